What follows belongs to an exercise in optimizing a design on an open flow for small area, a short achievable clock period and few clock cycles per item; a production flow would make more cautious choices. At most, simulation tests tie the RTL to the original design; equivalence was not proved. The runs stand in the order in which they began. Some may have run side by side, so a run need not build on the results above it, and the first need not be the original design. The series may have gaps, and a smaller design here may also do less where the tests do not look. The RTL of runs 2, 3 and 11 was laid out without a check of its function.

`design/flow/design.v`:
```
package lwe_pkg;
    localparam int N       = 4;
    localparam int COEFF_W = 12;
    localparam int ACC_W   = 32;
    typedef logic [COEFF_W-1:0] coeff_t;
    typedef logic [N*COEFF_W-1:0] lwe_vector_t;
    typedef logic [N*N*COEFF_W-1:0] lwe_matrix_t;
    typedef logic [ACC_W-1:0] acc_t;
    function automatic coeff_t mod_q(input acc_t value, input acc_t q);
        acc_t rem;
        rem = value % q;
        mod_q = rem[COEFF_W-1:0];
    endfunction
endpackage
package lwe_regs_pkg;
    localparam int DATA_W = 32;
    localparam int ADDR_W = 32;
    localparam int IDX_W  = 5;
    typedef struct packed {
        logic       region;
        logic [1:0] row;
        logic [1:0] col;
    } mat_idx_t;
    typedef struct packed {
        logic [2:0] region;
        logic [1:0] elem;
    } vec_idx_t;
    typedef logic [IDX_W-1:0] reg_idx_u;
    localparam logic [2:0] REGION_S    = 3'd4;
    localparam logic [2:0] REGION_E    = 3'd5;
    localparam logic [2:0] REGION_T    = 3'd6;
    localparam logic [2:0] REGION_CTRL = 3'd7;
    localparam logic [1:0] ELEM_CTRL   = 2'd0;
    localparam logic [1:0] ELEM_STATUS = 2'd1;
    typedef struct packed {
        logic              valid;
        reg_idx_u          idx;
        logic [DATA_W-1:0] data;
    } reg_wr_t;
    typedef struct packed {
        logic     valid;
        reg_idx_u idx;
    } reg_rd_t;
    typedef struct packed {
        logic [DATA_W-1:0] data;
        logic              err;
    } reg_rsp_t;
    localparam logic [1:0] RESP_OKAY   = 2'b00;
    localparam logic [1:0] RESP_SLVERR = 2'b10;
endpackage
`timescale 1ns/100ps
module lwe_axil_slave #(
    parameter logic [lwe_regs_pkg::ADDR_W-1:0] BASE_ADDR = 32'h4000_6000
) (
    input  logic                            clk,
    input  logic                            rst_n,
    input  logic                            awvalid,
    output logic                            awready,
    input  logic [lwe_regs_pkg::ADDR_W-1:0] awaddr,
    input  logic                            wvalid,
    output logic                            wready,
    input  logic [lwe_regs_pkg::DATA_W-1:0] wdata,
    output logic                            bvalid,
    input  logic                            bready,
    output logic [1:0]                      bresp,
    input  logic                            arvalid,
    output logic                            arready,
    input  logic [lwe_regs_pkg::ADDR_W-1:0] araddr,
    output logic                            rvalid,
    input  logic                            rready,
    output logic [lwe_regs_pkg::DATA_W-1:0] rdata,
    output logic [1:0]                      rresp,
    output lwe_regs_pkg::reg_wr_t           reg_wr,
    output lwe_regs_pkg::reg_rd_t           reg_rd,
    input  lwe_regs_pkg::reg_rsp_t          wr_rsp,
    input  lwe_regs_pkg::reg_rsp_t          rd_rsp
);
    localparam logic [lwe_regs_pkg::ADDR_W-1:0] WINDOW = lwe_regs_pkg::ADDR_W'(1) << (lwe_regs_pkg::IDX_W + 2);
    logic [lwe_regs_pkg::ADDR_W-1:0] aw_off;
    logic [lwe_regs_pkg::ADDR_W-1:0] ar_off;
    logic              aw_hit;
    logic              ar_hit;
    logic              wr_accept;
    logic              rd_accept;
    assign aw_off = awaddr - BASE_ADDR;
    assign ar_off = araddr - BASE_ADDR;
    assign aw_hit = (aw_off < WINDOW);
    assign ar_hit = (ar_off < WINDOW);
    assign wr_accept = awvalid && wvalid && !bvalid;
    assign rd_accept = arvalid && !rvalid;
    assign awready   = wr_accept;
    assign wready    = wr_accept;
    assign arready   = rd_accept;
    assign reg_wr.valid = wr_accept && aw_hit;
    assign reg_wr.idx   = aw_off[lwe_regs_pkg::IDX_W+1:2];
    assign reg_wr.data  = wdata;
    assign reg_rd.valid = rd_accept && ar_hit;
    assign reg_rd.idx   = ar_off[lwe_regs_pkg::IDX_W+1:2];
    always_ff @(posedge clk or negedge rst_n) begin
        if (!rst_n) begin
            bvalid <= 1'b0;
            rvalid <= 1'b0;
        end else begin
            if (wr_accept) begin
                bvalid <= 1'b1;
            end else if (bready) begin
                bvalid <= 1'b0;
            end
            if (rd_accept) begin
                rvalid <= 1'b1;
            end else if (rready) begin
                rvalid <= 1'b0;
            end
        end
    end
    always_ff @(posedge clk) begin
        if (wr_accept) begin
            bresp <= (aw_hit && !wr_rsp.err) ? lwe_regs_pkg::RESP_OKAY : lwe_regs_pkg::RESP_SLVERR;
        end
        if (rd_accept) begin
            rdata <= ar_hit ? rd_rsp.data : '0;
            rresp <= (ar_hit && !rd_rsp.err) ? lwe_regs_pkg::RESP_OKAY : lwe_regs_pkg::RESP_SLVERR;
        end
    end
endmodule
`timescale 1ns/100ps
module lwe_reg_file #(
    parameter int unsigned Q = 3329
) (
    input  logic                   clk,
    input  logic                   rst_n,
    input  lwe_regs_pkg::reg_wr_t  reg_wr,
    input  lwe_regs_pkg::reg_rd_t  reg_rd,
    input  logic                   busy,
    output lwe_regs_pkg::reg_rsp_t wr_rsp,
    output lwe_regs_pkg::reg_rsp_t rd_rsp,
    output lwe_pkg::lwe_matrix_t   mat_a,
    output lwe_pkg::lwe_vector_t   vec_s,
    output lwe_pkg::lwe_vector_t   vec_e,
    output logic                   start,
    input  logic                   result_valid,
    input  lwe_pkg::lwe_vector_t   result
);
    lwe_regs_pkg::mat_idx_t wr_mat;
    lwe_regs_pkg::vec_idx_t wr_vec;
    lwe_regs_pkg::mat_idx_t rd_mat;
    lwe_regs_pkg::vec_idx_t rd_vec;
    lwe_pkg::coeff_t      wr_coeff;
    logic        wr_err;
    logic        wr_ok;
    logic        ctrl_wr;
    lwe_pkg::lwe_vector_t vec_t;
    logic        done;
    assign wr_mat   = reg_wr.idx;
    assign wr_vec   = reg_wr.idx;
    assign rd_mat   = reg_rd.idx;
    assign rd_vec   = reg_rd.idx;
    assign wr_coeff = lwe_pkg::mod_q(lwe_pkg::acc_t'(reg_wr.data), lwe_pkg::acc_t'(Q));
    always_comb begin
        ctrl_wr = 1'b0;
        if (!wr_mat.region) begin
            wr_err = busy;
        end else begin
            case (wr_vec.region)
                lwe_regs_pkg::REGION_S, lwe_regs_pkg::REGION_E: wr_err = busy;
                lwe_regs_pkg::REGION_CTRL: begin
                    ctrl_wr = (wr_vec.elem == lwe_regs_pkg::ELEM_CTRL);
                    wr_err  = busy || !ctrl_wr;
                end
                default: wr_err = 1'b1;
            endcase
        end
    end
    assign wr_ok       = reg_wr.valid && !wr_err;
    assign start       = wr_ok && ctrl_wr && reg_wr.data[0];
    assign wr_rsp.data = '0;
    assign wr_rsp.err  = wr_err;
    always_ff @(posedge clk or negedge rst_n) begin
        if (!rst_n) begin
            mat_a <= '0;
            vec_s <= '0;
            vec_e <= '0;
            vec_t <= '0;
            done  <= 1'b0;
        end else begin
            if (wr_ok) begin
                if (!wr_mat.region) begin
                    mat_a[{wr_mat.row, wr_mat.col}*lwe_pkg::COEFF_W +: lwe_pkg::COEFF_W] <= wr_coeff;
                end else if (wr_vec.region == lwe_regs_pkg::REGION_S) begin
                    vec_s[wr_vec.elem*lwe_pkg::COEFF_W +: lwe_pkg::COEFF_W] <= wr_coeff;
                end else if (wr_vec.region == lwe_regs_pkg::REGION_E) begin
                    vec_e[wr_vec.elem*lwe_pkg::COEFF_W +: lwe_pkg::COEFF_W] <= wr_coeff;
                end
            end
            if (result_valid) begin
                vec_t <= result;
            end
            if (start) begin
                done <= 1'b0;
            end else if (result_valid) begin
                done <= 1'b1;
            end
        end
    end
    always_comb begin
        rd_rsp = '0;
        if (reg_rd.valid) begin
            if (!rd_mat.region) begin
                rd_rsp.data = lwe_regs_pkg::DATA_W'(mat_a[{rd_mat.row, rd_mat.col}*lwe_pkg::COEFF_W +: lwe_pkg::COEFF_W]);
            end else begin
                case (rd_vec.region)
                    lwe_regs_pkg::REGION_S: rd_rsp.data = lwe_regs_pkg::DATA_W'(vec_s[rd_vec.elem*lwe_pkg::COEFF_W +: lwe_pkg::COEFF_W]);
                    lwe_regs_pkg::REGION_E: rd_rsp.data = lwe_regs_pkg::DATA_W'(vec_e[rd_vec.elem*lwe_pkg::COEFF_W +: lwe_pkg::COEFF_W]);
                    lwe_regs_pkg::REGION_T: rd_rsp.data = lwe_regs_pkg::DATA_W'(vec_t[rd_vec.elem*lwe_pkg::COEFF_W +: lwe_pkg::COEFF_W]);
                    default: begin
                        if (rd_vec.elem == lwe_regs_pkg::ELEM_STATUS) begin
                            rd_rsp.data = {{(lwe_regs_pkg::DATA_W-2){1'b0}}, done, busy};
                        end else begin
                            rd_rsp.err = 1'b1;
                        end
                    end
                endcase
            end
        end
    end
endmodule
`timescale 1ns/100ps
module lwe_keygen_engine #(
    parameter int unsigned Q = 3329
) (
    input  logic                 clk,
    input  logic                 rst_n,
    input  lwe_pkg::lwe_matrix_t mat_a,
    input  lwe_pkg::lwe_vector_t vec_s,
    input  lwe_pkg::lwe_vector_t vec_e,
    input  logic                 start,
    output logic                 busy,
    output logic                 result_valid,
    output lwe_pkg::lwe_vector_t result
);
    lwe_pkg::lwe_matrix_t          a_q;
    lwe_pkg::lwe_vector_t          s_q;
    lwe_pkg::lwe_vector_t          e_q;
    lwe_pkg::lwe_vector_t          t_q;
    lwe_pkg::acc_t                 acc;
    logic [$clog2(lwe_pkg::N)-1:0] row;
    logic [$clog2(lwe_pkg::N)-1:0] col;
    logic                 reduce;
    logic [2*lwe_pkg::COEFF_W-1:0] product;
    lwe_pkg::coeff_t               row_sum;
    assign product = a_q[{row, col}*lwe_pkg::COEFF_W +: lwe_pkg::COEFF_W] * s_q[col*lwe_pkg::COEFF_W +: lwe_pkg::COEFF_W];
    assign row_sum = lwe_pkg::mod_q(acc + lwe_pkg::acc_t'(e_q[row*lwe_pkg::COEFF_W +: lwe_pkg::COEFF_W]), lwe_pkg::acc_t'(Q));
    always_ff @(posedge clk or negedge rst_n) begin
        if (!rst_n) begin
            busy   <= 1'b0;
            row    <= '0;
            col    <= '0;
            reduce <= 1'b0;
        end else if (start && !busy) begin
            busy   <= 1'b1;
            row    <= '0;
            col    <= '0;
            reduce <= 1'b0;
        end else if (busy) begin
            if (!reduce) begin
                col    <= col + 1'b1;
                reduce <= (col == lwe_pkg::N-1);
            end else begin
                reduce <= 1'b0;
                row    <= row + 1'b1;
                busy   <= (row != lwe_pkg::N-1);
            end
        end
    end
    always_ff @(posedge clk) begin
        if (start && !busy) begin
            a_q <= mat_a;
            s_q <= vec_s;
            e_q <= vec_e;
            acc <= '0;
        end else if (busy) begin
            if (!reduce) begin
                acc <= acc + lwe_pkg::acc_t'(product);
            end else begin
                acc      <= '0;
                t_q[row*lwe_pkg::COEFF_W +: lwe_pkg::COEFF_W] <= row_sum;
            end
        end
    end
    always_comb begin
        result = t_q;
        if (reduce) begin
            result[row*lwe_pkg::COEFF_W +: lwe_pkg::COEFF_W] = row_sum;
        end
    end
    assign result_valid = busy && reduce && (row == lwe_pkg::N-1);
endmodule
`timescale 1ns/100ps
module lwe_keygen_top #(
    parameter int unsigned                     Q         = 3329,
    parameter logic [lwe_regs_pkg::ADDR_W-1:0] BASE_ADDR = 32'h4000_6000
) (
    input  logic                            clk,
    input  logic                            rst_n,
    input  logic                            awvalid,
    output logic                            awready,
    input  logic [lwe_regs_pkg::ADDR_W-1:0] awaddr,
    input  logic                            wvalid,
    output logic                            wready,
    input  logic [lwe_regs_pkg::DATA_W-1:0] wdata,
    output logic                            bvalid,
    input  logic                            bready,
    output logic [1:0]                      bresp,
    input  logic                            arvalid,
    output logic                            arready,
    input  logic [lwe_regs_pkg::ADDR_W-1:0] araddr,
    output logic                            rvalid,
    input  logic                            rready,
    output logic [lwe_regs_pkg::DATA_W-1:0] rdata,
    output logic [1:0]                      rresp
);
    lwe_regs_pkg::reg_wr_t     reg_wr;
    lwe_regs_pkg::reg_rd_t     reg_rd;
    lwe_regs_pkg::reg_rsp_t    wr_rsp;
    lwe_regs_pkg::reg_rsp_t    rd_rsp;
    lwe_pkg::lwe_matrix_t mat_a;
    lwe_pkg::lwe_vector_t vec_s;
    lwe_pkg::lwe_vector_t vec_e;
    lwe_pkg::lwe_vector_t result;
    logic        start;
    logic        busy;
    logic        result_valid;
    lwe_axil_slave #(.BASE_ADDR(BASE_ADDR)) u_slave (.*);
    lwe_reg_file #(.Q(Q)) u_reg_file (.*);
    lwe_keygen_engine #(.Q(Q)) u_engine (.*);
endmodule
```
`design/flow/constraint.sdc`:
```
create_clock -name core_clock -period 30.0 [get_ports {clk}]
set_input_delay 6.0000 -clock core_clock [delete_from_list [all_inputs] [get_ports {clk}]]
set_output_delay 6.0000 -clock core_clock [all_outputs]
set_load 0.01 [all_outputs]
```
`design/flow/config.mk`:
```
export PLATFORM = sky130hd
export DESIGN_NAME = lwe_keygen_top
export DESIGN_NICKNAME = lwe_keygen_top
export VERILOG_FILES = /design/flow/design.v
export SDC_FILE = /design/flow/constraint.sdc
export NUM_CORES = 4
export LEC_CHECK = 0
export CAP_MARGIN = 20
export CORE_MARGIN = 2
export CORE_UTILIZATION = 40
export PLACE_DENSITY = 0.6
export SETUP_SLACK_MARGIN = 1.5
export SLEW_MARGIN = 20
```
`design/flow/run.sh`:
```
#!/bin/bash
# synth_recipe.tcl (not shown) runs the flow's synth.tcl, then flattens the netlist and writes it again
# the make line also repeats each setting of config.mk as NAME=value (left out here)
make -C /OpenROAD-flow-scripts/flow DESIGN_CONFIG=/design/flow/config.mk WORK_HOME=/design/flow/orfs CLKGATE_MAP_FILE= SYNTH_SCRIPT=/design/flow/synth_recipe.tcl finish
```
==> results of run 1 <==
==> registers in the layout (all words and copies together), names as in the netlist <==
register / count
u_engine.col: 2
u_engine.a_q: 192
u_reg_file.vec_e: 48
u_engine.e_q: 48
u_reg_file.vec_s: 48
u_engine.busy: 1
u_slave.rresp: 1
u_engine.row: 2
u_slave.bvalid: 1
u_reg_file.done: 1
u_reg_file.vec_t: 48
u_slave.bresp: 1
u_engine.reduce: 1
u_engine.t_q: 36
u_engine.acc: 32
u_reg_file.mat_a: 192
u_engine.s_q: 48
u_slave.rvalid: 1
u_slave.rdata: 12
==> layer usage <==
| metal | vias to the layer above | routed length (microns) | GRT usage [%] | part of all wire [%] |
|---|---|---|---|---|
| li1 | 23500 | - | - | - |
| met1 | 25800 | 85200 | 34.0 | 44 |
| met2 | 1968 | 89200 | 39.2 | 46 |
| met3 | 373 | 13300 | 3.83 | 6.9 |
| met4 | 4 | 6430 | 7.69 | 3.3 |
| met5 | - | 30 | 0 | 0.015 |
==> cell usage in the layout (no fill, tap or decap), types with 30 or more instances in the layout <==
cell             netlist  final
a21oi_2               33     30
o31ai_1               56     50
or2_2                 38     38
ha_1                 112    112
o21a_1                43     43
fa_1                 125    125
nand3_1              145    143
a31oi_1               62     61
dfxtp_1               32     32
o21ai_2               28     34
o22ai_1               43     41
a211oi_1              70     61
o21ai_0              233    228
o21bai_1              31     30
o21ai_1              145    142
nor2b_1               38     37
dfrtp_1              345    341
or3_1                 41     39
nand4_1               45     45
a21o_2                35     36
xnor2_1              199    189
nor3_1               132    127
nor2_1               444    438
clkdlybuf4s50_1        0    111
o211ai_1              59     59
edfxtp_1             338    338
nand2_1              788    785
and2_2                35     35
and2_1                68     68
buf_4                 43    197
mux4_2               152    152
a21oi_1              256    252
nor4_1                58     56
a22o_1               105    105
clkbuf_16              0     81
a22oi_1               43     41
inv_1                239    238
xor2_1                81     77
a21o_1                41     40
==> final cells by class <==
| class | instances | area share, % |
|---|---|---|
| Antenna cell | 2 | 0.00749 |
| Inverter | 243 | 1.38 |
| Timing Repair Buffer | 318 | 4.07 |
| Clock buffer | 109 | 3.42 |
| Tap cell | 2016 | 3.78 |
| Clock inverter | 38 | 0.673 |
| Multi-Input combinational cell | 4889 | 57.6 |
| Sequential cell | 715 | 29.1 |
==> through the flow <==
step           setup slack, ns  utilization (%)  instances  instance area (sq um)  hold slack [ns]
6_report                  2.34             44.7       8330                  66800            0.458
5_1_grt                   1.42             44.7       8328                  66800            0.473
4_1_cts                   1.54             43.8       8278                  65500            0.447
3_5_place_dp             0.151             41.9       8128                  62600            0.454
3_3_place_gp             0.383             41.9       8128                  62600            0.449
2_1_floorplan             3.24                -       6156                  60100            0.437
==> worst reg2reg max path: cells and delay by family, from the launching register on <==
kind,cells,cell delay (ns)
XOR/XNOR,2,0.39
multiplexers,3,1.16
AO/OA/AOI/OAI,46,14.44
buffers and inverters,3,0.53
flip-flops,1,0.67
AND/OR/NAND/NOR,23,8.26
adder cells (fa/ha/maj),4,1.18
==> cell families after synthesis <==
logic type	count (synthesis)	synth area share [%]
xor+xnor	298	4.65
simple gates	2195	18.7
fa+ha+maj	249	6.71
other cells	1	0.00625
buf+inv	554	5.33
mux	222	7.01
compound gates	1901	25.2
flops	715	32.4
==> how the worst min path moves through the flow <==
stage                     cells past startpoint  slack (ns)                     endpoint                               from
after floorplan                               0        0.44   u_engine.s_q[11]$_DFFE_PP_   u_reg_file.vec_s[11]$_DFFE_PN0P_
after global placement                        0        0.45  u_engine.a_q[177]$_DFFE_PP_  u_reg_file.mat_a[177]$_DFFE_PN0P_
after detailed placement                      0        0.45   u_engine.a_q[26]$_DFFE_PP_   u_reg_file.mat_a[26]$_DFFE_PN0P_
after CTS                                     0        0.45   u_engine.s_q[42]$_DFFE_PP_   u_reg_file.vec_s[42]$_DFFE_PN0P_
after global routing                          0        0.47    u_engine.s_q[6]$_DFFE_PP_    u_reg_file.vec_s[6]$_DFFE_PN0P_
final                                         0        0.46    u_engine.s_q[6]$_DFFE_PP_    u_reg_file.vec_s[6]$_DFFE_PN0P_
==> repair_timing <==
item                       CTS  global route
setup buffers                3            46
pin swaps                    1            36
hold buffers                 0             0
cloned                       0             3
resized for setup           16           153
setup endpoints to repair  208           372
==> flow_summary.ini, run 1 <==
[worst_setup_path]
crit_buf_inv = 8
r2r_cells = 81
crit_family = compound AO/OA/AOI/OAI gates
worstSetupStartpointType = input pin
endpoint = u_reg_file.mat_a[19]$_DFFE_PN0P_
cp-startpoint = wdata[24]
cp-end-kind = register
rr_startpoint = u_engine.row[0]$_DFFE_PN0P_
crit_required_ns = 30.57
crit_cells = 79
path_class = input pin to register
cp_max_fo = 12
r2r_slack_ns = 3.14
slowest_delay_ns = 0.61
slowest_stage = or4_4
cp.arrival_ns = 28.23
r2r_end = u_engine.t_q[11]$_DFFE_PP_

[timing]
slew_headroom_pct = 18.5
period_minus_slack_ns = 27.66
final_hold_viol_count = 0
maxSlewViolCount = 0
fmax_mhz = 36.1
fin_worst_skew_ns = 0.0530
final-setup-viol-count = 0
rsz0062_at_grt = no
tightest_slew_ns = 1.22
finalCritPeriodShare_pct = 92.2
finalSetupTns_ns = 0

[logic_synthesis]
synth_area_sq_um = 60000
netlist.area_leader.share_pct = 16.9
synth_cells = 6135
synth.avg_cell_area_sq_um = 9.78
ys_seq_area_share_pct = 32.4
ys_top_cells_by_count = 788 x nand2_1, 444 x nor2_1, 345 x dfrtp_1, 338 x edfxtp_1, 256 x a21oi_1
async_reset_ff_share_pct = 48.3
synth.most_common_cell = nand2_1
synth_top_cell_by_area = edfxtp_1
synthDistinctLibCells = 207
ys_top_cells_by_area = edfxtp_1 17%, dfrtp_1 14%, mux4_2 5.7%, nand2_1 4.9%, fa_1 4.2%
synth_top_flop_cell = dfrtp_1
synth-edff-count = 338
synth_warnings = 3
synth_seq_cells = 715

[global_routing]
grt_first_pass_wirelength_microns = 295000
grt_max_degree = 120
overflow = 0
antenna_found_initial = 2
grt_pass1_vias = 48800
track_usage_pct = 24.5

[routing]
detail_route.wl_per_cell_microns = 23.3
vias_per_cell = 6.20
vias = 51600
wirelength_microns = 194000
drt_pass1_iterations = 8
drt-initial-drc-count = 5098
drtAntennaViolNets = 0
drc_errors = 0

[floorplan]
die_x_microns = 391
core_area_sq_um = 149000
dieArea_sq_um = 153000
placementRows = 142
io_pins = 144
die_h_microns = 391
start_util_pct = 40.1

[finish]
multi_input_area_sq_um = 38500
final_nets = 6586
nFillCells = 14300
layout-drive-gt1-share_pct = 20.2
area_delta_synth_final_pct = 11.3
seq_area_sq_um = 19400

[cts]
cts_tree = done
clock_path_buffers = 3
clkSinkCount = 715
root_buffer = clkbuf_16
htreeDepth = 3
numCtsBuffers = 79
path_clk_slew_ns = 0.06
clock_latency_ns = 0.68

[hold_path]
hold_class = register to register

[job]
maxCapViolCount = 0

[run_status]
status = finished clean

[place]
io_buffers = 117
dpl.hpwl_microns = 146000
gp_congestion = 0.968
Testbench counts, summed over its fixed seeds: cycles 5,120, keygens 64.
Power of run 1 is left out: the tool's default activity adds up to more than one toggle a clock period on the data nets, which glitch-free logic cannot reach.
==> inputs of run 2 (changes only) <==
==> design/flow/design.v (replaced) <==
package lwe_pkg;
    localparam int N       = 4;
    localparam int COEFF_W = 12;
    localparam int Q       = 3329;
    typedef logic [COEFF_W-1:0] coeff_t;
endpackage
package lwe_regs_pkg;
    localparam int DATA_W = 32;
    localparam int ADDR_W = 32;
    localparam int IDX_W  = 5;
    localparam logic [1:0] RESP_OKAY   = 2'b00;
    localparam logic [1:0] RESP_SLVERR = 2'b10;
    localparam logic [4:0] IDX_CTRL   = 5'd28;
    localparam logic [4:0] IDX_STATUS = 5'd29;
endpackage
`timescale 1ns/100ps
module lwe_axil_slave #(
    parameter logic [lwe_regs_pkg::ADDR_W-1:0] BASE_ADDR = 32'h4000_6000
) (
    input  logic        clk,
    input  logic        rst_n,
    input  logic        awvalid,
    output logic        awready,
    input  logic [31:0] awaddr,
    input  logic        wvalid,
    output logic        wready,
    input  logic [31:0] wdata,
    output logic        bvalid,
    input  logic        bready,
    output logic [1:0]  bresp,
    input  logic        arvalid,
    output logic        arready,
    input  logic [31:0] araddr,
    output logic        rvalid,
    input  logic        rready,
    output logic [31:0] rdata,
    output logic [1:0]  rresp,
    output logic        w_load,      
    input  logic        w_held_d0,   
    output logic        op_wr,       
    output logic [4:0]  op_idx,
    output logic        start,
    output logic [4:0]  rd_idx,      
    input  logic [11:0] rd_data,     
    input  logic        busy,
    input  logic        done
);
    localparam logic [24:0] WIN = BASE_ADDR[31:7];
    logic       aw_v;
    logic       aw_op;       
    logic       aw_ctl;      
    logic [4:0] aw_idx;
    logic       w_v;
    logic       w_lost;
    logic       bsk_v;
    logic       bsk_err;
    logic       aw_hs, w_hs;
    logic       in_hit, in_op, in_ctl;
    logic       have_aw, have_w, b_space, exec;
    logic       c_op, c_ctl, c_lost, c_d0, ok;
    assign aw_hs  = awvalid && awready;
    assign w_hs   = wvalid && wready;
    assign in_hit = (awaddr[31:7] == WIN);
    assign in_op  = in_hit && !(awaddr[6] && awaddr[5]);
    assign in_ctl = in_hit && (awaddr[6:2] == lwe_regs_pkg::IDX_CTRL);
    assign have_aw = aw_v || aw_hs;
    assign have_w  = w_v || w_hs;
    assign b_space = !(bvalid && bsk_v);
    assign exec    = have_aw && have_w && b_space;
    assign c_op   = aw_v ? aw_op  : in_op;
    assign c_ctl  = aw_v ? aw_ctl : in_ctl;
    assign c_lost = w_v  ? w_lost : busy;
    assign c_d0   = w_v  ? w_held_d0 : wdata[0];
    assign ok     = (c_op || c_ctl) && !busy && !c_lost;
    assign w_load = w_hs && !busy;
    assign op_wr  = exec && ok && c_op;
    assign op_idx = aw_v ? aw_idx : awaddr[6:2];
    assign start  = exec && ok && c_ctl && c_d0;
    always_ff @(posedge clk or negedge rst_n) begin
        if (!rst_n) begin
            aw_v    <= 1'b0;
            w_v     <= 1'b0;
            awready <= 1'b0;
            wready  <= 1'b0;
            bvalid  <= 1'b0;
            bsk_v   <= 1'b0;
        end else begin
            aw_v    <= have_aw && !exec;
            w_v     <= have_w && !exec;
            awready <= !(have_aw && !exec);
            wready  <= !(have_w && !exec);
            if (!bvalid || bready) begin
                bvalid <= bsk_v || exec;
                bsk_v  <= bsk_v && exec;
            end else begin
                bsk_v  <= bsk_v || exec;
            end
        end
    end
    always_ff @(posedge clk) begin
        if (aw_hs && !aw_v) begin
            aw_op  <= in_op;
            aw_ctl <= in_ctl;
            aw_idx <= awaddr[6:2];
        end
        if (w_hs) begin
            w_lost <= busy;
        end
        if (!bvalid || bready) begin
            bresp[1] <= bsk_v ? bsk_err : !ok;
            bsk_err  <= !ok;
        end else if (!bsk_v) begin
            bsk_err  <= !ok;
        end
    end
    assign bresp[0] = 1'b0;
    logic       q_v;
    logic       q_err;
    logic [4:0] q_idx;
    logic       ar_hs, in_rhit, pop;
    logic [4:0] in_ridx;
    logic [11:0] r_data;
    assign ar_hs   = arvalid && arready;
    assign in_ridx = araddr[6:2];
    assign in_rhit = (araddr[31:7] == WIN);
    assign pop     = q_v && (!rvalid || rready);
    always_ff @(posedge clk or negedge rst_n) begin
        if (!rst_n) begin
            q_v     <= 1'b0;
            arready <= 1'b0;
            rvalid  <= 1'b0;
        end else begin
            q_v     <= (q_v && !pop) || ar_hs;
            arready <= !((q_v && !pop) || ar_hs);
            if (!rvalid || rready) begin
                rvalid <= q_v;
            end
        end
    end
    always_ff @(posedge clk) begin
        if (ar_hs) begin
            q_err <= !in_rhit || (in_ridx[4:2] == 3'b111 && in_ridx[1:0] != 2'b01);
            q_idx <= in_ridx;
        end
        if (pop) begin
            rresp[1]    <= q_err;
            rdata[11:0] <= r_data;
        end
    end
    assign rd_idx = q_idx;
    always_comb begin
        if (q_err) begin
            r_data = '0;
        end else if (q_idx == lwe_regs_pkg::IDX_STATUS) begin
            r_data = {10'b0, done, busy};
        end else begin
            r_data = rd_data;
        end
    end
    assign rresp[0]     = 1'b0;
    assign rdata[31:12] = '0;
endmodule
`timescale 1ns/100ps
module lwe_reg_file (
    input  logic         clk,
    input  logic         rst_n,
    input  logic [11:0]  wr_data,
    input  logic         wr_en,
    input  logic [4:0]   wr_idx,
    input  logic [4:0]   rd_idx,
    output logic [11:0]  rd_data,
    output logic [191:0] mat_a,
    output logic [47:0]  vec_s,
    output logic [47:0]  vec_e
);
    logic [11:0] word [0:27];
    logic        clr;
    always_ff @(posedge clk or negedge rst_n) begin
        if (!rst_n) begin
            clr <= 1'b1;
        end else begin
            clr <= 1'b0;
        end
    end
    always_ff @(posedge clk) begin
        for (int i = 0; i < 28; i++) begin
            if (clr || (wr_en && wr_idx == 5'(i))) word[i] <= clr ? 12'd0 : wr_data;
        end
    end
    always_comb begin
        for (int i = 0; i < 16; i++) mat_a[i*12 +: 12] = word[i];
        for (int i = 0; i < 4; i++) begin
            vec_s[i*12 +: 12] = word[16 + i];
            vec_e[i*12 +: 12] = word[20 + i];
        end
    end
    assign rd_data = word[rd_idx[4:2] == 3'b111 ? 5'd0 : rd_idx];
endmodule
`timescale 1ns/100ps
module lwe_keygen_engine (
    input  logic         clk,
    input  logic         rst_n,
    input  logic [31:0]  wdata,
    input  logic         w_load,
    output logic         w_held_d0,
    input  logic         op_wr,
    input  logic [4:0]   op_idx,
    input  logic         start,
    input  logic [191:0] mat_a,
    input  logic [47:0]  vec_s,
    input  logic [47:0]  vec_e,
    output logic         busy,
    output logic         done,
    output logic [11:0]  wr_data,
    output logic         wr_en,
    output logic [4:0]   wr_idx
);
    logic [31:0] rbuf;
    logic [15:0] ybuf;
    logic        r_v, y_v;
    logic [4:0]  r_idx, y_idx;
    logic [2:0]  cnt;
    logic [1:0]  row;
    logic        ph;
    logic [11:0] a0, a1, b0, b1, ev;
    logic [25:0] addend, esum;
    logic [15:0] fold;
    logic        hazard, step, row_done;
    assign row = cnt[2:1];
    assign ph  = cnt[0];
    assign a0  = mat_a[{row, ph, 1'b0}*12 +: 12];
    assign a1  = mat_a[{row, ph, 1'b1}*12 +: 12];
    assign b0  = ph ? vec_s[24 +: 12] : vec_s[0  +: 12];
    assign b1  = ph ? vec_s[36 +: 12] : vec_s[12 +: 12];
    assign ev  = vec_e[row*12 +: 12];
    assign addend = ph ? rbuf[25:0] : {14'b0, ev};
    lwe_macc2 u_macc (
        .a0(a0), .b0(b0), .a1(a1), .b1(b1), .c(addend), .y(esum)
    );
    lwe_fold32 u_fold32 (.x(rbuf), .y(fold));
    lwe_fold16 u_fold16 (.y(ybuf), .r(wr_data));
    assign hazard   = (cnt == 3'd0) && y_v &&
                      (y_idx == 5'd0 || y_idx == 5'd1 || y_idx == 5'd16 ||
                       y_idx == 5'd17 || y_idx == 5'd20);
    assign step     = busy && !hazard;
    assign row_done = step && ph;
    always_ff @(posedge clk) begin
        if (busy) begin
            rbuf <= {6'b0, esum};
        end else if (w_load) begin
            rbuf <= wdata;
        end
        ybuf  <= fold;
        r_idx <= busy ? {3'b110, row} : op_idx;
        y_idx <= r_idx;
    end
    assign w_held_d0 = rbuf[0];
    assign wr_en     = y_v;
    assign wr_idx    = y_idx;
    always_ff @(posedge clk or negedge rst_n) begin
        if (!rst_n) begin
            busy <= 1'b0;
            done <= 1'b0;
            cnt  <= 3'd0;
            r_v  <= 1'b0;
            y_v  <= 1'b0;
        end else begin
            r_v <= op_wr || row_done;
            y_v <= r_v;
            if (start) begin
                busy <= 1'b1;
                done <= 1'b0;
                cnt  <= 3'd0;
            end else if (step) begin
                cnt <= cnt + 3'd1;
                if (cnt == 3'd7) begin
                    busy <= 1'b0;
                    done <= 1'b1;
                end
            end
        end
    end
endmodule
module lwe_fold32 (
    input  logic [31:0] x,
    output logic [15:0] y
);
    wire f_1 = x[0] ^ x[12] ^ x[15];
    wire f_2 = (x[0] | x[12]) & (x[0] | x[15]) & (x[12] | x[15]);
    wire f_3 = x[11] ^ x[14] ^ x[15];
    wire f_4 = (x[11] | x[14]) & (x[11] | x[15]) & (x[14] | x[15]);
    wire f_5 = x[16] ^ x[17] ^ x[19];
    wire f_6 = (x[16] | x[17]) & (x[16] | x[19]) & (x[17] | x[19]);
    wire f_7 = x[21] ^ x[22] ^ x[23];
    wire f_8 = (x[21] | x[22]) & (x[21] | x[23]) & (x[22] | x[23]);
    wire f_9 = x[1] ^ x[12] ^ x[13];
    wire f_10 = (x[1] | x[12]) & (x[1] | x[13]) & (x[12] | x[13]);
    wire f_11 = x[15] ^ x[18] ^ x[19];
    wire f_12 = (x[15] | x[18]) & (x[15] | x[19]) & (x[18] | x[19]);
    wire f_13 = x[20] ^ x[21] ^ x[26];
    wire f_14 = (x[20] | x[21]) & (x[20] | x[26]) & (x[21] | x[26]);
    wire f_15 = x[2] ^ x[12] ^ x[13];
    wire f_16 = (x[2] | x[12]) & (x[2] | x[13]) & (x[12] | x[13]);
    wire f_17 = x[14] ^ x[15] ^ x[16];
    wire f_18 = (x[14] | x[15]) & (x[14] | x[16]) & (x[15] | x[16]);
    wire f_19 = x[3] ^ x[12] ^ x[13];
    wire f_20 = (x[3] | x[12]) & (x[3] | x[13]) & (x[12] | x[13]);
    wire f_21 = x[4] ^ x[12] ^ x[13];
    wire f_22 = (x[4] | x[12]) & (x[4] | x[13]) & (x[12] | x[13]);
    wire f_23 = x[5] ^ x[12] ^ x[13];
    wire f_24 = (x[5] | x[12]) & (x[5] | x[13]) & (x[12] | x[13]);
    wire f_25 = x[14] ^ x[15];
    wire f_26 = x[14] & x[15];
    wire f_27 = x[6] ^ x[12] ^ x[13];
    wire f_28 = (x[6] | x[12]) & (x[6] | x[13]) & (x[12] | x[13]);
    wire f_29 = x[14] ^ x[15] ^ x[16];
    wire f_30 = (x[14] | x[15]) & (x[14] | x[16]) & (x[15] | x[16]);
    wire f_31 = x[7] ^ x[12] ^ x[13];
    wire f_32 = (x[7] | x[12]) & (x[7] | x[13]) & (x[12] | x[13]);
    wire f_33 = x[14] ^ x[15] ^ x[16];
    wire f_34 = (x[14] | x[15]) & (x[14] | x[16]) & (x[15] | x[16]);
    wire f_35 = x[17] ^ x[18];
    wire f_36 = x[17] & x[18];
    wire f_37 = x[8] ^ x[13] ^ x[14];
    wire f_38 = (x[8] | x[13]) & (x[8] | x[14]) & (x[13] | x[14]);
    wire f_39 = x[18] ^ x[23] ^ x[24];
    wire f_40 = (x[18] | x[23]) & (x[18] | x[24]) & (x[23] | x[24]);
    wire f_41 = x[25] ^ x[26];
    wire f_42 = x[25] & x[26];
    wire f_43 = x[9] ^ x[12] ^ x[14];
    wire f_44 = (x[9] | x[12]) & (x[9] | x[14]) & (x[12] | x[14]);
    wire f_45 = x[15] ^ x[19];
    wire f_46 = x[15] & x[19];
    wire f_47 = x[10] ^ x[13] ^ x[17];
    wire f_48 = (x[10] | x[13]) & (x[10] | x[17]) & (x[13] | x[17]);
    wire f_49 = x[19] ^ x[20];
    wire f_50 = x[19] & x[20];
    wire f_51 = x[16] ^ x[18] ^ x[20];
    wire f_52 = (x[16] | x[18]) & (x[16] | x[20]) & (x[18] | x[20]);
    wire f_53 = x[21] ^ x[22] ^ x[23];
    wire f_54 = (x[21] | x[22]) & (x[21] | x[23]) & (x[22] | x[23]);
    wire f_55 = x[24] ^ x[26] ^ x[27];
    wire f_56 = (x[24] | x[26]) & (x[24] | x[27]) & (x[26] | x[27]);
    wire f_57 = x[24] ^ x[25] ^ x[27];
    wire f_58 = (x[24] | x[25]) & (x[24] | x[27]) & (x[25] | x[27]);
    wire f_59 = x[28] ^ x[30];
    wire f_60 = x[28] & x[30];
    wire f_61 = x[27] ^ x[29] ^ x[30];
    wire f_62 = (x[27] | x[29]) & (x[27] | x[30]) & (x[29] | x[30]);
    wire f_63 = f_2 ^ f_9 ^ f_11;
    wire f_64 = (f_2 | f_9) & (f_2 | f_11) & (f_9 | f_11);
    wire f_65 = f_13 ^ f_6;
    wire f_66 = f_13 & f_6;
    wire f_67 = x[20] ^ x[22] ^ x[28];
    wire f_68 = (x[20] | x[22]) & (x[20] | x[28]) & (x[22] | x[28]);
    wire f_69 = x[31] ^ f_15 ^ f_17;
    wire f_70 = (x[31] | f_15) & (x[31] | f_17) & (f_15 | f_17);
    wire f_71 = f_10 ^ f_12 ^ f_14;
    wire f_72 = (f_10 | f_12) & (f_10 | f_14) & (f_12 | f_14);
    wire f_73 = x[14] ^ x[16] ^ x[17];
    wire f_74 = (x[14] | x[16]) & (x[14] | x[17]) & (x[16] | x[17]);
    wire f_75 = x[21] ^ x[23] ^ x[29];
    wire f_76 = (x[21] | x[23]) & (x[21] | x[29]) & (x[23] | x[29]);
    wire f_77 = f_19 ^ f_16 ^ f_18;
    wire f_78 = (f_19 | f_16) & (f_19 | f_18) & (f_16 | f_18);
    wire f_79 = x[14] ^ x[15] ^ x[17];
    wire f_80 = (x[14] | x[15]) & (x[14] | x[17]) & (x[15] | x[17]);
    wire f_81 = x[18] ^ x[22] ^ x[24];
    wire f_82 = (x[18] | x[22]) & (x[18] | x[24]) & (x[22] | x[24]);
    wire f_83 = x[30] ^ f_21 ^ f_20;
    wire f_84 = (x[30] | f_21) & (x[30] | f_20) & (f_21 | f_20);
    wire f_85 = x[16] ^ x[18] ^ x[19];
    wire f_86 = (x[16] | x[18]) & (x[16] | x[19]) & (x[18] | x[19]);
    wire f_87 = x[23] ^ x[25] ^ x[31];
    wire f_88 = (x[23] | x[25]) & (x[23] | x[31]) & (x[25] | x[31]);
    wire f_89 = f_23 ^ f_25 ^ f_22;
    wire f_90 = (f_23 | f_25) & (f_23 | f_22) & (f_25 | f_22);
    wire f_91 = x[17] ^ x[19] ^ x[20];
    wire f_92 = (x[17] | x[19]) & (x[17] | x[20]) & (x[19] | x[20]);
    wire f_93 = x[24] ^ x[26] ^ f_27;
    wire f_94 = (x[24] | x[26]) & (x[24] | f_27) & (x[26] | f_27);
    wire f_95 = f_29 ^ f_24 ^ f_26;
    wire f_96 = (f_29 | f_24) & (f_29 | f_26) & (f_24 | f_26);
    wire f_97 = x[20] ^ x[21] ^ x[25];
    wire f_98 = (x[20] | x[21]) & (x[20] | x[25]) & (x[21] | x[25]);
    wire f_99 = x[27] ^ f_31 ^ f_33;
    wire f_100 = (x[27] | f_31) & (x[27] | f_33) & (f_31 | f_33);
    wire f_101 = f_35 ^ f_28 ^ f_30;
    wire f_102 = (f_35 | f_28) & (f_35 | f_30) & (f_28 | f_30);
    wire f_103 = x[27] ^ x[30] ^ x[31];
    wire f_104 = (x[27] | x[30]) & (x[27] | x[31]) & (x[30] | x[31]);
    wire f_105 = f_37 ^ f_39 ^ f_41;
    wire f_106 = (f_37 | f_39) & (f_37 | f_41) & (f_39 | f_41);
    wire f_107 = f_32 ^ f_34 ^ f_36;
    wire f_108 = (f_32 | f_34) & (f_32 | f_36) & (f_34 | f_36);
    wire f_109 = x[23] ^ x[26] ^ x[28];
    wire f_110 = (x[23] | x[26]) & (x[23] | x[28]) & (x[26] | x[28]);
    wire f_111 = x[30] ^ f_43 ^ f_45;
    wire f_112 = (x[30] | f_43) & (x[30] | f_45) & (f_43 | f_45);
    wire f_113 = f_38 ^ f_40 ^ f_42;
    wire f_114 = (f_38 | f_40) & (f_38 | f_42) & (f_40 | f_42);
    wire f_115 = x[21] ^ x[22] ^ x[25];
    wire f_116 = (x[21] | x[22]) & (x[21] | x[25]) & (x[22] | x[25]);
    wire f_117 = x[28] ^ x[29] ^ f_47;
    wire f_118 = (x[28] | x[29]) & (x[28] | f_47) & (x[29] | f_47);
    wire f_119 = f_49 ^ f_44 ^ f_46;
    wire f_120 = (f_49 | f_44) & (f_49 | f_46) & (f_44 | f_46);
    wire f_121 = x[29] ^ x[30] ^ x[31];
    wire f_122 = (x[29] | x[30]) & (x[29] | x[31]) & (x[30] | x[31]);
    wire f_123 = f_3 ^ f_51 ^ f_53;
    wire f_124 = (f_3 | f_51) & (f_3 | f_53) & (f_51 | f_53);
    wire f_125 = f_55 ^ f_48 ^ f_50;
    wire f_126 = (f_55 | f_48) & (f_55 | f_50) & (f_48 | f_50);
    wire f_127 = f_4 ^ f_52;
    wire f_128 = f_4 & f_52;
    wire f_129 = x[31] ^ f_1 ^ f_5;
    wire f_130 = (x[31] | f_1) & (x[31] | f_5) & (f_1 | f_5);
    wire f_131 = f_8 ^ f_61 ^ f_63;
    wire f_132 = (f_8 | f_61) & (f_8 | f_63) & (f_61 | f_63);
    wire f_133 = f_65 ^ f_58;
    wire f_134 = f_65 & f_58;
    wire f_135 = f_67 ^ f_69 ^ f_71;
    wire f_136 = (f_67 | f_69) & (f_67 | f_71) & (f_69 | f_71);
    wire f_137 = f_62 ^ f_64 ^ f_66;
    wire f_138 = (f_62 | f_64) & (f_62 | f_66) & (f_64 | f_66);
    wire f_139 = f_73 ^ f_75 ^ f_77;
    wire f_140 = (f_73 | f_75) & (f_73 | f_77) & (f_75 | f_77);
    wire f_141 = f_68 ^ f_70 ^ f_72;
    wire f_142 = (f_68 | f_70) & (f_68 | f_72) & (f_70 | f_72);
    wire f_143 = f_79 ^ f_81 ^ f_83;
    wire f_144 = (f_79 | f_81) & (f_79 | f_83) & (f_81 | f_83);
    wire f_145 = f_74 ^ f_76 ^ f_78;
    wire f_146 = (f_74 | f_76) & (f_74 | f_78) & (f_76 | f_78);
    wire f_147 = f_85 ^ f_87 ^ f_89;
    wire f_148 = (f_85 | f_87) & (f_85 | f_89) & (f_87 | f_89);
    wire f_149 = f_80 ^ f_82 ^ f_84;
    wire f_150 = (f_80 | f_82) & (f_80 | f_84) & (f_82 | f_84);
    wire f_151 = f_91 ^ f_93 ^ f_95;
    wire f_152 = (f_91 | f_93) & (f_91 | f_95) & (f_93 | f_95);
    wire f_153 = f_86 ^ f_88 ^ f_90;
    wire f_154 = (f_86 | f_88) & (f_86 | f_90) & (f_88 | f_90);
    wire f_155 = f_97 ^ f_99 ^ f_101;
    wire f_156 = (f_97 | f_99) & (f_97 | f_101) & (f_99 | f_101);
    wire f_157 = f_92 ^ f_94 ^ f_96;
    wire f_158 = (f_92 | f_94) & (f_92 | f_96) & (f_94 | f_96);
    wire f_159 = f_103 ^ f_105 ^ f_107;
    wire f_160 = (f_103 | f_105) & (f_103 | f_107) & (f_105 | f_107);
    wire f_161 = f_98 ^ f_100 ^ f_102;
    wire f_162 = (f_98 | f_100) & (f_98 | f_102) & (f_100 | f_102);
    wire f_163 = f_109 ^ f_111 ^ f_113;
    wire f_164 = (f_109 | f_111) & (f_109 | f_113) & (f_111 | f_113);
    wire f_165 = f_104 ^ f_106 ^ f_108;
    wire f_166 = (f_104 | f_106) & (f_104 | f_108) & (f_106 | f_108);
    wire f_167 = f_115 ^ f_117 ^ f_119;
    wire f_168 = (f_115 | f_117) & (f_115 | f_119) & (f_117 | f_119);
    wire f_169 = f_110 ^ f_112 ^ f_114;
    wire f_170 = (f_110 | f_112) & (f_110 | f_114) & (f_112 | f_114);
    wire f_171 = f_121 ^ f_123 ^ f_125;
    wire f_172 = (f_121 | f_123) & (f_121 | f_125) & (f_123 | f_125);
    wire f_173 = f_116 ^ f_118 ^ f_120;
    wire f_174 = (f_116 | f_118) & (f_116 | f_120) & (f_118 | f_120);
    wire f_175 = f_54 ^ f_56 ^ f_127;
    wire f_176 = (f_54 | f_56) & (f_54 | f_127) & (f_56 | f_127);
    wire f_177 = f_122 ^ f_124 ^ f_126;
    wire f_178 = (f_122 | f_124) & (f_122 | f_126) & (f_124 | f_126);
    wire f_179 = f_7 ^ f_57;
    wire f_180 = f_7 & f_57;
    wire f_181 = f_60 ^ f_131 ^ f_133;
    wire f_182 = (f_60 | f_131) & (f_60 | f_133) & (f_131 | f_133);
    wire f_183 = f_135 ^ f_137 ^ f_132;
    wire f_184 = (f_135 | f_137) & (f_135 | f_132) & (f_137 | f_132);
    wire f_185 = f_139 ^ f_141 ^ f_136;
    wire f_186 = (f_139 | f_141) & (f_139 | f_136) & (f_141 | f_136);
    wire f_187 = f_143 ^ f_145 ^ f_140;
    wire f_188 = (f_143 | f_145) & (f_143 | f_140) & (f_145 | f_140);
    wire f_189 = f_147 ^ f_149 ^ f_144;
    wire f_190 = (f_147 | f_149) & (f_147 | f_144) & (f_149 | f_144);
    wire f_191 = f_151 ^ f_153 ^ f_148;
    wire f_192 = (f_151 | f_153) & (f_151 | f_148) & (f_153 | f_148);
    wire f_193 = f_155 ^ f_157 ^ f_152;
    wire f_194 = (f_155 | f_157) & (f_155 | f_152) & (f_157 | f_152);
    wire f_195 = f_159 ^ f_161 ^ f_156;
    wire f_196 = (f_159 | f_161) & (f_159 | f_156) & (f_161 | f_156);
    wire f_197 = f_163 ^ f_165 ^ f_160;
    wire f_198 = (f_163 | f_165) & (f_163 | f_160) & (f_165 | f_160);
    wire f_199 = f_167 ^ f_169 ^ f_164;
    wire f_200 = (f_167 | f_169) & (f_167 | f_164) & (f_169 | f_164);
    wire f_201 = f_171 ^ f_173 ^ f_168;
    wire f_202 = (f_171 | f_173) & (f_171 | f_168) & (f_173 | f_168);
    wire f_203 = f_175 ^ f_177 ^ f_172;
    wire f_204 = (f_175 | f_177) & (f_175 | f_172) & (f_177 | f_172);
    wire f_205 = f_128 ^ f_176;
    wire f_206 = f_128 & f_176;
    wire f_207 = f_59 ^ f_129;
    wire f_208 = f_59 & f_129;
    wire f_209 = f_130 ^ f_181 ^ f_180;
    wire f_210 = (f_130 | f_181) & (f_130 | f_180) & (f_181 | f_180);
    wire f_211 = f_134 ^ f_183 ^ f_182;
    wire f_212 = (f_134 | f_183) & (f_134 | f_182) & (f_183 | f_182);
    wire f_213 = f_138 ^ f_185 ^ f_184;
    wire f_214 = (f_138 | f_185) & (f_138 | f_184) & (f_185 | f_184);
    wire f_215 = f_142 ^ f_187 ^ f_186;
    wire f_216 = (f_142 | f_187) & (f_142 | f_186) & (f_187 | f_186);
    wire f_217 = f_146 ^ f_189 ^ f_188;
    wire f_218 = (f_146 | f_189) & (f_146 | f_188) & (f_189 | f_188);
    wire f_219 = f_150 ^ f_191 ^ f_190;
    wire f_220 = (f_150 | f_191) & (f_150 | f_190) & (f_191 | f_190);
    wire f_221 = f_154 ^ f_193 ^ f_192;
    wire f_222 = (f_154 | f_193) & (f_154 | f_192) & (f_193 | f_192);
    wire f_223 = f_158 ^ f_195 ^ f_194;
    wire f_224 = (f_158 | f_195) & (f_158 | f_194) & (f_195 | f_194);
    wire f_225 = f_162 ^ f_197 ^ f_196;
    wire f_226 = (f_162 | f_197) & (f_162 | f_196) & (f_197 | f_196);
    wire f_227 = f_166 ^ f_199 ^ f_198;
    wire f_228 = (f_166 | f_199) & (f_166 | f_198) & (f_199 | f_198);
    wire f_229 = f_170 ^ f_201 ^ f_200;
    wire f_230 = (f_170 | f_201) & (f_170 | f_200) & (f_201 | f_200);
    wire f_231 = f_174 ^ f_203 ^ f_202;
    wire f_232 = (f_174 | f_203) & (f_174 | f_202) & (f_203 | f_202);
    wire f_233 = f_178 ^ f_205 ^ f_204;
    wire f_234 = (f_178 | f_205) & (f_178 | f_204) & (f_205 | f_204);
    assign y = {1'b0, f_206, f_233, f_231, f_229, f_227, f_225, f_223, f_221, f_219, f_217, f_215, f_213, f_211, f_209, f_179} + {1'b0, f_234, f_232, f_230, f_228, f_226, f_224, f_222, f_220, f_218, f_216, f_214, f_212, f_210, f_208, f_207};
endmodule
module lwe_macc2 (
    input  logic [11:0] a0,
    input  logic [11:0] b0,
    input  logic [11:0] a1,
    input  logic [11:0] b1,
    input  logic [25:0] c,
    output logic [25:0] y
);
    wire pp0_0_0 = a0[0] & b0[0];
    wire pp0_0_1 = a0[0] & b0[1];
    wire pp0_0_2 = a0[0] & b0[2];
    wire pp0_0_3 = a0[0] & b0[3];
    wire pp0_0_4 = a0[0] & b0[4];
    wire pp0_0_5 = a0[0] & b0[5];
    wire pp0_0_6 = a0[0] & b0[6];
    wire pp0_0_7 = a0[0] & b0[7];
    wire pp0_0_8 = a0[0] & b0[8];
    wire pp0_0_9 = a0[0] & b0[9];
    wire pp0_0_10 = a0[0] & b0[10];
    wire pp0_0_11 = a0[0] & b0[11];
    wire pp0_1_0 = a0[1] & b0[0];
    wire pp0_1_1 = a0[1] & b0[1];
    wire pp0_1_2 = a0[1] & b0[2];
    wire pp0_1_3 = a0[1] & b0[3];
    wire pp0_1_4 = a0[1] & b0[4];
    wire pp0_1_5 = a0[1] & b0[5];
    wire pp0_1_6 = a0[1] & b0[6];
    wire pp0_1_7 = a0[1] & b0[7];
    wire pp0_1_8 = a0[1] & b0[8];
    wire pp0_1_9 = a0[1] & b0[9];
    wire pp0_1_10 = a0[1] & b0[10];
    wire pp0_1_11 = a0[1] & b0[11];
    wire pp0_2_0 = a0[2] & b0[0];
    wire pp0_2_1 = a0[2] & b0[1];
    wire pp0_2_2 = a0[2] & b0[2];
    wire pp0_2_3 = a0[2] & b0[3];
    wire pp0_2_4 = a0[2] & b0[4];
    wire pp0_2_5 = a0[2] & b0[5];
    wire pp0_2_6 = a0[2] & b0[6];
    wire pp0_2_7 = a0[2] & b0[7];
    wire pp0_2_8 = a0[2] & b0[8];
    wire pp0_2_9 = a0[2] & b0[9];
    wire pp0_2_10 = a0[2] & b0[10];
    wire pp0_2_11 = a0[2] & b0[11];
    wire pp0_3_0 = a0[3] & b0[0];
    wire pp0_3_1 = a0[3] & b0[1];
    wire pp0_3_2 = a0[3] & b0[2];
    wire pp0_3_3 = a0[3] & b0[3];
    wire pp0_3_4 = a0[3] & b0[4];
    wire pp0_3_5 = a0[3] & b0[5];
    wire pp0_3_6 = a0[3] & b0[6];
    wire pp0_3_7 = a0[3] & b0[7];
    wire pp0_3_8 = a0[3] & b0[8];
    wire pp0_3_9 = a0[3] & b0[9];
    wire pp0_3_10 = a0[3] & b0[10];
    wire pp0_3_11 = a0[3] & b0[11];
    wire pp0_4_0 = a0[4] & b0[0];
    wire pp0_4_1 = a0[4] & b0[1];
    wire pp0_4_2 = a0[4] & b0[2];
    wire pp0_4_3 = a0[4] & b0[3];
    wire pp0_4_4 = a0[4] & b0[4];
    wire pp0_4_5 = a0[4] & b0[5];
    wire pp0_4_6 = a0[4] & b0[6];
    wire pp0_4_7 = a0[4] & b0[7];
    wire pp0_4_8 = a0[4] & b0[8];
    wire pp0_4_9 = a0[4] & b0[9];
    wire pp0_4_10 = a0[4] & b0[10];
    wire pp0_4_11 = a0[4] & b0[11];
    wire pp0_5_0 = a0[5] & b0[0];
    wire pp0_5_1 = a0[5] & b0[1];
    wire pp0_5_2 = a0[5] & b0[2];
    wire pp0_5_3 = a0[5] & b0[3];
    wire pp0_5_4 = a0[5] & b0[4];
    wire pp0_5_5 = a0[5] & b0[5];
    wire pp0_5_6 = a0[5] & b0[6];
    wire pp0_5_7 = a0[5] & b0[7];
    wire pp0_5_8 = a0[5] & b0[8];
    wire pp0_5_9 = a0[5] & b0[9];
    wire pp0_5_10 = a0[5] & b0[10];
    wire pp0_5_11 = a0[5] & b0[11];
    wire pp0_6_0 = a0[6] & b0[0];
    wire pp0_6_1 = a0[6] & b0[1];
    wire pp0_6_2 = a0[6] & b0[2];
    wire pp0_6_3 = a0[6] & b0[3];
    wire pp0_6_4 = a0[6] & b0[4];
    wire pp0_6_5 = a0[6] & b0[5];
    wire pp0_6_6 = a0[6] & b0[6];
    wire pp0_6_7 = a0[6] & b0[7];
    wire pp0_6_8 = a0[6] & b0[8];
    wire pp0_6_9 = a0[6] & b0[9];
    wire pp0_6_10 = a0[6] & b0[10];
    wire pp0_6_11 = a0[6] & b0[11];
    wire pp0_7_0 = a0[7] & b0[0];
    wire pp0_7_1 = a0[7] & b0[1];
    wire pp0_7_2 = a0[7] & b0[2];
    wire pp0_7_3 = a0[7] & b0[3];
    wire pp0_7_4 = a0[7] & b0[4];
    wire pp0_7_5 = a0[7] & b0[5];
    wire pp0_7_6 = a0[7] & b0[6];
    wire pp0_7_7 = a0[7] & b0[7];
    wire pp0_7_8 = a0[7] & b0[8];
    wire pp0_7_9 = a0[7] & b0[9];
    wire pp0_7_10 = a0[7] & b0[10];
    wire pp0_7_11 = a0[7] & b0[11];
    wire pp0_8_0 = a0[8] & b0[0];
    wire pp0_8_1 = a0[8] & b0[1];
    wire pp0_8_2 = a0[8] & b0[2];
    wire pp0_8_3 = a0[8] & b0[3];
    wire pp0_8_4 = a0[8] & b0[4];
    wire pp0_8_5 = a0[8] & b0[5];
    wire pp0_8_6 = a0[8] & b0[6];
    wire pp0_8_7 = a0[8] & b0[7];
    wire pp0_8_8 = a0[8] & b0[8];
    wire pp0_8_9 = a0[8] & b0[9];
    wire pp0_8_10 = a0[8] & b0[10];
    wire pp0_8_11 = a0[8] & b0[11];
    wire pp0_9_0 = a0[9] & b0[0];
    wire pp0_9_1 = a0[9] & b0[1];
    wire pp0_9_2 = a0[9] & b0[2];
    wire pp0_9_3 = a0[9] & b0[3];
    wire pp0_9_4 = a0[9] & b0[4];
    wire pp0_9_5 = a0[9] & b0[5];
    wire pp0_9_6 = a0[9] & b0[6];
    wire pp0_9_7 = a0[9] & b0[7];
    wire pp0_9_8 = a0[9] & b0[8];
    wire pp0_9_9 = a0[9] & b0[9];
    wire pp0_9_10 = a0[9] & b0[10];
    wire pp0_9_11 = a0[9] & b0[11];
    wire pp0_10_0 = a0[10] & b0[0];
    wire pp0_10_1 = a0[10] & b0[1];
    wire pp0_10_2 = a0[10] & b0[2];
    wire pp0_10_3 = a0[10] & b0[3];
    wire pp0_10_4 = a0[10] & b0[4];
    wire pp0_10_5 = a0[10] & b0[5];
    wire pp0_10_6 = a0[10] & b0[6];
    wire pp0_10_7 = a0[10] & b0[7];
    wire pp0_10_8 = a0[10] & b0[8];
    wire pp0_10_9 = a0[10] & b0[9];
    wire pp0_10_10 = a0[10] & b0[10];
    wire pp0_10_11 = a0[10] & b0[11];
    wire pp0_11_0 = a0[11] & b0[0];
    wire pp0_11_1 = a0[11] & b0[1];
    wire pp0_11_2 = a0[11] & b0[2];
    wire pp0_11_3 = a0[11] & b0[3];
    wire pp0_11_4 = a0[11] & b0[4];
    wire pp0_11_5 = a0[11] & b0[5];
    wire pp0_11_6 = a0[11] & b0[6];
    wire pp0_11_7 = a0[11] & b0[7];
    wire pp0_11_8 = a0[11] & b0[8];
    wire pp0_11_9 = a0[11] & b0[9];
    wire pp0_11_10 = a0[11] & b0[10];
    wire pp0_11_11 = a0[11] & b0[11];
    wire pp1_0_0 = a1[0] & b1[0];
    wire pp1_0_1 = a1[0] & b1[1];
    wire pp1_0_2 = a1[0] & b1[2];
    wire pp1_0_3 = a1[0] & b1[3];
    wire pp1_0_4 = a1[0] & b1[4];
    wire pp1_0_5 = a1[0] & b1[5];
    wire pp1_0_6 = a1[0] & b1[6];
    wire pp1_0_7 = a1[0] & b1[7];
    wire pp1_0_8 = a1[0] & b1[8];
    wire pp1_0_9 = a1[0] & b1[9];
    wire pp1_0_10 = a1[0] & b1[10];
    wire pp1_0_11 = a1[0] & b1[11];
    wire pp1_1_0 = a1[1] & b1[0];
    wire pp1_1_1 = a1[1] & b1[1];
    wire pp1_1_2 = a1[1] & b1[2];
    wire pp1_1_3 = a1[1] & b1[3];
    wire pp1_1_4 = a1[1] & b1[4];
    wire pp1_1_5 = a1[1] & b1[5];
    wire pp1_1_6 = a1[1] & b1[6];
    wire pp1_1_7 = a1[1] & b1[7];
    wire pp1_1_8 = a1[1] & b1[8];
    wire pp1_1_9 = a1[1] & b1[9];
    wire pp1_1_10 = a1[1] & b1[10];
    wire pp1_1_11 = a1[1] & b1[11];
    wire pp1_2_0 = a1[2] & b1[0];
    wire pp1_2_1 = a1[2] & b1[1];
    wire pp1_2_2 = a1[2] & b1[2];
    wire pp1_2_3 = a1[2] & b1[3];
    wire pp1_2_4 = a1[2] & b1[4];
    wire pp1_2_5 = a1[2] & b1[5];
    wire pp1_2_6 = a1[2] & b1[6];
    wire pp1_2_7 = a1[2] & b1[7];
    wire pp1_2_8 = a1[2] & b1[8];
    wire pp1_2_9 = a1[2] & b1[9];
    wire pp1_2_10 = a1[2] & b1[10];
    wire pp1_2_11 = a1[2] & b1[11];
    wire pp1_3_0 = a1[3] & b1[0];
    wire pp1_3_1 = a1[3] & b1[1];
    wire pp1_3_2 = a1[3] & b1[2];
    wire pp1_3_3 = a1[3] & b1[3];
    wire pp1_3_4 = a1[3] & b1[4];
    wire pp1_3_5 = a1[3] & b1[5];
    wire pp1_3_6 = a1[3] & b1[6];
    wire pp1_3_7 = a1[3] & b1[7];
    wire pp1_3_8 = a1[3] & b1[8];
    wire pp1_3_9 = a1[3] & b1[9];
    wire pp1_3_10 = a1[3] & b1[10];
    wire pp1_3_11 = a1[3] & b1[11];
    wire pp1_4_0 = a1[4] & b1[0];
    wire pp1_4_1 = a1[4] & b1[1];
    wire pp1_4_2 = a1[4] & b1[2];
    wire pp1_4_3 = a1[4] & b1[3];
    wire pp1_4_4 = a1[4] & b1[4];
    wire pp1_4_5 = a1[4] & b1[5];
    wire pp1_4_6 = a1[4] & b1[6];
    wire pp1_4_7 = a1[4] & b1[7];
    wire pp1_4_8 = a1[4] & b1[8];
    wire pp1_4_9 = a1[4] & b1[9];
    wire pp1_4_10 = a1[4] & b1[10];
    wire pp1_4_11 = a1[4] & b1[11];
    wire pp1_5_0 = a1[5] & b1[0];
    wire pp1_5_1 = a1[5] & b1[1];
    wire pp1_5_2 = a1[5] & b1[2];
    wire pp1_5_3 = a1[5] & b1[3];
    wire pp1_5_4 = a1[5] & b1[4];
    wire pp1_5_5 = a1[5] & b1[5];
    wire pp1_5_6 = a1[5] & b1[6];
    wire pp1_5_7 = a1[5] & b1[7];
    wire pp1_5_8 = a1[5] & b1[8];
    wire pp1_5_9 = a1[5] & b1[9];
    wire pp1_5_10 = a1[5] & b1[10];
    wire pp1_5_11 = a1[5] & b1[11];
    wire pp1_6_0 = a1[6] & b1[0];
    wire pp1_6_1 = a1[6] & b1[1];
    wire pp1_6_2 = a1[6] & b1[2];
    wire pp1_6_3 = a1[6] & b1[3];
    wire pp1_6_4 = a1[6] & b1[4];
    wire pp1_6_5 = a1[6] & b1[5];
    wire pp1_6_6 = a1[6] & b1[6];
    wire pp1_6_7 = a1[6] & b1[7];
    wire pp1_6_8 = a1[6] & b1[8];
    wire pp1_6_9 = a1[6] & b1[9];
    wire pp1_6_10 = a1[6] & b1[10];
    wire pp1_6_11 = a1[6] & b1[11];
    wire pp1_7_0 = a1[7] & b1[0];
    wire pp1_7_1 = a1[7] & b1[1];
    wire pp1_7_2 = a1[7] & b1[2];
    wire pp1_7_3 = a1[7] & b1[3];
    wire pp1_7_4 = a1[7] & b1[4];
    wire pp1_7_5 = a1[7] & b1[5];
    wire pp1_7_6 = a1[7] & b1[6];
    wire pp1_7_7 = a1[7] & b1[7];
    wire pp1_7_8 = a1[7] & b1[8];
    wire pp1_7_9 = a1[7] & b1[9];
    wire pp1_7_10 = a1[7] & b1[10];
    wire pp1_7_11 = a1[7] & b1[11];
    wire pp1_8_0 = a1[8] & b1[0];
    wire pp1_8_1 = a1[8] & b1[1];
    wire pp1_8_2 = a1[8] & b1[2];
    wire pp1_8_3 = a1[8] & b1[3];
    wire pp1_8_4 = a1[8] & b1[4];
    wire pp1_8_5 = a1[8] & b1[5];
    wire pp1_8_6 = a1[8] & b1[6];
    wire pp1_8_7 = a1[8] & b1[7];
    wire pp1_8_8 = a1[8] & b1[8];
    wire pp1_8_9 = a1[8] & b1[9];
    wire pp1_8_10 = a1[8] & b1[10];
    wire pp1_8_11 = a1[8] & b1[11];
    wire pp1_9_0 = a1[9] & b1[0];
    wire pp1_9_1 = a1[9] & b1[1];
    wire pp1_9_2 = a1[9] & b1[2];
    wire pp1_9_3 = a1[9] & b1[3];
    wire pp1_9_4 = a1[9] & b1[4];
    wire pp1_9_5 = a1[9] & b1[5];
    wire pp1_9_6 = a1[9] & b1[6];
    wire pp1_9_7 = a1[9] & b1[7];
    wire pp1_9_8 = a1[9] & b1[8];
    wire pp1_9_9 = a1[9] & b1[9];
    wire pp1_9_10 = a1[9] & b1[10];
    wire pp1_9_11 = a1[9] & b1[11];
    wire pp1_10_0 = a1[10] & b1[0];
    wire pp1_10_1 = a1[10] & b1[1];
    wire pp1_10_2 = a1[10] & b1[2];
    wire pp1_10_3 = a1[10] & b1[3];
    wire pp1_10_4 = a1[10] & b1[4];
    wire pp1_10_5 = a1[10] & b1[5];
    wire pp1_10_6 = a1[10] & b1[6];
    wire pp1_10_7 = a1[10] & b1[7];
    wire pp1_10_8 = a1[10] & b1[8];
    wire pp1_10_9 = a1[10] & b1[9];
    wire pp1_10_10 = a1[10] & b1[10];
    wire pp1_10_11 = a1[10] & b1[11];
    wire pp1_11_0 = a1[11] & b1[0];
    wire pp1_11_1 = a1[11] & b1[1];
    wire pp1_11_2 = a1[11] & b1[2];
    wire pp1_11_3 = a1[11] & b1[3];
    wire pp1_11_4 = a1[11] & b1[4];
    wire pp1_11_5 = a1[11] & b1[5];
    wire pp1_11_6 = a1[11] & b1[6];
    wire pp1_11_7 = a1[11] & b1[7];
    wire pp1_11_8 = a1[11] & b1[8];
    wire pp1_11_9 = a1[11] & b1[9];
    wire pp1_11_10 = a1[11] & b1[10];
    wire pp1_11_11 = a1[11] & b1[11];
    wire m_1 = pp0_0_9 ^ pp0_1_8 ^ pp0_2_7;
    wire m_2 = (pp0_0_9 | pp0_1_8) & (pp0_0_9 | pp0_2_7) & (pp0_1_8 | pp0_2_7);
    wire m_3 = pp0_0_10 ^ pp0_1_9 ^ pp0_2_8;
    wire m_4 = (pp0_0_10 | pp0_1_9) & (pp0_0_10 | pp0_2_8) & (pp0_1_9 | pp0_2_8);
    wire m_5 = pp0_3_7 ^ pp0_4_6 ^ pp0_5_5;
    wire m_6 = (pp0_3_7 | pp0_4_6) & (pp0_3_7 | pp0_5_5) & (pp0_4_6 | pp0_5_5);
    wire m_7 = pp0_6_4 ^ pp0_7_3;
    wire m_8 = pp0_6_4 & pp0_7_3;
    wire m_9 = pp0_0_11 ^ pp0_1_10 ^ pp0_2_9;
    wire m_10 = (pp0_0_11 | pp0_1_10) & (pp0_0_11 | pp0_2_9) & (pp0_1_10 | pp0_2_9);
    wire m_11 = pp0_3_8 ^ pp0_4_7 ^ pp0_5_6;
    wire m_12 = (pp0_3_8 | pp0_4_7) & (pp0_3_8 | pp0_5_6) & (pp0_4_7 | pp0_5_6);
    wire m_13 = pp0_6_5 ^ pp0_7_4 ^ pp0_8_3;
    wire m_14 = (pp0_6_5 | pp0_7_4) & (pp0_6_5 | pp0_8_3) & (pp0_7_4 | pp0_8_3);
    wire m_15 = pp0_9_2 ^ pp0_10_1 ^ pp0_11_0;
    wire m_16 = (pp0_9_2 | pp0_10_1) & (pp0_9_2 | pp0_11_0) & (pp0_10_1 | pp0_11_0);
    wire m_17 = pp1_0_11 ^ pp1_1_10;
    wire m_18 = pp1_0_11 & pp1_1_10;
    wire m_19 = pp0_1_11 ^ pp0_2_10 ^ pp0_3_9;
    wire m_20 = (pp0_1_11 | pp0_2_10) & (pp0_1_11 | pp0_3_9) & (pp0_2_10 | pp0_3_9);
    wire m_21 = pp0_4_8 ^ pp0_5_7 ^ pp0_6_6;
    wire m_22 = (pp0_4_8 | pp0_5_7) & (pp0_4_8 | pp0_6_6) & (pp0_5_7 | pp0_6_6);
    wire m_23 = pp0_7_5 ^ pp0_8_4 ^ pp0_9_3;
    wire m_24 = (pp0_7_5 | pp0_8_4) & (pp0_7_5 | pp0_9_3) & (pp0_8_4 | pp0_9_3);
    wire m_25 = pp0_10_2 ^ pp0_11_1 ^ pp1_1_11;
    wire m_26 = (pp0_10_2 | pp0_11_1) & (pp0_10_2 | pp1_1_11) & (pp0_11_1 | pp1_1_11);
    wire m_27 = pp1_2_10 ^ pp1_3_9;
    wire m_28 = pp1_2_10 & pp1_3_9;
    wire m_29 = pp0_2_11 ^ pp0_3_10 ^ pp0_4_9;
    wire m_30 = (pp0_2_11 | pp0_3_10) & (pp0_2_11 | pp0_4_9) & (pp0_3_10 | pp0_4_9);
    wire m_31 = pp0_5_8 ^ pp0_6_7 ^ pp0_7_6;
    wire m_32 = (pp0_5_8 | pp0_6_7) & (pp0_5_8 | pp0_7_6) & (pp0_6_7 | pp0_7_6);
    wire m_33 = pp0_8_5 ^ pp0_9_4 ^ pp0_10_3;
    wire m_34 = (pp0_8_5 | pp0_9_4) & (pp0_8_5 | pp0_10_3) & (pp0_9_4 | pp0_10_3);
    wire m_35 = pp0_11_2 ^ pp1_2_11;
    wire m_36 = pp0_11_2 & pp1_2_11;
    wire m_37 = pp0_3_11 ^ pp0_4_10 ^ pp0_5_9;
    wire m_38 = (pp0_3_11 | pp0_4_10) & (pp0_3_11 | pp0_5_9) & (pp0_4_10 | pp0_5_9);
    wire m_39 = pp0_6_8 ^ pp0_7_7 ^ pp0_8_6;
    wire m_40 = (pp0_6_8 | pp0_7_7) & (pp0_6_8 | pp0_8_6) & (pp0_7_7 | pp0_8_6);
    wire m_41 = pp0_0_6 ^ pp0_1_5 ^ pp0_2_4;
    wire m_42 = (pp0_0_6 | pp0_1_5) & (pp0_0_6 | pp0_2_4) & (pp0_1_5 | pp0_2_4);
    wire m_43 = pp0_0_7 ^ pp0_1_6 ^ pp0_2_5;
    wire m_44 = (pp0_0_7 | pp0_1_6) & (pp0_0_7 | pp0_2_5) & (pp0_1_6 | pp0_2_5);
    wire m_45 = pp0_3_4 ^ pp0_4_3 ^ pp0_5_2;
    wire m_46 = (pp0_3_4 | pp0_4_3) & (pp0_3_4 | pp0_5_2) & (pp0_4_3 | pp0_5_2);
    wire m_47 = pp0_6_1 ^ pp0_7_0;
    wire m_48 = pp0_6_1 & pp0_7_0;
    wire m_49 = pp0_0_8 ^ pp0_1_7 ^ pp0_2_6;
    wire m_50 = (pp0_0_8 | pp0_1_7) & (pp0_0_8 | pp0_2_6) & (pp0_1_7 | pp0_2_6);
    wire m_51 = pp0_3_5 ^ pp0_4_4 ^ pp0_5_3;
    wire m_52 = (pp0_3_5 | pp0_4_4) & (pp0_3_5 | pp0_5_3) & (pp0_4_4 | pp0_5_3);
    wire m_53 = pp0_6_2 ^ pp0_7_1 ^ pp0_8_0;
    wire m_54 = (pp0_6_2 | pp0_7_1) & (pp0_6_2 | pp0_8_0) & (pp0_7_1 | pp0_8_0);
    wire m_55 = pp1_0_8 ^ pp1_1_7 ^ pp1_2_6;
    wire m_56 = (pp1_0_8 | pp1_1_7) & (pp1_0_8 | pp1_2_6) & (pp1_1_7 | pp1_2_6);
    wire m_57 = pp1_3_5 ^ pp1_4_4;
    wire m_58 = pp1_3_5 & pp1_4_4;
    wire m_59 = pp0_3_6 ^ pp0_4_5 ^ pp0_5_4;
    wire m_60 = (pp0_3_6 | pp0_4_5) & (pp0_3_6 | pp0_5_4) & (pp0_4_5 | pp0_5_4);
    wire m_61 = pp0_6_3 ^ pp0_7_2 ^ pp0_8_1;
    wire m_62 = (pp0_6_3 | pp0_7_2) & (pp0_6_3 | pp0_8_1) & (pp0_7_2 | pp0_8_1);
    wire m_63 = pp0_9_0 ^ pp1_0_9 ^ pp1_1_8;
    wire m_64 = (pp0_9_0 | pp1_0_9) & (pp0_9_0 | pp1_1_8) & (pp1_0_9 | pp1_1_8);
    wire m_65 = pp1_2_7 ^ pp1_3_6 ^ pp1_4_5;
    wire m_66 = (pp1_2_7 | pp1_3_6) & (pp1_2_7 | pp1_4_5) & (pp1_3_6 | pp1_4_5);
    wire m_67 = pp1_5_4 ^ pp1_6_3 ^ pp1_7_2;
    wire m_68 = (pp1_5_4 | pp1_6_3) & (pp1_5_4 | pp1_7_2) & (pp1_6_3 | pp1_7_2);
    wire m_69 = pp1_8_1 ^ pp1_9_0;
    wire m_70 = pp1_8_1 & pp1_9_0;
    wire m_71 = pp0_8_2 ^ pp0_9_1 ^ pp0_10_0;
    wire m_72 = (pp0_8_2 | pp0_9_1) & (pp0_8_2 | pp0_10_0) & (pp0_9_1 | pp0_10_0);
    wire m_73 = pp1_0_10 ^ pp1_1_9 ^ pp1_2_8;
    wire m_74 = (pp1_0_10 | pp1_1_9) & (pp1_0_10 | pp1_2_8) & (pp1_1_9 | pp1_2_8);
    wire m_75 = pp1_3_7 ^ pp1_4_6 ^ pp1_5_5;
    wire m_76 = (pp1_3_7 | pp1_4_6) & (pp1_3_7 | pp1_5_5) & (pp1_4_6 | pp1_5_5);
    wire m_77 = pp1_6_4 ^ pp1_7_3 ^ pp1_8_2;
    wire m_78 = (pp1_6_4 | pp1_7_3) & (pp1_6_4 | pp1_8_2) & (pp1_7_3 | pp1_8_2);
    wire m_79 = pp1_9_1 ^ pp1_10_0 ^ c[10];
    wire m_80 = (pp1_9_1 | pp1_10_0) & (pp1_9_1 | c[10]) & (pp1_10_0 | c[10]);
    wire m_81 = m_3 ^ m_5 ^ m_7;
    wire m_82 = (m_3 | m_5) & (m_3 | m_7) & (m_5 | m_7);
    wire m_83 = pp1_2_9 ^ pp1_3_8 ^ pp1_4_7;
    wire m_84 = (pp1_2_9 | pp1_3_8) & (pp1_2_9 | pp1_4_7) & (pp1_3_8 | pp1_4_7);
    wire m_85 = pp1_5_6 ^ pp1_6_5 ^ pp1_7_4;
    wire m_86 = (pp1_5_6 | pp1_6_5) & (pp1_5_6 | pp1_7_4) & (pp1_6_5 | pp1_7_4);
    wire m_87 = pp1_8_3 ^ pp1_9_2 ^ pp1_10_1;
    wire m_88 = (pp1_8_3 | pp1_9_2) & (pp1_8_3 | pp1_10_1) & (pp1_9_2 | pp1_10_1);
    wire m_89 = pp1_11_0 ^ c[11] ^ m_9;
    wire m_90 = (pp1_11_0 | c[11]) & (pp1_11_0 | m_9) & (c[11] | m_9);
    wire m_91 = m_11 ^ m_13 ^ m_15;
    wire m_92 = (m_11 | m_13) & (m_11 | m_15) & (m_13 | m_15);
    wire m_93 = m_17 ^ m_4 ^ m_6;
    wire m_94 = (m_17 | m_4) & (m_17 | m_6) & (m_4 | m_6);
    wire m_95 = pp1_4_8 ^ pp1_5_7 ^ pp1_6_6;
    wire m_96 = (pp1_4_8 | pp1_5_7) & (pp1_4_8 | pp1_6_6) & (pp1_5_7 | pp1_6_6);
    wire m_97 = pp1_7_5 ^ pp1_8_4 ^ pp1_9_3;
    wire m_98 = (pp1_7_5 | pp1_8_4) & (pp1_7_5 | pp1_9_3) & (pp1_8_4 | pp1_9_3);
    wire m_99 = pp1_10_2 ^ pp1_11_1 ^ c[12];
    wire m_100 = (pp1_10_2 | pp1_11_1) & (pp1_10_2 | c[12]) & (pp1_11_1 | c[12]);
    wire m_101 = m_19 ^ m_21 ^ m_23;
    wire m_102 = (m_19 | m_21) & (m_19 | m_23) & (m_21 | m_23);
    wire m_103 = m_25 ^ m_27 ^ m_10;
    wire m_104 = (m_25 | m_27) & (m_25 | m_10) & (m_27 | m_10);
    wire m_105 = m_12 ^ m_14 ^ m_16;
    wire m_106 = (m_12 | m_14) & (m_12 | m_16) & (m_14 | m_16);
    wire m_107 = pp1_3_10 ^ pp1_4_9 ^ pp1_5_8;
    wire m_108 = (pp1_3_10 | pp1_4_9) & (pp1_3_10 | pp1_5_8) & (pp1_4_9 | pp1_5_8);
    wire m_109 = pp1_6_7 ^ pp1_7_6 ^ pp1_8_5;
    wire m_110 = (pp1_6_7 | pp1_7_6) & (pp1_6_7 | pp1_8_5) & (pp1_7_6 | pp1_8_5);
    wire m_111 = pp1_9_4 ^ pp1_10_3 ^ pp1_11_2;
    wire m_112 = (pp1_9_4 | pp1_10_3) & (pp1_9_4 | pp1_11_2) & (pp1_10_3 | pp1_11_2);
    wire m_113 = c[13] ^ m_29 ^ m_31;
    wire m_114 = (c[13] | m_29) & (c[13] | m_31) & (m_29 | m_31);
    wire m_115 = m_33 ^ m_35 ^ m_20;
    wire m_116 = (m_33 | m_35) & (m_33 | m_20) & (m_35 | m_20);
    wire m_117 = m_22 ^ m_24 ^ m_26;
    wire m_118 = (m_22 | m_24) & (m_22 | m_26) & (m_24 | m_26);
    wire m_119 = pp0_9_5 ^ pp0_10_4 ^ pp0_11_3;
    wire m_120 = (pp0_9_5 | pp0_10_4) & (pp0_9_5 | pp0_11_3) & (pp0_10_4 | pp0_11_3);
    wire m_121 = pp1_3_11 ^ pp1_4_10 ^ pp1_5_9;
    wire m_122 = (pp1_3_11 | pp1_4_10) & (pp1_3_11 | pp1_5_9) & (pp1_4_10 | pp1_5_9);
    wire m_123 = pp1_6_8 ^ pp1_7_7 ^ pp1_8_6;
    wire m_124 = (pp1_6_8 | pp1_7_7) & (pp1_6_8 | pp1_8_6) & (pp1_7_7 | pp1_8_6);
    wire m_125 = pp1_9_5 ^ pp1_10_4 ^ pp1_11_3;
    wire m_126 = (pp1_9_5 | pp1_10_4) & (pp1_9_5 | pp1_11_3) & (pp1_10_4 | pp1_11_3);
    wire m_127 = c[14] ^ m_37 ^ m_39;
    wire m_128 = (c[14] | m_37) & (c[14] | m_39) & (m_37 | m_39);
    wire m_129 = m_30 ^ m_32 ^ m_34;
    wire m_130 = (m_30 | m_32) & (m_30 | m_34) & (m_32 | m_34);
    wire m_131 = pp0_4_11 ^ pp0_5_10 ^ pp0_6_9;
    wire m_132 = (pp0_4_11 | pp0_5_10) & (pp0_4_11 | pp0_6_9) & (pp0_5_10 | pp0_6_9);
    wire m_133 = pp0_7_8 ^ pp0_8_7 ^ pp0_9_6;
    wire m_134 = (pp0_7_8 | pp0_8_7) & (pp0_7_8 | pp0_9_6) & (pp0_8_7 | pp0_9_6);
    wire m_135 = pp0_10_5 ^ pp0_11_4 ^ pp1_4_11;
    wire m_136 = (pp0_10_5 | pp0_11_4) & (pp0_10_5 | pp1_4_11) & (pp0_11_4 | pp1_4_11);
    wire m_137 = pp1_5_10 ^ pp1_6_9 ^ pp1_7_8;
    wire m_138 = (pp1_5_10 | pp1_6_9) & (pp1_5_10 | pp1_7_8) & (pp1_6_9 | pp1_7_8);
    wire m_139 = pp1_8_7 ^ pp1_9_6 ^ pp1_10_5;
    wire m_140 = (pp1_8_7 | pp1_9_6) & (pp1_8_7 | pp1_10_5) & (pp1_9_6 | pp1_10_5);
    wire m_141 = pp1_11_4 ^ c[15] ^ m_38;
    wire m_142 = (pp1_11_4 | c[15]) & (pp1_11_4 | m_38) & (c[15] | m_38);
    wire m_143 = pp0_5_11 ^ pp0_6_10 ^ pp0_7_9;
    wire m_144 = (pp0_5_11 | pp0_6_10) & (pp0_5_11 | pp0_7_9) & (pp0_6_10 | pp0_7_9);
    wire m_145 = pp0_8_8 ^ pp0_9_7 ^ pp0_10_6;
    wire m_146 = (pp0_8_8 | pp0_9_7) & (pp0_8_8 | pp0_10_6) & (pp0_9_7 | pp0_10_6);
    wire m_147 = pp0_11_5 ^ pp1_5_11 ^ pp1_6_10;
    wire m_148 = (pp0_11_5 | pp1_5_11) & (pp0_11_5 | pp1_6_10) & (pp1_5_11 | pp1_6_10);
    wire m_149 = pp1_7_9 ^ pp1_8_8 ^ pp1_9_7;
    wire m_150 = (pp1_7_9 | pp1_8_8) & (pp1_7_9 | pp1_9_7) & (pp1_8_8 | pp1_9_7);
    wire m_151 = pp0_6_11 ^ pp0_7_10 ^ pp0_8_9;
    wire m_152 = (pp0_6_11 | pp0_7_10) & (pp0_6_11 | pp0_8_9) & (pp0_7_10 | pp0_8_9);
    wire m_153 = pp0_9_8 ^ pp0_10_7 ^ pp0_11_6;
    wire m_154 = (pp0_9_8 | pp0_10_7) & (pp0_9_8 | pp0_11_6) & (pp0_10_7 | pp0_11_6);
    wire m_155 = pp0_0_4 ^ pp0_1_3 ^ pp0_2_2;
    wire m_156 = (pp0_0_4 | pp0_1_3) & (pp0_0_4 | pp0_2_2) & (pp0_1_3 | pp0_2_2);
    wire m_157 = pp0_0_5 ^ pp0_1_4 ^ pp0_2_3;
    wire m_158 = (pp0_0_5 | pp0_1_4) & (pp0_0_5 | pp0_2_3) & (pp0_1_4 | pp0_2_3);
    wire m_159 = pp0_3_2 ^ pp0_4_1 ^ pp0_5_0;
    wire m_160 = (pp0_3_2 | pp0_4_1) & (pp0_3_2 | pp0_5_0) & (pp0_4_1 | pp0_5_0);
    wire m_161 = pp1_0_5 ^ pp1_1_4;
    wire m_162 = pp1_0_5 & pp1_1_4;
    wire m_163 = pp0_3_3 ^ pp0_4_2 ^ pp0_5_1;
    wire m_164 = (pp0_3_3 | pp0_4_2) & (pp0_3_3 | pp0_5_1) & (pp0_4_2 | pp0_5_1);
    wire m_165 = pp0_6_0 ^ pp1_0_6 ^ pp1_1_5;
    wire m_166 = (pp0_6_0 | pp1_0_6) & (pp0_6_0 | pp1_1_5) & (pp1_0_6 | pp1_1_5);
    wire m_167 = pp1_2_4 ^ pp1_3_3 ^ pp1_4_2;
    wire m_168 = (pp1_2_4 | pp1_3_3) & (pp1_2_4 | pp1_4_2) & (pp1_3_3 | pp1_4_2);
    wire m_169 = pp1_5_1 ^ pp1_6_0;
    wire m_170 = pp1_5_1 & pp1_6_0;
    wire m_171 = pp1_0_7 ^ pp1_1_6 ^ pp1_2_5;
    wire m_172 = (pp1_0_7 | pp1_1_6) & (pp1_0_7 | pp1_2_5) & (pp1_1_6 | pp1_2_5);
    wire m_173 = pp1_3_4 ^ pp1_4_3 ^ pp1_5_2;
    wire m_174 = (pp1_3_4 | pp1_4_3) & (pp1_3_4 | pp1_5_2) & (pp1_4_3 | pp1_5_2);
    wire m_175 = pp1_6_1 ^ pp1_7_0 ^ c[7];
    wire m_176 = (pp1_6_1 | pp1_7_0) & (pp1_6_1 | c[7]) & (pp1_7_0 | c[7]);
    wire m_177 = m_43 ^ m_45 ^ m_47;
    wire m_178 = (m_43 | m_45) & (m_43 | m_47) & (m_45 | m_47);
    wire m_179 = pp1_5_3 ^ pp1_6_2 ^ pp1_7_1;
    wire m_180 = (pp1_5_3 | pp1_6_2) & (pp1_5_3 | pp1_7_1) & (pp1_6_2 | pp1_7_1);
    wire m_181 = pp1_8_0 ^ c[8] ^ m_49;
    wire m_182 = (pp1_8_0 | c[8]) & (pp1_8_0 | m_49) & (c[8] | m_49);
    wire m_183 = m_51 ^ m_53 ^ m_55;
    wire m_184 = (m_51 | m_53) & (m_51 | m_55) & (m_53 | m_55);
    wire m_185 = m_57 ^ m_44 ^ m_46;
    wire m_186 = (m_57 | m_44) & (m_57 | m_46) & (m_44 | m_46);
    wire m_187 = c[9] ^ m_1 ^ m_59;
    wire m_188 = (c[9] | m_1) & (c[9] | m_59) & (m_1 | m_59);
    wire m_189 = m_61 ^ m_63 ^ m_65;
    wire m_190 = (m_61 | m_63) & (m_61 | m_65) & (m_63 | m_65);
    wire m_191 = m_67 ^ m_69 ^ m_50;
    wire m_192 = (m_67 | m_69) & (m_67 | m_50) & (m_69 | m_50);
    wire m_193 = m_52 ^ m_54 ^ m_56;
    wire m_194 = (m_52 | m_54) & (m_52 | m_56) & (m_54 | m_56);
    wire m_195 = m_2 ^ m_71 ^ m_73;
    wire m_196 = (m_2 | m_71) & (m_2 | m_73) & (m_71 | m_73);
    wire m_197 = m_75 ^ m_77 ^ m_79;
    wire m_198 = (m_75 | m_77) & (m_75 | m_79) & (m_77 | m_79);
    wire m_199 = m_81 ^ m_60 ^ m_62;
    wire m_200 = (m_81 | m_60) & (m_81 | m_62) & (m_60 | m_62);
    wire m_201 = m_64 ^ m_66 ^ m_68;
    wire m_202 = (m_64 | m_66) & (m_64 | m_68) & (m_66 | m_68);
    wire m_203 = m_8 ^ m_83 ^ m_85;
    wire m_204 = (m_8 | m_83) & (m_8 | m_85) & (m_83 | m_85);
    wire m_205 = m_87 ^ m_89 ^ m_91;
    wire m_206 = (m_87 | m_89) & (m_87 | m_91) & (m_89 | m_91);
    wire m_207 = m_93 ^ m_72 ^ m_74;
    wire m_208 = (m_93 | m_72) & (m_93 | m_74) & (m_72 | m_74);
    wire m_209 = m_76 ^ m_78 ^ m_80;
    wire m_210 = (m_76 | m_78) & (m_76 | m_80) & (m_78 | m_80);
    wire m_211 = m_18 ^ m_95 ^ m_97;
    wire m_212 = (m_18 | m_95) & (m_18 | m_97) & (m_95 | m_97);
    wire m_213 = m_99 ^ m_101 ^ m_103;
    wire m_214 = (m_99 | m_101) & (m_99 | m_103) & (m_101 | m_103);
    wire m_215 = m_105 ^ m_84 ^ m_86;
    wire m_216 = (m_105 | m_84) & (m_105 | m_86) & (m_84 | m_86);
    wire m_217 = m_88 ^ m_90 ^ m_92;
    wire m_218 = (m_88 | m_90) & (m_88 | m_92) & (m_90 | m_92);
    wire m_219 = m_28 ^ m_107 ^ m_109;
    wire m_220 = (m_28 | m_107) & (m_28 | m_109) & (m_107 | m_109);
    wire m_221 = m_111 ^ m_113 ^ m_115;
    wire m_222 = (m_111 | m_113) & (m_111 | m_115) & (m_113 | m_115);
    wire m_223 = m_117 ^ m_96 ^ m_98;
    wire m_224 = (m_117 | m_96) & (m_117 | m_98) & (m_96 | m_98);
    wire m_225 = m_100 ^ m_102 ^ m_104;
    wire m_226 = (m_100 | m_102) & (m_100 | m_104) & (m_102 | m_104);
    wire m_227 = m_36 ^ m_119 ^ m_121;
    wire m_228 = (m_36 | m_119) & (m_36 | m_121) & (m_119 | m_121);
    wire m_229 = m_123 ^ m_125 ^ m_127;
    wire m_230 = (m_123 | m_125) & (m_123 | m_127) & (m_125 | m_127);
    wire m_231 = m_129 ^ m_108 ^ m_110;
    wire m_232 = (m_129 | m_108) & (m_129 | m_110) & (m_108 | m_110);
    wire m_233 = m_112 ^ m_114 ^ m_116;
    wire m_234 = (m_112 | m_114) & (m_112 | m_116) & (m_114 | m_116);
    wire m_235 = m_40 ^ m_131 ^ m_133;
    wire m_236 = (m_40 | m_131) & (m_40 | m_133) & (m_131 | m_133);
    wire m_237 = m_135 ^ m_137 ^ m_139;
    wire m_238 = (m_135 | m_137) & (m_135 | m_139) & (m_137 | m_139);
    wire m_239 = m_141 ^ m_120 ^ m_122;
    wire m_240 = (m_141 | m_120) & (m_141 | m_122) & (m_120 | m_122);
    wire m_241 = m_124 ^ m_126 ^ m_128;
    wire m_242 = (m_124 | m_126) & (m_124 | m_128) & (m_126 | m_128);
    wire m_243 = pp1_10_6 ^ pp1_11_5 ^ c[16];
    wire m_244 = (pp1_10_6 | pp1_11_5) & (pp1_10_6 | c[16]) & (pp1_11_5 | c[16]);
    wire m_245 = m_143 ^ m_145 ^ m_147;
    wire m_246 = (m_143 | m_145) & (m_143 | m_147) & (m_145 | m_147);
    wire m_247 = m_149 ^ m_132 ^ m_134;
    wire m_248 = (m_149 | m_132) & (m_149 | m_134) & (m_132 | m_134);
    wire m_249 = m_136 ^ m_138 ^ m_140;
    wire m_250 = (m_136 | m_138) & (m_136 | m_140) & (m_138 | m_140);
    wire m_251 = pp1_6_11 ^ pp1_7_10 ^ pp1_8_9;
    wire m_252 = (pp1_6_11 | pp1_7_10) & (pp1_6_11 | pp1_8_9) & (pp1_7_10 | pp1_8_9);
    wire m_253 = pp1_9_8 ^ pp1_10_7 ^ pp1_11_6;
    wire m_254 = (pp1_9_8 | pp1_10_7) & (pp1_9_8 | pp1_11_6) & (pp1_10_7 | pp1_11_6);
    wire m_255 = c[17] ^ m_151 ^ m_153;
    wire m_256 = (c[17] | m_151) & (c[17] | m_153) & (m_151 | m_153);
    wire m_257 = m_144 ^ m_146 ^ m_148;
    wire m_258 = (m_144 | m_146) & (m_144 | m_148) & (m_146 | m_148);
    wire m_259 = pp0_7_11 ^ pp0_8_10 ^ pp0_9_9;
    wire m_260 = (pp0_7_11 | pp0_8_10) & (pp0_7_11 | pp0_9_9) & (pp0_8_10 | pp0_9_9);
    wire m_261 = pp0_10_8 ^ pp0_11_7 ^ pp1_7_11;
    wire m_262 = (pp0_10_8 | pp0_11_7) & (pp0_10_8 | pp1_7_11) & (pp0_11_7 | pp1_7_11);
    wire m_263 = pp1_8_10 ^ pp1_9_9 ^ pp1_10_8;
    wire m_264 = (pp1_8_10 | pp1_9_9) & (pp1_8_10 | pp1_10_8) & (pp1_9_9 | pp1_10_8);
    wire m_265 = pp1_11_7 ^ c[18] ^ m_152;
    wire m_266 = (pp1_11_7 | c[18]) & (pp1_11_7 | m_152) & (c[18] | m_152);
    wire m_267 = pp0_8_11 ^ pp0_9_10 ^ pp0_10_9;
    wire m_268 = (pp0_8_11 | pp0_9_10) & (pp0_8_11 | pp0_10_9) & (pp0_9_10 | pp0_10_9);
    wire m_269 = pp0_11_8 ^ pp1_8_11 ^ pp1_9_10;
    wire m_270 = (pp0_11_8 | pp1_8_11) & (pp0_11_8 | pp1_9_10) & (pp1_8_11 | pp1_9_10);
    wire m_271 = pp0_0_2 ^ pp0_1_1;
    wire m_272 = pp0_0_2 & pp0_1_1;
    wire m_273 = pp0_0_3 ^ pp0_1_2 ^ pp0_2_1;
    wire m_274 = (pp0_0_3 | pp0_1_2) & (pp0_0_3 | pp0_2_1) & (pp0_1_2 | pp0_2_1);
    wire m_275 = pp0_3_0 ^ pp1_0_3 ^ pp1_1_2;
    wire m_276 = (pp0_3_0 | pp1_0_3) & (pp0_3_0 | pp1_1_2) & (pp1_0_3 | pp1_1_2);
    wire m_277 = pp0_3_1 ^ pp0_4_0 ^ pp1_0_4;
    wire m_278 = (pp0_3_1 | pp0_4_0) & (pp0_3_1 | pp1_0_4) & (pp0_4_0 | pp1_0_4);
    wire m_279 = pp1_1_3 ^ pp1_2_2 ^ pp1_3_1;
    wire m_280 = (pp1_1_3 | pp1_2_2) & (pp1_1_3 | pp1_3_1) & (pp1_2_2 | pp1_3_1);
    wire m_281 = pp1_4_0 ^ c[4];
    wire m_282 = pp1_4_0 & c[4];
    wire m_283 = pp1_2_3 ^ pp1_3_2 ^ pp1_4_1;
    wire m_284 = (pp1_2_3 | pp1_3_2) & (pp1_2_3 | pp1_4_1) & (pp1_3_2 | pp1_4_1);
    wire m_285 = pp1_5_0 ^ c[5] ^ m_157;
    wire m_286 = (pp1_5_0 | c[5]) & (pp1_5_0 | m_157) & (c[5] | m_157);
    wire m_287 = m_159 ^ m_161 ^ m_156;
    wire m_288 = (m_159 | m_161) & (m_159 | m_156) & (m_161 | m_156);
    wire m_289 = c[6] ^ m_41 ^ m_163;
    wire m_290 = (c[6] | m_41) & (c[6] | m_163) & (m_41 | m_163);
    wire m_291 = m_165 ^ m_167 ^ m_169;
    wire m_292 = (m_165 | m_167) & (m_165 | m_169) & (m_167 | m_169);
    wire m_293 = m_158 ^ m_160 ^ m_162;
    wire m_294 = (m_158 | m_160) & (m_158 | m_162) & (m_160 | m_162);
    wire m_295 = m_42 ^ m_171 ^ m_173;
    wire m_296 = (m_42 | m_171) & (m_42 | m_173) & (m_171 | m_173);
    wire m_297 = m_175 ^ m_177 ^ m_164;
    wire m_298 = (m_175 | m_177) & (m_175 | m_164) & (m_177 | m_164);
    wire m_299 = m_166 ^ m_168 ^ m_170;
    wire m_300 = (m_166 | m_168) & (m_166 | m_170) & (m_168 | m_170);
    wire m_301 = m_48 ^ m_179 ^ m_181;
    wire m_302 = (m_48 | m_179) & (m_48 | m_181) & (m_179 | m_181);
    wire m_303 = m_183 ^ m_185 ^ m_172;
    wire m_304 = (m_183 | m_185) & (m_183 | m_172) & (m_185 | m_172);
    wire m_305 = m_174 ^ m_176 ^ m_178;
    wire m_306 = (m_174 | m_176) & (m_174 | m_178) & (m_176 | m_178);
    wire m_307 = m_58 ^ m_187 ^ m_189;
    wire m_308 = (m_58 | m_187) & (m_58 | m_189) & (m_187 | m_189);
    wire m_309 = m_191 ^ m_193 ^ m_180;
    wire m_310 = (m_191 | m_193) & (m_191 | m_180) & (m_193 | m_180);
    wire m_311 = m_182 ^ m_184 ^ m_186;
    wire m_312 = (m_182 | m_184) & (m_182 | m_186) & (m_184 | m_186);
    wire m_313 = m_70 ^ m_195 ^ m_197;
    wire m_314 = (m_70 | m_195) & (m_70 | m_197) & (m_195 | m_197);
    wire m_315 = m_199 ^ m_201 ^ m_188;
    wire m_316 = (m_199 | m_201) & (m_199 | m_188) & (m_201 | m_188);
    wire m_317 = m_190 ^ m_192 ^ m_194;
    wire m_318 = (m_190 | m_192) & (m_190 | m_194) & (m_192 | m_194);
    wire m_319 = m_82 ^ m_203 ^ m_205;
    wire m_320 = (m_82 | m_203) & (m_82 | m_205) & (m_203 | m_205);
    wire m_321 = m_207 ^ m_209 ^ m_196;
    wire m_322 = (m_207 | m_209) & (m_207 | m_196) & (m_209 | m_196);
    wire m_323 = m_198 ^ m_200 ^ m_202;
    wire m_324 = (m_198 | m_200) & (m_198 | m_202) & (m_200 | m_202);
    wire m_325 = m_94 ^ m_211 ^ m_213;
    wire m_326 = (m_94 | m_211) & (m_94 | m_213) & (m_211 | m_213);
    wire m_327 = m_215 ^ m_217 ^ m_204;
    wire m_328 = (m_215 | m_217) & (m_215 | m_204) & (m_217 | m_204);
    wire m_329 = m_206 ^ m_208 ^ m_210;
    wire m_330 = (m_206 | m_208) & (m_206 | m_210) & (m_208 | m_210);
    wire m_331 = m_106 ^ m_219 ^ m_221;
    wire m_332 = (m_106 | m_219) & (m_106 | m_221) & (m_219 | m_221);
    wire m_333 = m_223 ^ m_225 ^ m_212;
    wire m_334 = (m_223 | m_225) & (m_223 | m_212) & (m_225 | m_212);
    wire m_335 = m_214 ^ m_216 ^ m_218;
    wire m_336 = (m_214 | m_216) & (m_214 | m_218) & (m_216 | m_218);
    wire m_337 = m_118 ^ m_227 ^ m_229;
    wire m_338 = (m_118 | m_227) & (m_118 | m_229) & (m_227 | m_229);
    wire m_339 = m_231 ^ m_233 ^ m_220;
    wire m_340 = (m_231 | m_233) & (m_231 | m_220) & (m_233 | m_220);
    wire m_341 = m_222 ^ m_224 ^ m_226;
    wire m_342 = (m_222 | m_224) & (m_222 | m_226) & (m_224 | m_226);
    wire m_343 = m_130 ^ m_235 ^ m_237;
    wire m_344 = (m_130 | m_235) & (m_130 | m_237) & (m_235 | m_237);
    wire m_345 = m_239 ^ m_241 ^ m_228;
    wire m_346 = (m_239 | m_241) & (m_239 | m_228) & (m_241 | m_228);
    wire m_347 = m_230 ^ m_232 ^ m_234;
    wire m_348 = (m_230 | m_232) & (m_230 | m_234) & (m_232 | m_234);
    wire m_349 = m_142 ^ m_243 ^ m_245;
    wire m_350 = (m_142 | m_243) & (m_142 | m_245) & (m_243 | m_245);
    wire m_351 = m_247 ^ m_249 ^ m_236;
    wire m_352 = (m_247 | m_249) & (m_247 | m_236) & (m_249 | m_236);
    wire m_353 = m_238 ^ m_240 ^ m_242;
    wire m_354 = (m_238 | m_240) & (m_238 | m_242) & (m_240 | m_242);
    wire m_355 = m_150 ^ m_251 ^ m_253;
    wire m_356 = (m_150 | m_251) & (m_150 | m_253) & (m_251 | m_253);
    wire m_357 = m_255 ^ m_257 ^ m_244;
    wire m_358 = (m_255 | m_257) & (m_255 | m_244) & (m_257 | m_244);
    wire m_359 = m_246 ^ m_248 ^ m_250;
    wire m_360 = (m_246 | m_248) & (m_246 | m_250) & (m_248 | m_250);
    wire m_361 = m_154 ^ m_259 ^ m_261;
    wire m_362 = (m_154 | m_259) & (m_154 | m_261) & (m_259 | m_261);
    wire m_363 = m_263 ^ m_265 ^ m_252;
    wire m_364 = (m_263 | m_265) & (m_263 | m_252) & (m_265 | m_252);
    wire m_365 = m_254 ^ m_256 ^ m_258;
    wire m_366 = (m_254 | m_256) & (m_254 | m_258) & (m_256 | m_258);
    wire m_367 = pp1_10_9 ^ pp1_11_8 ^ c[19];
    wire m_368 = (pp1_10_9 | pp1_11_8) & (pp1_10_9 | c[19]) & (pp1_11_8 | c[19]);
    wire m_369 = m_267 ^ m_269 ^ m_260;
    wire m_370 = (m_267 | m_269) & (m_267 | m_260) & (m_269 | m_260);
    wire m_371 = m_262 ^ m_264 ^ m_266;
    wire m_372 = (m_262 | m_264) & (m_262 | m_266) & (m_264 | m_266);
    wire m_373 = pp0_9_11 ^ pp0_10_10 ^ pp0_11_9;
    wire m_374 = (pp0_9_11 | pp0_10_10) & (pp0_9_11 | pp0_11_9) & (pp0_10_10 | pp0_11_9);
    wire m_375 = pp1_9_11 ^ pp1_10_10 ^ pp1_11_9;
    wire m_376 = (pp1_9_11 | pp1_10_10) & (pp1_9_11 | pp1_11_9) & (pp1_10_10 | pp1_11_9);
    wire m_377 = c[20] ^ m_268 ^ m_270;
    wire m_378 = (c[20] | m_268) & (c[20] | m_270) & (m_268 | m_270);
    wire m_379 = pp0_10_11 ^ pp0_11_10 ^ pp1_10_11;
    wire m_380 = (pp0_10_11 | pp0_11_10) & (pp0_10_11 | pp1_10_11) & (pp0_11_10 | pp1_10_11);
    wire m_381 = pp0_0_1 ^ pp0_1_0;
    wire m_382 = pp0_0_1 & pp0_1_0;
    wire m_383 = pp0_2_0 ^ pp1_0_2 ^ pp1_1_1;
    wire m_384 = (pp0_2_0 | pp1_0_2) & (pp0_2_0 | pp1_1_1) & (pp1_0_2 | pp1_1_1);
    wire m_385 = pp1_2_0 ^ c[2];
    wire m_386 = pp1_2_0 & c[2];
    wire m_387 = pp1_2_1 ^ pp1_3_0 ^ c[3];
    wire m_388 = (pp1_2_1 | pp1_3_0) & (pp1_2_1 | c[3]) & (pp1_3_0 | c[3]);
    wire m_389 = m_273 ^ m_275 ^ m_272;
    wire m_390 = (m_273 | m_275) & (m_273 | m_272) & (m_275 | m_272);
    wire m_391 = m_155 ^ m_277 ^ m_279;
    wire m_392 = (m_155 | m_277) & (m_155 | m_279) & (m_277 | m_279);
    wire m_393 = m_281 ^ m_274 ^ m_276;
    wire m_394 = (m_281 | m_274) & (m_281 | m_276) & (m_274 | m_276);
    wire m_395 = m_283 ^ m_285 ^ m_287;
    wire m_396 = (m_283 | m_285) & (m_283 | m_287) & (m_285 | m_287);
    wire m_397 = m_278 ^ m_280 ^ m_282;
    wire m_398 = (m_278 | m_280) & (m_278 | m_282) & (m_280 | m_282);
    wire m_399 = m_289 ^ m_291 ^ m_293;
    wire m_400 = (m_289 | m_291) & (m_289 | m_293) & (m_291 | m_293);
    wire m_401 = m_284 ^ m_286 ^ m_288;
    wire m_402 = (m_284 | m_286) & (m_284 | m_288) & (m_286 | m_288);
    wire m_403 = m_295 ^ m_297 ^ m_299;
    wire m_404 = (m_295 | m_297) & (m_295 | m_299) & (m_297 | m_299);
    wire m_405 = m_290 ^ m_292 ^ m_294;
    wire m_406 = (m_290 | m_292) & (m_290 | m_294) & (m_292 | m_294);
    wire m_407 = m_301 ^ m_303 ^ m_305;
    wire m_408 = (m_301 | m_303) & (m_301 | m_305) & (m_303 | m_305);
    wire m_409 = m_296 ^ m_298 ^ m_300;
    wire m_410 = (m_296 | m_298) & (m_296 | m_300) & (m_298 | m_300);
    wire m_411 = m_307 ^ m_309 ^ m_311;
    wire m_412 = (m_307 | m_309) & (m_307 | m_311) & (m_309 | m_311);
    wire m_413 = m_302 ^ m_304 ^ m_306;
    wire m_414 = (m_302 | m_304) & (m_302 | m_306) & (m_304 | m_306);
    wire m_415 = m_313 ^ m_315 ^ m_317;
    wire m_416 = (m_313 | m_315) & (m_313 | m_317) & (m_315 | m_317);
    wire m_417 = m_308 ^ m_310 ^ m_312;
    wire m_418 = (m_308 | m_310) & (m_308 | m_312) & (m_310 | m_312);
    wire m_419 = m_319 ^ m_321 ^ m_323;
    wire m_420 = (m_319 | m_321) & (m_319 | m_323) & (m_321 | m_323);
    wire m_421 = m_314 ^ m_316 ^ m_318;
    wire m_422 = (m_314 | m_316) & (m_314 | m_318) & (m_316 | m_318);
    wire m_423 = m_325 ^ m_327 ^ m_329;
    wire m_424 = (m_325 | m_327) & (m_325 | m_329) & (m_327 | m_329);
    wire m_425 = m_320 ^ m_322 ^ m_324;
    wire m_426 = (m_320 | m_322) & (m_320 | m_324) & (m_322 | m_324);
    wire m_427 = m_331 ^ m_333 ^ m_335;
    wire m_428 = (m_331 | m_333) & (m_331 | m_335) & (m_333 | m_335);
    wire m_429 = m_326 ^ m_328 ^ m_330;
    wire m_430 = (m_326 | m_328) & (m_326 | m_330) & (m_328 | m_330);
    wire m_431 = m_337 ^ m_339 ^ m_341;
    wire m_432 = (m_337 | m_339) & (m_337 | m_341) & (m_339 | m_341);
    wire m_433 = m_332 ^ m_334 ^ m_336;
    wire m_434 = (m_332 | m_334) & (m_332 | m_336) & (m_334 | m_336);
    wire m_435 = m_343 ^ m_345 ^ m_347;
    wire m_436 = (m_343 | m_345) & (m_343 | m_347) & (m_345 | m_347);
    wire m_437 = m_338 ^ m_340 ^ m_342;
    wire m_438 = (m_338 | m_340) & (m_338 | m_342) & (m_340 | m_342);
    wire m_439 = m_349 ^ m_351 ^ m_353;
    wire m_440 = (m_349 | m_351) & (m_349 | m_353) & (m_351 | m_353);
    wire m_441 = m_344 ^ m_346 ^ m_348;
    wire m_442 = (m_344 | m_346) & (m_344 | m_348) & (m_346 | m_348);
    wire m_443 = m_355 ^ m_357 ^ m_359;
    wire m_444 = (m_355 | m_357) & (m_355 | m_359) & (m_357 | m_359);
    wire m_445 = m_350 ^ m_352 ^ m_354;
    wire m_446 = (m_350 | m_352) & (m_350 | m_354) & (m_352 | m_354);
    wire m_447 = m_361 ^ m_363 ^ m_365;
    wire m_448 = (m_361 | m_363) & (m_361 | m_365) & (m_363 | m_365);
    wire m_449 = m_356 ^ m_358 ^ m_360;
    wire m_450 = (m_356 | m_358) & (m_356 | m_360) & (m_358 | m_360);
    wire m_451 = m_367 ^ m_369 ^ m_371;
    wire m_452 = (m_367 | m_369) & (m_367 | m_371) & (m_369 | m_371);
    wire m_453 = m_362 ^ m_364 ^ m_366;
    wire m_454 = (m_362 | m_364) & (m_362 | m_366) & (m_364 | m_366);
    wire m_455 = m_373 ^ m_375 ^ m_377;
    wire m_456 = (m_373 | m_375) & (m_373 | m_377) & (m_375 | m_377);
    wire m_457 = m_368 ^ m_370 ^ m_372;
    wire m_458 = (m_368 | m_370) & (m_368 | m_372) & (m_370 | m_372);
    wire m_459 = pp1_11_10 ^ c[21] ^ m_379;
    wire m_460 = (pp1_11_10 | c[21]) & (pp1_11_10 | m_379) & (c[21] | m_379);
    wire m_461 = m_374 ^ m_376 ^ m_378;
    wire m_462 = (m_374 | m_376) & (m_374 | m_378) & (m_376 | m_378);
    wire m_463 = pp0_11_11 ^ pp1_11_11 ^ c[22];
    wire m_464 = (pp0_11_11 | pp1_11_11) & (pp0_11_11 | c[22]) & (pp1_11_11 | c[22]);
    wire m_465 = pp1_0_1 ^ pp1_1_0;
    wire m_466 = pp1_0_1 & pp1_1_0;
    wire m_467 = m_271 ^ m_383 ^ m_385;
    wire m_468 = (m_271 | m_383) & (m_271 | m_385) & (m_383 | m_385);
    wire m_469 = m_387 ^ m_389 ^ m_384;
    wire m_470 = (m_387 | m_389) & (m_387 | m_384) & (m_389 | m_384);
    wire m_471 = m_391 ^ m_393 ^ m_388;
    wire m_472 = (m_391 | m_393) & (m_391 | m_388) & (m_393 | m_388);
    wire m_473 = m_395 ^ m_397 ^ m_392;
    wire m_474 = (m_395 | m_397) & (m_395 | m_392) & (m_397 | m_392);
    wire m_475 = m_399 ^ m_401 ^ m_396;
    wire m_476 = (m_399 | m_401) & (m_399 | m_396) & (m_401 | m_396);
    wire m_477 = m_403 ^ m_405 ^ m_400;
    wire m_478 = (m_403 | m_405) & (m_403 | m_400) & (m_405 | m_400);
    wire m_479 = m_407 ^ m_409 ^ m_404;
    wire m_480 = (m_407 | m_409) & (m_407 | m_404) & (m_409 | m_404);
    wire m_481 = m_411 ^ m_413 ^ m_408;
    wire m_482 = (m_411 | m_413) & (m_411 | m_408) & (m_413 | m_408);
    wire m_483 = m_415 ^ m_417 ^ m_412;
    wire m_484 = (m_415 | m_417) & (m_415 | m_412) & (m_417 | m_412);
    wire m_485 = m_419 ^ m_421 ^ m_416;
    wire m_486 = (m_419 | m_421) & (m_419 | m_416) & (m_421 | m_416);
    wire m_487 = m_423 ^ m_425 ^ m_420;
    wire m_488 = (m_423 | m_425) & (m_423 | m_420) & (m_425 | m_420);
    wire m_489 = m_427 ^ m_429 ^ m_424;
    wire m_490 = (m_427 | m_429) & (m_427 | m_424) & (m_429 | m_424);
    wire m_491 = m_431 ^ m_433 ^ m_428;
    wire m_492 = (m_431 | m_433) & (m_431 | m_428) & (m_433 | m_428);
    wire m_493 = m_435 ^ m_437 ^ m_432;
    wire m_494 = (m_435 | m_437) & (m_435 | m_432) & (m_437 | m_432);
    wire m_495 = m_439 ^ m_441 ^ m_436;
    wire m_496 = (m_439 | m_441) & (m_439 | m_436) & (m_441 | m_436);
    wire m_497 = m_443 ^ m_445 ^ m_440;
    wire m_498 = (m_443 | m_445) & (m_443 | m_440) & (m_445 | m_440);
    wire m_499 = m_447 ^ m_449 ^ m_444;
    wire m_500 = (m_447 | m_449) & (m_447 | m_444) & (m_449 | m_444);
    wire m_501 = m_451 ^ m_453 ^ m_448;
    wire m_502 = (m_451 | m_453) & (m_451 | m_448) & (m_453 | m_448);
    wire m_503 = m_455 ^ m_457 ^ m_452;
    wire m_504 = (m_455 | m_457) & (m_455 | m_452) & (m_457 | m_452);
    wire m_505 = m_459 ^ m_461 ^ m_456;
    wire m_506 = (m_459 | m_461) & (m_459 | m_456) & (m_461 | m_456);
    wire m_507 = m_380 ^ m_463 ^ m_460;
    wire m_508 = (m_380 | m_463) & (m_380 | m_460) & (m_463 | m_460);
    wire m_509 = pp0_0_0 ^ pp1_0_0;
    wire m_510 = pp0_0_0 & pp1_0_0;
    wire m_511 = c[1] ^ m_381 ^ m_465;
    wire m_512 = (c[1] | m_381) & (c[1] | m_465) & (m_381 | m_465);
    wire m_513 = m_382 ^ m_467 ^ m_466;
    wire m_514 = (m_382 | m_467) & (m_382 | m_466) & (m_467 | m_466);
    wire m_515 = m_386 ^ m_469 ^ m_468;
    wire m_516 = (m_386 | m_469) & (m_386 | m_468) & (m_469 | m_468);
    wire m_517 = m_390 ^ m_471 ^ m_470;
    wire m_518 = (m_390 | m_471) & (m_390 | m_470) & (m_471 | m_470);
    wire m_519 = m_394 ^ m_473 ^ m_472;
    wire m_520 = (m_394 | m_473) & (m_394 | m_472) & (m_473 | m_472);
    wire m_521 = m_398 ^ m_475 ^ m_474;
    wire m_522 = (m_398 | m_475) & (m_398 | m_474) & (m_475 | m_474);
    wire m_523 = m_402 ^ m_477 ^ m_476;
    wire m_524 = (m_402 | m_477) & (m_402 | m_476) & (m_477 | m_476);
    wire m_525 = m_406 ^ m_479 ^ m_478;
    wire m_526 = (m_406 | m_479) & (m_406 | m_478) & (m_479 | m_478);
    wire m_527 = m_410 ^ m_481 ^ m_480;
    wire m_528 = (m_410 | m_481) & (m_410 | m_480) & (m_481 | m_480);
    wire m_529 = m_414 ^ m_483 ^ m_482;
    wire m_530 = (m_414 | m_483) & (m_414 | m_482) & (m_483 | m_482);
    wire m_531 = m_418 ^ m_485 ^ m_484;
    wire m_532 = (m_418 | m_485) & (m_418 | m_484) & (m_485 | m_484);
    wire m_533 = m_422 ^ m_487 ^ m_486;
    wire m_534 = (m_422 | m_487) & (m_422 | m_486) & (m_487 | m_486);
    wire m_535 = m_426 ^ m_489 ^ m_488;
    wire m_536 = (m_426 | m_489) & (m_426 | m_488) & (m_489 | m_488);
    wire m_537 = m_430 ^ m_491 ^ m_490;
    wire m_538 = (m_430 | m_491) & (m_430 | m_490) & (m_491 | m_490);
    wire m_539 = m_434 ^ m_493 ^ m_492;
    wire m_540 = (m_434 | m_493) & (m_434 | m_492) & (m_493 | m_492);
    wire m_541 = m_438 ^ m_495 ^ m_494;
    wire m_542 = (m_438 | m_495) & (m_438 | m_494) & (m_495 | m_494);
    wire m_543 = m_442 ^ m_497 ^ m_496;
    wire m_544 = (m_442 | m_497) & (m_442 | m_496) & (m_497 | m_496);
    wire m_545 = m_446 ^ m_499 ^ m_498;
    wire m_546 = (m_446 | m_499) & (m_446 | m_498) & (m_499 | m_498);
    wire m_547 = m_450 ^ m_501 ^ m_500;
    wire m_548 = (m_450 | m_501) & (m_450 | m_500) & (m_501 | m_500);
    wire m_549 = m_454 ^ m_503 ^ m_502;
    wire m_550 = (m_454 | m_503) & (m_454 | m_502) & (m_503 | m_502);
    wire m_551 = m_458 ^ m_505 ^ m_504;
    wire m_552 = (m_458 | m_505) & (m_458 | m_504) & (m_505 | m_504);
    wire m_553 = m_462 ^ m_507 ^ m_506;
    wire m_554 = (m_462 | m_507) & (m_462 | m_506) & (m_507 | m_506);
    wire m_555 = c[23] ^ m_464 ^ m_508;
    wire m_556 = (c[23] | m_464) & (c[23] | m_508) & (m_464 | m_508);
    assign y = {c[25], c[24], m_555, m_553, m_551, m_549, m_547, m_545, m_543, m_541, m_539, m_537, m_535, m_533, m_531, m_529, m_527, m_525, m_523, m_521, m_519, m_517, m_515, m_513, m_511, c[0]} + {1'b0, m_556, m_554, m_552, m_550, m_548, m_546, m_544, m_542, m_540, m_538, m_536, m_534, m_532, m_530, m_528, m_526, m_524, m_522, m_520, m_518, m_516, m_514, m_512, m_510, m_509};
endmodule
module lwe_fold16 (
    input  logic [15:0] y,
    output logic [11:0] r
);
    logic [13:0] t0, t1, t2;
    logic [13:0] z0, z1, z2;
    always_comb begin
        case (y[15:12])
            4'd0: begin t0 = 14'd0; t1 = 14'd13055; t2 = 14'd9726; end
            4'd1: begin t0 = 14'd767; t1 = 14'd13822; t2 = 14'd10493; end
            4'd2: begin t0 = 14'd1534; t1 = 14'd14589; t2 = 14'd11260; end
            4'd3: begin t0 = 14'd2301; t1 = 14'd15356; t2 = 14'd12027; end
            4'd4: begin t0 = 14'd3068; t1 = 14'd16123; t2 = 14'd12794; end
            4'd5: begin t0 = 14'd506; t1 = 14'd13561; t2 = 14'd10232; end
            4'd6: begin t0 = 14'd1273; t1 = 14'd14328; t2 = 14'd10999; end
            4'd7: begin t0 = 14'd2040; t1 = 14'd15095; t2 = 14'd11766; end
            4'd8: begin t0 = 14'd2807; t1 = 14'd15862; t2 = 14'd12533; end
            4'd9: begin t0 = 14'd245; t1 = 14'd13300; t2 = 14'd9971; end
            4'd10: begin t0 = 14'd1012; t1 = 14'd14067; t2 = 14'd10738; end
            4'd11: begin t0 = 14'd1779; t1 = 14'd14834; t2 = 14'd11505; end
            4'd12: begin t0 = 14'd2546; t1 = 14'd15601; t2 = 14'd12272; end
            default: begin t0 = 14'd0; t1 = 14'd0; t2 = 14'd0; end
        endcase
    end
    assign z0 = {2'b0, y[11:0]} + t0;
    assign z1 = {2'b0, y[11:0]} + t1;
    assign z2 = {2'b0, y[11:0]} + t2;
    assign r  = !z2[13] ? z2[11:0] : (!z1[13] ? z1[11:0] : z0[11:0]);
endmodule
`timescale 1ns/100ps
module lwe_keygen_top #(
    parameter int unsigned                     Q         = 3329,
    parameter logic [lwe_regs_pkg::ADDR_W-1:0] BASE_ADDR = 32'h4000_6000
) (
    input  logic                            clk,
    input  logic                            rst_n,
    input  logic                            awvalid,
    output logic                            awready,
    input  logic [lwe_regs_pkg::ADDR_W-1:0] awaddr,
    input  logic                            wvalid,
    output logic                            wready,
    input  logic [lwe_regs_pkg::DATA_W-1:0] wdata,
    output logic                            bvalid,
    input  logic                            bready,
    output logic [1:0]                      bresp,
    input  logic                            arvalid,
    output logic                            arready,
    input  logic [lwe_regs_pkg::ADDR_W-1:0] araddr,
    output logic                            rvalid,
    input  logic                            rready,
    output logic [lwe_regs_pkg::DATA_W-1:0] rdata,
    output logic [1:0]                      rresp
);
    logic         w_load, w_held_d0, op_wr, start, busy, done;
    logic [4:0]   op_idx, rd_idx, wr_idx;
    logic [11:0]  rd_data, wr_data;
    logic         wr_en;
    logic [191:0] mat_a;
    logic [47:0]  vec_s, vec_e;
    lwe_axil_slave #(.BASE_ADDR(BASE_ADDR)) u_slave (.*);
    lwe_reg_file u_reg_file (.*);
    lwe_keygen_engine u_engine (.*);
endmodule
==> run 2 against run 1 <==
- still clean on timing, DRC and antenna
- via count shrank 53%
- critical path depth shrank 54
- area after synthesis shrank 43%
- cell area shrank 42%
- sequential share of layout area grew 5.1 points
- worst hold slack lost 0.13 ns
- setup slack gained 18 ns
- first-iteration DRC count shrank 47%
- critical endpoint is now u_engine.rbuf[23]$_DFFE_PP_
- largest cell class unchanged
==> flow_summary.ini, run 2 <==
[run_status]
status = finished clean

[global_routing]
grt_pass1_vias = 25100
antenna_found_initial = 1
grt_first_pass_wirelength_microns = 164000
overflow = 0
grt_max_degree = 49
track_usage_pct = 25.9

[timing]
finalCritPeriodShare_pct = 31.8
maxSlewViolCount = 0
rsz0062_at_grt = no
final_hold_viol_count = 0
final-setup-viol-count = 0
slew_headroom_pct = 21.1
fmax_mhz = 105
fin_worst_skew_ns = 0.0523
finalSetupTns_ns = 0
tightest_slew_ns = 1.18
period_minus_slack_ns = 9.53

[routing]
drt_pass1_iterations = 6
vias = 24300
drc_errors = 0
vias_per_cell = 5.68
drt-initial-drc-count = 2710
wirelength_microns = 111000
detail_route.wl_per_cell_microns = 25.9
drtAntennaViolNets = 0

[logic_synthesis]
synth_comb_area_leader = adder cells
ys_top_cells_by_area = edfxtp_1 34%, fa_1 22%, inv_1 5.2%, ha_1 4.0%, mux4_2 4.0%
synth_top_cell_by_area = edfxtp_1
synthXorXnorAreaFrac_pct = 1.67
ys_top_cells_by_count = 470 x inv_1, 390 x edfxtp_1, 370 x fa_1, 264 x nor2_1, 203 x nand2_1
ys_seq_area_share_pct = 38.8
synth_top_flop_cell = edfxtp_1
post_synth_fa_ha_maj_area_fraction_pct = 25.8
synthMuxAreaShare_pct = 7.76
synth_compound_area_share_pct = 9.22
synth-simple-area-share_pct = 9.76
synth-edff-count = 390
synthDistinctLibCells = 77
synth_cells = 2959
async_reset_ff_share_pct = 3.70
synth.most_common_cell = inv_1
netlist.area_leader.share_pct = 34.4
synth_seq_cells = 459
synth_area_sq_um = 34000
synth.avg_cell_area_sq_um = 11.5
synth_warnings = 8

[cts]
htreeDepth = 2
clkSinkCount = 459
root_buffer = clkbuf_16
post_cts_resized = 0
path_clk_slew_ns = 0.06
post_cts_buffers = 0
cts_tree = done
postCtsHoldBufs = 0
numCtsBuffers = 50
clock_latency_ns = 0.63
clock_path_buffers = 3

[worst_setup_path]
cpMostUsedCell = fa_1
cp.arrival_ns = 9.93
r2r_slack_ns = 20.47
cp-end-kind = register
crit_buf_inv = 8
crit_required_ns = 30.40
worstSetupStartpointType = register
path_class = register to register
slowest_delay_ns = 0.82
cp_max_fo = 42
slowest_stage = mux2i_1
crit_family = adder cells

[finish]
multi_input_area_sq_um = 18700
layout_commonest_cell = inv_1
nFillCells = 7670
diodes = 0
seq_area_sq_um = 13200
final_cell_mix = 470 x inv_1, 390 x edfxtp_1, 370 x fa_1
final_nets = 3694
area_delta_synth_final_pct = 13.5
top_register = u_reg_file.word
largest_reg_flops = 336
largest_registers = u_reg_file.word (336), u_engine.rbuf (32)
layout-drive-gt1-share_pct = 12.5

[floorplan]
dieArea_sq_um = 87400
die_h_microns = 296
io_pins = 144
core_area_sq_um = 84000
die_x_microns = 296
start_util_pct = 40.5
placementRows = 106

[place]
dpl.hpwl_microns = 81100
gp_congestion = 0.956
io_buffers = 117

[hold_path]
hold_class = register to register

[job]
maxCapViolCount = 0
[run 2: per-layer routing]
| layer | wire, microns | global-route usage (%) | vias to the layer above |
|---|---|---|---|
| met5 | 0 | 0 | - |
| met4 | 4940 | 9.98 | 0 |
| met3 | 11700 | 5.20 | 273 |
| met2 | 50700 | 40.8 | 1398 |
| met1 | 43600 | 35.3 | 12300 |
| li1 | - | - | 10400 |
[run 2: logic make-up (layout without fill, tap and decap cells)]
group / Yosys count / count (layout)
AOI/OAI and AO/OA: 455 / 455
xor gates and xnor gates: 64 / 64
and+or+nand+nor: 718 / 718
buffers and inverters: 599 / 771
other: 1 / 23
muxes: 183 / 183
DFF: 459 / 459
adders and majority gates: 480 / 480
[run 2: layout make-up]
| class | instances | area share (%) |
|---|---|---|
| Multi-Input combinational cell | 1923 | 48.5 |
| Timing Repair Buffer | 206 | 4.81 |
| Clock buffer | 61 | 3.37 |
| Tap cell | 1134 | 3.68 |
| Clock inverter | 33 | 0.862 |
| Inverter | 471 | 4.58 |
| Sequential cell | 459 | 34.2 |
[run 2: path summary, 6_finish.rpt]
path                                                  start                          end  cells past startpoint
worst min-delay path              u_engine.r_idx[0]$_DFF_P_    u_engine.y_idx[0]$_DFF_P_                      0
min in group asynchronous                             rst_n    u_slave.arready$_DFF_PN0_                      1
worst max-delay path            u_engine.cnt[0]$_DFFE_PN0P_  u_engine.rbuf[23]$_DFFE_PP_                     25
worst min register to register    u_engine.r_idx[0]$_DFF_P_    u_engine.y_idx[0]$_DFF_P_                      0
max in group asynchronous                             rst_n  u_engine.cnt[0]$_DFFE_PN0P_                      1
worst max register to register  u_engine.cnt[0]$_DFFE_PN0P_  u_engine.rbuf[23]$_DFFE_PP_                     25
[run 2: per-stage QoR]
stage	instance area, sq um	std cells	util, %	setup WS, ns	hold slack [ns]
2_1_floorplan	34100	2981	-	22.19	0.310
3_3_place_gp	36900	4189	44.0	20.58	0.310
3_5_place_dp	36900	4190	44.0	20.62	0.312
4_1_cts	38600	4284	45.9	20.53	0.327
5_1_grt	38600	4287	46.0	20.04	0.334
6_report	38600	4287	46.0	20.47	0.325
Power of run 2 is left out for the same reason.
==> inputs of run 3 (changes only) <==
--- a/design/flow/design.v
+++ b/design/flow/design.v
@@ -220,30 +220,31 @@
     logic        r_v, y_v;
     logic [4:0]  r_idx, y_idx;
     logic [2:0]  cnt;
-    logic [1:0]  row;
-    logic        ph;
-    logic [11:0] a0, a1, b0, b1, ev;
+    logic [1:0]  wait_n;
+    logic [2:0]  nxt;
+    logic [11:0] op_a0, op_a1, op_b0, op_b1, op_e;
     logic [25:0] addend, esum;
     logic [15:0] fold;
     logic        hazard, step, row_done;
-    assign row = cnt[2:1];
-    assign ph  = cnt[0];
-    assign a0  = mat_a[{row, ph, 1'b0}*12 +: 12];
-    assign a1  = mat_a[{row, ph, 1'b1}*12 +: 12];
-    assign b0  = ph ? vec_s[24 +: 12] : vec_s[0  +: 12];
-    assign b1  = ph ? vec_s[36 +: 12] : vec_s[12 +: 12];
-    assign ev  = vec_e[row*12 +: 12];
-    assign addend = ph ? rbuf[25:0] : {14'b0, ev};
+    assign nxt = cnt + {2'b0, step};
+    always_ff @(posedge clk) begin
+        op_a0 <= mat_a[{nxt, 1'b0}*12 +: 12];
+        op_a1 <= mat_a[{nxt, 1'b1}*12 +: 12];
+        op_b0 <= nxt[0] ? vec_s[24 +: 12] : vec_s[0  +: 12];
+        op_b1 <= nxt[0] ? vec_s[36 +: 12] : vec_s[12 +: 12];
+        op_e  <= vec_e[nxt[2:1]*12 +: 12];
+    end
+    assign addend = cnt[0] ? rbuf[25:0] : {14'b0, op_e};
     lwe_macc2 u_macc (
-        .a0(a0), .b0(b0), .a1(a1), .b1(b1), .c(addend), .y(esum)
+        .a0(op_a0), .b0(op_b0), .a1(op_a1), .b1(op_b1), .c(addend), .y(esum)
     );
     lwe_fold32 u_fold32 (.x(rbuf), .y(fold));
     lwe_fold16 u_fold16 (.y(ybuf), .r(wr_data));
-    assign hazard   = (cnt == 3'd0) && y_v &&
-                      (y_idx == 5'd0 || y_idx == 5'd1 || y_idx == 5'd16 ||
-                       y_idx == 5'd17 || y_idx == 5'd20);
-    assign step     = busy && !hazard;
-    assign row_done = step && ph;
+    assign hazard = (r_v && (r_idx[4:2] == 3'b000 || r_idx[4:2] == 3'b100 || r_idx == 5'd20)) ||
+                    (y_v && (y_idx == 5'd0 || y_idx == 5'd1 || y_idx == 5'd16 ||
+                             y_idx == 5'd17 || y_idx == 5'd20));
+    assign step     = busy && (wait_n == 2'd0);
+    assign row_done = step && cnt[0];
     always_ff @(posedge clk) begin
         if (busy) begin
             rbuf <= {6'b0, esum};
@@ -251,7 +252,7 @@
             rbuf <= wdata;
         end
         ybuf  <= fold;
-        r_idx <= busy ? {3'b110, row} : op_idx;
+        r_idx <= busy ? {3'b110, cnt[2:1]} : op_idx;
         y_idx <= r_idx;
     end
     assign w_held_d0 = rbuf[0];
@@ -259,19 +260,23 @@
     assign wr_idx    = y_idx;
     always_ff @(posedge clk or negedge rst_n) begin
         if (!rst_n) begin
-            busy <= 1'b0;
-            done <= 1'b0;
-            cnt  <= 3'd0;
-            r_v  <= 1'b0;
-            y_v  <= 1'b0;
+            busy   <= 1'b0;
+            done   <= 1'b0;
+            cnt    <= 3'd0;
+            wait_n <= 2'd0;
+            r_v    <= 1'b0;
+            y_v    <= 1'b0;
         end else begin
             r_v <= op_wr || row_done;
             y_v <= r_v;
             if (start) begin
-                busy <= 1'b1;
-                done <= 1'b0;
-                cnt  <= 3'd0;
-            end else if (step) begin
+                busy   <= 1'b1;
+                done   <= 1'b0;
+                wait_n <= hazard ? 2'd2 : 2'd0;
+            end else if (wait_n != 2'd0) begin
+                wait_n <= wait_n - 2'd1;
+            end
+            if (step) begin
                 cnt <= cnt + 3'd1;
                 if (cnt == 3'd7) begin
                     busy <= 1'b0;
==> run 3 against run 2 <==
- flip-flop and latch count grew 62
- non-clock buffer count shrank 39
- cell area grew 3.8%
- global-route usage shrank 1.9 points
- first-iteration DRC count shrank 7.2%
- die area grew 4.4%
- area after synthesis grew 4.5%
- sequential share of layout area grew 1.8 points
- routed wire length shrank 2.0%
- maximum frequency grew 23%
- clock skew grew 0.0053 ns
==> flow_summary.ini, run 3 <==
[floorplan]
io_pins = 144
placementRows = 109
die_h_microns = 302
die_x_microns = 302
dieArea_sq_um = 91200
start_util_pct = 40.3
core_area_sq_um = 88200

[timing]
slew_headroom_pct = 22.8
fmax_mhz = 130
period_minus_slack_ns = 7.72
final-setup-viol-count = 0
rsz0062_at_grt = no
finalSetupTns_ns = 0
maxSlewViolCount = 0
final_hold_viol_count = 0
fin_worst_skew_ns = 0.0576
finalCritPeriodShare_pct = 25.7
tightest_slew_ns = 1.16

[logic_synthesis]
ys_top_cells_by_count = 460 x inv_1, 390 x edfxtp_1, 370 x fa_1, 307 x nand2_1, 151 x and2_1
synth.avg_cell_area_sq_um = 11.7
synth_cells = 3036
ys_seq_area_share_pct = 40.6
synth_seq_cells = 521
async_reset_ff_share_pct = 3.65
synth_warnings = 8
netlist.area_leader.share_pct = 33.0
synth_top_cell_by_area = edfxtp_1
synth_area_sq_um = 35500
synth_top_flop_cell = edfxtp_1
synth.most_common_cell = inv_1
ys_top_cells_by_area = edfxtp_1 33%, fa_1 21%, dfxtp_1 6.3%, inv_1 4.9%, ha_1 3.9%
synthDistinctLibCells = 93
synth-edff-count = 390

[job]
maxCapViolCount = 0

[finish]
final_cell_mix = 460 x inv_1, 390 x edfxtp_1, 370 x fa_1
top_register = u_reg_file.word
largest_registers = u_reg_file.word (336), u_engine.rbuf (32)
final_nets = 3719
area_delta_synth_final_pct = 12.8
layout-drive-gt1-share_pct = 11.1
largest_reg_flops = 336
layout_commonest_cell = inv_1
diodes = 0

[cts]
postCtsHoldBufs = 0
clock_path_buffers = 3
numCtsBuffers = 56
post_cts_resized = 0
root_buffer = clkbuf_16
cts_tree = done
htreeDepth = 2
clkSinkCount = 521
clock_latency_ns = 0.66
path_clk_slew_ns = 0.06
post_cts_buffers = 0

[global_routing]
track_usage_pct = 24.0
overflow = 0
antenna_found_initial = 1
grt_first_pass_wirelength_microns = 162000
grt_max_degree = 61
grt_pass1_vias = 24600

[worst_setup_path]
worstSetupStartpointType = input pin
cp-end-kind = register
r2r_cells = 23
crit_required_ns = 30.53
path_class = input pin to register
cp.arrival_ns = 8.25
cp_max_fo = 8

[routing]
drtAntennaViolNets = 0
wirelength_microns = 109000
drt_pass1_iterations = 6
vias_per_cell = 5.58
drt-initial-drc-count = 2514
detail_route.wl_per_cell_microns = 25.0
vias = 24200
drc_errors = 0

[hold_path]
hold_depth = 0
hold_class = register to register

[place]
io_buffers = 117
dpl.hpwl_microns = 78600
gp_congestion = 0.952

[run_status]
status = finished clean
-- run 3: worst paths after layout --
kind                                           start                          end  slack (ns)
setup / recovery                              wvalid      u_engine.done$_DFF_PN0_       22.28
hold / removal             u_engine.r_idx[1]$_DFF_P_    u_engine.y_idx[1]$_DFF_P_        0.35
setup reg to reg           u_engine.op_b0[6]$_DFF_P_  u_engine.rbuf[24]$_DFFE_PP_       22.70
hold reg to reg            u_engine.r_idx[1]$_DFF_P_    u_engine.y_idx[1]$_DFF_P_        0.35
max in group asynchronous                      rst_n      u_engine.busy$_DFF_PN0_       23.50
min in group asynchronous                      rst_n   u_slave.rvalid$_DFFE_PN0P_        5.86
-- run 3: logic make-up (layout without fill, tap and decap cells) --
logic type	count (synthesis)	in the layout	synth area share, %
fa+ha+maj	482	482	24.8
compound gates	458	458	9.12
simple gates	744	744	10.2
other cells	1	23	0.0106
flops	521	521	40.6
mux	162	162	6.97
buf+inv	611	735	6.80
xor+xnor	57	57	1.45
-- run 3: metrics by stage --
stage          hold slack, ns  setup WS, ns  std cells  utilization (%)  instance area, sq um
3_3_place_gp            0.333         21.63       4239             43.2                 38100
6_report                0.350         22.28       4347             45.4                 40100
4_1_cts                 0.352         22.30       4346             45.4                 40100
5_1_grt                 0.357         22.10       4347             45.4                 40100
3_5_place_dp            0.338         21.61       4240             43.2                 38100
2_1_floorplan           0.323         22.50       3058                -                 35600
-- run 3: area by class of cell --
| class | instances | area, sq um |
|---|---|---|
| fillers | 8084 | 48200 |
| clock buffers | 77 | 1570 |
| inverters | 462 | 1730 |
| repair buffers | 167 | 1550 |
| multi-input cells | 1926 | 18900 |
| flip-flops and latches | 521 | 14400 |
| well taps | 1165 | 1460 |
| clock inverters | 29 | 397 |
-- run 3: critical path, cell delays in order --
cell and delay, ns:
clkdlybuf4s50_1 0.45, nand2_1 0.22, clkinv_1 0.26, nor2_1 0.08
or2_2 0.33, a21oi_1 0.29, nand2_1 0.09, a211o_1 0.34
a22o_1 0.19
-- run 3: metal layers --
metal	global-route usage [%]	up-vias	share of wire [%]
li1	-	10500	-
met3	5.34	229	9.6
met1	33.3	12400	41
met4	7.78	2	3.5
met2	37.6	1170	46
met5	0	-	0.017
Power of run 3 is left out for the same reason.
==> inputs of run 4 (changes only) <==
--- a/design/flow/design.v
+++ b/design/flow/design.v
@@ -43,7 +43,11 @@
     output logic [4:0]  rd_idx,      
     input  logic [11:0] rd_data,     
     input  logic        busy,
-    input  logic        done
+    input  logic        done,
+    input  logic        active,    
+    input  logic        hold,      
+    input  logic        hold_d,    
+    input  logic [3:0]  pend       
 );
     localparam logic [24:0] WIN = BASE_ADDR[31:7];
     logic       aw_v;
@@ -66,13 +70,13 @@
     assign have_aw = aw_v || aw_hs;
     assign have_w  = w_v || w_hs;
     assign b_space = !(bvalid && bsk_v);
-    assign exec    = have_aw && have_w && b_space;
+    assign exec    = have_aw && have_w && b_space && !hold;
     assign c_op   = aw_v ? aw_op  : in_op;
     assign c_ctl  = aw_v ? aw_ctl : in_ctl;
-    assign c_lost = w_v  ? w_lost : busy;
+    assign c_lost = w_v  ? w_lost : active;
     assign c_d0   = w_v  ? w_held_d0 : wdata[0];
     assign ok     = (c_op || c_ctl) && !busy && !c_lost;
-    assign w_load = w_hs && !busy;
+    assign w_load = w_hs && !active;
     assign op_wr  = exec && ok && c_op;
     assign op_idx = aw_v ? aw_idx : awaddr[6:2];
     assign start  = exec && ok && c_ctl && c_d0;
@@ -88,7 +92,7 @@
             aw_v    <= have_aw && !exec;
             w_v     <= have_w && !exec;
             awready <= !(have_aw && !exec);
-            wready  <= !(have_w && !exec);
+            wready  <= !(have_w && !exec) && !hold_d;
             if (!bvalid || bready) begin
                 bvalid <= bsk_v || exec;
                 bsk_v  <= bsk_v && exec;
@@ -104,7 +108,7 @@
             aw_idx <= awaddr[6:2];
         end
         if (w_hs) begin
-            w_lost <= busy;
+            w_lost <= active;
         end
         if (!bvalid || bready) begin
             bresp[1] <= bsk_v ? bsk_err : !ok;
@@ -116,6 +120,7 @@
     assign bresp[0] = 1'b0;
     logic       q_v;
     logic       q_err;
+    logic       q_t;
     logic [4:0] q_idx;
     logic       ar_hs, in_rhit, pop;
     logic [4:0] in_ridx;
@@ -123,7 +128,7 @@
     assign ar_hs   = arvalid && arready;
     assign in_ridx = araddr[6:2];
     assign in_rhit = (araddr[31:7] == WIN);
-    assign pop     = q_v && (!rvalid || rready);
+    assign pop     = q_v && (!rvalid || rready) && !(q_t && pend[q_idx[1:0]]);
     always_ff @(posedge clk or negedge rst_n) begin
         if (!rst_n) begin
             q_v     <= 1'b0;
@@ -133,7 +138,7 @@
             q_v     <= (q_v && !pop) || ar_hs;
             arready <= !((q_v && !pop) || ar_hs);
             if (!rvalid || rready) begin
-                rvalid <= q_v;
+                rvalid <= pop;
             end
         end
     end
@@ -141,6 +146,7 @@
         if (ar_hs) begin
             q_err <= !in_rhit || (in_ridx[4:2] == 3'b111 && in_ridx[1:0] != 2'b01);
             q_idx <= in_ridx;
+            q_t   <= in_rhit && in_ridx[4:2] == 3'b110;
         end
         if (pop) begin
             rresp[1]    <= q_err;
@@ -211,6 +217,10 @@
     input  logic [47:0]  vec_e,
     output logic         busy,
     output logic         done,
+    output logic         active,
+    output logic         hold,
+    output logic         hold_d,
+    output logic [3:0]   pend,
     output logic [11:0]  wr_data,
     output logic         wr_en,
     output logic [4:0]   wr_idx
@@ -219,6 +229,7 @@
     logic [15:0] ybuf;
     logic        r_v, y_v;
     logic [4:0]  r_idx, y_idx;
+    logic        run;
     logic [2:0]  cnt;
     logic [1:0]  wait_n;
     logic [2:0]  nxt;
@@ -243,16 +254,17 @@
     assign hazard = (r_v && (r_idx[4:2] == 3'b000 || r_idx[4:2] == 3'b100 || r_idx == 5'd20)) ||
                     (y_v && (y_idx == 5'd0 || y_idx == 5'd1 || y_idx == 5'd16 ||
                              y_idx == 5'd17 || y_idx == 5'd20));
-    assign step     = busy && (wait_n == 2'd0);
+    assign step     = run && (wait_n == 2'd0);
+    assign hold_d   = hold ? !(y_v && y_idx == 5'd27) : (step && cnt == 3'd1);
     assign row_done = step && cnt[0];
     always_ff @(posedge clk) begin
-        if (busy) begin
+        if (run) begin
             rbuf <= {6'b0, esum};
         end else if (w_load) begin
             rbuf <= wdata;
         end
         ybuf  <= fold;
-        r_idx <= busy ? {3'b110, cnt[2:1]} : op_idx;
+        r_idx <= run ? {3'b110, cnt[2:1]} : op_idx;
         y_idx <= r_idx;
     end
     assign w_held_d0 = rbuf[0];
@@ -262,26 +274,45 @@
         if (!rst_n) begin
             busy   <= 1'b0;
             done   <= 1'b0;
+            active <= 1'b0;
+            hold   <= 1'b0;
+            pend   <= 4'b0;
+            run    <= 1'b0;
             cnt    <= 3'd0;
             wait_n <= 2'd0;
             r_v    <= 1'b0;
             y_v    <= 1'b0;
         end else begin
-            r_v <= op_wr || row_done;
-            y_v <= r_v;
+            r_v  <= op_wr || row_done;
+            y_v  <= r_v;
+            hold <= hold_d;
             if (start) begin
                 busy   <= 1'b1;
                 done   <= 1'b0;
+                active <= 1'b1;
+                pend   <= 4'hF;
+                run    <= 1'b1;
                 wait_n <= hazard ? 2'd2 : 2'd0;
-            end else if (wait_n != 2'd0) begin
-                wait_n <= wait_n - 2'd1;
-            end
-            if (step) begin
-                cnt <= cnt + 3'd1;
-                if (cnt == 3'd7) begin
+            end else begin
+                if (wait_n != 2'd0) begin
+                    wait_n <= wait_n - 2'd1;
+                end
+                if (step && cnt == 3'd1) begin
                     busy <= 1'b0;
                     done <= 1'b1;
                 end
+                if (step && cnt == 3'd7) begin
+                    run <= 1'b0;
+                end
+                if (y_v && y_idx[4:3] == 2'b11) begin
+                    pend[y_idx[1:0]] <= 1'b0;
+                    if (y_idx[1:0] == 2'd3) begin
+                        active <= 1'b0;
+                    end
+                end
+            end
+            if (step) begin
+                cnt <= cnt + 3'd1;
             end
         end
     end
@@ -1384,30 +1415,29 @@
     input  logic [15:0] y,
     output logic [11:0] r
 );
-    logic [13:0] t0, t1, t2;
-    logic [13:0] z0, z1, z2;
+    logic [11:0] t;
+    logic [12:0] z, d;
     always_comb begin
         case (y[15:12])
-            4'd0: begin t0 = 14'd0; t1 = 14'd13055; t2 = 14'd9726; end
-            4'd1: begin t0 = 14'd767; t1 = 14'd13822; t2 = 14'd10493; end
-            4'd2: begin t0 = 14'd1534; t1 = 14'd14589; t2 = 14'd11260; end
-            4'd3: begin t0 = 14'd2301; t1 = 14'd15356; t2 = 14'd12027; end
-            4'd4: begin t0 = 14'd3068; t1 = 14'd16123; t2 = 14'd12794; end
-            4'd5: begin t0 = 14'd506; t1 = 14'd13561; t2 = 14'd10232; end
-            4'd6: begin t0 = 14'd1273; t1 = 14'd14328; t2 = 14'd10999; end
-            4'd7: begin t0 = 14'd2040; t1 = 14'd15095; t2 = 14'd11766; end
-            4'd8: begin t0 = 14'd2807; t1 = 14'd15862; t2 = 14'd12533; end
-            4'd9: begin t0 = 14'd245; t1 = 14'd13300; t2 = 14'd9971; end
-            4'd10: begin t0 = 14'd1012; t1 = 14'd14067; t2 = 14'd10738; end
-            4'd11: begin t0 = 14'd1779; t1 = 14'd14834; t2 = 14'd11505; end
-            4'd12: begin t0 = 14'd2546; t1 = 14'd15601; t2 = 14'd12272; end
-            default: begin t0 = 14'd0; t1 = 14'd0; t2 = 14'd0; end
+            4'd0: t = 12'd0;
+            4'd1: t = 12'd767;
+            4'd2: t = 12'd1534;
+            4'd3: t = 12'd2301;
+            4'd4: t = 12'd3068;
+            4'd5: t = 12'd506;
+            4'd6: t = 12'd1273;
+            4'd7: t = 12'd2040;
+            4'd8: t = 12'd2807;
+            4'd9: t = 12'd245;
+            4'd10: t = 12'd1012;
+            4'd11: t = 12'd1779;
+            4'd12: t = 12'd2546;
+            default: t = 12'd0;
         endcase
     end
-    assign z0 = {2'b0, y[11:0]} + t0;
-    assign z1 = {2'b0, y[11:0]} + t1;
-    assign z2 = {2'b0, y[11:0]} + t2;
-    assign r  = !z2[13] ? z2[11:0] : (!z1[13] ? z1[11:0] : z0[11:0]);
+    assign z = {1'b0, y[11:0]} + {1'b0, t};
+    assign d = z - (z >= 13'd6658 ? 13'd6658 : (z >= 13'd3329 ? 13'd3329 : 13'd0));
+    assign r = d[11:0];
 endmodule
 `timescale 1ns/100ps
 module lwe_keygen_top #(
@@ -1433,7 +1463,8 @@
     output logic [lwe_regs_pkg::DATA_W-1:0] rdata,
     output logic [1:0]                      rresp
 );
-    logic         w_load, w_held_d0, op_wr, start, busy, done;
+    logic         w_load, w_held_d0, op_wr, start, busy, done, active, hold, hold_d;
+    logic [3:0]   pend;
     logic [4:0]   op_idx, rd_idx, wr_idx;
     logic [11:0]  rd_data, wr_data;
     logic         wr_en;
==> run 4 against run 3 <==
- critical path type unchanged
- non-clock buffer count fell by 22
- largest cell class unchanged
- clock-buffer cell count fell by 11
- synthesized cell count fell by 5.9%
- still clean
- worst hold slack improved by 0.0092 ns
- die area fell by 3.3%
==> flow_summary.ini, run 4 <==
[timing]
finalSetupTns_ns = 0
period_minus_slack_ns = 7.69
whs_ns = 0.359
fmax_mhz = 130
final-setup-viol-count = 0
fin_worst_skew_ns = 0.0845
finalCritPeriodShare_pct = 25.6
maxSlewViolCount = 0
rsz0062_at_grt = no
slew_headroom_pct = 15.7
tightest_slew_ns = 1.26
final_hold_viol_count = 0

[cts]
numCtsBuffers = 54
cts_tree = done
post_cts_resized = 0
clkSinkCount = 515
post_cts_buffers = 0
clock_latency_ns = 0.66
postCtsHoldBufs = 0
clock_path_buffers = 3
root_buffer = clkbuf_16
path_clk_slew_ns = 0.06
htreeDepth = 2

[finish]
top_register = u_reg_file.word
nFillCells = 7726
layout-drive-gt1-share_pct = 10.8
layout_commonest_cell = inv_1
final_cell_mix = 463 x inv_1, 391 x edfxtp_1, 369 x fa_1
area_delta_synth_final_pct = 12.4
largest_registers = u_reg_file.word (336), u_engine.rbuf (32)
final_nets = 3510
largest_reg_flops = 336

[worst_setup_path]
path_class = input pin to register
cp-startpoint = wvalid
slowest_delay_ns = 0.66
crit_required_ns = 30.51
r2r_cells = 21
cp_cell_sequence = clkdlybuf4s50_1, and2_1, nor2_1, a2111oi_1, and2_1, nand3_1, mux2i_1
r2r_end = u_engine.rbuf[23]$_DFFE_PP_
cp_max_fo = 9
rr_startpoint = u_engine.op_b0[8]$_DFF_P_
slowest_stage = a2111oi_1
worstSetupStartpointType = input pin
cp-end-kind = register
cpMostUsedCell = and2_1
cp.arrival_ns = 8.20
r2r_slack_ns = 22.71

[logic_synthesis]
async_reset_ff_share_pct = 5.05
synth_cells = 2858
synth_warnings = 8
synthDistinctLibCells = 81
synth.most_common_cell = inv_1
synth_top_cell_by_area = edfxtp_1
synth_area_sq_um = 34300
synth_seq_cells = 515
ys_top_cells_by_area = edfxtp_1 34%, fa_1 22%, dfxtp_1 5.7%, inv_1 5.1%, mux4_2 4.0%
ys_seq_area_share_pct = 41.8
synth.avg_cell_area_sq_um = 12.0
synth_top_flop_cell = edfxtp_1
ys_top_cells_by_count = 463 x inv_1, 391 x edfxtp_1, 369 x fa_1, 253 x nand2_1, 151 x and2_1
netlist.area_leader.share_pct = 34.2
synth-edff-count = 391

[global_routing]
grt_max_degree = 61
overflow = 0
track_usage_pct = 24.1
grt_first_pass_wirelength_microns = 158000
antenna_found_initial = 5
grt_pass1_vias = 24200

[routing]
vias_per_cell = 5.57
drt-initial-drc-count = 3100
wirelength_microns = 106000
drtAntennaViolNets = 0
drc_errors = 0
detail_route.wl_per_cell_microns = 25.7
drt_pass1_iterations = 7
vias = 23000

[floorplan]
core_area_sq_um = 85100
io_pins = 144
die_h_microns = 297
die_x_microns = 297
start_util_pct = 40.3
placementRows = 107
dieArea_sq_um = 88200

[place]
gp_congestion = 0.916
io_buffers = 117
dpl.hpwl_microns = 73600

[job]
maxCapViolCount = 0

[hold_path]
hold_class = register to register
hold_start = u_engine.r_idx[3]$_SDFF_PP1_
hold_depth = 0
holdPathEnd = u_engine.y_idx[3]$_DFF_P_

[run_status]
status = finished clean
==> run 4: cell count changes after synthesis, moves of 9 or more <==
cell      previous run  this run
nand2b_1            20        11
xnor2_1             37        28
a22oi_1            129       145
nand3_1             26        36
nand4_1             25         8
a211oi_1            21         8
dfxtp_1            112        98
ha_1               112        98
nand2_1            307       253
o21ai_0             61        39
a21o_1              27        45
a21oi_1             95        51
==> run 4: layout make-up <==
cell class	instances	area, sq um	share of cell area, %
clock inverter	36	372	0.963
tap	1144	1430	3.71
clock buffer	66	1430	3.70
sequential	515	14400	37.2
timing repair buffer	145	1400	3.64
multi-input combinational	1760	17900	46.3
antenna	1	2.50	0.00648
inverter	464	1740	4.51
==> run 4: worst max path at each step <==
| stage | to | slack [ns] |
|---|---|---|
| 2_1_floorplan | u_engine.wait_n[1]$_DFFE_PN0P_ | 22.38 |
| 6_report | u_engine.wait_n[1]$_DFFE_PN0P_ | 22.31 |
| 3_3_place_gp | u_engine.wait_n[1]$_DFFE_PN0P_ | 21.47 |
| 4_1_cts | u_engine.wait_n[1]$_DFFE_PN0P_ | 22.12 |
| 3_5_place_dp | u_engine.wait_n[1]$_DFFE_PN0P_ | 21.45 |
| 5_1_grt | u_engine.wait_n[1]$_DFFE_PN0P_ | 22.10 |
==> run 4: worst max-delay path, delay by kind of cell <==
kind	cells	cell delay, ns
muxes	1	0.21
AOI/OAI and AO/OA	1	0.66
buffers and inverters	1	0.46
and+or+nand+nor	4	0.86
==> run 4: layer usage <==
layer	vias to the layer above	global-route usage (%)	wire [microns]
li1	9809	-	-
met1	11700	32.2	42300
met2	1273	38.5	49000
met3	259	5.31	10400
met4	2	9.57	4690
met5	-	0	13
==> run 4: logic make-up after synthesis <==
family | share of synthesized area, %
multiplexers | 7.29
flip-flops | 41.8
adder cells (fa/ha/maj) | 25.1
XOR/XNOR | 1.12
buffers and inverters | 6.87
AO/OA/AOI/OAI | 8.45
other | 0.0109
AND/OR/NAND/NOR | 9.34
==> run 4: stage by stage <==
| stage | cell area, sq um | setup slack [ns] | cells | utilization [%] |
|---|---|---|---|---|
| after floorplan | 34400 | 22.38 | 2880 | - |
| after global placement | 36700 | 21.47 | 4025 | 43.1 |
| after detailed placement | 36800 | 21.45 | 4027 | 43.2 |
| after CTS | 38600 | 22.12 | 4129 | 45.3 |
| after global routing | 38600 | 22.10 | 4130 | 45.3 |
| final | 38600 | 22.31 | 4131 | 45.3 |
Testbench counts for the RTL of run 4, summed over its fixed seeds: cycles 2,432, keygens 64.
Power of run 4 is left out for the same reason.
==> inputs of run 5 (changes only) <==
--- a/design/flow/design.v
+++ b/design/flow/design.v
@@ -39,7 +39,7 @@
     input  logic        w_held_d0,   
     output logic        op_wr,       
     output logic [4:0]  op_idx,
-    output logic        start,
+    output logic        start,       
     output logic [4:0]  rd_idx,      
     input  logic [11:0] rd_data,     
     input  logic        busy,
@@ -61,7 +61,7 @@
     logic       aw_hs, w_hs;
     logic       in_hit, in_op, in_ctl;
     logic       have_aw, have_w, b_space, exec;
-    logic       c_op, c_ctl, c_lost, c_d0, ok;
+    logic       c_op, c_ctl, c_lost, c_d0, ok, busy_v, eng;
     assign aw_hs  = awvalid && awready;
     assign w_hs   = wvalid && wready;
     assign in_hit = (awaddr[31:7] == WIN);
@@ -73,22 +73,25 @@
     assign exec    = have_aw && have_w && b_space && !hold;
     assign c_op   = aw_v ? aw_op  : in_op;
     assign c_ctl  = aw_v ? aw_ctl : in_ctl;
-    assign c_lost = w_v  ? w_lost : active;
+    assign c_lost = w_v  ? w_lost : eng;
     assign c_d0   = w_v  ? w_held_d0 : wdata[0];
-    assign ok     = (c_op || c_ctl) && !busy && !c_lost;
-    assign w_load = w_hs && !active;
+    assign busy_v = busy || start;
+    assign eng    = active || start;
+    assign ok     = (c_op || c_ctl) && !busy_v && !c_lost;
+    assign w_load = w_hs && !eng;
     assign op_wr  = exec && ok && c_op;
     assign op_idx = aw_v ? aw_idx : awaddr[6:2];
-    assign start  = exec && ok && c_ctl && c_d0;
     always_ff @(posedge clk or negedge rst_n) begin
         if (!rst_n) begin
             aw_v    <= 1'b0;
             w_v     <= 1'b0;
+            start   <= 1'b0;
             awready <= 1'b0;
             wready  <= 1'b0;
             bvalid  <= 1'b0;
             bsk_v   <= 1'b0;
         end else begin
+            start   <= exec && ok && c_ctl && c_d0;
             aw_v    <= have_aw && !exec;
             w_v     <= have_w && !exec;
             awready <= !(have_aw && !exec);
@@ -108,7 +111,7 @@
             aw_idx <= awaddr[6:2];
         end
         if (w_hs) begin
-            w_lost <= active;
+            w_lost <= eng;
         end
         if (!bvalid || bready) begin
             bresp[1] <= bsk_v ? bsk_err : !ok;
@@ -158,7 +161,7 @@
         if (q_err) begin
             r_data = '0;
         end else if (q_idx == lwe_regs_pkg::IDX_STATUS) begin
-            r_data = {10'b0, done, busy};
+            r_data = {10'b0, done && !start, busy_v};
         end else begin
             r_data = rd_data;
         end
@@ -251,11 +254,10 @@
     );
     lwe_fold32 u_fold32 (.x(rbuf), .y(fold));
     lwe_fold16 u_fold16 (.y(ybuf), .r(wr_data));
-    assign hazard = (r_v && (r_idx[4:2] == 3'b000 || r_idx[4:2] == 3'b100 || r_idx == 5'd20)) ||
-                    (y_v && (y_idx == 5'd0 || y_idx == 5'd1 || y_idx == 5'd16 ||
-                             y_idx == 5'd17 || y_idx == 5'd20));
+    assign hazard = y_v && (y_idx == 5'd0 || y_idx == 5'd1 || y_idx == 5'd16 ||
+                            y_idx == 5'd17 || y_idx == 5'd20);
     assign step     = run && (wait_n == 2'd0);
-    assign hold_d   = hold ? !(y_v && y_idx == 5'd27) : (step && cnt == 3'd1);
+    assign hold_d   = hold ? !(y_v && y_idx == 5'd27) : (step && cnt == 3'd0);
     assign row_done = step && cnt[0];
     always_ff @(posedge clk) begin
         if (run) begin
@@ -292,12 +294,12 @@
                 active <= 1'b1;
                 pend   <= 4'hF;
                 run    <= 1'b1;
-                wait_n <= hazard ? 2'd2 : 2'd0;
+                wait_n <= {1'b0, hazard};
             end else begin
                 if (wait_n != 2'd0) begin
                     wait_n <= wait_n - 2'd1;
                 end
-                if (step && cnt == 3'd1) begin
+                if (step && cnt == 3'd0) begin
                     busy <= 1'b0;
                     done <= 1'b1;
                 end
==> run 5 against run 4 <==
- still clean
- via count down 0.43%
- non-clock buffer count rose by 4
- final cell count rose by 0.87%
- routed wire length decreased by 2.4%
- synthesized cell count rose by 1.4%
- worst hold slack got worse by 0.033 ns
- clock skew is 0.018 ns lower
- core utilization increased by 0.070 points
- largest cell class unchanged
==> flow_summary.ini, run 5 <==
[run_status]
status = finished clean

[logic_synthesis]
synth_warnings = 8
synth_top_cell_by_area = edfxtp_1
synth.avg_cell_area_sq_um = 11.8
ys_top_cells_by_area = edfxtp_1 34%, fa_1 22%, dfxtp_1 5.7%, inv_1 5.0%, mux4_2 4.0%
synth_seq_cells = 516
synth_cells = 2898
async_reset_ff_share_pct = 5.23
netlist.area_leader.share_pct = 34.2
synth.most_common_cell = inv_1
ys_seq_area_share_pct = 41.9
synthDistinctLibCells = 78
ys_top_cells_by_count = 456 x inv_1, 391 x edfxtp_1, 369 x fa_1, 316 x nand2_1, 155 x a22oi_1
synth_area_sq_um = 34300
synth-edff-count = 391
synth_top_flop_cell = edfxtp_1

[floorplan]
placementRows = 107
core_area_sq_um = 85100
dieArea_sq_um = 88200
die_h_microns = 297
start_util_pct = 40.3
io_pins = 144
die_x_microns = 297

[finish]
layout-drive-gt1-share_pct = 10.3
largest_registers = u_reg_file.word (336), u_engine.rbuf (32)
top_register = u_reg_file.word
largest_reg_flops = 336
area_delta_synth_final_pct = 12.6
utilization_pct = 45.4
layout_commonest_cell = inv_1
final_cell_mix = 456 x inv_1, 391 x edfxtp_1, 369 x fa_1
nFillCells = 7817
final_nets = 3548

[worst_setup_path]
crit_required_ns = 30.36
path_class = register to register
cp-end-kind = register
cp_max_fo = 12
r2r_slack_ns = 22.22
worstSetupStartpointType = register
cp.arrival_ns = 8.14

[job]
maxCapViolCount = 0

[cts]
post_cts_resized = 0
postCtsHoldBufs = 0
root_buffer = clkbuf_16
post_cts_buffers = 0
cts_tree = done
path_clk_slew_ns = 0.06
htreeDepth = 2
clock_latency_ns = 0.66
clock_path_buffers = 3
clkSinkCount = 516
numCtsBuffers = 54

[timing]
final-setup-viol-count = 0
finalCritPeriodShare_pct = 25.9
fin_worst_skew_ns = 0.0663
finalSetupTns_ns = 0
slew_headroom_pct = 16.1
tightest_slew_ns = 1.26
period_minus_slack_ns = 7.78
final_hold_viol_count = 0
maxSlewViolCount = 0
rsz0062_at_grt = no
fmax_mhz = 129

[global_routing]
antenna_found_initial = 2
grt_first_pass_wirelength_microns = 154000
grt_max_degree = 61
grt_pass1_vias = 23300
overflow = 0
track_usage_pct = 23.6

[routing]
detail_route.wl_per_cell_microns = 24.9
wirelength_microns = 104000
drt_pass1_iterations = 6
vias = 22900
drc_errors = 0
drt-initial-drc-count = 2369
drtAntennaViolNets = 0
vias_per_cell = 5.50

[place]
dpl.hpwl_microns = 71700
io_buffers = 117
gp_congestion = 0.890

[hold_path]
hold_class = register to register
==> run 5: cell count changes after synthesis, moves of 6 or more <==
cell	change
nor4_1	+11
nor3_1	-10
a222oi_1	-10
nand4_1	+7
a21o_1	-6
inv_1	-7
a22oi_1	+10
mux2_2	-23
and2_1	-10
nand2_1	+63
==> run 5: stage by stage <==
step | cell area, sq um | setup WS (ns) | hold slack, ns | instances
6_report | 38700 | 22.22 | 0.326 | 4167
5_1_grt | 38700 | 21.82 | 0.344 | 4166
4_1_cts | 38600 | 22.23 | 0.329 | 4166
3_5_place_dp | 36700 | 21.85 | 0.318 | 4066
3_3_place_gp | 36700 | 21.85 | 0.312 | 4066
2_1_floorplan | 34400 | 22.54 | 0.310 | 2920
==> run 5: layout make-up <==
type | instances | area [sq um] | share of cell area (%)
Multi-Input combinational cell | 1801 | 17800 | 46.0
Antenna cell | 1 | 2.50 | 0.00647
Tap cell | 1144 | 1430 | 3.70
Clock buffer | 72 | 1490 | 3.86
Clock inverter | 28 | 427 | 1.10
Timing Repair Buffer | 149 | 1410 | 3.65
Sequential cell | 516 | 14400 | 37.2
Inverter | 456 | 1710 | 4.43
==> run 5: kinds of logic after synthesis <==
group	count (synthesis)	synth area share (%)
multiplexers	142	6.59
buffers and inverters	603	6.88
adder cells (fa/ha/maj)	468	25.1
XOR/XNOR	48	1.22
other	1	0.0109
AND/OR/NAND/NOR	729	10.2
AO/OA/AOI/OAI	391	8.10
flip-flops	516	41.9
==> run 5: final timing paths <==
kind / startpoint / endpoint / cells after the start
min reg2reg: u_engine.r_idx[2]$_SDFF_PP0_ / u_engine.y_idx[2]$_DFF_P_ / 0
max reg2reg: u_engine.op_a0[3]$_DFF_P_ / u_engine.rbuf[25]$_DFFE_PP_ / 24
min: u_engine.r_idx[2]$_SDFF_PP0_ / u_engine.y_idx[2]$_DFF_P_ / 0
min in group asynchronous: rst_n / u_slave.q_v$_DFF_PN0_ / 2
max in group asynchronous: rst_n / u_reg_file.clr$_DFF_PN1_ / 2
max: u_engine.op_a0[3]$_DFF_P_ / u_engine.rbuf[25]$_DFFE_PP_ / 24
==> run 5: routing by layer <==
metal  wire, microns  GRT usage (%)
met4            4340           8.99
met5              11              0
met1           42800           32.7
met3           10800           5.46
met2           45800           36.0
==> run 5: worst max-delay path: stages, from the launching register on <==
cell and delay (ns):
dfxtp_1 0.69, nand2_1 0.16, fa_1 0.56, inv_1 0.05
fa_1 0.49, inv_1 0.05, fa_1 0.52, inv_1 0.06
fa_1 0.57, inv_1 0.07, fa_1 0.50, inv_1 0.06
fa_1 0.54, inv_1 0.05, fa_1 0.49, inv_1 0.04
ha_1 0.34, and4_1 0.24, o211a_1 0.13, a22oi_1 0.45
nor4_1 0.16, o31ai_1 0.50, a311oi_1 0.22, a211o_1 0.31
a31o_2 0.22
Testbench counts for the RTL of run 5, summed over its fixed seeds: cycles 2,432, keygens 64.
Power of run 5 is left out for the same reason.
==> inputs of run 6 (changes only) <==
==> design/flow/flow/run.sh (new file) <==
#!/bin/bash
# The standard layout, with the port buffers made of buf_2 cells instead of the
# default delay buffers. Each tool's output goes to a log file in this folder.
set -euo pipefail
bash standard.sh BUFFER_PORTS_ARGS="-buffer_cell sky130_fd_sc_hd__buf_2" finish > standard_finish.log 2>&1
==> design/flow/standard.sh (new file) <==
#!/bin/bash
# synth_recipe.tcl (not shown) runs the flow's synth.tcl, then flattens the netlist and writes it again
# the make line also repeats each setting of config.mk as NAME=value (left out here)
make -C /OpenROAD-flow-scripts/flow DESIGN_CONFIG=/design/flow/config.mk WORK_HOME=/design/flow/orfs CLKGATE_MAP_FILE= SYNTH_SCRIPT=/design/flow/synth_recipe.tcl "${@:-finish}"
removed: design/flow/run.sh
==> run 6 against run 5 <==
- still clean
- critical path depth is the same
- area after synthesis unchanged
- global-route usage increased by 0.11 points
- register-to-register slack better by 0.08 ns
- first-iteration DRC count is 1.6% higher
- largest cell class unchanged
==> flow_summary.ini, run 6 <==
[run_status]
status = finished clean

[timing]
period_minus_slack_ns = 7.70
maxSlewViolCount = 0
slew_headroom_pct = 11.6
rsz0062_at_grt = no
fin_worst_skew_ns = 0.0459
finalCritPeriodShare_pct = 25.7
final-setup-viol-count = 0
finalSetupTns_ns = 0
final_hold_viol_count = 0
tightest_slew_ns = 1.33
fmax_mhz = 130

[logic_synthesis]
synth_top_flop_cell = edfxtp_1
synthDistinctLibCells = 78
synth_cells = 2898
ys_seq_area_share_pct = 41.9
synth_warnings = 8
synth-edff-count = 391
synth_area_sq_um = 34300
synth_top_cell_by_area = edfxtp_1
synth.most_common_cell = inv_1
async_reset_ff_share_pct = 5.23
ys_top_cells_by_count = 456 x inv_1, 391 x edfxtp_1, 369 x fa_1, 316 x nand2_1, 155 x a22oi_1
synth.avg_cell_area_sq_um = 11.8
synth_seq_cells = 516
ys_top_cells_by_area = edfxtp_1 34%, fa_1 22%, dfxtp_1 5.7%, inv_1 5.0%, mux4_2 4.0%
netlist.area_leader.share_pct = 34.2

[hold_path]
hold_class = register to register

[routing]
drt_pass1_iterations = 6
vias = 22900
vias_per_cell = 5.49
drtAntennaViolNets = 0
detail_route.wl_per_cell_microns = 25.0
drt-initial-drc-count = 2408
drc_errors = 0
wirelength_microns = 104000

[worst_setup_path]
slowest_stage = dfxtp_1
crit_required_ns = 30.38
crit_family = adder cells
slowest_delay_ns = 0.69
path_class = register to register
worstSetupStartpointType = register
cp_max_fo = 12
crit_buf_inv = 7
cp_cell_sequence = nand2_1, fa_1, inv_1, fa_1, inv_1, fa_1, inv_1, fa_1, inv_1, fa_1, inv_1, fa_1, inv_1, fa_1, inv_1, ha_1, a21oi_1, o21ai_0, a22oi_1, nor4_1, o31ai_1, a311oi_1, a211o_1, a31o_2
cp-end-kind = register
cp.arrival_ns = 8.08

[cts]
clock_latency_ns = 0.66
post_cts_resized = 0
numCtsBuffers = 57
root_buffer = clkbuf_16
path_clk_slew_ns = 0.06
postCtsHoldBufs = 0
cts_tree = done
clkSinkCount = 516
htreeDepth = 2
clock_path_buffers = 3
post_cts_buffers = 0

[finish]
nFillCells = 7871
layout_commonest_cell = inv_1
diodes = 0
final_nets = 3546
final_cell_mix = 456 x inv_1, 391 x edfxtp_1, 369 x fa_1
area_delta_synth_final_pct = 10.9
top_register = u_reg_file.word
largest_registers = u_reg_file.word (336), u_engine.rbuf (32)
layout-drive-gt1-share_pct = 14.2
largest_reg_flops = 336

[floorplan]
dieArea_sq_um = 88200
die_x_microns = 297
start_util_pct = 40.3
io_pins = 144
placementRows = 107
die_h_microns = 297
core_area_sq_um = 85100

[place]
gp_congestion = 0.887
io_buffers = 117
dpl.hpwl_microns = 71800

[global_routing]
grt_first_pass_wirelength_microns = 154000
overflow = 0
track_usage_pct = 23.7
grt_max_degree = 60
grt_pass1_vias = 23100
antenna_found_initial = 4

[job]
maxCapViolCount = 0
run 6: worst paths after layout:
| kind | cells past startpoint | slack [ns] | end | startpoint |
|---|---|---|---|---|
| setup / recovery | 24 | 22.30 | u_engine.rbuf[25]$_DFFE_PP_ | u_engine.op_a0[3]$_DFF_P_ |
| hold / removal | 0 | 0.33 | u_engine.y_idx[2]$_DFF_P_ | u_engine.r_idx[2]$_SDFF_PP0_ |
| setup reg to reg | 24 | 22.30 | u_engine.rbuf[25]$_DFFE_PP_ | u_engine.op_a0[3]$_DFF_P_ |
| hold reg to reg | 0 | 0.33 | u_engine.y_idx[2]$_DFF_P_ | u_engine.r_idx[2]$_SDFF_PP0_ |
| max in group asynchronous | 1 | 24.20 | u_engine.run$_DFFE_PN0P_ | rst_n |
| min in group asynchronous | 1 | 5.35 | u_slave.arready$_DFF_PN0_ | rst_n |
run 6: through the flow:
step                      worst slack [ns]  utilization (%)  area (sq um)  cells  hold slack [ns]
after floorplan                      22.54                -         34400   2920            0.310
after global routing                 21.85             44.7         38100   4167            0.335
after detailed placement             22.20             42.4         36100   4061            0.314
after global placement               22.21             42.4         36100   4061            0.312
after CTS                            22.28             44.7         38100   4167            0.330
final                                22.30             44.7         38100   4167            0.327
run 6: worst register-to-register path, stage by stage, from the launching register on:
cell and delay [ns]:
dfxtp_1 0.69, nand2_1 0.18, fa_1 0.56, inv_1 0.05, fa_1 0.49, inv_1 0.05
fa_1 0.54, inv_1 0.06, fa_1 0.56, inv_1 0.06, fa_1 0.50, inv_1 0.06
fa_1 0.53, inv_1 0.05, fa_1 0.49, inv_1 0.04, ha_1 0.34, a21oi_1 0.21
o21ai_0 0.11, a22oi_1 0.50, nor4_1 0.16, o31ai_1 0.46, a311oi_1 0.21, a211o_1 0.30
a31o_2 0.22
run 6: cell families (layout without fill, tap and decap cells):
| logic type | after synthesis | count (layout) | synth area share (%) |
|---|---|---|---|
| xor+xnor | 48 | 48 | 1.22 |
| simple gates | 729 | 729 | 10.2 |
| fa+ha+maj | 468 | 468 | 25.1 |
| flops | 516 | 516 | 41.9 |
| compound gates | 391 | 391 | 8.10 |
| other cells | 1 | 23 | 0.0109 |
| mux | 142 | 142 | 6.59 |
| buf+inv | 603 | 706 | 6.88 |
run 6: layer usage:
layer  GRT usage, %  vias to the layer above  wire length [microns]
met1           32.5                    11600                  42600
met4           8.48                        2                   4210
li1               -                     9886                      -
met5              0                        -                     13
met3           5.66                      222                  10700
met2           36.7                     1179                  46400
run 6: final cells by class:
| class | count | area (sq um) | share of cell area, % |
|---|---|---|---|
| well taps | 1144 | 1430 | 3.76 |
| flip-flops and latches | 516 | 14400 | 37.8 |
| clock inverters | 37 | 460 | 1.21 |
| clock buffers | 69 | 1510 | 3.97 |
| repair buffers | 144 | 788 | 2.07 |
| multi-input cells | 1801 | 17800 | 46.8 |
| inverters | 456 | 1710 | 4.49 |
Power of run 6 is left out for the same reason.
==> inputs of run 7 (changes only) <==
==> design/flow/flow/run.sh (replaced) <==
#!/bin/bash
# The standard layout, with the port buffers made of buf_2 cells instead of the
# default delay buffers, and the resizer's setup repair aiming at 22.8 ns of slack on
# the 30 ns clock. Each tool's output goes to a log file in this folder.
set -euo pipefail
bash standard.sh BUFFER_PORTS_ARGS="-buffer_cell sky130_fd_sc_hd__buf_2" SETUP_SLACK_MARGIN=22.8 finish > standard_finish.log 2>&1
==> run 7 against run 6 <==
- setup slack better by 0.51 ns
- area after synthesis unchanged
- global-route usage is 0.38 points lower
- still clean on timing, DRC and antenna
- critical endpoint is now rdata[8]
==> flow_summary.ini, run 7 <==
[run_status]
status = finished clean

[finish]
largest_registers = u_reg_file.word (336), u_engine.rbuf (32)
diodes = 0
layout_commonest_cell = inv_1
top_register = u_reg_file.word
area_delta_synth_final_pct = 11.0
layout-drive-gt1-share_pct = 15.1
final_cell_mix = 455 x inv_1, 391 x edfxtp_1, 369 x fa_1
final_nets = 3548
largest_reg_flops = 336

[worst_setup_path]
cp-startpoint = u_slave.rdata[8]$_SDFFCE_PP0P_
worstSetupStartpointType = register
cp_max_fo = 1
cp.arrival_ns = 1.19
cp_cell_sequence = buf_2
rr_startpoint = u_engine.op_a0[8]$_DFF_P_
crit_required_ns = 24.00
slowest_stage = edfxtp_1
slowest_delay_ns = 0.41
crit_buf_inv = 1
path_class = register to primary output
cp-end-kind = primary output
crit_family = flip-flops
r2r_slack_ns = 22.99

[cts]
cts_tree = done
htreeDepth = 2
clock_latency_ns = 0.66
postCtsHoldBufs = 0
path_clk_slew_ns = 0.07
clkSinkCount = 516
root_buffer = clkbuf_16
numCtsBuffers = 57
clock_path_buffers = 3

[floorplan]
io_pins = 144
placementRows = 107
die_h_microns = 297
start_util_pct = 40.3
die_x_microns = 297
core_area_sq_um = 85100
dieArea_sq_um = 88200

[timing]
whs_ns = 0.325
maxSlewViolCount = 0
finalSetupTns_ns = 0
fmax_mhz = 139
final_hold_viol_count = 0
postLayoutSetupSlackWorst_ns = 22.81
rsz0062_at_grt = yes
slew_headroom_pct = 19.3
finalCritPeriodShare_pct = 24.0
tightest_slew_ns = 1.21
period_minus_slack_ns = 7.19
fin_worst_skew_ns = 0.0510
final-setup-viol-count = 0

[routing]
drtAntennaViolNets = 0
drc_errors = 0
drt_pass1_iterations = 6
detail_route.wl_per_cell_microns = 24.5
drt-initial-drc-count = 2694
wirelength_microns = 102000
vias_per_cell = 5.42
vias = 22600

[global_routing]
grt_max_degree = 61
busiest_layer = met2
track_usage_pct = 23.3
grt_pass1_vias = 23300
grt_use_met1_pct = 32.6
grt_use_met3_pct = 4.97
antenna_found_initial = 4
overflow = 0
grtUsageMet2_pct = 36.0
grt_first_pass_wirelength_microns = 153000

[logic_synthesis]
synth.avg_cell_area_sq_um = 11.8
synth_warnings = 8
synth_area_sq_um = 34300
synth_cells = 2898
synthDistinctLibCells = 78
ys_top_cells_by_count = 456 x inv_1, 391 x edfxtp_1, 369 x fa_1, 316 x nand2_1, 155 x a22oi_1
synth-edff-count = 391
synth_top_flop_cell = edfxtp_1
ys_seq_area_share_pct = 41.9
netlist.area_leader.share_pct = 34.2
synth.most_common_cell = inv_1
synth_top_cell_by_area = edfxtp_1
ys_top_cells_by_area = edfxtp_1 34%, fa_1 22%, dfxtp_1 5.7%, inv_1 5.0%, mux4_2 4.0%
async_reset_ff_share_pct = 5.23
synth_seq_cells = 516

[place]
pre_cts_ws_ns = 22.08
dpl.hpwl_microns = 71400
io_buffers = 117
gp_congestion = 0.891

[job]
maxCapViolCount = 0

[hold_path]
hold_start = u_engine.r_idx[4]$_SDFF_PP1_
hold_class = register to register
## run 7: cell type report
| type | count | area (sq um) |
|---|---|---|
| Multi-Input combinational cell | 1801 | 17900 |
| Sequential cell | 516 | 14400 |
| Inverter | 456 | 1720 |
| Fill cell | 7905 | 47000 |
| Timing Repair Buffer | 146 | 810 |
| Tap cell | 1144 | 1430 |
| Clock inverter | 38 | 329 |
| Clock buffer | 68 | 1510 |
## run 7: final timing paths
kind | end | cells after the start
max | rdata[8] | 1
min | u_engine.y_idx[4]$_DFF_P_ | 0
max reg2reg | u_engine.rbuf[25]$_DFFE_PP_ | 21
min reg2reg | u_engine.y_idx[4]$_DFF_P_ | 0
max in group asynchronous | u_engine.run$_DFFE_PN0P_ | 1
min in group asynchronous | u_slave.arready$_DFF_PN0_ | 1
## run 7: what timing repair did
action | CTS | global route
hold endpoints to repair | 0 | 0
pin swaps | 0 | 6
resized for setup | 15 | 27
endpoints found under the setup margin | 41 | 22
gates cloned | 0 | 0
setup buffers | 1 | 1
## run 7: per-stage QoR
stage                     instances  cell area [sq um]  utilization [%]
after floorplan                2920              34400                -
after global placement         4061              36100             42.4
after detailed placement       4061              36100             42.4
after CTS                      4168              38000             44.6
after global routing           4169              38100             44.8
final                          4169              38100             44.8
## run 7: logic make-up after synthesis
logic type | after synthesis | synth area share, %
buffers and inverters | 603 | 6.88
multiplexers | 142 | 6.59
AO/OA/AOI/OAI | 391 | 8.10
XOR/XNOR | 48 | 1.22
adder cells (fa/ha/maj) | 468 | 25.1
flip-flops | 516 | 41.9
other | 1 | 0.0109
AND/OR/NAND/NOR | 729 | 10.2
## run 7: routing by layer
metal / part of all wire (%) / wire length (microns)
met1: 42 / 42400
met4: 3.5 / 3610
met3: 10 / 10200
met2: 45 / 46000
met5: 0.0088 / 9
Power of run 7 is left out for the same reason.
==> inputs of run 8 (changes only) <==
==> design/flow/flow/run.sh (replaced) <==
#!/bin/bash
# The standard layout, with the port buffers made of buf_2 cells instead of the
# default delay buffers, and the resizer's setup repair aiming at 23.3 ns of slack on
# the 30 ns clock. Each tool's output goes to a log file in this folder.
set -euo pipefail
bash standard.sh BUFFER_PORTS_ARGS="-buffer_cell sky130_fd_sc_hd__buf_2" SETUP_SLACK_MARGIN=23.3 finish > standard_finish.log 2>&1
==> run 8 against run 7 <==
- die area unchanged
- final cell count increased by 1.4%
- setup slack improved by 0.015 ns
- flip-flop and latch count unchanged
- sequential share of layout area decreased by 0.85 points
- clock skew about the same
- critical path type unchanged
- synthesized cell count unchanged
- worst hold slack got worse by 0.0029 ns
- cell area increased by 2.6%
- first-iteration DRC count decreased by 4.7%
- maximum frequency increased by 0.22%
==> flow_summary.ini, run 8 <==
[routing]
wirelength_microns = 103000
vias = 23000
drc_errors = 0
detail_route.wl_per_cell_microns = 24.4
drt_pass1_iterations = 7
vias_per_cell = 5.45
drt-initial-drc-count = 2568
drtAntennaViolNets = 0

[logic_synthesis]
ys_top_cells_by_count = 456 x inv_1, 391 x edfxtp_1, 369 x fa_1, 316 x nand2_1, 155 x a22oi_1
synth-edff-count = 391
synth_area_sq_um = 34300
synth.most_common_cell = inv_1
synth_seq_cells = 516
async_reset_ff_share_pct = 5.23
netlist.area_leader.share_pct = 34.2
synthDistinctLibCells = 78
synth_warnings = 8
synth_top_flop_cell = edfxtp_1
synth_cells = 2898
ys_seq_area_share_pct = 41.9
synth_top_cell_by_area = edfxtp_1
synth.avg_cell_area_sq_um = 11.8
ys_top_cells_by_area = edfxtp_1 34%, fa_1 22%, dfxtp_1 5.7%, inv_1 5.0%, mux4_2 4.0%

[global_routing]
grtUsageMet2_pct = 36.3
antenna_found_initial = 3
grt_use_met1_pct = 32.3
grt_max_degree = 61
grt_use_met3_pct = 5.19
overflow = 0
busiest_layer = met2
track_usage_pct = 23.3
grt_pass1_vias = 23300
grt_first_pass_wirelength_microns = 153000

[timing]
finalCritPeriodShare_pct = 23.9
tightest_slew_ns = 1.21
fin_worst_skew_ns = 0.0505
whs_ns = 0.322
final_hold_viol_count = 0
slew_headroom_pct = 19.0
final-setup-viol-count = 0
fmax_mhz = 139
postLayoutSetupSlackWorst_ns = 22.83
rsz0062_at_grt = yes
period_minus_slack_ns = 7.17
finalSetupTns_ns = 0
maxSlewViolCount = 0

[worst_setup_path]
path_class = register to primary output
crit_family = flip-flops
cp.arrival_ns = 1.17
r2r_slack_ns = 23.38
cp-end-kind = primary output
worstSetupStartpointType = register
crit_required_ns = 24.00
crit_buf_inv = 1
slowest_stage = edfxtp_1
slowest_delay_ns = 0.37
cp_max_fo = 1
cp_cell_sequence = buf_2

[cts]
clock_path_buffers = 3
numCtsBuffers = 57
cts_tree = done
root_buffer = clkbuf_16
path_clk_slew_ns = 0.06
clock_latency_ns = 0.66
clkSinkCount = 516
htreeDepth = 2

[place]
dpl.hpwl_microns = 71200
gp_congestion = 0.888
pre_cts_ws_ns = 22.07
io_buffers = 117

[job]
maxCapViolCount = 0

[finish]
final_cell_mix = 448 x inv_1, 391 x edfxtp_1, 364 x fa_1
top_register = u_reg_file.word
layout-drive-gt1-share_pct = 18.7
area_delta_synth_final_pct = 13.9
layout_commonest_cell = inv_1
largest_reg_flops = 336
utilization_pct = 45.9
final_nets = 3603
largest_registers = u_reg_file.word (336), u_engine.rbuf (32)

[run_status]
status = finished clean

[floorplan]
die_x_microns = 297
io_pins = 144
placementRows = 107
start_util_pct = 40.3
dieArea_sq_um = 88200
die_h_microns = 297
core_area_sq_um = 85100

[hold_path]
hold_class = register to register
-- run 8: cell counts after synthesis --
Identical to the previous run, type by type.
-- run 8: cell families (layout without fill, tap and decap cells) --
group | count (synthesis) | in the layout | synth area share [%]
muxes | 142 | 142 | 6.59
and+or+nand+nor | 729 | 730 | 10.2
DFF | 516 | 516 | 41.9
buffers and inverters | 603 | 764 | 6.88
adders and majority gates | 468 | 468 | 25.1
other | 1 | 26 | 0.0109
xor gates and xnor gates | 48 | 48 | 1.22
AOI/OAI and AO/OA | 391 | 391 | 8.10
-- run 8: layout make-up --
type	count	area, sq um
Clock buffer	67	1520
Fill cell	7851	46000
Timing Repair Buffer	200	1260
Sequential cell	516	14500
Multi-Input combinational cell	1802	18200
Antenna cell	3	7.51
Inverter	456	1720
Tap cell	1144	1430
Clock inverter	41	508
-- run 8: worst paths after layout --
path / start / endpoint / depth (start not counted)
max reg2reg: u_engine.op_b1[11]$_DFF_P_ / u_engine.rbuf[25]$_DFFE_PP_ / 22
max: u_slave.rdata[6]$_SDFFCE_PP0P_ / rdata[6] / 1
min: u_engine.r_idx[1]$_DFF_P_ / u_engine.y_idx[1]$_DFF_P_ / 0
min reg2reg: u_engine.r_idx[1]$_DFF_P_ / u_engine.y_idx[1]$_DFF_P_ / 0
min in group asynchronous: rst_n / u_slave.rvalid$_DFFE_PN0N_ / 1
max in group asynchronous: rst_n / u_engine.cnt[0]$_DFFE_PN0P_ / 1
-- run 8: metrics by stage --
| step | instances | cell area [sq um] |
|---|---|---|
| after floorplan | 2920 | 34500 |
| after global placement | 4062 | 36200 |
| after detailed placement | 4062 | 36200 |
| after global routing | 4226 | 39100 |
| final | 4229 | 39100 |
| after CTS | 4181 | 38500 |
-- run 8: metal layers --
layer / part of all wire, % / vias up
li1: - / 10000
met1: 41 / 11700
met2: 45 / 1148
met3: 9.8 / 225
met4: 3.7 / 2
met5: 0.013 / -
-- run 8: what timing repair did --
item                       CTS  global route
hold buffers                 0             0
setup buffers               10            45
gates cloned                 1             0
gates resized for setup     52            64
pin swaps                    8            37
setup endpoints to repair   64            44
Power of run 8 is left out for the same reason.
==> inputs of run 9 (changes only) <==
==> design/flow/flow/run.sh (replaced) <==
#!/bin/bash
# The standard layout, with three changes made through ORFS variables:
# - the port buffers are buf_2 cells instead of the default delay buffers;
# - clock tree synthesis clusters up to 24 sinks per leaf buffer and adds no dummy loads;
# - the resizer's setup repair aims at 22.8 ns of slack on the 30 ns clock.
# Each tool's output goes to a log file in this folder.
set -euo pipefail
bash standard.sh \
  BUFFER_PORTS_ARGS="-buffer_cell sky130_fd_sc_hd__buf_2" \
  CTS_ARGS="-sink_clustering_enable -repair_clock_nets -dont_use_dummy_load -sink_clustering_size 24 -sink_clustering_max_diameter 120" \
  SETUP_SLACK_MARGIN=22.8 \
  finish > standard_finish.log 2>&1
==> run 9 against run 8 <==
- still clean on timing, DRC and antenna
- clock-buffer cell count shrank 39
- register-to-register slack worse by 0.44 ns
- final cell count decreased by 3.2%
- sequential share of layout area grew 2.0 points
- cell area shrank 5.4%
- maximum frequency shrank 0.48%
- synthesized cell count did not move
- non-clock buffer count decreased by 53
- via count down 2.7%
- worst hold slack better by 0.012 ns
- routed wire length down 1.9%
- first-iteration DRC count shrank 2.3%
- critical path type unchanged
- critical endpoint is now bresp[1]
- highest routed layer unchanged
==> flow_summary.ini, run 9 <==
[timing]
tightest_slew_ns = 1.20
final-setup-viol-count = 0
finalCritPeriodShare_pct = 24.0
maxSlewViolCount = 0
period_minus_slack_ns = 7.20
fmax_mhz = 139
finalSetupTns_ns = 0
slew_headroom_pct = 20.0
final_hold_viol_count = 0
rsz0062_at_grt = yes
fin_worst_skew_ns = 0.117

[finish]
layout_commonest_cell = inv_1
final_nets = 3520
utilization_pct = 43.4
area_delta_synth_final_pct = 7.69
final_cell_mix = 456 x inv_1, 391 x edfxtp_1, 369 x fa_1
layout-drive-gt1-share_pct = 13.3
largest_registers = u_reg_file.word (336), u_engine.rbuf (32)
finalInstanceArea_sq_um = 37000
largest_reg_flops = 336
top_register = u_reg_file.word

[routing]
vias_per_cell = 5.48
vias = 22400
drtAntennaViolNets = 0
wl_met3_microns = 9620
drt-initial-drc-count = 2508
top_layer = met5
detail_route.wl_per_cell_microns = 24.8
drt_pass1_iterations = 5
wl_met1_microns = 42500
wl_met2_microns = 46000
wirelength_microns = 101000
drc_errors = 0

[floorplan]
io_pins = 144
start_util_pct = 40.3
die_x_microns = 297
placementRows = 107
dieArea_sq_um = 88200
core_area_sq_um = 85100
die_h_microns = 297

[logic_synthesis]
netlist.area_leader.share_pct = 34.2
synth_area_sq_um = 34300
synth_seq_cells = 516
synth_cells = 2898
ys_seq_area_share_pct = 41.9
synthDistinctLibCells = 78
synth.most_common_cell = inv_1
synth-edff-count = 391
synth_top_cell_by_area = edfxtp_1
async_reset_ff_share_pct = 5.23
synth_warnings = 8
synth.avg_cell_area_sq_um = 11.8
ys_top_cells_by_count = 456 x inv_1, 391 x edfxtp_1, 369 x fa_1, 316 x nand2_1, 155 x a22oi_1
ys_top_cells_by_area = edfxtp_1 34%, fa_1 22%, dfxtp_1 5.7%, inv_1 5.0%, mux4_2 4.0%
synth_top_flop_cell = edfxtp_1

[worst_setup_path]
slowest_delay_ns = 0.40
crit_cells = 1
cp_max_fo = 1
path_class = register to primary output
cp_cell_sequence = buf_2
cp-end-kind = primary output
crit_family = flip-flops
cp.arrival_ns = 1.21
worstSetupStartpointType = register
crit_required_ns = 24.00
crit_buf_inv = 1
slowest_stage = edfxtp_1
r2r_cells = 21

[hold_path]
hold_depth = 0
hold_class = register to register

[cts]
root_buffer = clkbuf_16
cts_tree = done
clock_path_buffers = 3
numCtsBuffers = 28
htreeDepth = 1
postCtsHoldBufs = 0
path_clk_slew_ns = 0.10
clock_latency_ns = 0.65
clkSinkCount = 516

[place]
gp_congestion = 0.891
io_buffers = 117
placed_area_sq_um = 36100
dpl.hpwl_microns = 71400

[global_routing]
grt_pass1_vias = 22900
overflow = 0
track_usage_pct = 22.9
grt_max_degree = 61
antenna_found_initial = 4
grt_first_pass_wirelength_microns = 151000

[job]
maxCapViolCount = 0

[run_status]
status = finished clean
-- run 9: changes by cell type in the layout (fill, tap and decap cells not counted), moves of 8 or more --
| cell | previous run | this run |
|---|---|---|
| dfxtp_1 | 68 | 83 |
| clkbuf_16 | 59 | 28 |
| clkinv_2 | 9 | 0 |
| buf_4 | 74 | 30 |
| dfxtp_4 | 22 | 7 |
| bufinv_16 | 9 | 0 |
| inv_1 | 448 | 456 |
-- run 9: timing repair --
item	4_1_cts	5_1_grt
pin swaps	0	5
setup endpoints to repair	41	17
resized for setup	17	18
setup buffers	2	1
-- run 9: final timing paths --
check	start	end	slack (ns)
worst max register to register	u_engine.op_b0[3]$_DFF_P_	u_engine.rbuf[25]$_DFFE_PP_	22.94
worst min-delay path	u_engine.r_idx[3]$_SDFF_PP1_	u_engine.y_idx[3]$_DFF_P_	0.33
worst min register to register	u_engine.r_idx[3]$_SDFF_PP1_	u_engine.y_idx[3]$_DFF_P_	0.33
worst max-delay path	u_slave.bresp[1]$_DFFE_PP_	bresp[1]	22.80
max in group asynchronous	rst_n	u_engine.run$_DFFE_PN0P_	24.18
min in group asynchronous	rst_n	u_slave.arready$_DFF_PN0_	5.35
-- run 9: kinds of logic (layout without fill, tap and decap cells) --
group                      Yosys count  count (layout)  synth area share [%]
AOI/OAI and AO/OA                  391             391                  8.10
xor gates and xnor gates            48              48                  1.22
other                                1              24                0.0109
DFF                                516             516                  41.9
buffers and inverters              603             631                  6.88
and+or+nand+nor                    729             729                  10.2
adders and majority gates          468             468                  25.1
muxes                              142             142                  6.59
-- run 9: cell type report --
type,instances,area [sq um]
Fill cell,7994,48200
Clock buffer,28,701
Inverter,456,1710
Sequential cell,516,14400
Tap cell,1144,1430
Multi-Input combinational cell,1801,17900
Timing Repair Buffer,147,817
Antenna cell,1,2.50
-- run 9: layer usage --
layer	up-vias	global-route usage, %
met4	4	6.73
met3	170	4.26
met1	11400	32.4
li1	9781	-
met5	-	0
met2	1071	36.2
-- run 9: per-stage QoR --
step	std cells	hold WS, ns	worst slack, ns
global placement	4061	0.313	22.10
floorplan	2920	0.310	22.57
detailed placement	4061	0.314	22.08
CTS	4091	0.334	22.76
finish	4093	0.334	22.80
global route	4092	0.344	22.69
Power of run 9 is left out for the same reason.
==> inputs of run 10 (changes only) <==
==> design/flow/flow/run.sh (replaced) <==
#!/bin/bash
# The standard layout, with the port buffers made of buf_2 cells instead of the
# default delay buffers, and the resizer's setup repair aiming at 22.8 ns of slack on
# the 30 ns clock. Each tool's output goes to a log file in this folder.
set -euo pipefail
bash standard.sh BUFFER_PORTS_ARGS="-buffer_cell sky130_fd_sc_hd__buf_2" SETUP_SLACK_MARGIN=22.8 finish > standard_finish.log 2>&1
--- a/design/flow/config.mk
+++ b/design/flow/config.mk
@@ -7,7 +7,7 @@
 export LEC_CHECK = 0
 export CAP_MARGIN = 20
 export CORE_MARGIN = 2
-export CORE_UTILIZATION = 40
-export PLACE_DENSITY = 0.6
+export CORE_UTILIZATION = 65
+export PLACE_DENSITY = 0.75
 export SETUP_SLACK_MARGIN = 1.5
 export SLEW_MARGIN = 20
==> run 10 against run 9 <==
- critical path type unchanged
- largest cell class unchanged
- non-clock buffer count grew 1
- highest routed layer is now met4
- register-to-register slack about the same
- die area fell by 38%
- setup slack gained 0.012 ns
- global-route usage grew 15 points
- sequential share of layout area decreased by 0.65 points
- flip-flop and latch count did not move
- worst hold slack lost 0.0039 ns
- critical path depth unchanged
==> flow_summary.ini, run 10 <==
[global_routing]
track_usage_pct = 38.4
antenna_found_initial = 0
grt_pass1_vias = 24700
grt_first_pass_wirelength_microns = 152000
grt_max_degree = 61
overflow = 0

[floorplan]
core_area_sq_um = 52300
die_h_microns = 234
placementRows = 84
io_pins = 144
start_util_pct = 65.6
dieArea_sq_um = 54700
die_x_microns = 234

[worst_setup_path]
worstSetupStartpointType = register
cp-end-kind = primary output
crit_required_ns = 24.00
cp.arrival_ns = 1.19
crit_buf_inv = 1
rr_startpoint = u_engine.op_a0[6]$_DFF_P_
cp_max_fo = 1
cp_cell_sequence = buf_2
crit_family = flip-flops
slowest_delay_ns = 0.40
path_class = register to primary output
endpoint = rdata[3]
r2r_slack_ns = 22.95
crit_cells = 1
r2r_cells = 20
slowest_stage = edfxtp_1
cp-startpoint = u_slave.rdata[3]$_SDFFCE_PP0P_
r2r_end = u_engine.rbuf[25]$_DFFE_PP_

[finish]
final_nets = 3545
layout-drive-gt1-share_pct = 15.0
final_cell_mix = 454 x inv_1, 391 x edfxtp_1, 369 x fa_1
largest_registers = u_reg_file.word (336), u_engine.rbuf (32)
largest_reg_flops = 336
area_delta_synth_final_pct = 9.58
top_register = u_reg_file.word
diodes = 0
layout_commonest_cell = inv_1
utilization_pct = 71.9

[routing]
detail_route.wl_per_cell_microns = 27.4
vias_per_cell = 6.42
drtAntennaViolNets = 0
wirelength_microns = 101000
vias = 23800
drc_errors = 0
drt-initial-drc-count = 3012
drt_pass1_iterations = 8

[timing]
period_minus_slack_ns = 7.19
maxSlewViolCount = 0
finalSetupTns_ns = 0
whs_ns = 0.330
slew_headroom_pct = 16.1
fin_worst_skew_ns = 0.0330
rsz0062_at_grt = yes
final-setup-viol-count = 0
finalCritPeriodShare_pct = 24.0
tightest_slew_ns = 1.26
fmax_mhz = 139
final_hold_viol_count = 0

[cts]
htreeDepth = 2
clock_latency_ns = 0.63
numCtsBuffers = 52
root_buffer = clkbuf_16
clock_path_buffers = 3
clkSinkCount = 516
path_clk_slew_ns = 0.06
cts_tree = done

[logic_synthesis]
ys_seq_area_share_pct = 41.9
ys_top_cells_by_count = 456 x inv_1, 391 x edfxtp_1, 369 x fa_1, 316 x nand2_1, 155 x a22oi_1
synth_top_flop_cell = edfxtp_1
synth_area_sq_um = 34300
ys_top_cells_by_area = edfxtp_1 34%, fa_1 22%, dfxtp_1 5.7%, inv_1 5.0%, mux4_2 4.0%
synth_seq_cells = 516
synthDistinctLibCells = 78
synth_top_cell_by_area = edfxtp_1
synth_warnings = 8
synth.avg_cell_area_sq_um = 11.8
netlist.area_leader.share_pct = 34.2
async_reset_ff_share_pct = 5.23
synth-edff-count = 391
synth_cells = 2898
synth.most_common_cell = inv_1

[hold_path]
hold_class = register to register

[place]
dpl.hpwl_microns = 69700
io_buffers = 117
gp_congestion = 0.992

[job]
maxCapViolCount = 0

[run_status]
status = finished clean
==> run 10: cell families after synthesis <==
| kind of cell | Yosys count | share of synthesized area (%) |
|---|---|---|
| simple gates | 729 | 10.2 |
| buf+inv | 603 | 6.88 |
| flops | 516 | 41.9 |
| fa+ha+maj | 468 | 25.1 |
| compound gates | 391 | 8.10 |
| mux | 142 | 6.59 |
| xor+xnor | 48 | 1.22 |
| other cells | 1 | 0.0109 |
==> run 10: how the worst min path moves through the flow <==
stage | from | endpoint | slack (ns) | cells after the start
2_1_floorplan | u_engine.r_idx[0]$_DFF_P_ | u_engine.y_idx[0]$_DFF_P_ | 0.31 | 0
3_3_place_gp | u_engine.r_idx[2]$_SDFF_PP0_ | u_engine.y_idx[2]$_DFF_P_ | 0.32 | 0
3_5_place_dp | u_engine.r_idx[1]$_DFF_P_ | u_engine.y_idx[1]$_DFF_P_ | 0.32 | 0
4_1_cts | u_engine.r_idx[1]$_DFF_P_ | u_engine.y_idx[1]$_DFF_P_ | 0.34 | 0
5_1_grt | u_engine.r_idx[1]$_DFF_P_ | u_engine.y_idx[1]$_DFF_P_ | 0.33 | 0
6_report | u_engine.r_idx[1]$_DFF_P_ | u_engine.y_idx[1]$_DFF_P_ | 0.33 | 0
==> run 10: layer usage <==
layer,GRT usage [%],vias to the layer above,part of all wire (%)
met3,11.1,427,13
met2,58.2,1775,44
met1,50.3,11700,36
li1,-,9883,-
met5,0,-,0
met4,21.0,0,6.8
==> run 10: final cells by class <==
cell class | instances | area (sq um)
Clock inverter | 39 | 454
Fill cell | 3538 | 14700
Tap cell | 688 | 861
Inverter | 456 | 1720
Timing Repair Buffer | 148 | 856
Multi-Input combinational cell | 1801 | 18000
Clock buffer | 58 | 1350
Sequential cell | 516 | 14400
==> run 10: repair_timing <==
item	in CTS	in global routing
pin swaps	6	11
setup buffers	2	7
hold buffers	0	0
gates resized for setup	23	35
endpoints found under the setup margin	10	44
hold endpoints to repair	0	0
==> run 10: stage by stage <==
stage / std cells / area, sq um / setup WS, ns
2_1_floorplan: 2920 / 34400 / 22.57
3_3_place_gp: 3600 / 35500 / 22.18
3_5_place_dp: 3600 / 35500 / 22.14
4_1_cts: 3699 / 37400 / 22.80
5_1_grt: 3706 / 37600 / 22.72
6_report: 3706 / 37600 / 22.81
==> run 10: worst reg2reg max path: cells and delay by family, from the launching register on <==
family | cells | cell delay [ns]
buffers and inverters | 3 | 0.16
flip-flops | 1 | 0.68
AO/OA/AOI/OAI | 6 | 1.48
adder cells (fa/ha/maj) | 8 | 4.03
AND/OR/NAND/NOR | 3 | 0.48
Power of run 10 is left out for the same reason.
==> inputs of run 11 (changes only) <==
--- a/design/flow/design.v
+++ b/design/flow/design.v
@@ -41,7 +41,9 @@
     output logic [4:0]  op_idx,
     output logic        start,       
     output logic [4:0]  rd_idx,      
-    input  logic [11:0] rd_data,     
+    input  logic [11:0] rd_t,        
+    input  logic [11:0] rd_op,       
+    input  logic        ops_free,    
     input  logic        busy,
     input  logic        done,
     input  logic        active,    
@@ -124,6 +126,8 @@
     logic       q_v;
     logic       q_err;
     logic       q_t;
+    logic       q_ase;
+    logic       q_rdy;
     logic [4:0] q_idx;
     logic       ar_hs, in_rhit, pop;
     logic [4:0] in_ridx;
@@ -131,14 +135,17 @@
     assign ar_hs   = arvalid && arready;
     assign in_ridx = araddr[6:2];
     assign in_rhit = (araddr[31:7] == WIN);
-    assign pop     = q_v && (!rvalid || rready) && !(q_t && pend[q_idx[1:0]]);
+    assign pop     = q_v && (!rvalid || rready) && !(q_t && pend[q_idx[1:0]]) &&
+                     !(q_ase && !q_rdy);
     always_ff @(posedge clk or negedge rst_n) begin
         if (!rst_n) begin
             q_v     <= 1'b0;
+            q_rdy   <= 1'b0;
             arready <= 1'b0;
             rvalid  <= 1'b0;
         end else begin
             q_v     <= (q_v && !pop) || ar_hs;
+            q_rdy   <= q_v && !pop && ops_free;
             arready <= !((q_v && !pop) || ar_hs);
             if (!rvalid || rready) begin
                 rvalid <= pop;
@@ -150,6 +157,7 @@
             q_err <= !in_rhit || (in_ridx[4:2] == 3'b111 && in_ridx[1:0] != 2'b01);
             q_idx <= in_ridx;
             q_t   <= in_rhit && in_ridx[4:2] == 3'b110;
+            q_ase <= in_rhit && !(in_ridx[4] && in_ridx[3]);
         end
         if (pop) begin
             rresp[1]    <= q_err;
@@ -163,7 +171,7 @@
         end else if (q_idx == lwe_regs_pkg::IDX_STATUS) begin
             r_data = {10'b0, done && !start, busy_v};
         end else begin
-            r_data = rd_data;
+            r_data = q_t ? rd_t : rd_op;
         end
     end
     assign rresp[0]     = 1'b0;
@@ -177,7 +185,7 @@
     input  logic         wr_en,
     input  logic [4:0]   wr_idx,
     input  logic [4:0]   rd_idx,
-    output logic [11:0]  rd_data,
+    output logic [11:0]  rd_t,       
     output logic [191:0] mat_a,
     output logic [47:0]  vec_s,
     output logic [47:0]  vec_e
@@ -203,7 +211,7 @@
             vec_e[i*12 +: 12] = word[20 + i];
         end
     end
-    assign rd_data = word[rd_idx[4:2] == 3'b111 ? 5'd0 : rd_idx];
+    assign rd_t = word[{3'b110, rd_idx[1:0]}];
 endmodule
 `timescale 1ns/100ps
 module lwe_keygen_engine (
@@ -215,6 +223,9 @@
     input  logic         op_wr,
     input  logic [4:0]   op_idx,
     input  logic         start,
+    input  logic [4:0]   rd_idx,     
+    output logic [11:0]  rd_op,      
+    output logic         ops_free,   
     input  logic [191:0] mat_a,
     input  logic [47:0]  vec_s,
     input  logic [47:0]  vec_e,
@@ -240,7 +251,12 @@
     logic [25:0] addend, esum;
     logic [15:0] fold;
     logic        hazard, step, row_done;
-    assign nxt = cnt + {2'b0, step};
+    assign ops_free = !(start || run);
+    assign nxt = !ops_free ? cnt + {2'b0, step} :
+                 !rd_idx[4] ? {rd_idx[3:2], rd_idx[1]} :
+                 rd_idx[2]  ? {rd_idx[1:0], 1'b0} : {2'b00, rd_idx[1]};
+    assign rd_op = !rd_idx[4] ? (rd_idx[0] ? op_a1 : op_a0) :
+                   rd_idx[2]  ? op_e : (rd_idx[0] ? op_b1 : op_b0);
     always_ff @(posedge clk) begin
         op_a0 <= mat_a[{nxt, 1'b0}*12 +: 12];
         op_a1 <= mat_a[{nxt, 1'b1}*12 +: 12];
@@ -1468,7 +1484,8 @@
     logic         w_load, w_held_d0, op_wr, start, busy, done, active, hold, hold_d;
     logic [3:0]   pend;
     logic [4:0]   op_idx, rd_idx, wr_idx;
-    logic [11:0]  rd_data, wr_data;
+    logic [11:0]  rd_t, rd_op, wr_data;
+    logic         ops_free;
     logic         wr_en;
     logic [191:0] mat_a;
     logic [47:0]  vec_s, vec_e;
==> design/flow/flow/run.sh (replaced) <==
#!/bin/bash
# The standard layout, with three changes made through ORFS variables:
# - the port buffers are buf_2 cells instead of the default delay buffers;
# - clock tree synthesis clusters up to 24 sinks per leaf buffer and adds no dummy loads;
# - the resizer's setup repair aims at 22.8 ns of slack on the 30 ns clock.
# Each tool's output goes to a log file in this folder.
set -euo pipefail
bash standard.sh \
  BUFFER_PORTS_ARGS="-buffer_cell sky130_fd_sc_hd__buf_2" \
  CTS_ARGS="-sink_clustering_enable -repair_clock_nets -dont_use_dummy_load -sink_clustering_size 24 -sink_clustering_max_diameter 120" \
  SETUP_SLACK_MARGIN=22.8 \
  finish > standard_finish.log 2>&1
--- a/design/flow/config.mk
+++ b/design/flow/config.mk
@@ -7,7 +7,7 @@
 export LEC_CHECK = 0
 export CAP_MARGIN = 20
 export CORE_MARGIN = 2
-export CORE_UTILIZATION = 65
-export PLACE_DENSITY = 0.75
+export CORE_UTILIZATION = 40
+export PLACE_DENSITY = 0.6
 export SETUP_SLACK_MARGIN = 1.5
 export SLEW_MARGIN = 20
==> run 11 against run 10 <==
- critical path depth stayed put
- setup slack lost 0.036 ns
- non-clock buffer count increased by 41
- critical endpoint is now rvalid
- highest routed layer is now met5
==> flow_summary.ini, run 11 <==
[cts]
postCtsHoldBufs = 0
clock_latency_ns = 0.62
root_buffer = clkbuf_16
htreeDepth = 1
numCtsBuffers = 27
path_clk_slew_ns = 0.10
clkSinkCount = 518
clock_path_buffers = 3
cts_tree = done

[routing]
wirelength_microns = 87700
wl_met1_microns = 36800
drt_pass1_iterations = 5
detail_route.wl_per_cell_microns = 22.9
drtAntennaViolNets = 0
top_layer = met5
drc_errors = 0
wl_met3_microns = 5900
drt-initial-drc-count = 1896
vias_per_cell = 5.26
wl_met2_microns = 42000
vias = 20100

[logic_synthesis]
synth_top_cell_by_area = edfxtp_1
ys_top_cells_by_count = 461 x inv_1, 392 x edfxtp_1, 369 x fa_1, 198 x nand2_1, 140 x and2_1
ys_seq_area_share_pct = 43.4
synthDistinctLibCells = 73
synth.most_common_cell = inv_1
netlist.area_leader.share_pct = 35.4
ys_top_cells_by_area = edfxtp_1 35%, fa_1 22%, dfxtp_1 5.9%, inv_1 5.2%, mux4_2 4.1%
async_reset_ff_share_pct = 5.41
synth_top_flop_cell = edfxtp_1
synth_seq_cells = 518
synth_area_sq_um = 33200
synth_warnings = 8
synth.avg_cell_area_sq_um = 12.5
synth_cells = 2651
synth-edff-count = 392

[timing]
slew_headroom_pct = 31.7
finalCritPeriodShare_pct = 24.1
tightest_slew_ns = 0.999
maxSlewViolCount = 0
fmax_mhz = 138
period_minus_slack_ns = 7.23
final-setup-viol-count = 0
fin_worst_skew_ns = 0.0736
final_hold_viol_count = 0
rsz0062_at_grt = yes
finalSetupTns_ns = 0

[finish]
layout-drive-gt1-share_pct = 16.8
nFillCells = 7437
top_register = u_reg_file.word
seq_area_sq_um = 14500
area_delta_synth_final_pct = 8.90
multi_input_area_sq_um = 16800
layout_commonest_cell = inv_1
largest_reg_flops = 336
fin_cells = 3830
final_cell_mix = 459 x inv_1, 392 x edfxtp_1, 369 x fa_1
finalInstanceArea_sq_um = 36200
final_nets = 3331
largest_registers = u_reg_file.word (336), u_engine.rbuf (32)

[floorplan]
die_x_microns = 292
core_area_sq_um = 82100
start_util_pct = 40.5
io_pins = 144
dieArea_sq_um = 85400
die_h_microns = 292
placementRows = 105

[place]
dpl.hpwl_microns = 62000
placed_area_sq_um = 34900
dp.cells = 3750
io_buffers = 117
gp_congestion = 0.897

[worst_setup_path]
crit_buf_inv = 1
r2r_cells = 22
cp-startpoint = u_slave.rvalid$_DFFE_PN0N_
path_class = register to primary output
crit_family = flip-flops
rr_startpoint = u_engine.op_a0[9]$_DFF_P_
crit_required_ns = 24.00
crit_cells = 1
cp-end-kind = primary output
r2r_slack_ns = 22.96
slowest_delay_ns = 0.49
slowest_stage = dfrtp_2
worstSetupStartpointType = register
cp_cell_sequence = buf_6
cp.arrival_ns = 1.23
cp_max_fo = 2
endpoint = rvalid
r2r_end = u_engine.rbuf[21]$_DFFE_PP_

[job]
maxCapViolCount = 0

[hold_path]
hold_depth = 0
hold_class = register to register

[global_routing]
track_usage_pct = 20.6
grt_pass1_vias = 21300
overflow = 0
grt_max_degree = 62
antenna_found_initial = 5
grt_first_pass_wirelength_microns = 132000

[run_status]
status = finished clean
==> run 11: final cells by class <==
| cell class | count | share of cell area [%] |
|---|---|---|
| diodes | 1 | 0.00692 |
| clock buffers | 27 | 1.87 |
| inverters | 461 | 4.80 |
| multi-input cells | 1564 | 46.3 |
| flip-flops and latches | 518 | 40.1 |
| well taps | 1070 | 3.70 |
| repair buffers | 189 | 3.18 |
==> run 11: worst min-delay path by stage <==
stage	from	end	slack, ns
finish	u_engine.r_idx[2]$_SDFF_PP0_	u_engine.y_idx[2]$_DFF_P_	0.33
global placement	u_engine.r_idx[2]$_SDFF_PP0_	u_engine.y_idx[2]$_DFF_P_	0.31
global route	u_engine.r_idx[2]$_SDFF_PP0_	u_engine.y_idx[2]$_DFF_P_	0.34
CTS	u_engine.r_idx[2]$_SDFF_PP0_	u_engine.y_idx[2]$_DFF_P_	0.34
floorplan	u_engine.r_idx[0]$_DFF_P_	u_engine.y_idx[0]$_DFF_P_	0.31
detailed placement	u_engine.r_idx[2]$_SDFF_PP0_	u_engine.y_idx[2]$_DFF_P_	0.31
==> run 11: cells by family (layout without fill, tap and decap cells) <==
| logic type | after synthesis | after routing | synth area share (%) |
|---|---|---|---|
| AOI/OAI and AO/OA | 284 | 284 | 5.73 |
| xor gates and xnor gates | 53 | 53 | 1.42 |
| adders and majority gates | 468 | 468 | 26.0 |
| buffers and inverters | 591 | 677 | 7.00 |
| DFF | 518 | 518 | 43.4 |
| muxes | 187 | 187 | 8.25 |
| other | 1 | 24 | 0.0113 |
| and+or+nand+nor | 549 | 549 | 8.19 |
==> run 11: what timing repair did <==
action,4_1_cts,5_1_grt
endpoints found under the setup margin,16,19
pin swaps,3,8
setup buffers,28,24
gates resized for setup,53,20
==> run 11: metal layers <==
metal	track usage, %	vias up
met5	0	-
met4	6.27	2
met3	3.12	141
met2	34.4	746
met1	27.9	10400
li1	-	8879
==> run 11: through the flow <==
stage	util, %	worst slack [ns]	hold slack, ns
6_report	44.1	22.77	0.334
5_1_grt	44.1	22.67	0.339
4_1_cts	43.8	22.75	0.336
3_5_place_dp	42.5	22.05	0.315
3_3_place_gp	42.5	22.07	0.313
2_1_floorplan	-	22.57	0.310
Power of run 11 is left out for the same reason.
==> inputs of run 12 (changes only) <==
--- a/design/flow/design.v
+++ b/design/flow/design.v
@@ -240,7 +240,7 @@
     output logic [4:0]   wr_idx
 );
     logic [31:0] rbuf;
-    logic [15:0] ybuf;
+    logic [14:0] ybuf;
     logic        r_v, y_v;
     logic [4:0]  r_idx, y_idx;
     logic        run;
@@ -249,7 +249,7 @@
     logic [2:0]  nxt;
     logic [11:0] op_a0, op_a1, op_b0, op_b1, op_e;
     logic [25:0] addend, esum;
-    logic [15:0] fold;
+    logic [14:0] fold;
     logic        hazard, step, row_done;
     assign ops_free = !(start || run);
     assign nxt = !ops_free ? cnt + {2'b0, step} :
@@ -337,243 +337,133 @@
 endmodule
 module lwe_fold32 (
     input  logic [31:0] x,
-    output logic [15:0] y
+    output logic [14:0] y
 );
-    wire f_1 = x[0] ^ x[12] ^ x[15];
-    wire f_2 = (x[0] | x[12]) & (x[0] | x[15]) & (x[12] | x[15]);
-    wire f_3 = x[11] ^ x[14] ^ x[15];
-    wire f_4 = (x[11] | x[14]) & (x[11] | x[15]) & (x[14] | x[15]);
-    wire f_5 = x[16] ^ x[17] ^ x[19];
-    wire f_6 = (x[16] | x[17]) & (x[16] | x[19]) & (x[17] | x[19]);
-    wire f_7 = x[21] ^ x[22] ^ x[23];
-    wire f_8 = (x[21] | x[22]) & (x[21] | x[23]) & (x[22] | x[23]);
-    wire f_9 = x[1] ^ x[12] ^ x[13];
-    wire f_10 = (x[1] | x[12]) & (x[1] | x[13]) & (x[12] | x[13]);
-    wire f_11 = x[15] ^ x[18] ^ x[19];
-    wire f_12 = (x[15] | x[18]) & (x[15] | x[19]) & (x[18] | x[19]);
-    wire f_13 = x[20] ^ x[21] ^ x[26];
-    wire f_14 = (x[20] | x[21]) & (x[20] | x[26]) & (x[21] | x[26]);
-    wire f_15 = x[2] ^ x[12] ^ x[13];
-    wire f_16 = (x[2] | x[12]) & (x[2] | x[13]) & (x[12] | x[13]);
-    wire f_17 = x[14] ^ x[15] ^ x[16];
-    wire f_18 = (x[14] | x[15]) & (x[14] | x[16]) & (x[15] | x[16]);
-    wire f_19 = x[3] ^ x[12] ^ x[13];
-    wire f_20 = (x[3] | x[12]) & (x[3] | x[13]) & (x[12] | x[13]);
-    wire f_21 = x[4] ^ x[12] ^ x[13];
-    wire f_22 = (x[4] | x[12]) & (x[4] | x[13]) & (x[12] | x[13]);
-    wire f_23 = x[5] ^ x[12] ^ x[13];
-    wire f_24 = (x[5] | x[12]) & (x[5] | x[13]) & (x[12] | x[13]);
-    wire f_25 = x[14] ^ x[15];
-    wire f_26 = x[14] & x[15];
-    wire f_27 = x[6] ^ x[12] ^ x[13];
-    wire f_28 = (x[6] | x[12]) & (x[6] | x[13]) & (x[12] | x[13]);
-    wire f_29 = x[14] ^ x[15] ^ x[16];
-    wire f_30 = (x[14] | x[15]) & (x[14] | x[16]) & (x[15] | x[16]);
-    wire f_31 = x[7] ^ x[12] ^ x[13];
-    wire f_32 = (x[7] | x[12]) & (x[7] | x[13]) & (x[12] | x[13]);
-    wire f_33 = x[14] ^ x[15] ^ x[16];
-    wire f_34 = (x[14] | x[15]) & (x[14] | x[16]) & (x[15] | x[16]);
-    wire f_35 = x[17] ^ x[18];
-    wire f_36 = x[17] & x[18];
-    wire f_37 = x[8] ^ x[13] ^ x[14];
-    wire f_38 = (x[8] | x[13]) & (x[8] | x[14]) & (x[13] | x[14]);
-    wire f_39 = x[18] ^ x[23] ^ x[24];
-    wire f_40 = (x[18] | x[23]) & (x[18] | x[24]) & (x[23] | x[24]);
-    wire f_41 = x[25] ^ x[26];
-    wire f_42 = x[25] & x[26];
-    wire f_43 = x[9] ^ x[12] ^ x[14];
-    wire f_44 = (x[9] | x[12]) & (x[9] | x[14]) & (x[12] | x[14]);
-    wire f_45 = x[15] ^ x[19];
-    wire f_46 = x[15] & x[19];
-    wire f_47 = x[10] ^ x[13] ^ x[17];
-    wire f_48 = (x[10] | x[13]) & (x[10] | x[17]) & (x[13] | x[17]);
-    wire f_49 = x[19] ^ x[20];
-    wire f_50 = x[19] & x[20];
-    wire f_51 = x[16] ^ x[18] ^ x[20];
-    wire f_52 = (x[16] | x[18]) & (x[16] | x[20]) & (x[18] | x[20]);
-    wire f_53 = x[21] ^ x[22] ^ x[23];
-    wire f_54 = (x[21] | x[22]) & (x[21] | x[23]) & (x[22] | x[23]);
-    wire f_55 = x[24] ^ x[26] ^ x[27];
-    wire f_56 = (x[24] | x[26]) & (x[24] | x[27]) & (x[26] | x[27]);
-    wire f_57 = x[24] ^ x[25] ^ x[27];
-    wire f_58 = (x[24] | x[25]) & (x[24] | x[27]) & (x[25] | x[27]);
-    wire f_59 = x[28] ^ x[30];
-    wire f_60 = x[28] & x[30];
-    wire f_61 = x[27] ^ x[29] ^ x[30];
-    wire f_62 = (x[27] | x[29]) & (x[27] | x[30]) & (x[29] | x[30]);
-    wire f_63 = f_2 ^ f_9 ^ f_11;
-    wire f_64 = (f_2 | f_9) & (f_2 | f_11) & (f_9 | f_11);
-    wire f_65 = f_13 ^ f_6;
-    wire f_66 = f_13 & f_6;
-    wire f_67 = x[20] ^ x[22] ^ x[28];
-    wire f_68 = (x[20] | x[22]) & (x[20] | x[28]) & (x[22] | x[28]);
-    wire f_69 = x[31] ^ f_15 ^ f_17;
-    wire f_70 = (x[31] | f_15) & (x[31] | f_17) & (f_15 | f_17);
-    wire f_71 = f_10 ^ f_12 ^ f_14;
-    wire f_72 = (f_10 | f_12) & (f_10 | f_14) & (f_12 | f_14);
-    wire f_73 = x[14] ^ x[16] ^ x[17];
-    wire f_74 = (x[14] | x[16]) & (x[14] | x[17]) & (x[16] | x[17]);
-    wire f_75 = x[21] ^ x[23] ^ x[29];
-    wire f_76 = (x[21] | x[23]) & (x[21] | x[29]) & (x[23] | x[29]);
-    wire f_77 = f_19 ^ f_16 ^ f_18;
-    wire f_78 = (f_19 | f_16) & (f_19 | f_18) & (f_16 | f_18);
-    wire f_79 = x[14] ^ x[15] ^ x[17];
-    wire f_80 = (x[14] | x[15]) & (x[14] | x[17]) & (x[15] | x[17]);
-    wire f_81 = x[18] ^ x[22] ^ x[24];
-    wire f_82 = (x[18] | x[22]) & (x[18] | x[24]) & (x[22] | x[24]);
-    wire f_83 = x[30] ^ f_21 ^ f_20;
-    wire f_84 = (x[30] | f_21) & (x[30] | f_20) & (f_21 | f_20);
-    wire f_85 = x[16] ^ x[18] ^ x[19];
-    wire f_86 = (x[16] | x[18]) & (x[16] | x[19]) & (x[18] | x[19]);
-    wire f_87 = x[23] ^ x[25] ^ x[31];
-    wire f_88 = (x[23] | x[25]) & (x[23] | x[31]) & (x[25] | x[31]);
-    wire f_89 = f_23 ^ f_25 ^ f_22;
-    wire f_90 = (f_23 | f_25) & (f_23 | f_22) & (f_25 | f_22);
-    wire f_91 = x[17] ^ x[19] ^ x[20];
-    wire f_92 = (x[17] | x[19]) & (x[17] | x[20]) & (x[19] | x[20]);
-    wire f_93 = x[24] ^ x[26] ^ f_27;
-    wire f_94 = (x[24] | x[26]) & (x[24] | f_27) & (x[26] | f_27);
-    wire f_95 = f_29 ^ f_24 ^ f_26;
-    wire f_96 = (f_29 | f_24) & (f_29 | f_26) & (f_24 | f_26);
-    wire f_97 = x[20] ^ x[21] ^ x[25];
-    wire f_98 = (x[20] | x[21]) & (x[20] | x[25]) & (x[21] | x[25]);
-    wire f_99 = x[27] ^ f_31 ^ f_33;
-    wire f_100 = (x[27] | f_31) & (x[27] | f_33) & (f_31 | f_33);
-    wire f_101 = f_35 ^ f_28 ^ f_30;
-    wire f_102 = (f_35 | f_28) & (f_35 | f_30) & (f_28 | f_30);
-    wire f_103 = x[27] ^ x[30] ^ x[31];
-    wire f_104 = (x[27] | x[30]) & (x[27] | x[31]) & (x[30] | x[31]);
-    wire f_105 = f_37 ^ f_39 ^ f_41;
-    wire f_106 = (f_37 | f_39) & (f_37 | f_41) & (f_39 | f_41);
-    wire f_107 = f_32 ^ f_34 ^ f_36;
-    wire f_108 = (f_32 | f_34) & (f_32 | f_36) & (f_34 | f_36);
-    wire f_109 = x[23] ^ x[26] ^ x[28];
-    wire f_110 = (x[23] | x[26]) & (x[23] | x[28]) & (x[26] | x[28]);
-    wire f_111 = x[30] ^ f_43 ^ f_45;
-    wire f_112 = (x[30] | f_43) & (x[30] | f_45) & (f_43 | f_45);
-    wire f_113 = f_38 ^ f_40 ^ f_42;
-    wire f_114 = (f_38 | f_40) & (f_38 | f_42) & (f_40 | f_42);
-    wire f_115 = x[21] ^ x[22] ^ x[25];
-    wire f_116 = (x[21] | x[22]) & (x[21] | x[25]) & (x[22] | x[25]);
-    wire f_117 = x[28] ^ x[29] ^ f_47;
-    wire f_118 = (x[28] | x[29]) & (x[28] | f_47) & (x[29] | f_47);
-    wire f_119 = f_49 ^ f_44 ^ f_46;
-    wire f_120 = (f_49 | f_44) & (f_49 | f_46) & (f_44 | f_46);
-    wire f_121 = x[29] ^ x[30] ^ x[31];
-    wire f_122 = (x[29] | x[30]) & (x[29] | x[31]) & (x[30] | x[31]);
-    wire f_123 = f_3 ^ f_51 ^ f_53;
-    wire f_124 = (f_3 | f_51) & (f_3 | f_53) & (f_51 | f_53);
-    wire f_125 = f_55 ^ f_48 ^ f_50;
-    wire f_126 = (f_55 | f_48) & (f_55 | f_50) & (f_48 | f_50);
-    wire f_127 = f_4 ^ f_52;
-    wire f_128 = f_4 & f_52;
-    wire f_129 = x[31] ^ f_1 ^ f_5;
-    wire f_130 = (x[31] | f_1) & (x[31] | f_5) & (f_1 | f_5);
-    wire f_131 = f_8 ^ f_61 ^ f_63;
-    wire f_132 = (f_8 | f_61) & (f_8 | f_63) & (f_61 | f_63);
-    wire f_133 = f_65 ^ f_58;
-    wire f_134 = f_65 & f_58;
-    wire f_135 = f_67 ^ f_69 ^ f_71;
-    wire f_136 = (f_67 | f_69) & (f_67 | f_71) & (f_69 | f_71);
-    wire f_137 = f_62 ^ f_64 ^ f_66;
-    wire f_138 = (f_62 | f_64) & (f_62 | f_66) & (f_64 | f_66);
-    wire f_139 = f_73 ^ f_75 ^ f_77;
-    wire f_140 = (f_73 | f_75) & (f_73 | f_77) & (f_75 | f_77);
-    wire f_141 = f_68 ^ f_70 ^ f_72;
-    wire f_142 = (f_68 | f_70) & (f_68 | f_72) & (f_70 | f_72);
-    wire f_143 = f_79 ^ f_81 ^ f_83;
-    wire f_144 = (f_79 | f_81) & (f_79 | f_83) & (f_81 | f_83);
-    wire f_145 = f_74 ^ f_76 ^ f_78;
-    wire f_146 = (f_74 | f_76) & (f_74 | f_78) & (f_76 | f_78);
-    wire f_147 = f_85 ^ f_87 ^ f_89;
-    wire f_148 = (f_85 | f_87) & (f_85 | f_89) & (f_87 | f_89);
-    wire f_149 = f_80 ^ f_82 ^ f_84;
-    wire f_150 = (f_80 | f_82) & (f_80 | f_84) & (f_82 | f_84);
-    wire f_151 = f_91 ^ f_93 ^ f_95;
-    wire f_152 = (f_91 | f_93) & (f_91 | f_95) & (f_93 | f_95);
-    wire f_153 = f_86 ^ f_88 ^ f_90;
-    wire f_154 = (f_86 | f_88) & (f_86 | f_90) & (f_88 | f_90);
-    wire f_155 = f_97 ^ f_99 ^ f_101;
-    wire f_156 = (f_97 | f_99) & (f_97 | f_101) & (f_99 | f_101);
-    wire f_157 = f_92 ^ f_94 ^ f_96;
-    wire f_158 = (f_92 | f_94) & (f_92 | f_96) & (f_94 | f_96);
-    wire f_159 = f_103 ^ f_105 ^ f_107;
-    wire f_160 = (f_103 | f_105) & (f_103 | f_107) & (f_105 | f_107);
-    wire f_161 = f_98 ^ f_100 ^ f_102;
-    wire f_162 = (f_98 | f_100) & (f_98 | f_102) & (f_100 | f_102);
-    wire f_163 = f_109 ^ f_111 ^ f_113;
-    wire f_164 = (f_109 | f_111) & (f_109 | f_113) & (f_111 | f_113);
-    wire f_165 = f_104 ^ f_106 ^ f_108;
-    wire f_166 = (f_104 | f_106) & (f_104 | f_108) & (f_106 | f_108);
-    wire f_167 = f_115 ^ f_117 ^ f_119;
-    wire f_168 = (f_115 | f_117) & (f_115 | f_119) & (f_117 | f_119);
-    wire f_169 = f_110 ^ f_112 ^ f_114;
-    wire f_170 = (f_110 | f_112) & (f_110 | f_114) & (f_112 | f_114);
-    wire f_171 = f_121 ^ f_123 ^ f_125;
-    wire f_172 = (f_121 | f_123) & (f_121 | f_125) & (f_123 | f_125);
-    wire f_173 = f_116 ^ f_118 ^ f_120;
-    wire f_174 = (f_116 | f_118) & (f_116 | f_120) & (f_118 | f_120);
-    wire f_175 = f_54 ^ f_56 ^ f_127;
-    wire f_176 = (f_54 | f_56) & (f_54 | f_127) & (f_56 | f_127);
-    wire f_177 = f_122 ^ f_124 ^ f_126;
-    wire f_178 = (f_122 | f_124) & (f_122 | f_126) & (f_124 | f_126);
-    wire f_179 = f_7 ^ f_57;
-    wire f_180 = f_7 & f_57;
-    wire f_181 = f_60 ^ f_131 ^ f_133;
-    wire f_182 = (f_60 | f_131) & (f_60 | f_133) & (f_131 | f_133);
-    wire f_183 = f_135 ^ f_137 ^ f_132;
-    wire f_184 = (f_135 | f_137) & (f_135 | f_132) & (f_137 | f_132);
-    wire f_185 = f_139 ^ f_141 ^ f_136;
-    wire f_186 = (f_139 | f_141) & (f_139 | f_136) & (f_141 | f_136);
-    wire f_187 = f_143 ^ f_145 ^ f_140;
-    wire f_188 = (f_143 | f_145) & (f_143 | f_140) & (f_145 | f_140);
-    wire f_189 = f_147 ^ f_149 ^ f_144;
-    wire f_190 = (f_147 | f_149) & (f_147 | f_144) & (f_149 | f_144);
-    wire f_191 = f_151 ^ f_153 ^ f_148;
-    wire f_192 = (f_151 | f_153) & (f_151 | f_148) & (f_153 | f_148);
-    wire f_193 = f_155 ^ f_157 ^ f_152;
-    wire f_194 = (f_155 | f_157) & (f_155 | f_152) & (f_157 | f_152);
-    wire f_195 = f_159 ^ f_161 ^ f_156;
-    wire f_196 = (f_159 | f_161) & (f_159 | f_156) & (f_161 | f_156);
-    wire f_197 = f_163 ^ f_165 ^ f_160;
-    wire f_198 = (f_163 | f_165) & (f_163 | f_160) & (f_165 | f_160);
-    wire f_199 = f_167 ^ f_169 ^ f_164;
-    wire f_200 = (f_167 | f_169) & (f_167 | f_164) & (f_169 | f_164);
-    wire f_201 = f_171 ^ f_173 ^ f_168;
-    wire f_202 = (f_171 | f_173) & (f_171 | f_168) & (f_173 | f_168);
-    wire f_203 = f_175 ^ f_177 ^ f_172;
-    wire f_204 = (f_175 | f_177) & (f_175 | f_172) & (f_177 | f_172);
-    wire f_205 = f_128 ^ f_176;
-    wire f_206 = f_128 & f_176;
-    wire f_207 = f_59 ^ f_129;
-    wire f_208 = f_59 & f_129;
-    wire f_209 = f_130 ^ f_181 ^ f_180;
-    wire f_210 = (f_130 | f_181) & (f_130 | f_180) & (f_181 | f_180);
-    wire f_211 = f_134 ^ f_183 ^ f_182;
-    wire f_212 = (f_134 | f_183) & (f_134 | f_182) & (f_183 | f_182);
-    wire f_213 = f_138 ^ f_185 ^ f_184;
-    wire f_214 = (f_138 | f_185) & (f_138 | f_184) & (f_185 | f_184);
-    wire f_215 = f_142 ^ f_187 ^ f_186;
-    wire f_216 = (f_142 | f_187) & (f_142 | f_186) & (f_187 | f_186);
-    wire f_217 = f_146 ^ f_189 ^ f_188;
-    wire f_218 = (f_146 | f_189) & (f_146 | f_188) & (f_189 | f_188);
-    wire f_219 = f_150 ^ f_191 ^ f_190;
-    wire f_220 = (f_150 | f_191) & (f_150 | f_190) & (f_191 | f_190);
-    wire f_221 = f_154 ^ f_193 ^ f_192;
-    wire f_222 = (f_154 | f_193) & (f_154 | f_192) & (f_193 | f_192);
-    wire f_223 = f_158 ^ f_195 ^ f_194;
-    wire f_224 = (f_158 | f_195) & (f_158 | f_194) & (f_195 | f_194);
-    wire f_225 = f_162 ^ f_197 ^ f_196;
-    wire f_226 = (f_162 | f_197) & (f_162 | f_196) & (f_197 | f_196);
-    wire f_227 = f_166 ^ f_199 ^ f_198;
-    wire f_228 = (f_166 | f_199) & (f_166 | f_198) & (f_199 | f_198);
-    wire f_229 = f_170 ^ f_201 ^ f_200;
-    wire f_230 = (f_170 | f_201) & (f_170 | f_200) & (f_201 | f_200);
-    wire f_231 = f_174 ^ f_203 ^ f_202;
-    wire f_232 = (f_174 | f_203) & (f_174 | f_202) & (f_203 | f_202);
-    wire f_233 = f_178 ^ f_205 ^ f_204;
-    wire f_234 = (f_178 | f_205) & (f_178 | f_204) & (f_205 | f_204);
-    assign y = {1'b0, f_206, f_233, f_231, f_229, f_227, f_225, f_223, f_221, f_219, f_217, f_215, f_213, f_211, f_209, f_179} + {1'b0, f_234, f_232, f_230, f_228, f_226, f_224, f_222, f_220, f_218, f_216, f_214, f_212, f_210, f_208, f_207};
+    wire f_1 = x[1] ^ ~x[13] ^ ~x[15];
+    wire f_2 = (x[1] | ~x[13]) & (x[1] | ~x[15]) & (~x[13] | ~x[15]);
+    wire f_3 = x[2] ^ ~x[14] ^ ~x[16];
+    wire f_4 = (x[2] | ~x[14]) & (x[2] | ~x[16]) & (~x[14] | ~x[16]);
+    wire f_5 = x[3] ^ ~x[15] ^ ~x[17];
+    wire f_6 = (x[3] | ~x[15]) & (x[3] | ~x[17]) & (~x[15] | ~x[17]);
+    wire f_7 = x[4] ^ ~x[16];
+    wire f_8 = x[4] & ~x[16];
+    wire f_9 = x[5] ^ ~x[17];
+    wire f_10 = x[5] & ~x[17];
+    wire f_11 = x[9] ^ ~x[13] ^ ~x[15];
+    wire f_12 = (x[9] | ~x[13]) & (x[9] | ~x[15]) & (~x[13] | ~x[15]);
+    wire f_13 = x[18] ^ x[19];
+    wire f_14 = x[18] & x[19];
+    wire f_15 = x[10] ^ x[12] ^ ~x[14];
+    wire f_16 = (x[10] | x[12]) & (x[10] | ~x[14]) & (x[12] | ~x[14]);
+    wire f_17 = ~x[16] ^ ~x[24] ^ ~x[27];
+    wire f_18 = (~x[16] | ~x[24]) & (~x[16] | ~x[27]) & (~x[24] | ~x[27]);
+    wire f_19 = x[11] ^ x[13] ^ ~x[17];
+    wire f_20 = (x[11] | x[13]) & (x[11] | ~x[17]) & (x[13] | ~x[17]);
+    wire f_21 = x[18] ^ ~x[19] ^ ~x[25];
+    wire f_22 = (x[18] | ~x[19]) & (x[18] | ~x[25]) & (~x[19] | ~x[25]);
+    wire f_23 = x[0] ^ ~x[12];
+    wire f_24 = x[0] & ~x[12];
+    wire f_25 = x[18] ^ x[19] ^ x[21];
+    wire f_26 = (x[18] | x[19]) & (x[18] | x[21]) & (x[19] | x[21]);
+    wire f_27 = x[27] ^ x[30];
+    wire f_28 = x[27] & x[30];
+    wire f_29 = x[20] ^ x[22] ^ x[28];
+    wire f_30 = (x[20] | x[22]) & (x[20] | x[28]) & (x[22] | x[28]);
+    wire f_31 = x[31] ^ f_3 ^ f_2;
+    wire f_32 = (x[31] | f_3) & (x[31] | f_2) & (f_3 | f_2);
+    wire f_33 = x[21] ^ x[23] ^ x[29];
+    wire f_34 = (x[21] | x[23]) & (x[21] | x[29]) & (x[23] | x[29]);
+    wire f_35 = 1'b1 ^ f_5 ^ f_4;
+    wire f_36 = (1'b1 | f_5) & (1'b1 | f_4) & (f_5 | f_4);
+    wire f_37 = ~x[18] ^ x[22] ^ x[24];
+    wire f_38 = (~x[18] | x[22]) & (~x[18] | x[24]) & (x[22] | x[24]);
+    wire f_39 = x[30] ^ f_7 ^ f_6;
+    wire f_40 = (x[30] | f_7) & (x[30] | f_6) & (f_7 | f_6);
+    wire f_41 = ~x[19] ^ x[23] ^ x[25];
+    wire f_42 = (~x[19] | x[23]) & (~x[19] | x[25]) & (x[23] | x[25]);
+    wire f_43 = x[31] ^ f_9 ^ f_8;
+    wire f_44 = (x[31] | f_9) & (x[31] | f_8) & (f_9 | f_8);
+    wire f_45 = x[6] ^ ~x[18] ^ ~x[20];
+    wire f_46 = (x[6] | ~x[18]) & (x[6] | ~x[20]) & (~x[18] | ~x[20]);
+    wire f_47 = x[24] ^ x[26] ^ f_10;
+    wire f_48 = (x[24] | x[26]) & (x[24] | f_10) & (x[26] | f_10);
+    wire f_49 = x[7] ^ ~x[19] ^ ~x[21];
+    wire f_50 = (x[7] | ~x[19]) & (x[7] | ~x[21]) & (~x[19] | ~x[21]);
+    wire f_51 = x[25] ^ x[27];
+    wire f_52 = x[25] & x[27];
+    wire f_53 = x[8] ^ ~x[12] ^ ~x[22];
+    wire f_54 = (x[8] | ~x[12]) & (x[8] | ~x[22]) & (~x[12] | ~x[22]);
+    wire f_55 = x[28] ^ ~x[29];
+    wire f_56 = x[28] & ~x[29];
+    wire f_57 = ~x[23] ^ ~x[26] ^ ~x[30];
+    wire f_58 = (~x[23] | ~x[26]) & (~x[23] | ~x[30]) & (~x[26] | ~x[30]);
+    wire f_59 = 1'b1 ^ f_11 ^ f_13;
+    wire f_60 = (1'b1 | f_11) & (1'b1 | f_13) & (f_11 | f_13);
+    wire f_61 = ~x[31] ^ 1'b1 ^ f_15;
+    wire f_62 = (~x[31] | 1'b1) & (~x[31] | f_15) & (1'b1 | f_15);
+    wire f_63 = f_17 ^ f_12 ^ f_14;
+    wire f_64 = (f_17 | f_12) & (f_17 | f_14) & (f_12 | f_14);
+    wire f_65 = ~x[28] ^ 1'b1 ^ f_19;
+    wire f_66 = (~x[28] | 1'b1) & (~x[28] | f_19) & (1'b1 | f_19);
+    wire f_67 = f_21 ^ f_16 ^ f_18;
+    wire f_68 = (f_21 | f_16) & (f_21 | f_18) & (f_16 | f_18);
+    wire f_69 = x[14] ^ 1'b1 ^ f_20;
+    wire f_70 = (x[14] | 1'b1) & (x[14] | f_20) & (1'b1 | f_20);
+    wire f_71 = x[20] ^ x[26];
+    wire f_72 = x[20] & x[26];
+    wire f_73 = f_1 ^ f_25 ^ f_27;
+    wire f_74 = (f_1 | f_25) & (f_1 | f_27) & (f_25 | f_27);
+    wire f_75 = f_29 ^ f_31 ^ f_26;
+    wire f_76 = (f_29 | f_31) & (f_29 | f_26) & (f_31 | f_26);
+    wire f_77 = f_33 ^ f_35 ^ f_30;
+    wire f_78 = (f_33 | f_35) & (f_33 | f_30) & (f_35 | f_30);
+    wire f_79 = f_37 ^ f_39 ^ f_34;
+    wire f_80 = (f_37 | f_39) & (f_37 | f_34) & (f_39 | f_34);
+    wire f_81 = f_41 ^ f_43 ^ f_38;
+    wire f_82 = (f_41 | f_43) & (f_41 | f_38) & (f_43 | f_38);
+    wire f_83 = f_45 ^ f_47 ^ f_42;
+    wire f_84 = (f_45 | f_47) & (f_45 | f_42) & (f_47 | f_42);
+    wire f_85 = f_49 ^ f_51 ^ f_46;
+    wire f_86 = (f_49 | f_51) & (f_49 | f_46) & (f_51 | f_46);
+    wire f_87 = f_53 ^ f_55 ^ f_50;
+    wire f_88 = (f_53 | f_55) & (f_53 | f_50) & (f_55 | f_50);
+    wire f_89 = f_57 ^ f_59 ^ f_54;
+    wire f_90 = (f_57 | f_59) & (f_57 | f_54) & (f_59 | f_54);
+    wire f_91 = f_61 ^ f_63 ^ f_58;
+    wire f_92 = (f_61 | f_63) & (f_61 | f_58) & (f_63 | f_58);
+    wire f_93 = f_65 ^ f_67 ^ f_62;
+    wire f_94 = (f_65 | f_67) & (f_65 | f_62) & (f_67 | f_62);
+    wire f_95 = f_22 ^ f_69 ^ f_66;
+    wire f_96 = (f_22 | f_69) & (f_22 | f_66) & (f_69 | f_66);
+    wire f_97 = x[29] ^ f_23;
+    wire f_98 = x[29] & f_23;
+    wire f_99 = f_24 ^ f_73 ^ f_72;
+    wire f_100 = (f_24 | f_73) & (f_24 | f_72) & (f_73 | f_72);
+    wire f_101 = f_28 ^ f_75 ^ f_74;
+    wire f_102 = (f_28 | f_75) & (f_28 | f_74) & (f_75 | f_74);
+    wire f_103 = f_32 ^ f_77 ^ f_76;
+    wire f_104 = (f_32 | f_77) & (f_32 | f_76) & (f_77 | f_76);
+    wire f_105 = f_36 ^ f_79 ^ f_78;
+    wire f_106 = (f_36 | f_79) & (f_36 | f_78) & (f_79 | f_78);
+    wire f_107 = f_40 ^ f_81 ^ f_80;
+    wire f_108 = (f_40 | f_81) & (f_40 | f_80) & (f_81 | f_80);
+    wire f_109 = f_44 ^ f_83 ^ f_82;
+    wire f_110 = (f_44 | f_83) & (f_44 | f_82) & (f_83 | f_82);
+    wire f_111 = f_48 ^ f_85 ^ f_84;
+    wire f_112 = (f_48 | f_85) & (f_48 | f_84) & (f_85 | f_84);
+    wire f_113 = f_52 ^ f_87 ^ f_86;
+    wire f_114 = (f_52 | f_87) & (f_52 | f_86) & (f_87 | f_86);
+    wire f_115 = f_56 ^ f_89 ^ f_88;
+    wire f_116 = (f_56 | f_89) & (f_56 | f_88) & (f_89 | f_88);
+    wire f_117 = f_60 ^ f_91 ^ f_90;
+    wire f_118 = (f_60 | f_91) & (f_60 | f_90) & (f_91 | f_90);
+    wire f_119 = f_64 ^ f_93 ^ f_92;
+    wire f_120 = (f_64 | f_93) & (f_64 | f_92) & (f_93 | f_92);
+    wire f_121 = f_68 ^ f_95 ^ f_94;
+    wire f_122 = (f_68 | f_95) & (f_68 | f_94) & (f_95 | f_94);
+    wire f_123 = 1'b1 ^ f_70 ^ f_96;
+    wire f_124 = (1'b1 | f_70) & (1'b1 | f_96) & (f_70 | f_96);
+    assign y = {1'b1, f_123, f_121, f_119, f_117, f_115, f_113, f_111, f_109, f_107, f_105, f_103, f_101, f_99, f_71} + {f_124, f_122, f_120, f_118, f_116, f_114, f_112, f_110, f_108, f_106, f_104, f_102, f_100, f_98, f_97};
 endmodule
 module lwe_macc2 (
     input  logic [11:0] a0,
@@ -1430,26 +1320,20 @@
     assign y = {c[25], c[24], m_555, m_553, m_551, m_549, m_547, m_545, m_543, m_541, m_539, m_537, m_535, m_533, m_531, m_529, m_527, m_525, m_523, m_521, m_519, m_517, m_515, m_513, m_511, c[0]} + {1'b0, m_556, m_554, m_552, m_550, m_548, m_546, m_544, m_542, m_540, m_538, m_536, m_534, m_532, m_530, m_528, m_526, m_524, m_522, m_520, m_518, m_516, m_514, m_512, m_510, m_509};
 endmodule
 module lwe_fold16 (
-    input  logic [15:0] y,
+    input  logic [14:0] y,
     output logic [11:0] r
 );
     logic [11:0] t;
     logic [12:0] z, d;
     always_comb begin
-        case (y[15:12])
-            4'd0: t = 12'd0;
-            4'd1: t = 12'd767;
-            4'd2: t = 12'd1534;
-            4'd3: t = 12'd2301;
-            4'd4: t = 12'd3068;
-            4'd5: t = 12'd506;
-            4'd6: t = 12'd1273;
-            4'd7: t = 12'd2040;
-            4'd8: t = 12'd2807;
-            4'd9: t = 12'd245;
-            4'd10: t = 12'd1012;
-            4'd11: t = 12'd1779;
-            4'd12: t = 12'd2546;
+        case (y[14:12])
+            3'd0: t = 12'd0;
+            3'd1: t = 12'd767;
+            3'd2: t = 12'd1534;
+            3'd3: t = 12'd2301;
+            3'd4: t = 12'd3068;
+            3'd5: t = 12'd506;
+            3'd6: t = 12'd1273;
             default: t = 12'd0;
         endcase
     end
==> design/flow/flow/run.sh (replaced) <==
#!/bin/bash
# The standard layout, with three changes made through ORFS variables:
# - the port buffers are buf_2 cells instead of the default delay buffers;
# - clock tree synthesis clusters up to 28 sinks per leaf buffer and adds no dummy loads;
# - the resizer's setup repair aims at 22.8 ns of slack on the 30 ns clock.
# Each tool's output goes to a log file in this folder.
set -euo pipefail
bash standard.sh \
  BUFFER_PORTS_ARGS="-buffer_cell sky130_fd_sc_hd__buf_2" \
  CTS_ARGS="-sink_clustering_enable -repair_clock_nets -dont_use_dummy_load -sink_clustering_size 28 -sink_clustering_max_diameter 120" \
  SETUP_SLACK_MARGIN=22.8 \
  finish > standard_finish.log 2>&1
==> run 12 against run 11 <==
- setup slack improved by 0.078 ns
- maximum frequency increased by 1.1%
- global-route usage decreased by 0.67 points
- worst hold slack got worse by 0.013 ns
- critical path depth unchanged
- routed wire length decreased by 7.2%
- flip-flop and latch count decreased by 6
- non-clock buffer count decreased by 28
- highest routed layer is now met4
==> flow_summary.ini, run 12 <==
[run_status]
status = finished clean

[worst_setup_path]
crit_family = flip-flops
cp_max_fo = 2
slowest_stage = dfrtp_1
slowest_delay_ns = 0.41
crit_required_ns = 24.00
crit_buf_inv = 1
r2r_end = u_engine.rbuf[24]$_DFFE_PP_
rr_startpoint = u_engine.op_b0[3]$_DFF_P_
worstSetupStartpointType = register
r2r_cells = 21
cp_cell_sequence = buf_2
path_class = register to primary output
r2r_slack_ns = 22.93
cp-end-kind = primary output
cp.arrival_ns = 1.15

[job]
maxCapViolCount = 0

[timing]
tightest_slew_ns = 1.09
fin_worst_skew_ns = 0.0769
period_minus_slack_ns = 7.15
rsz0062_at_grt = no
slew_headroom_pct = 27.4
finalSetupTns_ns = 0
finalCritPeriodShare_pct = 23.8
final_hold_viol_count = 0
fmax_mhz = 140
final-setup-viol-count = 0
maxSlewViolCount = 0

[logic_synthesis]
ys_top_cells_by_area = edfxtp_1 37%, fa_1 20%, dfxtp_1 5.8%, mux4_2 5.2%, inv_1 4.6%
netlist.area_leader.share_pct = 37.0
ys_top_cells_by_count = 392 x edfxtp_1, 392 x inv_1, 314 x fa_1, 200 x nand2_1, 145 x and2_1
synth_seq_cells = 512
synth.avg_cell_area_sq_um = 12.7
synth_comb_area_leader = adder cells
async_reset_ff_share_pct = 5.47
ys_seq_area_share_pct = 45.0
synth_top_cell_by_area = edfxtp_1
synthDistinctLibCells = 78
synth_warnings = 8
synth_cells = 2511
synth_compound_area_share_pct = 5.99
synth_area_sq_um = 31800
synth_top_flop_cell = edfxtp_1
synth-simple-area-share_pct = 8.83
synth-edff-count = 392
synthXorXnorAreaFrac_pct = 1.29
post_synth_fa_ha_maj_area_fraction_pct = 23.5
synthMuxAreaShare_pct = 8.92

[global_routing]
grt_pass1_vias = 20200
grt_max_degree = 61
overflow = 0
track_usage_pct = 20.0
antenna_found_initial = 2
grt_first_pass_wirelength_microns = 123000

[finish]
nFillCells = 7255
largest_reg_flops = 336
layout-drive-gt1-share_pct = 16.2
final_cell_mix = 392 x inv_1, 392 x edfxtp_1, 314 x fa_1
area_delta_synth_final_pct = 8.02
largest_registers = u_reg_file.word (336), u_engine.rbuf (32), u_engine.ybuf (15)
final_nets = 3100
top_register = u_reg_file.word

[cts]
postCtsHoldBufs = 0
clock_latency_ns = 0.60
clock_path_buffers = 3
clkSinkCount = 512
cts_tree = done
numCtsBuffers = 23
path_clk_slew_ns = 0.10
root_buffer = clkbuf_16
htreeDepth = 1

[floorplan]
io_pins = 144
die_x_microns = 286
dieArea_sq_um = 81800
placementRows = 103
start_util_pct = 40.3
die_h_microns = 286
core_area_sq_um = 78900

[place]
gp_congestion = 0.908
io_buffers = 117
dpl.hpwl_microns = 58000

[routing]
vias_per_cell = 5.29
vias = 19200
detail_route.wl_per_cell_microns = 22.4
drt_pass1_iterations = 5
drt-initial-drc-count = 1598
drc_errors = 0
drtAntennaViolNets = 0
wirelength_microns = 81400

[hold_path]
hold_class = register to register
hold_depth = 0
hold_start = u_engine.r_idx[4]$_SDFF_PP1_
holdPathEnd = u_engine.y_idx[4]$_DFF_P_
## run 12: worst max-delay path by stage
stage | slack, ns | from | end | cells after the start
floorplan | 22.61 | awaddr[16] | u_slave.bresp[1]$_DFFE_PP_ | 8
global placement | 22.28 | awaddr[16] | u_slave.bresp[1]$_DFFE_PP_ | 9
detailed placement | 22.27 | awaddr[16] | u_slave.bresp[1]$_DFFE_PP_ | 9
CTS | 22.80 | u_engine.op_b0[11]$_DFF_P_ | u_engine.rbuf[24]$_DFFE_PP_ | 22
global route | 22.77 | u_engine.op_b0[2]$_DFF_P_ | u_engine.rbuf[24]$_DFFE_PP_ | 23
finish | 22.85 | u_slave.wready$_DFF_PN0_ | wready | 1
## run 12: layout make-up
class | instances | area [sq um] | area share [%]
Inverter | 392 | 1470 | 4.28
Tap cell | 1050 | 1310 | 3.83
Sequential cell | 512 | 14400 | 41.9
Multi-Input combinational cell | 1500 | 15700 | 45.6
Timing Repair Buffer | 161 | 928 | 2.70
Antenna cell | 1 | 2.50 | 0.00729
Clock buffer | 23 | 576 | 1.68
## run 12: kinds of logic after synthesis
family / count (synthesis)
multiplexers: 182
XOR/XNOR: 46
flip-flops: 512
AO/OA/AOI/OAI: 276
buffers and inverters: 521
AND/OR/NAND/NOR: 565
adder cells (fa/ha/maj): 408
other: 1
## run 12: timing repair
action / CTS / global route
setup endpoints to repair: 8 / 9
gates cloned: 0 / 0
setup buffers: 0 / 20
resized for setup: 27 / 21
pin swaps: 0 / 3
## run 12: layer usage
metal  vias to the layer above  routed length [microns]  track usage [%]
met1                     10000                    34500             27.4
met5                         -                        0                0
met3                       119                     5340             2.75
met2                       624                    39200             33.3
met4                         0                     2290             5.54
li1                       8495                        -                -
## run 12: stage by stage
stage          worst slack [ns]  hold slack, ns  instances  area (sq um)  util [%]
2_1_floorplan             22.61           0.310       2533         31900         -
3_3_place_gp              22.28           0.317       3595         33500      42.5
3_5_place_dp              22.27           0.318       3595         33500      42.5
4_1_cts                   22.80           0.323       3618         34100      43.2
5_1_grt                   22.77           0.319       3638         34300      43.5
6_report                  22.85           0.321       3639         34300      43.5
Testbench counts for the RTL of run 12, summed over its fixed seeds: cycles 2,432, keygens 64.
Power of run 12 is left out for the same reason.
==> inputs of run 13 (changes only) <==
==> design/flow/flow/run.sh (replaced) <==
#!/bin/bash
# The standard layout, with three changes made through ORFS variables:
# - the port buffers are buf_2 cells instead of the default delay buffers;
# - clock tree synthesis clusters up to 24 sinks per leaf buffer and adds no dummy loads;
# - the resizer's setup repair aims at 22.8 ns of slack on the 30 ns clock.
# Each tool's output goes to a log file in this folder.
set -euo pipefail
bash standard.sh \
  BUFFER_PORTS_ARGS="-buffer_cell sky130_fd_sc_hd__buf_2" \
  CTS_ARGS="-sink_clustering_enable -repair_clock_nets -dont_use_dummy_load -sink_clustering_size 24 -sink_clustering_max_diameter 120" \
  SETUP_SLACK_MARGIN=22.8 \
  finish > standard_finish.log 2>&1
==> run 13 against run 12 <==
- core utilization is essentially flat
- still clean on timing, DRC and antenna
- non-clock buffer count is 9 lower
- synthesized cell count stayed put
- largest cell class unchanged
- area after synthesis did not move
==> flow_summary.ini, run 13 <==
[logic_synthesis]
synth_compound_area_share_pct = 5.99
synthDistinctLibCells = 78
synthMuxAreaShare_pct = 8.92
synth_comb_area_leader = adder cells
synth_area_sq_um = 31800
synth_cells = 2511
netlist.area_leader.share_pct = 37.0
synth.avg_cell_area_sq_um = 12.7
post_synth_fa_ha_maj_area_fraction_pct = 23.5
synth_top_flop_cell = edfxtp_1
synth_seq_cells = 512
synth-simple-area-share_pct = 8.83
ys_top_cells_by_count = 392 x edfxtp_1, 392 x inv_1, 314 x fa_1, 200 x nand2_1, 145 x and2_1
ys_top_cells_by_area = edfxtp_1 37%, fa_1 20%, dfxtp_1 5.8%, mux4_2 5.2%, inv_1 4.6%
async_reset_ff_share_pct = 5.47
synth_top_cell_by_area = edfxtp_1
ys_seq_area_share_pct = 45.0
synth-edff-count = 392
synth_warnings = 8
synthXorXnorAreaFrac_pct = 1.29

[job]
maxCapViolCount = 0

[place]
dp.cells = 3595
io_buffers = 117
gp_congestion = 0.908
placed_area_sq_um = 33500
dpl.hpwl_microns = 58000

[cts]
path_clk_slew_ns = 0.10
clock_latency_ns = 0.62
clkSinkCount = 512
htreeDepth = 1
clock_path_buffers = 3
root_buffer = clkbuf_16
numCtsBuffers = 26
postCtsHoldBufs = 0
cts_tree = done

[timing]
finalCritPeriodShare_pct = 23.9
final-setup-viol-count = 0
tightest_slew_ns = 1.09
slew_headroom_pct = 27.6
maxSlewViolCount = 0
fmax_mhz = 139
rsz0062_at_grt = yes
final_hold_viol_count = 0
period_minus_slack_ns = 7.18
whs_ns = 0.336
fin_worst_skew_ns = 0.0994
finalSetupTns_ns = 0

[worst_setup_path]
cp_max_fo = 2
slowest_delay_ns = 0.41
r2r_slack_ns = 22.98
slowest_stage = dfrtp_1
rr_startpoint = u_engine.op_b0[3]$_DFF_P_
worstSetupStartpointType = register
crit_buf_inv = 1
r2r_end = u_engine.rbuf[24]$_DFFE_PP_
crit_family = flip-flops
crit_cells = 1
path_class = register to primary output
cp_cell_sequence = buf_2
cp-end-kind = primary output
crit_required_ns = 24.00
cp.arrival_ns = 1.18
r2r_cells = 21

[routing]
drt-initial-drc-count = 1548
wl_met3_microns = 5810
vias_per_cell = 5.29
wirelength_microns = 81700
wl_met2_microns = 39300
top_layer = met4
vias = 19200
detail_route.wl_per_cell_microns = 22.5
wl_met1_microns = 34400
drt_pass1_iterations = 5
drc_errors = 0
drtAntennaViolNets = 0

[finish]
final_cell_mix = 392 x inv_1, 392 x edfxtp_1, 314 x fa_1
layout-drive-gt1-share_pct = 16.0
largest_reg_flops = 336
final_nets = 3094
nFillCells = 7250
finalInstanceArea_sq_um = 34400
largest_registers = u_reg_file.word (336), u_engine.rbuf (32), u_engine.ybuf (15)
top_register = u_reg_file.word
fin_cells = 3633
area_delta_synth_final_pct = 8.07

[hold_path]
hold_start = u_engine.r_idx[0]$_DFF_P_
hold_class = register to register
holdPathEnd = u_engine.y_idx[0]$_DFF_P_
hold_depth = 0

[floorplan]
die_x_microns = 286
io_pins = 144
dieArea_sq_um = 81800
start_util_pct = 40.3
die_h_microns = 286
core_area_sq_um = 78900
placementRows = 103

[global_routing]
grt_pass1_vias = 20200
grt_first_pass_wirelength_microns = 124000
track_usage_pct = 20.1
antenna_found_initial = 3
grt_max_degree = 61
overflow = 0

[run_status]
status = finished clean
-- run 13: cell count changes in the layout (fill, tap and decap cells not counted), sizes merged --
cell and delta:
clkbuf +3, buf -9
-- run 13: what timing repair did --
action | in CTS | in global routing
hold endpoints to repair | 0 | 0
pin swaps | 0 | 2
gates cloned | 0 | 0
gates resized for setup | 28 | 19
setup buffers | 1 | 10
setup endpoints to repair | 10 | 13
-- run 13: cells by family (layout without fill, tap and decap cells) --
kind of cell | count (synthesis) | after routing
buffers and inverters | 521 | 570
other | 1 | 24
XOR/XNOR | 46 | 46
AO/OA/AOI/OAI | 276 | 276
multiplexers | 182 | 182
adder cells (fa/ha/maj) | 408 | 408
flip-flops | 512 | 512
AND/OR/NAND/NOR | 565 | 565
-- run 13: layer usage --
metal / vias up / global-route usage [%]
met5: - / 0
met4: 0 / 5.33
met3: 118 / 2.90
met2: 653 / 33.5
met1: 9970 / 27.6
li1: 8486 / -
-- run 13: area by class of cell --
cell class | count | area, sq um | area share (%)
multi-input combinational | 1500 | 15700 | 45.6
antenna | 1 | 2.50 | 0.00728
tap | 1050 | 1310 | 3.82
sequential | 512 | 14400 | 41.9
timing repair buffer | 152 | 873 | 2.54
clock buffer | 26 | 651 | 1.89
inverter | 392 | 1470 | 4.28
-- run 13: worst max-delay path by stage --
stage | end | start
floorplan | u_slave.bresp[1]$_DFFE_PP_ | awaddr[16]
CTS | bvalid | u_slave.bvalid$_DFFE_PN0P_
detailed placement | u_slave.bresp[1]$_DFFE_PP_ | awaddr[16]
finish | wready | u_slave.wready$_DFF_PN0_
global placement | u_slave.bresp[1]$_DFFE_PP_ | awaddr[16]
global route | wready | u_slave.wready$_DFF_PN0_
-- run 13: metrics by stage --
step,util (%),setup WS [ns]
6_report,43.6,22.82
3_3_place_gp,42.5,22.28
5_1_grt,43.6,22.79
2_1_floorplan,-,22.61
3_5_place_dp,42.5,22.27
4_1_cts,43.4,22.79
Power of run 13 is left out for the same reason.
==> inputs of run 14 (changes only) <==
--- a/design/flow/design.v
+++ b/design/flow/design.v
@@ -43,7 +43,8 @@
     output logic [4:0]  rd_idx,      
     input  logic [11:0] rd_t,        
     input  logic [11:0] rd_op,       
-    input  logic        ops_free,    
+    output logic        rd_pend,     
+    input  logic        osel_rd,     
     input  logic        busy,
     input  logic        done,
     input  logic        active,    
@@ -145,7 +146,7 @@
             rvalid  <= 1'b0;
         end else begin
             q_v     <= (q_v && !pop) || ar_hs;
-            q_rdy   <= q_v && !pop && ops_free;
+            q_rdy   <= q_v && osel_rd;
             arready <= !((q_v && !pop) || ar_hs);
             if (!rvalid || rready) begin
                 rvalid <= pop;
@@ -164,7 +165,8 @@
             rdata[11:0] <= r_data;
         end
     end
-    assign rd_idx = q_idx;
+    assign rd_idx  = q_idx;
+    assign rd_pend = q_v && q_ase;
     always_comb begin
         if (q_err) begin
             r_data = '0;
@@ -224,8 +226,9 @@
     input  logic [4:0]   op_idx,
     input  logic         start,
     input  logic [4:0]   rd_idx,     
+    input  logic         rd_pend,    
     output logic [11:0]  rd_op,      
-    output logic         ops_free,   
+    output logic         osel_rd,    
     input  logic [191:0] mat_a,
     input  logic [47:0]  vec_s,
     input  logic [47:0]  vec_e,
@@ -245,24 +248,52 @@
     logic [4:0]  r_idx, y_idx;
     logic        run;
     logic [2:0]  cnt;
-    logic [1:0]  wait_n;
-    logic [2:0]  nxt;
+    logic        wait_n;
+    logic [7:0]  osel;
+    logic [7:0]  osel_d;
+    logic [2:0]  nxt_d, rsel;
+    logic [3:0]  orow;
+    logic        ohalf;
+    logic        run_d, wait_d, step_d;
+    logic [2:0]  cnt_d;
     logic [11:0] op_a0, op_a1, op_b0, op_b1, op_e;
+    logic [11:0] a0_in, a1_in, e_in;
     logic [25:0] addend, esum;
     logic [14:0] fold;
     logic        hazard, step, row_done;
-    assign ops_free = !(start || run);
-    assign nxt = !ops_free ? cnt + {2'b0, step} :
-                 !rd_idx[4] ? {rd_idx[3:2], rd_idx[1]} :
-                 rd_idx[2]  ? {rd_idx[1:0], 1'b0} : {2'b00, rd_idx[1]};
+    assign rsel = !rd_idx[4] ? {rd_idx[3:2], rd_idx[1]} :
+                  rd_idx[2]  ? {rd_idx[1:0], 1'b0} : {2'b00, rd_idx[1]};
     assign rd_op = !rd_idx[4] ? (rd_idx[0] ? op_a1 : op_a0) :
                    rd_idx[2]  ? op_e : (rd_idx[0] ? op_b1 : op_b0);
+    assign run_d  = start || (run && !(step && cnt == 3'd7));
+    assign wait_d = start && hazard;
+    assign step_d = run_d && !wait_d;
+    assign cnt_d  = cnt + {2'b0, step};
+    assign nxt_d  = run_d ? cnt_d + {2'b0, step_d} : (rd_pend ? rsel : 3'd0);
+    always_comb begin
+        osel_d = 8'b0;
+        osel_d[nxt_d] = 1'b1;
+    end
+    always_comb begin
+        a0_in = '0;
+        a1_in = '0;
+        e_in  = '0;
+        for (int k = 0; k < 8; k++) begin
+            a0_in = a0_in | ({12{osel[k]}} & mat_a[(2*k)*12 +: 12]);
+            a1_in = a1_in | ({12{osel[k]}} & mat_a[(2*k+1)*12 +: 12]);
+        end
+        for (int r = 0; r < 4; r++) begin
+            orow[r] = osel[2*r] | osel[2*r+1];
+            e_in    = e_in | ({12{orow[r]}} & vec_e[r*12 +: 12]);
+        end
+        ohalf = osel[1] | osel[3] | osel[5] | osel[7];
+    end
     always_ff @(posedge clk) begin
-        op_a0 <= mat_a[{nxt, 1'b0}*12 +: 12];
-        op_a1 <= mat_a[{nxt, 1'b1}*12 +: 12];
-        op_b0 <= nxt[0] ? vec_s[24 +: 12] : vec_s[0  +: 12];
-        op_b1 <= nxt[0] ? vec_s[36 +: 12] : vec_s[12 +: 12];
-        op_e  <= vec_e[nxt[2:1]*12 +: 12];
+        op_a0 <= a0_in;
+        op_a1 <= a1_in;
+        op_b0 <= ohalf ? vec_s[24 +: 12] : vec_s[0  +: 12];
+        op_b1 <= ohalf ? vec_s[36 +: 12] : vec_s[12 +: 12];
+        op_e  <= e_in;
     end
     assign addend = cnt[0] ? rbuf[25:0] : {14'b0, op_e};
     lwe_macc2 u_macc (
@@ -270,11 +301,12 @@
     );
     lwe_fold32 u_fold32 (.x(rbuf), .y(fold));
     lwe_fold16 u_fold16 (.y(ybuf), .r(wr_data));
-    assign hazard = y_v && (y_idx == 5'd0 || y_idx == 5'd1 || y_idx == 5'd16 ||
-                            y_idx == 5'd17 || y_idx == 5'd20);
-    assign step     = run && (wait_n == 2'd0);
-    assign hold_d   = hold ? !(y_v && y_idx == 5'd27) : (step && cnt == 3'd0);
+    assign hazard = (osel != 8'h01) ||
+                    (y_v && (y_idx == 5'd0 || y_idx == 5'd1 || y_idx == 5'd16 ||
+                             y_idx == 5'd17 || y_idx == 5'd20));
+    assign step     = run && !wait_n;
     assign row_done = step && cnt[0];
+    assign hold_d   = hold ? !(y_v && y_idx == 5'd27) : (step && cnt == 3'd0);
     always_ff @(posedge clk) begin
         if (run) begin
             rbuf <= {6'b0, esum};
@@ -290,38 +322,37 @@
     assign wr_idx    = y_idx;
     always_ff @(posedge clk or negedge rst_n) begin
         if (!rst_n) begin
-            busy   <= 1'b0;
-            done   <= 1'b0;
-            active <= 1'b0;
-            hold   <= 1'b0;
-            pend   <= 4'b0;
-            run    <= 1'b0;
-            cnt    <= 3'd0;
-            wait_n <= 2'd0;
-            r_v    <= 1'b0;
-            y_v    <= 1'b0;
+            busy    <= 1'b0;
+            done    <= 1'b0;
+            active  <= 1'b0;
+            hold    <= 1'b0;
+            pend    <= 4'b0;
+            run     <= 1'b0;
+            cnt     <= 3'd0;
+            wait_n  <= 1'b0;
+            osel    <= 8'h01;
+            osel_rd <= 1'b0;
+            r_v     <= 1'b0;
+            y_v     <= 1'b0;
         end else begin
-            r_v  <= op_wr || row_done;
-            y_v  <= r_v;
-            hold <= hold_d;
+            r_v     <= op_wr || row_done;
+            y_v     <= r_v;
+            hold    <= hold_d;
+            run     <= run_d;
+            wait_n  <= wait_d;
+            cnt     <= cnt_d;
+            osel    <= osel_d;
+            osel_rd <= !run_d && rd_pend;
             if (start) begin
                 busy   <= 1'b1;
                 done   <= 1'b0;
                 active <= 1'b1;
                 pend   <= 4'hF;
-                run    <= 1'b1;
-                wait_n <= {1'b0, hazard};
             end else begin
-                if (wait_n != 2'd0) begin
-                    wait_n <= wait_n - 2'd1;
-                end
                 if (step && cnt == 3'd0) begin
                     busy <= 1'b0;
                     done <= 1'b1;
                 end
-                if (step && cnt == 3'd7) begin
-                    run <= 1'b0;
-                end
                 if (y_v && y_idx[4:3] == 2'b11) begin
                     pend[y_idx[1:0]] <= 1'b0;
                     if (y_idx[1:0] == 2'd3) begin
@@ -329,9 +360,6 @@
                     end
                 end
             end
-            if (step) begin
-                cnt <= cnt + 3'd1;
-            end
         end
     end
 endmodule
@@ -1369,7 +1397,7 @@
     logic [3:0]   pend;
     logic [4:0]   op_idx, rd_idx, wr_idx;
     logic [11:0]  rd_t, rd_op, wr_data;
-    logic         ops_free;
+    logic         rd_pend, osel_rd;
     logic         wr_en;
     logic [191:0] mat_a;
     logic [47:0]  vec_s, vec_e;
==> run 14 against run 13 <==
- core utilization is essentially flat
- routed wire length grew 0.53%
- cell area shrank 1.4%
- via count grew 3.4%
- still clean on timing, DRC and antenna
==> flow_summary.ini, run 14 <==
[run_status]
status = finished clean

[logic_synthesis]
ys_top_cells_by_count = 392 x edfxtp_1, 392 x inv_1, 314 x fa_1, 205 x nand2_1, 153 x and2_1
synth_seq_cells = 520
synth_cells = 2601
synth_warnings = 8
netlist.area_leader.share_pct = 37.4
synth-edff-count = 392
ys_seq_area_share_pct = 46.1
ys_top_cells_by_area = edfxtp_1 37%, fa_1 20%, dfxtp_1 5.9%, inv_1 4.7%, ha_1 3.7%
synthDistinctLibCells = 78
synth_top_flop_cell = edfxtp_1
synth_top_cell_by_area = edfxtp_1
synth_area_sq_um = 31500
synth.avg_cell_area_sq_um = 12.1
async_reset_ff_share_pct = 6.92

[place]
io_buffers = 117
dpl.hpwl_microns = 57500
gp_congestion = 0.872

[finish]
largest_reg_flops = 336
largest_registers = u_reg_file.word (336), u_engine.rbuf (32), u_engine.ybuf (15)
final_nets = 3162
layout-drive-gt1-share_pct = 12.4
utilization_pct = 43.6
top_register = u_reg_file.word
final_cell_mix = 392 x inv_1, 392 x edfxtp_1, 314 x fa_1
area_delta_synth_final_pct = 7.66

[worst_setup_path]
cp-end-kind = primary output
cp.arrival_ns = 1.24
cp_max_fo = 1
crit_required_ns = 24.00
crit_family = flip-flops
slowest_delay_ns = 0.50
path_class = register to primary output
slowest_stage = edfxtp_1
cp_cell_sequence = buf_6
worstSetupStartpointType = register
crit_buf_inv = 1

[cts]
cts_tree = done
numCtsBuffers = 26
clock_latency_ns = 0.63
postCtsHoldBufs = 0
root_buffer = clkbuf_16
path_clk_slew_ns = 0.10
htreeDepth = 1
clock_path_buffers = 3
clkSinkCount = 520

[timing]
tightest_slew_ns = 1.09
final-setup-viol-count = 0
fmax_mhz = 138
finalCritPeriodShare_pct = 24.1
fin_worst_skew_ns = 0.0944
slew_headroom_pct = 27.3
finalSetupTns_ns = 0
period_minus_slack_ns = 7.24
final_hold_viol_count = 0
whs_ns = 0.340
rsz0062_at_grt = yes
maxSlewViolCount = 0

[routing]
detail_route.wl_per_cell_microns = 22.3
vias_per_cell = 5.39
drt-initial-drc-count = 1490
drc_errors = 0
vias = 19900
drtAntennaViolNets = 0
drt_pass1_iterations = 5
wirelength_microns = 82200

[hold_path]
hold_class = register to register

[global_routing]
grtUsageMet2_pct = 34.4
grt_use_met3_pct = 3.18
track_usage_pct = 20.3
grt_max_degree = 55
overflow = 0
antenna_found_initial = 3
grt_pass1_vias = 21000
grt_use_met1_pct = 27.1
busiest_layer = met2
grt_first_pass_wirelength_microns = 126000

[floorplan]
die_h_microns = 284
io_pins = 144
core_area_sq_um = 77700
start_util_pct = 40.5
die_x_microns = 284
dieArea_sq_um = 80900
placementRows = 102

[job]
maxCapViolCount = 0
## run 14: cell types whose count changed after synthesis, sizes merged, moves of 9 or more
cell    before  now
a22oi        1  121
and2       145  154
buf         37   26
clkbuf      92  112
mux2        81   60
mux4        73   13
nand3       13   25
nand4        3   27
nor4         8   18
## run 14: layer usage
metal | wire length (microns) | share of wire, %
met5 | 0 | 0
met3 | 5580 | 6.8
met1 | 34200 | 42
met4 | 2350 | 2.9
met2 | 40000 | 49
## run 14: final timing paths
path | startpoint | endpoint | slack [ns] | depth (start not counted)
worst max-delay path | u_slave.rdata[2]$_SDFFCE_PP0P_ | rdata[2] | 22.76 | 1
worst max register to register | u_engine.op_a0[0]$_DFF_P_ | u_engine.rbuf[24]$_DFFE_PP_ | 22.98 | 23
worst min-delay path | u_engine.r_idx[1]$_DFF_P_ | u_engine.y_idx[1]$_DFF_P_ | 0.34 | 0
max in group asynchronous | rst_n | u_engine.run$_DFF_PN0_ | 23.87 | 1
worst min register to register | u_engine.r_idx[1]$_DFF_P_ | u_engine.y_idx[1]$_DFF_P_ | 0.34 | 0
min in group asynchronous | rst_n | u_engine.pend[2]$_DFFE_PN0P_ | 5.48 | 1
## run 14: logic make-up (layout without fill, tap and decap cells)
group	count (synthesis)	in the layout	share of synthesized area, %
xor+xnor	44	44	1.22
mux	98	98	3.88
compound gates	377	377	8.50
fa+ha+maj	409	409	23.7
other cells	1	24	0.0119
flops	520	520	46.1
buf+inv	530	556	6.59
simple gates	622	622	9.90
## run 14: repair_timing
action / 4_1_cts / 5_1_grt
pin swaps: 1 / 3
resized for setup: 33 / 23
endpoints found under the setup margin: 15 / 13
setup buffers: 1 / 0
## run 14: area by class of cell
type	count	area [sq um]
Clock buffer	26	651
Antenna cell	1	2.50
Multi-Input combinational cell	1573	15100
Timing Repair Buffer	138	749
Fill cell	7087	43800
Tap cell	1040	1300
Sequential cell	520	14600
Inverter	392	1470
## run 14: through the flow
stage | std cells | setup slack (ns) | cell area (sq um)
floorplan | 2623 | 22.55 | 31600
global placement | 3662 | 22.20 | 33100
detailed placement | 3662 | 22.17 | 33100
CTS | 3689 | 22.74 | 33800
global route | 3689 | 22.70 | 33900
finish | 3690 | 22.76 | 33900
Testbench counts for the RTL of run 14, summed over its fixed seeds: cycles 2,432, keygens 64.
Power of run 14 is left out for the same reason.
==> inputs of run 15 (changes only) <==
==> design/flow/flow/run.sh (replaced) <==
#!/bin/bash
# The standard layout, with three changes made through ORFS variables:
# - the port buffers are buf_2 cells instead of the default delay buffers;
# - clock tree synthesis clusters up to 24 sinks per leaf buffer and adds no dummy loads;
# - the resizer's setup repair aims at 23.0 ns of slack on the 30 ns clock.
# Each tool's output goes to a log file in this folder.
set -euo pipefail
bash standard.sh \
  BUFFER_PORTS_ARGS="-buffer_cell sky130_fd_sc_hd__buf_2" \
  CTS_ARGS="-sink_clustering_enable -repair_clock_nets -dont_use_dummy_load -sink_clustering_size 24 -sink_clustering_max_diameter 120" \
  SETUP_SLACK_MARGIN=23.0 \
  finish > standard_finish.log 2>&1
==> run 15 against run 14 <==
- routed wire length down 0.56%
- maximum frequency up 1.0%
- worst hold slack worse by 0.0046 ns
- first-iteration DRC count up 14%
- area after synthesis unchanged
- clock-buffer cell count unchanged
- cell area up 0.95%
- core utilization up 0.41 points
- critical path depth unchanged
- sequential share of layout area down 0.40 points
- clock skew up 0.011 ns
- setup slack better by 0.075 ns
- critical path type unchanged
- critical endpoint is now wready
- largest cell class unchanged
- highest routed layer unchanged
==> flow_summary.ini, run 15 <==
[worst_setup_path]
slowest_delay_ns = 0.40
crit_cells = 1
cp_max_fo = 2
crit_buf_inv = 1
crit_required_ns = 24.00
cp-end-kind = primary output
worstSetupStartpointType = register
cp.arrival_ns = 1.16
path_class = register to primary output
slowest_stage = dfrtp_1
crit_family = flip-flops
cp_cell_sequence = buf_2
r2r_cells = 21

[timing]
slew_headroom_pct = 35.5
final_hold_viol_count = 0
rsz0062_at_grt = yes
period_minus_slack_ns = 7.16
fmax_mhz = 140
fin_worst_skew_ns = 0.105
finalSetupTns_ns = 0
final-setup-viol-count = 0
maxSlewViolCount = 0
tightest_slew_ns = 0.968
finalCritPeriodShare_pct = 23.9

[logic_synthesis]
synthDistinctLibCells = 78
synth_area_sq_um = 31500
netlist.area_leader.share_pct = 37.4
synth_top_flop_cell = edfxtp_1
async_reset_ff_share_pct = 6.92
synth_warnings = 8
synth_seq_cells = 520
synth_cells = 2601
synth.avg_cell_area_sq_um = 12.1
ys_top_cells_by_count = 392 x edfxtp_1, 392 x inv_1, 314 x fa_1, 205 x nand2_1, 153 x and2_1
ys_top_cells_by_area = edfxtp_1 37%, fa_1 20%, dfxtp_1 5.9%, inv_1 4.7%, ha_1 3.7%
synth-edff-count = 392
ys_seq_area_share_pct = 46.1
synth_top_cell_by_area = edfxtp_1

[cts]
htreeDepth = 1
numCtsBuffers = 26
clkSinkCount = 520
clock_path_buffers = 3
postCtsHoldBufs = 0
cts_tree = done
path_clk_slew_ns = 0.09
clock_latency_ns = 0.62
root_buffer = clkbuf_16

[routing]
drt-initial-drc-count = 1694
drtAntennaViolNets = 0
wirelength_microns = 81700
drc_errors = 0
detail_route.wl_per_cell_microns = 22.0
drt_pass1_iterations = 5
vias_per_cell = 5.35
vias = 19900

[floorplan]
die_h_microns = 284
dieArea_sq_um = 80900
io_pins = 144
core_area_sq_um = 77700
start_util_pct = 40.5
placementRows = 102
die_x_microns = 284

[hold_path]
hold_class = register to register
hold_depth = 0

[run_status]
status = finished clean

[global_routing]
grt_max_degree = 55
antenna_found_initial = 5
grt_first_pass_wirelength_microns = 126000
overflow = 0
grt_pass1_vias = 21100
track_usage_pct = 20.3

[finish]
largest_reg_flops = 336
multi_input_area_sq_um = 15200
layout-drive-gt1-share_pct = 13.5
largest_registers = u_reg_file.word (336), u_engine.rbuf (32), u_engine.ybuf (15)
final_nets = 3187
top_register = u_reg_file.word
final_cell_mix = 392 x inv_1, 392 x edfxtp_1, 314 x fa_1
seq_area_sq_um = 14600
nFillCells = 7076
area_delta_synth_final_pct = 8.68

[place]
gp_congestion = 0.866
io_buffers = 117
dpl.hpwl_microns = 57500

[job]
maxCapViolCount = 0
## run 15: cell counts after synthesis
No cell type changed its count.
## run 15: area by class of cell
class	count	area share, %
Antenna cell	1	0.00732
Clock buffer	26	1.90
Inverter	392	4.30
Multi-Input combinational cell	1573	44.5
Sequential cell	520	42.7
Tap cell	1040	3.80
Timing Repair Buffer	163	2.84
## run 15: cell families after synthesis
kind of cell	count (synthesis)	synth area share, %
flops	520	46.1
compound gates	377	8.50
xor+xnor	44	1.22
fa+ha+maj	409	23.7
other cells	1	0.0119
buf+inv	530	6.59
mux	98	3.88
simple gates	622	9.90
## run 15: metrics by stage
stage          instance area (sq um)  worst slack [ns]  utilization [%]  hold slack, ns  cells
4_1_cts                        34000             22.79             43.7           0.338   3696
3_3_place_gp                   33100             22.18             42.6           0.319   3666
2_1_floorplan                  31600             22.56                -           0.310   2623
6_report                       34200             22.84             44.0           0.336   3715
3_5_place_dp                   33100             22.16             42.6           0.319   3666
5_1_grt                        34200             22.79             44.0           0.346   3715
## run 15: final timing paths
path	startpoint	to	slack, ns
setup / recovery	u_slave.wready$_DFF_PN0_	wready	22.84
hold / removal	u_engine.r_idx[3]$_SDFF_PP1_	u_engine.y_idx[3]$_DFF_P_	0.34
setup reg to reg	u_engine.op_a0[8]$_DFF_P_	u_engine.rbuf[24]$_DFFE_PP_	23.11
hold reg to reg	u_engine.r_idx[3]$_SDFF_PP1_	u_engine.y_idx[3]$_DFF_P_	0.34
max in group asynchronous	rst_n	u_engine.run$_DFF_PN0_	23.90
min in group asynchronous	rst_n	u_slave.awready$_DFF_PN0_	5.47
## run 15: layer usage
layer,track usage (%),vias to the layer above,share of wire [%]
li1,-,8834,-
met1,27.1,10300,42
met2,35.1,658,49
met3,2.52,124,6.1
met4,4.93,0,2.5
met5,0,-,0
## run 15: timing repair
| action | 4_1_cts | 5_1_grt |
|---|---|---|
| hold endpoints to repair | 0 | 0 |
| setup buffers | 4 | 18 |
| endpoints found under the setup margin | 34 | 28 |
| resized for setup | 54 | 17 |
| pin swaps | 6 | 3 |
Power of run 15 is left out for the same reason.
==> inputs of run 16 (changes only) <==
==> design/flow/flow/run.sh (replaced) <==
#!/bin/bash
# The standard layout, with three changes made through ORFS variables:
# - the port buffers are buf_2 cells instead of the default delay buffers;
# - clock tree synthesis builds the tree of clkbuf_8 cells, clusters up to 16 sinks per leaf buffer and adds no dummy loads;
# - the resizer's setup repair aims at 23.0 ns of slack on the 30 ns clock.
# Each tool's output goes to a log file in this folder.
set -euo pipefail
bash standard.sh \
  BUFFER_PORTS_ARGS="-buffer_cell sky130_fd_sc_hd__buf_2" \
  CTS_ARGS="-sink_clustering_enable -repair_clock_nets -dont_use_dummy_load -sink_clustering_size 16 -sink_clustering_max_diameter 100 -buf_list sky130_fd_sc_hd__clkbuf_8" \
  SETUP_SLACK_MARGIN=23.0 \
  finish > standard_finish.log 2>&1
==> run 16 against run 15 <==
- global-route usage is 0.078 points higher
- largest cell class unchanged
- worst hold slack improved by 0.0036 ns
- critical path depth unchanged
- register-to-register slack about the same
- clock-buffer cell count grew 15
- first-iteration DRC count down 4.1%
- cell area is 0.17% lower
==> flow_summary.ini, run 16 <==
[run_status]
status = finished clean

[cts]
path_clk_slew_ns = 0.10
clkSinkCount = 520
clock_latency_ns = 0.64
numCtsBuffers = 41
root_buffer = clkbuf_8
htreeDepth = 2
clock_path_buffers = 3
cts_tree = done

[floorplan]
die_h_microns = 284
core_area_sq_um = 77700
placementRows = 102
die_x_microns = 284
io_pins = 144
start_util_pct = 40.5
dieArea_sq_um = 80900

[logic_synthesis]
synth_cells = 2601
synth_top_flop_cell = edfxtp_1
netlist.area_leader.share_pct = 37.4
synth_area_sq_um = 31500
synth_seq_cells = 520
synth_top_cell_by_area = edfxtp_1
ys_top_cells_by_area = edfxtp_1 37%, fa_1 20%, dfxtp_1 5.9%, inv_1 4.7%, ha_1 3.7%
synth-edff-count = 392
synth_warnings = 8
async_reset_ff_share_pct = 6.92
synth.avg_cell_area_sq_um = 12.1
synthDistinctLibCells = 78
ys_seq_area_share_pct = 46.1
ys_top_cells_by_count = 392 x edfxtp_1, 392 x inv_1, 314 x fa_1, 205 x nand2_1, 153 x and2_1

[finish]
final_cell_mix = 392 x inv_1, 392 x edfxtp_1, 314 x fa_1
largest_reg_flops = 336
layout-drive-gt1-share_pct = 14.0
finalInstanceArea_sq_um = 34100
largest_registers = u_reg_file.word (336), u_engine.rbuf (32), u_engine.ybuf (15)
nFillCells = 7086
top_register = u_reg_file.word
final_nets = 3204
area_delta_synth_final_pct = 8.50

[routing]
vias = 20000
drtAntennaViolNets = 0
drc_errors = 0
wl_met2_microns = 40500
vias_per_cell = 5.35
wl_met1_microns = 34600
top_layer = met4
drt_pass1_iterations = 5
wirelength_microns = 82200
drt-initial-drc-count = 1624
wl_met3_microns = 5490
detail_route.wl_per_cell_microns = 22.0

[timing]
slew_headroom_pct = 34.5
tightest_slew_ns = 0.983
final_hold_viol_count = 0
fmax_mhz = 140
final-setup-viol-count = 0
maxSlewViolCount = 0
rsz0062_at_grt = yes
fin_worst_skew_ns = 0.116
period_minus_slack_ns = 7.17
finalSetupTns_ns = 0
finalCritPeriodShare_pct = 23.9

[global_routing]
grt_pass1_vias = 21200
grt_max_degree = 55
antenna_found_initial = 5
overflow = 0
track_usage_pct = 20.3
grt_first_pass_wirelength_microns = 126000

[worst_setup_path]
rr_startpoint = u_engine.op_a0[8]$_DFF_P_
worstSetupStartpointType = register
path_class = register to primary output
cp_max_fo = 2
r2r_cells = 21
crit_family = flip-flops
cp_cell_sequence = buf_2
r2r_end = u_engine.rbuf[24]$_DFFE_PP_
crit_buf_inv = 1
slowest_delay_ns = 0.40
cp.arrival_ns = 1.17
r2r_slack_ns = 23.10
crit_required_ns = 24.00
cp-end-kind = primary output
slowest_stage = dfrtp_1

[hold_path]
holdPathEnd = u_engine.y_idx[2]$_DFF_P_
hold_class = register to register
hold_start = u_engine.r_idx[2]$_SDFF_PP0_
hold_depth = 0

[place]
dpl.hpwl_microns = 57500
placed_area_sq_um = 33100
io_buffers = 117
gp_congestion = 0.866

[job]
maxCapViolCount = 0
run 16: layout make-up:
class	instances	area, sq um	share of cell area (%)
multi-input cells	1573	15200	44.6
diodes	2	5.00	0.0147
well taps	1040	1300	3.81
flip-flops and latches	520	14600	42.7
clock buffers	41	564	1.65
repair buffers	165	987	2.89
inverters	392	1470	4.31
run 16: cells by family after synthesis:
logic type,count (synthesis),share of synthesized area [%]
adders and majority gates,409,23.7
buffers and inverters,530,6.59
muxes,98,3.88
other,1,0.0119
DFF,520,46.1
and+or+nand+nor,622,9.90
xor gates and xnor gates,44,1.22
AOI/OAI and AO/OA,377,8.50
run 16: worst max path at each step:
stage	slack, ns	start	cells after the start	end
global placement	22.18	awaddr[16]	9	u_slave.bresp[1]$_DFFE_PP_
floorplan	22.56	awaddr[16]	8	u_slave.bresp[1]$_DFFE_PP_
finish	22.83	u_slave.wready$_DFF_PN0_	1	wready
CTS	22.77	u_slave.awready$_DFF_PN0_	1	awready
global route	22.79	u_slave.wready$_DFF_PN0_	1	wready
detailed placement	22.16	awaddr[16]	9	u_slave.bresp[1]$_DFFE_PP_
run 16: timing repair:
item,CTS,global route
endpoints found under the setup margin,33,29
hold buffers,0,0
pin swaps,6,3
setup buffers,4,20
gates cloned,0,0
gates resized for setup,51,21
run 16: worst reg2reg max path, stage by stage, from the launching register on:
cell	delay, ns
dfxtp_2	0.62
and2_1	0.24
fa_1	0.42
fa_1	0.50
fa_1	0.53
inv_1	0.07
fa_1	0.47
fa_1	0.57
inv_1	0.06
fa_1	0.54
inv_1	0.06
fa_1	0.50
inv_1	0.04
ha_1	0.33
a21o_1	0.20
a21o_1	0.18
a21oi_1	0.14
o21a_2	0.22
o22ai_4	0.12
o211a_1	0.25
or3_1	0.32
a31o_2	0.25
run 16: metal layers:
metal,vias up,track usage [%]
met5,-,0
met4,0,5.05
met3,109,3.04
met2,673,35.1
met1,10300,27.0
li1,8857,-
run 16: metrics by stage:
step | hold slack (ns) | setup slack [ns] | util (%) | cells
3_5_place_dp | 0.319 | 22.16 | 42.6 | 3666
5_1_grt | 0.348 | 22.79 | 43.9 | 3733
6_report | 0.340 | 22.83 | 43.9 | 3733
3_3_place_gp | 0.319 | 22.18 | 42.6 | 3666
2_1_floorplan | 0.310 | 22.56 | - | 2623
4_1_cts | 0.344 | 22.77 | 43.6 | 3711
Power of run 16 is left out for the same reason.

-- what the ideal ports hide --
In the flow no input, the clock included, has a driving cell. The finished layouts below were timed again as built, in two steps. Step 1 (the two cells are an assumption about what drives the block):
set clk [get_ports {clk}]
set_driving_cell -lib_cell sky130_fd_sc_hd__clkbuf_16 $clk
set_driving_cell -lib_cell sky130_fd_sc_hd__buf_2 [delete_from_list [all_inputs] $clk]
Step 2 times the ports against the registers' clock, not the clock port: input delays grow and output delays shrink by t, the midpoint of the rising clock arrivals with the driver on. Slacks: ideal / step 1 / step 2; pairs: ideal / step 1.
run | shift t [ns] | slack for setup (ns) | hold slack, ns | worst setup path after step 2 | worst register clock-pin slew, ns
run 1 | 0.724 | 2.336 / 2.380 / 1.656 | 0.458 / 0.458 / 0.458 | input to register | 0.08 / 0.08
run 2 | 0.665 | 20.472 / 20.472 / 20.472 | 0.325 / 0.325 / 0.325 | register to register | 0.07 / 0.07
run 3 | 0.702 | 22.282 / 22.327 / 21.625 | 0.350 / 0.350 / 0.350 | input to register | 0.07 / 0.07
run 4 | 0.684 | 22.310 / 22.356 / 21.672 | 0.359 / 0.359 / 0.359 | input to register | 0.07 / 0.07
run 5 | 0.693 | 22.221 / 22.221 / 21.858 | 0.326 / 0.326 / 0.326 | input to register | 0.07 / 0.07
run 6 | 0.702 | 22.301 / 22.301 / 22.218 | 0.327 / 0.327 / 0.327 | input to register | 0.07 / 0.07
run 7 | 0.696 | 22.814 / 22.750 / 22.281 | 0.325 / 0.325 / 0.325 | input to register | 0.07 / 0.07
run 8 | 0.699 | 22.830 / 22.767 / 22.265 | 0.322 / 0.322 / 0.322 | input to register | 0.07 / 0.07
run 9 | 0.661 | 22.795 / 22.730 / 22.315 | 0.334 / 0.334 / 0.334 | input to register | 0.10 / 0.10
run 10 | 0.673 | 22.807 / 22.750 / 22.230 | 0.330 / 0.330 / 0.330 | input to register | 0.07 / 0.07
run 11 | 0.640 | 22.772 / 22.711 / 22.259 | 0.334 / 0.334 / 0.334 | input to register | 0.10 / 0.10
run 12 | 0.621 | 22.850 / 22.785 / 22.340 | 0.321 / 0.321 / 0.321 | input to register | 0.11 / 0.11
run 13 | 0.638 | 22.819 / 22.753 / 22.336 | 0.336 / 0.336 / 0.336 | input to register | 0.11 / 0.11
run 14 | 0.643 | 22.762 / 22.701 / 22.192 | 0.340 / 0.340 / 0.340 | input to register | 0.10 / 0.10
run 15 | 0.631 | 22.836 / 22.777 / 22.359 | 0.336 / 0.336 / 0.336 | input to register | 0.10 / 0.10
run 16 | 0.641 | 22.832 / 22.776 / 22.324 | 0.340 / 0.340 / 0.340 | input to register | 0.11 / 0.11
After both steps setup and hold are still met in every run listed. For run 1, which loses most, drivers alone change the setup slack by +0.044 ns; drivers and shift together by -0.680 ns.
